What follows belongs to an exercise in optimizing a design on an open flow for small area, a short achievable clock period and few clock cycles per item; a production flow would make more cautious choices.
RTL that was checked went through simulation tests only; none was proved equivalent to the original.
Order is by start time. A run may have started before the one above it ended, and the first run may already hold edits.
Not every run is shown, and edits may drop behaviour that the tests do not exercise.
The RTL of runs 2 to 5 was laid out without a check of its function.

**design/flow/design.v**
```verilog
package ex_pkg;
  localparam int unsigned XLEN    = 32;
  localparam int unsigned RADDR_W = 5;
  typedef enum logic [3:0] {
    OP_ADD   = 4'd0,
    OP_SUB   = 4'd1,
    OP_AND   = 4'd2,
    OP_OR    = 4'd3,
    OP_XOR   = 4'd4,
    OP_SLL   = 4'd5,
    OP_SRL   = 4'd6,
    OP_SRA   = 4'd7,
    OP_SLT   = 4'd8,
    OP_SLTU  = 4'd9,
    OP_MUL   = 4'd10,
    OP_MULH  = 4'd11,
    OP_MULHU = 4'd12,
    OP_CLROV = 4'd13
  } op_field_e;
  typedef enum logic [3:0] {
    ALU_NOP,
    ALU_ADD,
    ALU_SUB,
    ALU_AND,
    ALU_OR,
    ALU_XOR,
    ALU_SLL,
    ALU_SRL,
    ALU_SRA,
    ALU_SLT,
    ALU_SLTU
  } alu_op_e;
  typedef enum logic [1:0] {
    MUL_LO,
    MUL_HSS,
    MUL_HUU
  } mul_op_e;
endpackage
module ex_decoder
(
  input  logic               clk,
  input  logic               rst_n,
  input  logic               issue_valid_i,
  output logic               issue_ready_o,
  input  ex_pkg::op_field_e          issue_op_i,
  input  logic [ex_pkg::RADDR_W-1:0] issue_rd_i,
  input  logic [ex_pkg::XLEN-1:0]    issue_a_i,
  input  logic [ex_pkg::XLEN-1:0]    issue_b_i,
  output logic               req_valid,
  input  logic               req_ready,
  output logic               req_is_mul,
  output ex_pkg::alu_op_e            req_alu_op,
  output ex_pkg::mul_op_e            req_mul_op,
  output logic               req_clr_ov,
  output logic               req_illegal,
  output logic [ex_pkg::RADDR_W-1:0] req_rd,
  output logic [ex_pkg::XLEN-1:0]    req_op_a,
  output logic [ex_pkg::XLEN-1:0]    req_op_b
);
  logic    dec_is_mul;
  ex_pkg::alu_op_e dec_alu_op;
  ex_pkg::mul_op_e dec_mul_op;
  logic    dec_clr_ov;
  logic    dec_illegal;
  logic               valid_q;
  logic               is_mul_q;
  ex_pkg::alu_op_e            alu_op_q;
  ex_pkg::mul_op_e            mul_op_q;
  logic               clr_ov_q;
  logic               illegal_q;
  logic [ex_pkg::RADDR_W-1:0] rd_q;
  logic [ex_pkg::XLEN-1:0]    op_a_q;
  logic [ex_pkg::XLEN-1:0]    op_b_q;
  logic issue_xfer;
  always_comb begin
    dec_is_mul  = 1'b0;
    dec_alu_op  = ex_pkg::ALU_NOP;
    dec_mul_op  = ex_pkg::MUL_LO;
    dec_clr_ov  = 1'b0;
    dec_illegal = 1'b0;
    case (issue_op_i)
      ex_pkg::OP_ADD:   dec_alu_op = ex_pkg::ALU_ADD;
      ex_pkg::OP_SUB:   dec_alu_op = ex_pkg::ALU_SUB;
      ex_pkg::OP_AND:   dec_alu_op = ex_pkg::ALU_AND;
      ex_pkg::OP_OR:    dec_alu_op = ex_pkg::ALU_OR;
      ex_pkg::OP_XOR:   dec_alu_op = ex_pkg::ALU_XOR;
      ex_pkg::OP_SLL:   dec_alu_op = ex_pkg::ALU_SLL;
      ex_pkg::OP_SRL:   dec_alu_op = ex_pkg::ALU_SRL;
      ex_pkg::OP_SRA:   dec_alu_op = ex_pkg::ALU_SRA;
      ex_pkg::OP_SLT:   dec_alu_op = ex_pkg::ALU_SLT;
      ex_pkg::OP_SLTU:  dec_alu_op = ex_pkg::ALU_SLTU;
      ex_pkg::OP_MUL: begin
        dec_is_mul = 1'b1;
        dec_mul_op = ex_pkg::MUL_LO;
      end
      ex_pkg::OP_MULH: begin
        dec_is_mul = 1'b1;
        dec_mul_op = ex_pkg::MUL_HSS;
      end
      ex_pkg::OP_MULHU: begin
        dec_is_mul = 1'b1;
        dec_mul_op = ex_pkg::MUL_HUU;
      end
      ex_pkg::OP_CLROV: dec_clr_ov = 1'b1;
      default:  dec_illegal = 1'b1;
    endcase
  end
  assign issue_ready_o = ~valid_q | req_ready;
  assign issue_xfer    = issue_valid_i & issue_ready_o;
  always_ff @(posedge clk or negedge rst_n) begin
    if (!rst_n) begin
      valid_q <= 1'b0;
    end else if (issue_ready_o) begin
      valid_q <= issue_valid_i;
    end
  end
  always_ff @(posedge clk) begin
    if (issue_xfer) begin
      is_mul_q  <= dec_is_mul;
      alu_op_q  <= dec_alu_op;
      mul_op_q  <= dec_mul_op;
      clr_ov_q  <= dec_clr_ov;
      illegal_q <= dec_illegal;
      rd_q      <= issue_rd_i;
      op_a_q    <= issue_a_i;
      op_b_q    <= issue_b_i;
    end
  end
  assign req_valid   = valid_q;
  assign req_is_mul  = is_mul_q;
  assign req_alu_op  = alu_op_q;
  assign req_mul_op  = mul_op_q;
  assign req_clr_ov  = clr_ov_q;
  assign req_illegal = illegal_q;
  assign req_rd      = rd_q;
  assign req_op_a    = op_a_q;
  assign req_op_b    = op_b_q;
endmodule
module ex_alu
(
  input  ex_pkg::alu_op_e         operator_i,
  input  logic [ex_pkg::XLEN-1:0] operand_a_i,
  input  logic [ex_pkg::XLEN-1:0] operand_b_i,
  output logic [ex_pkg::XLEN-1:0] result_o,
  output logic            overflow_o
);
  logic [ex_pkg::XLEN-1:0] sum;
  logic [ex_pkg::XLEN-1:0] diff;
  logic [4:0]      shamt;
  logic            lt_signed;
  logic            lt_unsigned;
  logic            add_ovf;
  logic            sub_ovf;
  assign sum  = operand_a_i + operand_b_i;
  assign diff = operand_a_i - operand_b_i;
  assign shamt = operand_b_i[4:0];
  assign lt_signed   = $signed(operand_a_i) < $signed(operand_b_i);
  assign lt_unsigned = operand_a_i < operand_b_i;
  assign add_ovf = (operand_a_i[ex_pkg::XLEN-1] == operand_b_i[ex_pkg::XLEN-1]) &
                   (sum[ex_pkg::XLEN-1] != operand_a_i[ex_pkg::XLEN-1]);
  assign sub_ovf = (operand_a_i[ex_pkg::XLEN-1] != operand_b_i[ex_pkg::XLEN-1]) &
                   (diff[ex_pkg::XLEN-1] != operand_a_i[ex_pkg::XLEN-1]);
  always_comb begin
    case (operator_i)
      ex_pkg::ALU_ADD:  overflow_o = add_ovf;
      ex_pkg::ALU_SUB:  overflow_o = sub_ovf;
      default:  overflow_o = 1'b0;
    endcase
  end
  always_comb begin
    case (operator_i)
      ex_pkg::ALU_ADD:  result_o = sum;
      ex_pkg::ALU_SUB:  result_o = diff;
      ex_pkg::ALU_AND:  result_o = operand_a_i & operand_b_i;
      ex_pkg::ALU_OR:   result_o = operand_a_i | operand_b_i;
      ex_pkg::ALU_XOR:  result_o = operand_a_i ^ operand_b_i;
      ex_pkg::ALU_SLL:  result_o = operand_a_i << shamt;
      ex_pkg::ALU_SRL:  result_o = operand_a_i >> shamt;
      ex_pkg::ALU_SRA:  result_o = $unsigned($signed(operand_a_i) >>> shamt);
      ex_pkg::ALU_SLT:  result_o = {{(ex_pkg::XLEN-1){1'b0}}, lt_signed};
      ex_pkg::ALU_SLTU: result_o = {{(ex_pkg::XLEN-1){1'b0}}, lt_unsigned};
      default:  result_o = '0;
    endcase
  end
endmodule
module ex_mult
#(
  parameter int unsigned MUL_BITS_PER_CYCLE = 4
) (
  input  logic            clk,
  input  logic            rst_n,
  input  logic            start_i,
  input  ex_pkg::mul_op_e         operator_i,
  input  logic [ex_pkg::XLEN-1:0] op_a_i,
  input  logic [ex_pkg::XLEN-1:0] op_b_i,
  output logic            busy_o,
  output logic            done_o,
  output logic [ex_pkg::XLEN-1:0] result_o
);
  localparam int unsigned STEPS = ex_pkg::XLEN / MUL_BITS_PER_CYCLE;
  localparam int unsigned CNT_W = $clog2(STEPS);
  logic             busy_q;
  logic             done_q;
  logic [CNT_W-1:0] cnt_q;
  logic             last_step;
  logic [2*ex_pkg::XLEN-1:0]             mcand_q;
  logic [ex_pkg::XLEN-1:0]               mplier_q;
  logic [2*ex_pkg::XLEN-1:0]             acc_q;
  logic [2*ex_pkg::XLEN-1:0]             partial;
  logic [MUL_BITS_PER_CYCLE-1:0] chunk;
  logic                          b_signed_q;
  ex_pkg::mul_op_e                       op_q;
  logic                          a_signed;
  assign last_step = (cnt_q == CNT_W'(STEPS - 1));
  assign chunk     = mplier_q[MUL_BITS_PER_CYCLE-1:0];
  assign a_signed  = (operator_i == ex_pkg::MUL_HSS);
  always_comb begin
    partial = '0;
    for (int i = 0; i < MUL_BITS_PER_CYCLE; i++) begin
      if (chunk[i]) begin
        partial = partial + (mcand_q << i);
      end
    end
    if (last_step && b_signed_q && chunk[MUL_BITS_PER_CYCLE-1]) begin
      partial = partial - (mcand_q << MUL_BITS_PER_CYCLE);
    end
  end
  always_ff @(posedge clk or negedge rst_n) begin
    if (!rst_n) begin
      busy_q <= 1'b0;
      done_q <= 1'b0;
      cnt_q  <= '0;
    end else begin
      done_q <= busy_q & last_step;
      if (busy_q) begin
        cnt_q <= cnt_q + 1'b1;
        if (last_step) begin
          busy_q <= 1'b0;
        end
      end else if (start_i) begin
        busy_q <= 1'b1;
        cnt_q  <= '0;
      end
    end
  end
  always_ff @(posedge clk) begin
    if (!busy_q && start_i) begin
      mcand_q    <= {{ex_pkg::XLEN{a_signed & op_a_i[ex_pkg::XLEN-1]}}, op_a_i};
      mplier_q   <= op_b_i;
      acc_q      <= '0;
      b_signed_q <= a_signed;
      op_q       <= operator_i;
    end else if (busy_q) begin
      acc_q    <= acc_q + partial;
      mcand_q  <= mcand_q << MUL_BITS_PER_CYCLE;
      mplier_q <= mplier_q >> MUL_BITS_PER_CYCLE;
    end
  end
  assign busy_o   = busy_q;
  assign done_o   = done_q;
  assign result_o = (op_q == ex_pkg::MUL_LO) ? acc_q[ex_pkg::XLEN-1:0] : acc_q[2*ex_pkg::XLEN-1:ex_pkg::XLEN];
endmodule
module ex_stage
#(
  parameter int unsigned MUL_BITS_PER_CYCLE = 4
) (
  input  logic clk,
  input  logic rst_n,
  input  logic               req_valid,
  output logic               req_ready,
  input  logic               req_is_mul,
  input  ex_pkg::alu_op_e            req_alu_op,
  input  ex_pkg::mul_op_e            req_mul_op,
  input  logic               req_clr_ov,
  input  logic               req_illegal,
  input  logic [ex_pkg::RADDR_W-1:0] req_rd,
  input  logic [ex_pkg::XLEN-1:0]    req_op_a,
  input  logic [ex_pkg::XLEN-1:0]    req_op_b,
  output logic               res_valid,
  input  logic               res_ready,
  output logic [ex_pkg::RADDR_W-1:0] res_rd,
  output logic               res_we,
  output logic [ex_pkg::XLEN-1:0]    res_data,
  output logic               res_illegal,
  output logic ovf_o,
  output logic mul_busy_o
);
  typedef enum logic [1:0] {
    EX_IDLE,
    EX_MUL,
    EX_MUL_DONE
  } ex_state_e;
  ex_state_e state_q;
  ex_state_e state_d;
  logic [ex_pkg::XLEN-1:0]    alu_result;
  logic               alu_ovf;
  logic               alu_xfer;
  logic               mul_start;
  logic               mul_busy;
  logic               mul_done;
  logic [ex_pkg::XLEN-1:0]    mul_result;
  logic [ex_pkg::RADDR_W-1:0] mul_rd_q;
  logic               ovf_q;
  ex_alu i_alu (
    .operator_i  (req_alu_op),
    .operand_a_i (req_op_a),
    .operand_b_i (req_op_b),
    .result_o    (alu_result),
    .overflow_o  (alu_ovf)
  );
  ex_mult #(
    .MUL_BITS_PER_CYCLE (MUL_BITS_PER_CYCLE)
  ) i_mult (
    .clk        (clk),
    .rst_n      (rst_n),
    .start_i    (mul_start),
    .operator_i (req_mul_op),
    .op_a_i     (req_op_a),
    .op_b_i     (req_op_b),
    .busy_o     (mul_busy),
    .done_o     (mul_done),
    .result_o   (mul_result)
  );
  always_comb begin
    state_d     = state_q;
    req_ready   = 1'b0;
    mul_start   = 1'b0;
    res_valid   = 1'b0;
    res_rd      = req_rd;
    res_we      = ~req_illegal & ~req_clr_ov;
    res_illegal = req_illegal;
    res_data    = alu_result;
    case (state_q)
      EX_IDLE: begin
        if (req_valid) begin
          if (req_is_mul) begin
            req_ready = 1'b1;
            mul_start = 1'b1;
            state_d   = EX_MUL;
          end else begin
            res_valid = 1'b1;
            req_ready = res_ready;
          end
        end
      end
      EX_MUL, EX_MUL_DONE: begin
        res_rd      = mul_rd_q;
        res_we      = 1'b1;
        res_illegal = 1'b0;
        res_data    = mul_result;
        if (mul_done || state_q == EX_MUL_DONE) begin
          res_valid = 1'b1;
          state_d   = res_ready ? EX_IDLE : EX_MUL_DONE;
        end
      end
      default: state_d = EX_IDLE;
    endcase
  end
  assign alu_xfer = (state_q == EX_IDLE) & req_valid & ~req_is_mul & res_ready;
  always_ff @(posedge clk or negedge rst_n) begin
    if (!rst_n) begin
      state_q <= EX_IDLE;
      ovf_q   <= 1'b0;
    end else begin
      state_q <= state_d;
      if (alu_xfer) begin
        if (req_clr_ov) begin
          ovf_q <= 1'b0;
        end else if (alu_ovf) begin
          ovf_q <= 1'b1;
        end
      end
    end
  end
  always_ff @(posedge clk) begin
    if (mul_start) begin
      mul_rd_q <= req_rd;
    end
  end
  assign ovf_o      = ovf_q;
  assign mul_busy_o = mul_busy;
endmodule
module ex_result_stage
(
  input  logic               clk,
  input  logic               rst_n,
  input  logic               res_valid,
  output logic               res_ready,
  input  logic [ex_pkg::RADDR_W-1:0] res_rd,
  input  logic               res_we,
  input  logic [ex_pkg::XLEN-1:0]    res_data,
  input  logic               res_illegal,
  output logic               wb_valid_o,
  input  logic               wb_ready_i,
  output logic [ex_pkg::RADDR_W-1:0] wb_rd_o,
  output logic               wb_we_o,
  output logic [ex_pkg::XLEN-1:0]    wb_data_o,
  output logic               wb_illegal_o
);
  logic               valid_q;
  logic               we_q;
  logic [ex_pkg::RADDR_W-1:0] rd_q;
  logic [ex_pkg::XLEN-1:0]    data_q;
  logic               illegal_q;
  logic               res_xfer;
  assign res_ready = ~valid_q | wb_ready_i;
  assign res_xfer  = res_valid & res_ready;
  always_ff @(posedge clk or negedge rst_n) begin
    if (!rst_n) begin
      valid_q <= 1'b0;
      we_q    <= 1'b0;
    end else if (res_ready) begin
      valid_q <= res_valid;
      if (res_xfer) begin
        we_q <= res_we;
      end
    end
  end
  always_ff @(posedge clk) begin
    if (res_xfer) begin
      rd_q      <= res_rd;
      data_q    <= res_data;
      illegal_q <= res_illegal;
    end
  end
  assign wb_valid_o   = valid_q;
  assign wb_rd_o      = rd_q;
  assign wb_we_o      = we_q;
  assign wb_data_o    = data_q;
  assign wb_illegal_o = illegal_q;
endmodule
module ex_top
#(
  parameter int unsigned MUL_BITS_PER_CYCLE = 4
) (
  input  logic               clk,
  input  logic               rst_n,
  input  logic               issue_valid_i,
  output logic               issue_ready_o,
  input  ex_pkg::op_field_e          issue_op_i,
  input  logic [ex_pkg::RADDR_W-1:0] issue_rd_i,
  input  logic [ex_pkg::XLEN-1:0]    issue_a_i,
  input  logic [ex_pkg::XLEN-1:0]    issue_b_i,
  output logic               wb_valid_o,
  input  logic               wb_ready_i,
  output logic [ex_pkg::RADDR_W-1:0] wb_rd_o,
  output logic               wb_we_o,
  output logic [ex_pkg::XLEN-1:0]    wb_data_o,
  output logic               wb_illegal_o,
  output logic               ovf_o,
  output logic               mul_busy_o
);
  logic               req_valid;
  logic               req_ready;
  logic               req_is_mul;
  ex_pkg::alu_op_e            req_alu_op;
  ex_pkg::mul_op_e            req_mul_op;
  logic               req_clr_ov;
  logic               req_illegal;
  logic [ex_pkg::RADDR_W-1:0] req_rd;
  logic [ex_pkg::XLEN-1:0]    req_op_a;
  logic [ex_pkg::XLEN-1:0]    req_op_b;
  logic               res_valid;
  logic               res_ready;
  logic [ex_pkg::RADDR_W-1:0] res_rd;
  logic               res_we;
  logic [ex_pkg::XLEN-1:0]    res_data;
  logic               res_illegal;
  ex_decoder i_decoder (
    .clk           (clk),
    .rst_n         (rst_n),
    .issue_valid_i (issue_valid_i),
    .issue_ready_o (issue_ready_o),
    .issue_op_i    (issue_op_i),
    .issue_rd_i    (issue_rd_i),
    .issue_a_i     (issue_a_i),
    .issue_b_i     (issue_b_i),
    .req_valid     (req_valid),
    .req_ready     (req_ready),
    .req_is_mul    (req_is_mul),
    .req_alu_op    (req_alu_op),
    .req_mul_op    (req_mul_op),
    .req_clr_ov    (req_clr_ov),
    .req_illegal   (req_illegal),
    .req_rd        (req_rd),
    .req_op_a      (req_op_a),
    .req_op_b      (req_op_b)
  );
  ex_stage #(
    .MUL_BITS_PER_CYCLE (MUL_BITS_PER_CYCLE)
  ) i_ex_stage (
    .clk        (clk),
    .rst_n      (rst_n),
    .req_valid     (req_valid),
    .req_ready     (req_ready),
    .req_is_mul    (req_is_mul),
    .req_alu_op    (req_alu_op),
    .req_mul_op    (req_mul_op),
    .req_clr_ov    (req_clr_ov),
    .req_illegal   (req_illegal),
    .req_rd        (req_rd),
    .req_op_a      (req_op_a),
    .req_op_b      (req_op_b),
    .res_valid     (res_valid),
    .res_ready     (res_ready),
    .res_rd        (res_rd),
    .res_we        (res_we),
    .res_data      (res_data),
    .res_illegal   (res_illegal),
    .ovf_o      (ovf_o),
    .mul_busy_o (mul_busy_o)
  );
  ex_result_stage i_result_stage (
    .clk          (clk),
    .rst_n        (rst_n),
    .res_valid     (res_valid),
    .res_ready     (res_ready),
    .res_rd        (res_rd),
    .res_we        (res_we),
    .res_data      (res_data),
    .res_illegal   (res_illegal),
    .wb_valid_o   (wb_valid_o),
    .wb_ready_i   (wb_ready_i),
    .wb_rd_o      (wb_rd_o),
    .wb_we_o      (wb_we_o),
    .wb_data_o    (wb_data_o),
    .wb_illegal_o (wb_illegal_o)
  );
endmodule
```
**design/flow/run.sh**
```bash
#!/bin/bash
# synth_recipe.tcl (not shown) runs the flow's synth.tcl, then flattens the netlist and writes it again
# the make line also repeats each setting of config.mk as NAME=value (left out here)
make -C /OpenROAD-flow-scripts/flow DESIGN_CONFIG=/design/flow/config.mk WORK_HOME=/design/flow/orfs CLKGATE_MAP_FILE= SYNTH_SCRIPT=/design/flow/synth_recipe.tcl finish
```
**design/flow/config.mk**
```make
export PLATFORM = sky130hd
export DESIGN_NAME = ex_top
export DESIGN_NICKNAME = ex_top
export VERILOG_FILES = /design/flow/design.v
export SDC_FILE = /design/flow/constraint.sdc
export NUM_CORES = 4
export LEC_CHECK = 0
export CAP_MARGIN = 20
export CORE_MARGIN = 2
export CORE_UTILIZATION = 40
export SLEW_MARGIN = 20
```
**design/flow/constraint.sdc**
```tcl
create_clock -name core_clock -period 13.0 [get_ports {clk}]
set_input_delay 2.6000 -clock core_clock [delete_from_list [all_inputs] [get_ports {clk}]]
set_output_delay 2.6000 -clock core_clock [all_outputs]
set_load 0.01 [all_outputs]
```
==> results of run 1 <==
final timing paths:
path,end,slack [ps],startpoint
worst max-delay path,i_ex_stage.i_mult.acc_q[63]$_SDFFE_PP0P_,780,i_ex_stage.i_mult.mplier_q[0]$_DFFE_PP_
worst min-delay path,i_ex_stage.i_mult.op_q[0]$_DFFE_PP_,440,i_decoder.mul_op_q[0]$_SDFFCE_PP0P_
worst max register to register,i_ex_stage.i_mult.acc_q[63]$_SDFFE_PP0P_,780,i_ex_stage.i_mult.mplier_q[0]$_DFFE_PP_
worst min register to register,i_ex_stage.i_mult.op_q[0]$_DFFE_PP_,440,i_decoder.mul_op_q[0]$_SDFFCE_PP0P_
max in group asynchronous,i_ex_stage.i_mult.busy_q$_DFF_PN0_,10190,rst_n
min in group asynchronous,i_result_stage.valid_q$_DFFE_PN0N_,2390,rst_n
logic make-up (layout without fill, tap and decap cells):
family / after synthesis / after routing / synth area share (%)
XOR/XNOR: 297 / 297 / 6.74
buffers and inverters: 591 / 573 / 5.80
AO/OA/AOI/OAI: 1876 / 1876 / 30.7
AND/OR/NAND/NOR: 1485 / 1485 / 17.0
multiplexers: 186 / 186 / 5.26
flip-flops: 295 / 295 / 21.0
adder cells (fa/ha/maj): 412 / 412 / 13.4
stage by stage:
| step | setup slack, ps | area, µm² |
|---|---|---|
| 3_3_place_gp | 553 | 41100 |
| 4_1_cts | 337 | 42400 |
| 6_report | 785 | 42700 |
| 3_5_place_dp | 403 | 41100 |
| 5_1_grt | -85.2 | 42700 |
| 2_1_floorplan | 451 | 38800 |
cells in the final DEF, fill, tap and decap left out, types with 77 or more instances in the layout:
master and n:
sky130_fd_sc_hd__buf_4 86, sky130_fd_sc_hd__o21ai_0 452, sky130_fd_sc_hd__clkdlybuf4s50_1 119, sky130_fd_sc_hd__mux2_2 94, sky130_fd_sc_hd__a21oi_1 540, sky130_fd_sc_hd__edfxtp_1 220
sky130_fd_sc_hd__nand2_1 561, sky130_fd_sc_hd__mux2i_1 87, sky130_fd_sc_hd__a21o_1 272, sky130_fd_sc_hd__xor2_1 116, sky130_fd_sc_hd__nand3_1 77, sky130_fd_sc_hd__xnor2_1 179
sky130_fd_sc_hd__inv_1 290, sky130_fd_sc_hd__nor2_1 456, sky130_fd_sc_hd__ha_1 393
layout make-up:
cell class,count,area (µm²),share of cell area (%)
well taps,1276,1600,3.74
inverters,299,1120,2.64
repair buffers,207,1870,4.38
clock inverters,26,294,0.689
clock buffers,41,941,2.21
flip-flops and latches,295,8160,19.1
multi-input cells,4256,28700,67.2
flip-flops by register name (all words and copies together), names as in the netlist, 2 cells and up:
name and flops:
i_ex_stage.i_mult.acc_q 64, i_ex_stage.i_mult.mcand_q 64, i_decoder.op_a_q 32, i_decoder.op_b_q 32, i_ex_stage.i_mult.mplier_q 32, i_result_stage.data_q 32
i_decoder.rd_q 5, i_ex_stage.mul_rd_q 5, i_result_stage.rd_q 5, i_decoder.alu_op_q 4, i_ex_stage.i_mult.cnt_q 3, i_decoder.mul_op_q 2
i_ex_stage.i_mult.op_q 2, i_ex_stage.state_q 2
layer usage:
layer | vias up | track usage, %
li1 | 18700 | -
met1 | 18700 | 41.2
met2 | 1650 | 42.6
met3 | 213 | 3.41
met4 | 0 | 9.30
met5 | - | 0
timing repair:
action	in CTS	in global routing
setup buffers	0	7
endpoints found under the setup margin	0	13
gates resized for setup	0	71
cell usage after synthesis (18+ instances only):
library cell	n	share of area, %
sky130_fd_sc_hd__xor2_1	117	2.6
sky130_fd_sc_hd__a211o_1	18	0.41
sky130_fd_sc_hd__buf_1	29	0.28
sky130_fd_sc_hd__a22oi_1	20	0.39
sky130_fd_sc_hd__nand4_1	68	1.1
sky130_fd_sc_hd__and3_1	35	0.56
sky130_fd_sc_hd__a22o_1	42	0.95
sky130_fd_sc_hd__nor3_1	64	0.83
sky130_fd_sc_hd__clkbuf_1	251	2.4
sky130_fd_sc_hd__a221oi_1	39	0.88
sky130_fd_sc_hd__edfxtp_1	220	17
sky130_fd_sc_hd__o21a_1	35	0.68
sky130_fd_sc_hd__a21oi_1	552	7.1
sky130_fd_sc_hd__mux2_2	94	2.7
sky130_fd_sc_hd__inv_1	295	2.9
sky130_fd_sc_hd__nand3_1	78	1.0
sky130_fd_sc_hd__o221ai_1	20	0.45
sky130_fd_sc_hd__o211ai_1	38	0.74
sky130_fd_sc_hd__o21bai_1	56	1.1
sky130_fd_sc_hd__a221o_1	24	0.62
sky130_fd_sc_hd__nand2_1	562	5.4
sky130_fd_sc_hd__mux2i_1	87	2.2
sky130_fd_sc_hd__a21o_1	272	5.3
sky130_fd_sc_hd__o31ai_1	35	0.68
sky130_fd_sc_hd__nand2b_1	53	0.85
sky130_fd_sc_hd__and2_1	31	0.50
sky130_fd_sc_hd__xnor2_1	179	4.0
sky130_fd_sc_hd__nor2_1	462	4.5
sky130_fd_sc_hd__a31oi_1	44	0.71
sky130_fd_sc_hd__o22ai_1	20	0.32
sky130_fd_sc_hd__nor2b_1	55	0.89
sky130_fd_sc_hd__a211oi_1	46	0.89
sky130_fd_sc_hd__ha_1	404	13
sky130_fd_sc_hd__o21ai_0	459	5.9
sky130_fd_sc_hd__dfxtp_1	64	3.3
==> run summary, run 1 <==
Setup path:
- The start-to-end type of the worst setup path is reg2reg.
- The arrival time at the worst endpoint is 12690 ps.
- The number of cells on the critical path is between 50 and 60.
- On the worst path, the slowest cell contributes a delay of about 420 ps.
- The kind of start point of the critical path is a flip-flop.
- The cell family with the largest share of critical-path delay is compound AO/OA/AOI/OAI gates.
- In this run the worst path has a maximum fanout of 7.
- The library cell appearing most often on the critical path is sky130_fd_sc_hd__a21o_1.
- For the worst flop-to-flop path, the logic depth is 57.
- The data required time of the worst path is approximately 13000 ps.
- For this design, the slowest cell found on the critical path is sky130_fd_sc_hd__edfxtp_1.
- Together, buffers and inverters on the worst path number 1.
- The critical path capture point type is a flip-flop.

Placement:
- The number of cells in the design after placement is 6326.
- Port buffering added between 100 and 150 buffers.
- Detailed placement ended at an HPWL of around 110 mm.
- The last weighted congestion value of the routability-driven placer is between 1 and 1.5.

Clock tree:
- The clock root buffer is sky130_fd_sc_hd__clkbuf_16.
- The clock drives between 200 and 300 sinks.
- After clock tree synthesis, the clock-pin slew on the worst setup and hold paths is around 60 ps.
- The H-tree was split into 2 levels.
- The maximum root-to-sink buffer count is 3.
- In this run, post-CTS hold repair placed 0 buffers.
- The CTS tree is done.
- The total clock buffers created by CTS is 37.
- The clock latency reported for the late side of the worst-skew pair is ~600 ps.

Route:
- The number of search-and-repair iterations in the first detailed-routing pass is 6.
- The average via count per standard cell is 6.14.
- For this block, the initial DRC count from the detailed router was around 4200.
- The routed wire length per instance is around 23 µm.
- The via count is between 30000 and 40000.
- Once detail routing completed, the nets flagged for antenna violations numbered 0.
- Wire segments on met2 add up to slightly above 60 mm in the final route.
- The total length of routed wires is approximately 150 mm.
- The highest layer touched by signal routing is met4.
- The detailed router put a total of 68.2 mm of wire on met1.
- The total DRC errors in the routed layout is 0.
- The amount of wire on met3 after detailed routing is 10.5 mm.

Yosys:
- The number of nets in the synthesized netlist is 5630.
- Synthesis produced a little over 5000 cells.
- The post-synthesis average cell area is ~7.5 µm².
- Of all flip-flops after synthesis, the portion carrying an async set or reset was under 10%.
- The number of warnings issued by yosys is 5.
- The post-synthesis cell type count is a little under 100.
- The synthesized design contains 295 register bits.
- The post-synth design cell area is around 0.039 mm².
- Summing the sequential cell areas from Yosys gives about a fifth of the chip area.
- In the synthesized netlist the dominant register cell turns out to be sky130_fd_sc_hd__edfxtp_1.
- Yosys mapped a number of flops with a built-in enable equal to 220.

Timing:
- The number of endpoints with negative hold slack in the final report is 0.
- The fmax is between 80 and 90 MHz.
- The portion of the clock cycle consumed by the worst path in the final layout is a little over nine tenths.
- The slew at the pin closest to its max-slew limit is around 1100 ps.
- Measured against its own limit, the worst slew margin works out to approximately 28%.
- The maximum clock skew at final layout is between 20 and 30 ps.
- The final hold slack is roughly 440 ps.
- Setup violations remaining at the end of the flow were counted as 0.
- Setup total negative slack on the finished layout was measured at 0 ps.
- The time the final worst path needs with I/O delays and setup is roughly 12000 ps.
- The count of final max-slew check failures was 0.

Global routing:
- The largest net degree at the start of global routing is 96.
- Global routing finished with a remaining overflow of 0.
- The number of antenna violations at the first check in global routing is 3.
- The number of global-route vias before repair was between 30000 and 40000.
- The global-route wire length before repair is roughly 220 mm.
- The global-route usage over all layers is between 20 and 30%.

Final layout:
- The diode insertion count for antenna repair is 0.
- The filler-free cell count of the finished design is 6400.
- The share of cells above drive strength 1 is 7.24%.
- The layout overhead on the synthesized area is 9.97%.
- The utilization of the core after routing is approximately 44%.
- The layout filler cell count is around 10000.
- After the last flow step, the layout net total stands at approximately 5600.

Floorplan:
- Pin placement for this block handled between 100 and 150 I/O pins.
- The die is 315 µm tall.
- The standard-cell row count is around 110.
- Once the floorplan was initialized, standard cells occupied 40.2% of the core.
- The area of the placeable core is between 0.09 and 0.1 mm².
- The floorplan die area is between 0.09 and 0.1 mm².
- From left edge to right edge, the die measures 315 µm.

Worst hold path:
- In this run the worst hold path is classified as reg2reg.
- Counting instances, the worst hold path has a depth of 0.

Job:
- The number of max-capacitance violations reported is 0.

Run status:
- The flow ran to the end and the layout has no timing, DRC or antenna violations.
Testbench counts, summed over its fixed seeds: cycles 58,910, items 16,000.
Power of run 1 is not shown: default switching activity piles up to over one toggle a cycle in this logic, so the estimate is an artifact.
==> run 2, diff against run 1 <==
==> design/flow/design.v (replaced) <==
package ex_pkg;
  localparam int unsigned XLEN    = 32;
  localparam int unsigned RADDR_W = 5;
  typedef enum logic [3:0] {
    OP_ADD   = 4'd0,
    OP_SUB   = 4'd1,
    OP_AND   = 4'd2,
    OP_OR    = 4'd3,
    OP_XOR   = 4'd4,
    OP_SLL   = 4'd5,
    OP_SRL   = 4'd6,
    OP_SRA   = 4'd7,
    OP_SLT   = 4'd8,
    OP_SLTU  = 4'd9,
    OP_MUL   = 4'd10,
    OP_MULH  = 4'd11,
    OP_MULHU = 4'd12,
    OP_CLROV = 4'd13
  } op_field_e;
  typedef enum logic [3:0] {
    ALU_NOP,
    ALU_ADD,
    ALU_SUB,
    ALU_AND,
    ALU_OR,
    ALU_XOR,
    ALU_SLL,
    ALU_SRL,
    ALU_SRA,
    ALU_SLT,
    ALU_SLTU
  } alu_op_e;
  typedef enum logic [1:0] {
    MUL_LO,
    MUL_HSS,
    MUL_HUU
  } mul_op_e;
endpackage
module ex_decoder
(
  input  logic [3:0] op_i,
  output logic       is_mul_o,    
  output logic       mul_hi_o,    
  output logic       mul_sgn_o,   
  output logic       we_o,        
  output logic       illegal_o    
);
  always_comb begin
    is_mul_o  = (op_i == 4'd10) | (op_i == 4'd11) | (op_i == 4'd12);
    mul_hi_o  = (op_i == 4'd11) | (op_i == 4'd12);
    mul_sgn_o = (op_i == 4'd11);
    we_o      = (op_i <= 4'd12);
    illegal_o = (op_i >= 4'd14);
  end
endmodule
module ex_alu
(
  input  logic [3:0]  op_i,
  input  logic [31:0] a_i,
  input  logic [31:0] b_i,
  output logic [31:0] result_o,
  output logic        overflow_o
);
  logic        sub;
  logic [31:0] b_x;
  logic [32:0] sum;
  logic        lt_s, lt_u;
  logic [31:0] a_rev, sh_in, sh_out, sh_rev;
  logic        sh_fill;
  assign sub = (op_i == 4'd1) | (op_i == 4'd8) | (op_i == 4'd9);
  assign b_x = b_i ^ {32{sub}};
  assign sum = {1'b0, a_i} + {1'b0, b_x} + {32'd0, sub};
  assign overflow_o = ((op_i == 4'd0) | (op_i == 4'd1)) &
                      (a_i[31] == b_x[31]) & (sum[31] != a_i[31]);
  assign lt_u = ~sum[32];
  assign lt_s = (a_i[31] != b_i[31]) ? a_i[31] : sum[31];
  always_comb begin
    for (int i = 0; i < 32; i++) a_rev[i] = a_i[31-i];
  end
  assign sh_in   = (op_i == 4'd5) ? a_rev : a_i;
  assign sh_fill = (op_i == 4'd7) & a_i[31];
  assign sh_out  = $unsigned($signed({sh_fill, sh_in}) >>> b_i[4:0]);
  always_comb begin
    for (int i = 0; i < 32; i++) sh_rev[i] = sh_out[31-i];
  end
  always_comb begin
    case (op_i)
      4'd0, 4'd1: result_o = sum[31:0];
      4'd2:       result_o = a_i & b_i;
      4'd3:       result_o = a_i | b_i;
      4'd4:       result_o = a_i ^ b_i;
      4'd5:       result_o = sh_rev;
      4'd6, 4'd7: result_o = sh_out;
      4'd8:       result_o = {31'd0, lt_s};
      4'd9:       result_o = {31'd0, lt_u};
      default:    result_o = 32'd0;
    endcase
  end
endmodule
module ex_mult
#(
  parameter int unsigned K = 8
) (
  input  logic [31:0]  h_i,        
  input  logic         h_sgn_i,    
  input  logic [31:0]  a_i,        
  input  logic         a_sgn_i,    
  input  logic [K-1:0] c_i,        
  input  logic         c_sgn_i,    
  output logic [31:0]  h_o,        
  output logic [K-1:0] l_o         
);
  logic signed [33+K:0] t;
  logic signed [32:0]   a_x, h_x;
  logic signed [K:0]    c_x;
  assign a_x = {a_sgn_i & a_i[31], a_i};
  assign h_x = {h_sgn_i & h_i[31], h_i};
  assign c_x = {c_sgn_i & c_i[K-1], c_i};
  assign t   = h_x + a_x * c_x;
  assign h_o = t[K+31:K];
  assign l_o = t[K-1:0];
endmodule
module ex_top
#(
  parameter int unsigned K = 8
) (
  input  logic               clk,
  input  logic               rst_n,
  input  logic               issue_valid_i,
  output logic               issue_ready_o,
  input  ex_pkg::op_field_e          issue_op_i,
  input  logic [ex_pkg::RADDR_W-1:0] issue_rd_i,
  input  logic [ex_pkg::XLEN-1:0]    issue_a_i,
  input  logic [ex_pkg::XLEN-1:0]    issue_b_i,
  output logic               wb_valid_o,
  input  logic               wb_ready_i,
  output logic [ex_pkg::RADDR_W-1:0] wb_rd_o,
  output logic               wb_we_o,
  output logic [ex_pkg::XLEN-1:0]    wb_data_o,
  output logic               wb_illegal_o,
  output logic               ovf_o,
  output logic               mul_busy_o
);
  localparam int unsigned S  = 32 / K;
  localparam int unsigned CW = (S > 1) ? $clog2(S) : 1;
  logic        rdy_q;
  logic        v1_q;
  logic [3:0]  op1_q;
  logic [4:0]  rd1_q;
  logic [31:0] a1_q;
  logic [31:0] b1_q;
  logic [CW-1:0] cnt_q;
  logic        hv_q, hwe_q, hill_q, ovf_q;
  logic [4:0]  hrd_q;
  logic [31:0] hd_q;
  logic        sv_q, swe_q, sill_q, sf_q;
  logic [4:0]  srd_q;
  logic [31:0] sd_q;
  logic        spec_q;
  logic        busy_q;
  logic is_mul, mul_hi, mul_sgn, dec_we, dec_ill;
  ex_decoder i_dec (
    .op_i      (op1_q),
    .is_mul_o  (is_mul),
    .mul_hi_o  (mul_hi),
    .mul_sgn_o (mul_sgn),
    .we_o      (dec_we),
    .illegal_o (dec_ill)
  );
  logic in_mul, in_hi_unused, in_sgn_unused, in_we_unused, in_ill_unused;
  ex_decoder i_dec_in (
    .op_i      (issue_op_i),
    .is_mul_o  (in_mul),
    .mul_hi_o  (in_hi_unused),
    .mul_sgn_o (in_sgn_unused),
    .we_o      (in_we_unused),
    .illegal_o (in_ill_unused)
  );
  logic [31:0] alu_res;
  logic        alu_ovf;
  logic        alu_flag;
  ex_alu i_alu (
    .op_i       (op1_q),
    .a_i        (a1_q),
    .b_i        (b1_q),
    .result_o   (alu_res),
    .overflow_o (alu_ovf)
  );
  assign alu_flag = (op1_q == 4'd13) ? 1'b0 : (alu_ovf | spec_q);
  logic          first, last;
  logic [31:0]   h_new;
  logic [K-1:0]  l_new;
  logic [31:0]   lo_word;
  logic [31:0]   mul_res;
  assign first = (cnt_q == '0);
  assign last  = (cnt_q == CW'(S - 1));
  ex_mult #(.K(K)) i_mult (
    .h_i     (first ? 32'd0 : hd_q),
    .h_sgn_i (mul_sgn),
    .a_i     (a1_q),
    .a_sgn_i (mul_sgn),
    .c_i     (b1_q[K-1:0]),
    .c_sgn_i (mul_sgn & last),
    .h_o     (h_new),
    .l_o     (l_new)
  );
  assign lo_word = {l_new, b1_q[31:K]};
  assign mul_res = mul_hi ? h_new : lo_word;
  logic head_free, alu_go, mul_go, mul_fin;
  assign head_free = ~hv_q | wb_ready_i;
  assign alu_go    = v1_q & ~is_mul & (~sv_q | head_free);
  assign mul_go    = v1_q & is_mul & (~first | (~sv_q & head_free));
  assign mul_fin   = mul_go & last;
  logic v1_d, sv_d, mul_d;
  logic [CW-1:0] cnt_d;
  assign v1_d  = rdy_q ? issue_valid_i : (v1_q & ~(alu_go | mul_fin));
  assign mul_d = rdy_q ? in_mul : is_mul;
  assign cnt_d = mul_go ? (last ? '0 : cnt_q + 1'b1) : cnt_q;
  always_comb begin
    sv_d = sv_q;
    if (alu_go & (sv_q | ~head_free)) sv_d = 1'b1;
    else if (sv_q & head_free)        sv_d = 1'b0;
  end
  always_ff @(posedge clk or negedge rst_n) begin
    if (!rst_n) begin
      rdy_q  <= 1'b1;
      v1_q   <= 1'b0;
      cnt_q  <= '0;
      hv_q   <= 1'b0;
      sv_q   <= 1'b0;
      ovf_q  <= 1'b0;
      spec_q <= 1'b0;
      busy_q <= 1'b0;
    end else begin
      v1_q   <= v1_d;
      cnt_q  <= cnt_d;
      sv_q   <= sv_d;
      busy_q <= v1_d & mul_d;
      rdy_q  <= ~v1_d | (~mul_d & ~sv_d) | (mul_d & (cnt_d == CW'(S - 1)));
      if (alu_go) spec_q <= alu_flag;
      if (head_free) begin
        if (sv_q) begin
          hv_q  <= 1'b1;
          ovf_q <= sf_q;
        end else if (alu_go) begin
          hv_q  <= 1'b1;
          ovf_q <= alu_flag;
        end else if (mul_fin) begin
          hv_q  <= 1'b1;
          ovf_q <= spec_q;
        end else begin
          hv_q  <= 1'b0;
          ovf_q <= spec_q;
        end
      end
      if (alu_go & (sv_q | ~head_free)) sf_q <= alu_flag;
    end
  end
  always_ff @(posedge clk) begin
    if (rdy_q) begin
      op1_q <= issue_op_i;
      rd1_q <= issue_rd_i;
      a1_q  <= issue_a_i;
      b1_q  <= issue_b_i;
    end else if (mul_go) begin
      b1_q  <= lo_word;
    end
  end
  always_ff @(posedge clk) begin
    if (head_free) begin
      if (sv_q) begin
        hd_q   <= sd_q;
        hrd_q  <= srd_q;
        hwe_q  <= swe_q;
        hill_q <= sill_q;
      end else if (alu_go) begin
        hd_q   <= alu_res;
        hrd_q  <= rd1_q;
        hwe_q  <= dec_we;
        hill_q <= dec_ill;
      end else if (mul_go) begin
        hd_q   <= last ? mul_res : h_new;
        hrd_q  <= rd1_q;
        hwe_q  <= 1'b1;
        hill_q <= 1'b0;
      end
    end
    if (alu_go & (sv_q | ~head_free)) begin
      sd_q   <= alu_res;
      srd_q  <= rd1_q;
      swe_q  <= dec_we;
      sill_q <= dec_ill;
    end
  end
  assign issue_ready_o = rdy_q;
  assign wb_valid_o    = hv_q;
  assign wb_rd_o       = hrd_q;
  assign wb_we_o       = hwe_q;
  assign wb_data_o     = hd_q;
  assign wb_illegal_o  = hill_q;
  assign ovf_o         = ovf_q;
  assign mul_busy_o    = busy_q;
endmodule
==> run 2 against run 1 <==
  * Still clean on timing, DRC and antenna
  * Synthesized area down 40%
  * Critical path depth down 34
  * Critical endpoint is now hd_q[30]$_DFFE_PP_
  * Worst hold slack better by 9.7 ps
  * Sequential cell count down 134
  * Clock-buffer cell count down 23
==> run summary, run 2 <==
Global routing:
- The met3 layer usage reported by global route is under 10%.
- The met1 capacity usage during global routing is ~42%.
- The total overflow left after global routing is 0.
- The number of antenna violations at the first check in global routing is 4.
- The global-route wire length before repair is approximately 140 mm.
- The largest net degree at the start of global routing is 67.
- Global routing used 49.4% of the available met2 tracks.
- The number of global-route vias before repair was between 20000 and 25000.
- met2 is the most crowded layer.
- The global-route usage over all layers is a little under a third.

Timing:
- Setup repair after global routing left no endpoint under its margin.
- The slew at the pin closest to its max-slew limit is approximately 1100 ps.
- The time the final worst path needs with I/O delays and setup is roughly 7500 ps.
- The number of endpoints with negative hold slack in the final report is 0.
- Setup violations remaining at the end of the flow were counted as 0.
- The count of final max-slew check failures is 0.
- The final setup TNS is 0 ps.
- The portion of the clock cycle consumed by the worst path in the final layout is between 50 and 60%.
- The clock arrives with roughly 16 ps of skew.
- Static timing analysis puts the maximum clock frequency at 133 MHz.
- The worst pin sits at a relative slew slack of a little over a quarter.

Clock tree:
- In this run, post-CTS repair resized a total of 0 instances.
- The maximum root-to-sink buffer count is 2.
- The post-CTS setup buffer count is 0.
- TritonCTS built the clock tree.
- The hold buffer count at CTS is 0.
- The H-tree depth is 4.
- Clock tree synthesis found a total of about 160 sinks.
- The CTS clock-pin slew for the worst setup and hold paths is approximately 70 ps.
- The clock root buffer is sky130_fd_sc_hd__clkbuf_16.
- At the later pin of the worst-skew pair, clock insertion delay measures 510 ps.
- The total clock buffers created by CTS is 17.

Worst hold path:
- The path category of the worst min-delay check is reg2reg.
- The startpoint identified for the worst hold timing path is rd1_q[3]$_DFFE_PP_.
- The worst hold path was traced through 0 stages.
- The worst hold endpoint is srd_q[3]$_DFFE_PP_.

Route:
- The violation count after the first detailed-routing iteration is ~2200.
- Summing over every cut layer, the via total after detailed routing is between 15000 and 20000.
- In the routed design, unresolved DRC markers number 0.
- Dividing the detail-routed via count by the number of cells gives between 5 and 6.
- The first TritonRoute pass finished after 5 iterations.
- Dividing the detail-routed wire length by the instance count gives approximately 28 µm.
- The total length of routed wires is 93.6 mm.
- In this run the remaining antenna-violating nets after routing total 0.

Yosys:
- The share of synthesized cell area in full adder, half adder and majority cells is 33.3%.
- The synthesized design contains between 150 and 200 register bits.
- The area share of the leading cell type in the synthesized netlist is roughly 23%.
- The post-synth design cell area is about 0.023 mm².
- By area, the combinational part of the netlist is dominated by adder cells.
- Yosys mapped a number of flops with a built-in enable equal to ~150.
- The commonest cells after synthesis are sky130_fd_sc_hd__inv_1 (379), sky130_fd_sc_hd__nor2_1 (269), sky130_fd_sc_hd__fa_1 (267), sky130_fd_sc_hd__nand2_1 (259), sky130_fd_sc_hd__ha_1 (188).
- By area the synthesized netlist is led by sky130_fd_sc_hd__fa_1 (23%), sky130_fd_sc_hd__edfxtp_1 (20%), sky130_fd_sc_hd__ha_1 (10%), sky130_fd_sc_hd__inv_1 (6.2%), sky130_fd_sc_hd__mux4_2 (4.4%).
- The dominant register cell in the synthesized netlist is sky130_fd_sc_hd__edfxtp_1.
- Counting flops with an async set or reset pin after synthesis yields a share of roughly 5.6%.
- Summing the sequential cell areas from Yosys gives 20.7% of the chip area.
- The synthesized design spends more area on one cell type than any other, namely sky130_fd_sc_hd__fa_1.
- The number of different library cells used by synthesis comes to 85.
- The post-synthesis average cell area is slightly above 9 µm².
- The most common cell in the synthesized netlist is sky130_fd_sc_hd__inv_1.
- The synthesized netlist devotes 14.0% of its cell area to compound gates.
- The area share of and/or/nand/nor cells after synthesis is 12.8%.
- The share of cell area taken by muxes after synthesis is roughly 6.9%.
- After Yosys synthesis, XOR and XNOR cells account for 3.45% of the synthesized area.
- The cell count after synthesis came out at around 2500.
- The post-synth net total is 3048.
- During synthesis, Yosys emitted a total of 3 warnings.

Setup path:
- The start-to-end type of the worst setup path is reg2reg.
- For the worst setup path, the data required time is 13330 ps.
- Along the worst path, the maximum fanout reaches 27.
- The critical path capture point type is a flip-flop.
- The arrival time at the worst endpoint is roughly 7900 ps.
- The critical path runs through a total of 23 cells.
- The startpoint identified for the worst register-to-register timing path is op1_q[3]$_DFFE_PP_.
- The worst setup path is launched from a flip-flop.
- The number of cells on the worst reg-to-reg path is 23.
- The library cell appearing most often on the critical path is sky130_fd_sc_hd__fa_1.
- The cell family with the largest share of critical-path delay is adder cells.
- The critical path contains buffers and inverters numbering 3 combined.
- Walking the worst path, the cells encountered are nand2b_1 > nor2_1 > nand3_1 > buf_4 > nor2_1 > fa_1 > inv_1 > fa_1 > fa_1 > fa_1 > fa_1 > inv_1 > ha_1 > a21oi_1 > o21ai_0 > a211o_1 > a221o_1 > a311oi_2 > nor3_1 > o31ai_2 > nand3_1 > and3_1 > a311oi_2.
- In this design, the stage delay of the slowest critical-path cell is around 700 ps.
- In this run the register-to-register setup slack is between 5000 and 6000 ps.
- The capturing point of the worst reg2reg path is hd_q[30]$_DFFE_PP_.
- The slowest stage of the critical path belongs to the cell sky130_fd_sc_hd__edfxtp_1.

Final layout:
- The library cell used most frequently in the layout, excluding fill and tap cells, is sky130_fd_sc_hd__inv_1.
- The utilization of the core after routing is around 45%.
- In the final design database the tool counted 3081 nets.
- The share of cells above drive strength 1 is under 10%.
- The top cell types in the final layout, fill and taps aside, are sky130_fd_sc_hd__inv_1 (379), sky130_fd_sc_hd__nor2_1 (267), sky130_fd_sc_hd__fa_1 (267), sky130_fd_sc_hd__nand2_1 (259), sky130_fd_sc_hd__ha_1 (188).
- The area growth from synthesis to layout is 10.8%.
- The layout filler cell count is ~5600.
- The total area of sequential cells is approximately 0.0048 mm².
- Summing all multi-input logic gate instances after layout gives approximately 0.016 mm².

Floorplan:
- From left edge to right edge, the die measures roughly 240 µm.
- The area of the placeable core is 0.0574 mm².
- From bottom edge to top edge, the die measures 244 µm.
- The initial cell density of the core is 40.3%.
- Row generation in the floorplan step produced a little under 90 rows.
- Pin placement for this block handled 120 I/O pins.
- The die covers between 0.05 and 0.06 mm².

Job:
- The number of max-capacitance violations reported is 0.

Run status:
- The run finished with no timing, DRC or antenna violations.

Placement:
- During placement, the flow inserted port buffers numbering 119.
- Detailed placement ended at an HPWL of ~71 mm.
- The last weighted congestion value of the routability-driven placer is roughly 0.95.
[run 2: logic make-up (layout without fill, tap and decap cells)]
logic type      count (synthesis)  after routing
other cells                     0              2
fa+ha+maj                     456            456
buf+inv                       531            577
mux                            99             99
compound gates                491            491
flops                         161            161
simple gates                  687            687
xor+xnor                       91             91
[run 2: per-stage QoR]
step | hold slack, ps | area, µm² | std cells | worst slack [ps]
6_report | 452 | 25600 | 3329 | 5470
5_1_grt | 455 | 25600 | 3327 | 4970
4_1_cts | 450 | 25600 | 3327 | 5480
2_1_floorplan | 422 | 23100 | 2516 | 6250
3_3_place_gp | 429 | 25000 | 3295 | 5630
3_5_place_dp | 435 | 25000 | 3295 | 5530
[run 2: final cells by class]
class | count | share of cell area (%)
repair buffers | 159 | 5.82
clock buffers | 18 | 1.76
flip-flops and latches | 161 | 18.7
diodes | 2 | 0.0195
well taps | 765 | 3.74
multi-input cells | 1824 | 63.8
inverters | 386 | 5.66
clock inverters | 14 | 0.503
[run 2: worst max-delay path by stage]
stage          slack [ps]                 end               start
2_1_floorplan        6250  hd_q[29]$_DFFE_PP_  op1_q[2]$_DFFE_PP_
3_3_place_gp         5630  hd_q[28]$_DFFE_PP_   b1_q[3]$_DFFE_PP_
3_5_place_dp         5530  hd_q[30]$_DFFE_PP_  op1_q[3]$_DFFE_PP_
4_1_cts              5480  hd_q[30]$_DFFE_PP_  op1_q[3]$_DFFE_PP_
5_1_grt              4970  hd_q[18]$_DFFE_PP_  op1_q[3]$_DFFE_PP_
6_report             5470  hd_q[30]$_DFFE_PP_  op1_q[3]$_DFFE_PP_
[run 2: layer usage]
metal | up-vias | share of wire [%]
met5 | - | 0.014
met1 | 9951 | 42
met2 | 1000 | 45
met3 | 209 | 9.1
met4 | 2 | 4.5
li1 | 8559 | -
Power of run 2 is left out for the same reason.
==> run 3, diff against run 2 <==
==> design/flow/design.v (replaced) <==
package ex_pkg;
  localparam int unsigned XLEN    = 32;
  localparam int unsigned RADDR_W = 5;
  typedef enum logic [3:0] {
    OP_ADD   = 4'd0,
    OP_SUB   = 4'd1,
    OP_AND   = 4'd2,
    OP_OR    = 4'd3,
    OP_XOR   = 4'd4,
    OP_SLL   = 4'd5,
    OP_SRL   = 4'd6,
    OP_SRA   = 4'd7,
    OP_SLT   = 4'd8,
    OP_SLTU  = 4'd9,
    OP_MUL   = 4'd10,
    OP_MULH  = 4'd11,
    OP_MULHU = 4'd12,
    OP_CLROV = 4'd13
  } op_field_e;
  typedef enum logic [3:0] {
    ALU_NOP,
    ALU_ADD,
    ALU_SUB,
    ALU_AND,
    ALU_OR,
    ALU_XOR,
    ALU_SLL,
    ALU_SRL,
    ALU_SRA,
    ALU_SLT,
    ALU_SLTU
  } alu_op_e;
  typedef enum logic [1:0] {
    MUL_LO,
    MUL_HSS,
    MUL_HUU
  } mul_op_e;
endpackage
module ex_decoder
(
  input  logic [3:0] op_i,
  output logic       mul_o,     
  output logic       mh_o,      
  output logic       mhu_o,     
  output logic       sum_o,     
  output logic       sub_o,     
  output logic       ovf_o,     
  output logic       and_o,
  output logic       or_o,
  output logic       xor_o,
  output logic       sll_o,
  output logic       srl_o,     
  output logic       sra_o,
  output logic       slt_o,
  output logic       sltu_o,
  output logic       clr_o,     
  output logic       ill_o      
);
  always_comb begin
    mul_o  = (op_i == 4'd10) | (op_i == 4'd11) | (op_i == 4'd12);
    mh_o   = (op_i == 4'd11);
    mhu_o  = (op_i == 4'd12);
    sum_o  = (op_i == 4'd0) | (op_i == 4'd1);
    sub_o  = (op_i == 4'd1) | (op_i == 4'd8) | (op_i == 4'd9);
    ovf_o  = (op_i == 4'd0) | (op_i == 4'd1);
    and_o  = (op_i == 4'd2);
    or_o   = (op_i == 4'd3);
    xor_o  = (op_i == 4'd4);
    sll_o  = (op_i == 4'd5);
    srl_o  = (op_i == 4'd6) | (op_i == 4'd7);
    sra_o  = (op_i == 4'd7);
    slt_o  = (op_i == 4'd8);
    sltu_o = (op_i == 4'd9);
    clr_o  = (op_i == 4'd13);
    ill_o  = (op_i == 4'd14) | (op_i == 4'd15);
  end
endmodule
module ex_alu
(
  input  logic [31:0] a_i,
  input  logic [31:0] b_i,
  input  logic        cin_i,     
  input  logic        sum_i,
  input  logic        sub_i,
  input  logic        ovf_i,
  input  logic        and_i,
  input  logic        or_i,
  input  logic        xor_i,
  input  logic        sll_i,
  input  logic        srl_i,
  input  logic        sra_i,
  input  logic        slt_i,
  input  logic        sltu_i,
  output logic [31:0] result_o,
  output logic        overflow_o
);
  logic [31:0] b_x;
  logic [33:0] sum_w;
  logic [31:0] sum;
  logic        cout;
  logic        lt_s, lt_u;
  logic [31:0] a_rev, sh_in, sh_out, sh_rev;
  logic        sh_fill;
  assign b_x   = b_i ^ {32{sub_i}};
  assign sum_w = {1'b0, a_i, 1'b1} + {1'b0, b_x, sub_i | cin_i};
  assign sum   = sum_w[32:1];
  assign cout  = sum_w[33];
  assign overflow_o = ovf_i & (a_i[31] == b_x[31]) & (sum[31] != a_i[31]);
  assign lt_u = ~cout;
  assign lt_s = (a_i[31] != b_i[31]) ? a_i[31] : sum[31];
  always_comb begin
    for (int i = 0; i < 32; i++) a_rev[i] = a_i[31-i];
  end
  assign sh_in   = sll_i ? a_rev : a_i;
  assign sh_fill = sra_i & a_i[31];
  assign sh_out  = $unsigned($signed({sh_fill, sh_in}) >>> b_i[4:0]);
  always_comb begin
    for (int i = 0; i < 32; i++) sh_rev[i] = sh_out[31-i];
  end
  assign result_o = ({32{sum_i}} & sum) |
                    ({32{and_i}} & (a_i & b_i)) |
                    ({32{or_i}}  & (a_i | b_i)) |
                    ({32{xor_i}} & (a_i ^ b_i)) |
                    ({32{sll_i}} & sh_rev) |
                    ({32{srl_i}} & sh_out) |
                    {31'd0, (slt_i & lt_s) | (sltu_i & lt_u)};
endmodule
module ex_mult
#(
  parameter int unsigned K = 8
) (
  input  logic [32:0]    hs_i,      
  input  logic [32:0]    hc_i,
  input  logic           cin_i,     
  input  logic [31:0]    a_i,       
  input  logic           a_sgn_i,   
  input  logic [K/2-1:0] one_i,     
  input  logic [K/2-1:0] two_i,     
  input  logic [K/2-1:0] neg_i,     
  input  logic           corr_i,    
  input  logic           first_i,
  input  logic           last_i,
  output logic [32:0]    hs_o,
  output logic [32:0]    hc_o,
  output logic           cout_o,
  output logic [K-1:0]   l_o        
);
  localparam int W = K + 33;
  localparam int D = K / 2;
  localparam int N = D + 4;    
  localparam logic [W-1:0] BIAS  = W'(64'd5726623062);
  localparam logic [W-1:0] ROWS  = W'(64'h4_0000_0000 * ((64'd1 << (2 * D)) - 64'd1) / 64'd3);
  localparam logic [W-1:0] K_MID   = W'(BIAS * ((64'd1 << K) - 64'd1)) - ROWS;
  localparam logic [W-1:0] K_FIRST = K_MID + BIAS;
  localparam logic [W-1:0] K_LAST  = W'(0) - BIAS - ROWS;
  function automatic integer count_at(input integer lvl);
    integer n, i;
    begin
      n = N;
      for (i = 0; i < lvl; i = i + 1) n = 2 * (n / 3) + (n % 3);
      count_at = n;
    end
  endfunction
  function automatic integer levels(input integer dummy);
    integer n, i, l;
    begin
      n = N;
      l = 0;
      for (i = 0; i < 16; i = i + 1) begin
        if (n > 2) begin
          n = 2 * (n / 3) + (n % 3);
          l = l + 1;
        end
      end
      levels = l;
    end
  endfunction
  localparam int L = levels(0);
  logic [32:0]  a_x;
  logic [W-1:0] ops [L+1][N];
  logic [W-1:0] negk;
  logic [W-1:0] kc;
  logic [W-1:0] corr;
  assign a_x = {a_sgn_i & a_i[31], a_i};
  genvar j;
  generate
    for (j = 0; j < D; j++) begin : g_row
      logic [34:0] mag, v;
      assign mag = ({35{one_i[j]}} & {a_x[32], a_x[32], a_x}) |
                   ({35{two_i[j]}} & {a_x[32], a_x, 1'b0});
      assign v   = mag ^ {35{neg_i[j]}};
      assign ops[0][j] = W'({~v[34], v[33:0]}) << (2 * j);
    end
  endgenerate
  assign kc = first_i ? K_FIRST : (last_i ? K_LAST : K_MID);
  always_comb begin
    negk = kc;
    for (int i = 0; i < D; i++) negk[2*i] = neg_i[i];
  end
  assign corr = {(corr_i ? a_x : 33'd0), {(K-1){1'b0}}, cin_i};
  assign ops[0][D]   = W'(hs_i);
  assign ops[0][D+1] = W'(hc_i);
  assign ops[0][D+2] = negk;
  assign ops[0][D+3] = corr;
  genvar l, g;
  generate
    for (l = 0; l < L; l++) begin : g_lvl
      localparam int NI = count_at(l);
      localparam int NG = NI / 3;
      for (g = 0; g < NG; g++) begin : g_csa
        logic [W-1:0] x, y, z;
        assign x = ops[l][3*g];
        assign y = ops[l][3*g+1];
        assign z = ops[l][3*g+2];
        assign ops[l+1][2*g]   = x ^ y ^ z;
        assign ops[l+1][2*g+1] = {((x[W-2:0] & y[W-2:0]) | (x[W-2:0] & z[W-2:0]) | (y[W-2:0] & z[W-2:0])), 1'b0};
      end
      for (g = 3 * NG; g < NI; g++) begin : g_pass
        assign ops[l+1][2*NG + g - 3*NG] = ops[l][g];
      end
      for (g = count_at(l + 1); g < N; g++) begin : g_zero
        assign ops[l+1][g] = '0;
      end
    end
  endgenerate
  logic [K:0] low;
  assign low    = {1'b0, ops[L][0][K-1:0]} + {1'b0, ops[L][1][K-1:0]};
  assign l_o    = low[K-1:0];
  assign cout_o = low[K];
  assign hs_o   = ops[L][0][W-1:K];
  assign hc_o   = ops[L][1][W-1:K];
endmodule
module ex_top
#(
  parameter int unsigned K = 8
) (
  input  logic               clk,
  input  logic               rst_n,
  input  logic               issue_valid_i,
  output logic               issue_ready_o,
  input  ex_pkg::op_field_e          issue_op_i,
  input  logic [ex_pkg::RADDR_W-1:0] issue_rd_i,
  input  logic [ex_pkg::XLEN-1:0]    issue_a_i,
  input  logic [ex_pkg::XLEN-1:0]    issue_b_i,
  output logic               wb_valid_o,
  input  logic               wb_ready_i,
  output logic [ex_pkg::RADDR_W-1:0] wb_rd_o,
  output logic               wb_we_o,
  output logic [ex_pkg::XLEN-1:0]    wb_data_o,
  output logic               wb_illegal_o,
  output logic               ovf_o,
  output logic               mul_busy_o
);
  localparam int unsigned S  = 32 / K;
  localparam int unsigned D  = K / 2;
  localparam int unsigned CW = (S > 1) ? $clog2(S) : 1;
  logic          rdy_q;
  logic          v1_q;
  logic [4:0]    rd1_q;
  logic [31:0]   a1_q;
  logic [31:0]   b1_q;
  logic          c_mul, c_mh, c_mhu, c_sum, c_sub, c_ovf, c_and, c_or, c_xor;
  logic          c_sll, c_srl, c_sra, c_slt, c_sltu, c_clr, c_ill;
  logic [D-1:0]  bo_q, bt_q, bn_q;    
  logic          cin_q;
  logic [CW-1:0] cnt_q;
  logic          hv_q, hwe_q, hill_q, ovf_q;
  logic [4:0]    hrd_q;
  logic [31:0]   hd_q;
  logic          sv_q, swe_q, sill_q, sf_q;
  logic [4:0]    srd_q;
  logic [31:0]   sd_q;
  logic          sx_q;
  logic [32:0]   hc_q;
  logic          spec_q;
  logic          busy_q;
  logic i_mul, i_mh, i_mhu, i_sum, i_sub, i_ovf, i_and, i_or, i_xor;
  logic i_sll, i_srl, i_sra, i_slt, i_sltu, i_clr, i_ill;
  ex_decoder i_dec (
    .op_i   (issue_op_i),
    .mul_o  (i_mul),
    .mh_o   (i_mh),
    .mhu_o  (i_mhu),
    .sum_o  (i_sum),
    .sub_o  (i_sub),
    .ovf_o  (i_ovf),
    .and_o  (i_and),
    .or_o   (i_or),
    .xor_o  (i_xor),
    .sll_o  (i_sll),
    .srl_o  (i_srl),
    .sra_o  (i_sra),
    .slt_o  (i_slt),
    .sltu_o (i_sltu),
    .clr_o  (i_clr),
    .ill_o  (i_ill)
  );
  logic [31:0] alu_res;
  logic        alu_ovf;
  logic        alu_flag;
  logic        c_we;
  ex_alu i_alu (
    .a_i        (a1_q),
    .b_i        (b1_q),
    .cin_i      (cin_q),
    .sum_i      (c_sum),
    .sub_i      (c_sub),
    .ovf_i      (c_ovf),
    .and_i      (c_and),
    .or_i       (c_or),
    .xor_i      (c_xor),
    .sll_i      (c_sll),
    .srl_i      (c_srl),
    .sra_i      (c_sra),
    .slt_i      (c_slt),
    .sltu_i     (c_sltu),
    .result_o   (alu_res),
    .overflow_o (alu_ovf)
  );
  assign alu_flag = ~c_clr & (alu_ovf | spec_q);
  assign c_we     = ~c_clr & ~c_ill;
  logic          first, last;
  logic [32:0]   hs_new, hc_new;
  logic          cout;
  logic [K-1:0]  l_new;
  logic [31:0]   lo_word;
  assign first = (cnt_q == '0);
  assign last  = (cnt_q == CW'(S - 1));
  ex_mult #(.K(K)) i_mult (
    .hs_i    (first ? 33'd0 : {sx_q, sd_q}),
    .hc_i    (first ? 33'd0 : hc_q),
    .cin_i   (cin_q),
    .a_i     (a1_q),
    .a_sgn_i (c_mh),
    .one_i   (bo_q),
    .two_i   (bt_q),
    .neg_i   (bn_q),
    .corr_i  (c_mhu & last & b1_q[K-1]),
    .first_i (first),
    .last_i  (last),
    .hs_o    (hs_new),
    .hc_o    (hc_new),
    .cout_o  (cout),
    .l_o     (l_new)
  );
  assign lo_word = {l_new, b1_q[31:K]};
  logic [K-1:0] nx_chunk;
  logic         nx_low;
  logic [D-1:0] nx_one, nx_two, nx_neg;
  assign nx_chunk = rdy_q ? issue_b_i[K-1:0] : b1_q[2*K-1:K];
  assign nx_low   = rdy_q ? 1'b0 : b1_q[K-1];
  always_comb begin
    for (int j = 0; j < D; j++) begin
      logic x2, x1, x0;
      x2 = nx_chunk[2*j+1];
      x1 = nx_chunk[2*j];
      x0 = (j == 0) ? nx_low : nx_chunk[2*j-1];
      nx_one[j] = x1 ^ x0;
      nx_two[j] = (x2 & ~x1 & ~x0) | (~x2 & x1 & x0);
      nx_neg[j] = x2 & ~(x1 & x0);
    end
  end
  logic [31:0] res;
  logic        res_v, head_free, res_go, to_second, mul_go, fin_hi;
  assign res       = alu_res | ({32{c_mul & last}} & lo_word);
  assign res_v     = v1_q & (~c_mul | (last & ~c_mh & ~c_mhu));
  assign head_free = ~hv_q | wb_ready_i;
  assign res_go    = res_v & (~sv_q | head_free);
  assign to_second = res_v & (sv_q == head_free);
  assign mul_go    = v1_q & c_mul & (~first | ~sv_q);
  assign fin_hi    = v1_q & c_mul & last & (c_mh | c_mhu);
  logic          v1_d, sv_d, mul_d, lo_d;
  logic [CW-1:0] cnt_d;
  assign v1_d  = rdy_q ? issue_valid_i : (v1_q & ~res_go);
  assign mul_d = rdy_q ? i_mul : (c_mul & ~fin_hi);
  assign lo_d  = rdy_q ? (~i_mh & ~i_mhu) : (~c_mh & ~c_mhu);
  assign cnt_d = mul_go ? (last ? '0 : cnt_q + 1'b1) : cnt_q;
  assign sv_d  = to_second | (sv_q & ~head_free);
  always_ff @(posedge clk or negedge rst_n) begin
    if (!rst_n) begin
      rdy_q  <= 1'b1;
      v1_q   <= 1'b0;
      cnt_q  <= '0;
      hv_q   <= 1'b0;
      sv_q   <= 1'b0;
      ovf_q  <= 1'b0;
      spec_q <= 1'b0;
      busy_q <= 1'b0;
    end else begin
      v1_q   <= v1_d;
      cnt_q  <= cnt_d;
      sv_q   <= sv_d;
      busy_q <= v1_d & mul_d;
      rdy_q  <= ~v1_d | (~mul_d & ~sv_d) | (mul_d & lo_d & (cnt_d == CW'(S - 1)));
      if (res_go) spec_q <= alu_flag;
      if (head_free) begin
        hv_q  <= sv_q | res_v;
        ovf_q <= sv_q ? sf_q : (res_v ? alu_flag : spec_q);
      end
      if (to_second) sf_q <= alu_flag;
    end
  end
  always_ff @(posedge clk) begin
    if (rdy_q) begin
      rd1_q  <= issue_rd_i;
      a1_q   <= issue_a_i;
      b1_q   <= issue_b_i;
      cin_q  <= 1'b0;
      c_mul  <= i_mul;
      c_mh   <= i_mh;
      c_mhu  <= i_mhu;
      c_sum  <= i_sum;
      c_sub  <= i_sub;
      c_ovf  <= i_ovf;
      c_and  <= i_and;
      c_or   <= i_or;
      c_xor  <= i_xor;
      c_sll  <= i_sll;
      c_srl  <= i_srl;
      c_sra  <= i_sra;
      c_slt  <= i_slt;
      c_sltu <= i_sltu;
      c_clr  <= i_clr;
      c_ill  <= i_ill;
    end else if (fin_hi) begin
      a1_q   <= hs_new[31:0];
      b1_q   <= hc_new[31:0];
      cin_q  <= cout;
      c_mul  <= 1'b0;
      c_sum  <= 1'b1;
    end else if (mul_go) begin
      b1_q   <= lo_word;
      cin_q  <= cout;
    end
    if (rdy_q | mul_go) begin
      bo_q <= nx_one;
      bt_q <= nx_two;
      bn_q <= nx_neg;
    end
    hc_q <= hc_new;
  end
  always_ff @(posedge clk) begin
    if (head_free) begin
      if (sv_q) begin
        hd_q   <= sd_q;
        hrd_q  <= srd_q;
        hwe_q  <= swe_q;
        hill_q <= sill_q;
      end else begin
        hd_q   <= res;
        hrd_q  <= rd1_q;
        hwe_q  <= c_mul | c_we;
        hill_q <= ~c_mul & c_ill;
      end
    end
    if (to_second) begin
      sd_q   <= res;
      srd_q  <= rd1_q;
      swe_q  <= c_mul | c_we;
      sill_q <= ~c_mul & c_ill;
    end else if (mul_go) begin
      sd_q   <= hs_new[31:0];
    end
    if (mul_go) sx_q <= hs_new[32];
  end
  assign issue_ready_o = rdy_q;
  assign wb_valid_o    = hv_q;
  assign wb_rd_o       = hrd_q;
  assign wb_we_o       = hwe_q;
  assign wb_data_o     = hd_q;
  assign wb_illegal_o  = hill_q;
  assign ovf_o         = ovf_q;
  assign mul_busy_o    = busy_q;
endmodule
==> run 3 against run 2 <==
  * Still clean
  * Utilization increased by 1.0 points
  * Register-to-register slack improved by 1800 ps
  * Global-route usage decreased by 0.26 points
  * Cell area increased by 5.8%
  * Sequential share of layout area increased by 4.3 points
  * Final cell count decreased by 0.42%
  * Largest cell class unchanged
  * Sequential cell count increased by 59
==> run summary, run 3 <==
Run status:
- The run finished with no timing, DRC or antenna violations.

Global routing:
- The number of global-route vias before repair came to 20400.
- The number of antenna violations at the first check in global routing came to 5.
- The largest net degree at the start of global routing is 82.
- The first global-routing pass estimated 143 mm of wire.
- The total congestion overflow after global routing is 0.
- The global-route usage over all layers is a little under a third.

Route:
- The pre-antenna-repair detailed-routing pass consisted of 7 iterations.
- The routed design has 99.4 mm of wire.
- In this run the remaining antenna-violating nets after routing total 0.
- The via count is between 20000 and 25000.
- The average via count per standard cell is ~6.2.
- Detailed routing placed a total of about 44 mm of wire on met2.
- Detailed routing placed a total of between 10 and 15 mm of wire on met3.
- The detailed router finished its first iteration with about 2500 violations.
- After detailed routing, the average wire length per cell comes to 30.0 µm.
- The detailed router used layers up to and including met4.
- The post-route met1 wirelength is just under 40 mm.
- The total DRC errors in the routed layout is 0.

Setup path:
- The arrival time at the worst endpoint is approximately 6100 ps.
- The maximum net fanout on the critical path is 42.
- For the worst flop-to-flop path, the logic depth is 18.
- The critical path capture point type is a flip-flop.
- The data required time of the worst path is 13340 ps.
- Across all register-to-register paths, the minimum setup slack is approximately 7300 ps.
- The start-to-end type of the worst setup path is reg2reg.
- STA classifies the critical path startpoint as a flip-flop.

Yosys:
- The synthesized netlist contains 82 unique library cells.
- In the synthesized netlist, the cells that appear most often are sky130_fd_sc_hd__inv_1 (281), sky130_fd_sc_hd__nand2_1 (281), sky130_fd_sc_hd__fa_1 (195), sky130_fd_sc_hd__edfxtp_1 (177), sky130_fd_sc_hd__clkbuf_1 (149).
- The cell area that synthesis handed to floorplanning was ~0.024 mm².
- Of the total synthesized cell area, the portion taken by full adders, half adders and majority gates is a little under a quarter.
- The largest family of logic cells by synthesized area is adder cells.
- For this run, the register share of the synthesized area comes to 25.8%.
- The area share of the leading cell type in the synthesized netlist is between 20% and 30%.
- The post-synthesis average cell area is 9.69 µm².
- Summing the areas of all and, or, nand and nor instances in the mapped netlist gives under 10% of the synthesized area.
- The synthesized netlist devotes 7.19% of its cell area to XOR and XNOR gates.
- Summing the areas of all compound-gate instances in the mapped netlist gives between 10% and 20% of the synthesized area.
- The share of cell area taken by muxes after synthesis is 11.6%.
- The post-synth net total is 2899.
- In the post-synthesis netlist, the biggest area contributors are sky130_fd_sc_hd__edfxtp_1 (22%), sky130_fd_sc_hd__fa_1 (16%), sky130_fd_sc_hd__ha_1 (7.2%), sky130_fd_sc_hd__inv_1 (4.4%), sky130_fd_sc_hd__nand2_1 (4.4%).
- The biggest area contributor in the post-synthesis netlist is sky130_fd_sc_hd__edfxtp_1.
- The number of register bits inferred by synthesis is 220.
- The dominant register cell in the synthesized netlist is sky130_fd_sc_hd__edfxtp_1.
- The fraction of synthesis flops using an asynchronous set or reset pin is 4.09%.
- Yosys printed 5 warnings.
- The cell count after synthesis came out at around 2500.
- The number of flops mapped to enable cells by yosys is about 180.

Final layout:
- Leaving out fill and tap cells, the most frequent cells in the layout are sky130_fd_sc_hd__inv_1 (281), sky130_fd_sc_hd__nand2_1 (280), sky130_fd_sc_hd__fa_1 (195), sky130_fd_sc_hd__edfxtp_1 (177).
- The area of the multi-input gates is roughly 0.016 mm².
- With fillers left out, the area of the finished cells amounts to 0.0271 mm².
- Counting flops per register, the top entry is hc_q.
- The layout has between 5000 and 6000 filler cells.
- Of the cells placed in the final design, the portion with a size suffix greater than 1 is between 10% and 20%.
- The number of flip-flops in the largest register is 33.
- The filler-free cell count of the finished design is about 3300.
- In the final design database the tool counted between 2000 and 3000 nets.
- Once layout is complete, the utilization of the core stands at 45.6%.
- Across the whole layout, storage elements account for ~0.0062 mm².
- The most frequent standard cell in the layout excluding fill and tap cells is sky130_fd_sc_hd__inv_1.
- The layout overhead on the synthesized area is 12.4%.

Timing:
- Derived from the worst setup path, the maximum achievable clock frequency is ~170 MHz.
- Clock skew on the completed layout was measured at between 15 and 20 ps.
- For the pin with the worst max-slew slack, the measured transition is around 1200 ps.
- In the finished design, the share of the clock period the worst path needs comes to between 40% and 50%.
- Setup repair after global routing left no endpoint under its margin.
- Setup violations remaining at the end of the flow were counted as 0.
- The count of final max-slew check failures is 0.
- The worst path needs around 5700 ps of the cycle, external delays included.
- The tightest slew margin relative to the limit is a little over a fifth.
- The number of endpoints with negative hold slack in the final report is 0.
- The final setup TNS is 0 ps.

Clock tree:
- At the later pin of the worst-skew pair, clock insertion delay measures between 600 and 700 ps.
- Hold repair after CTS inserted 0 buffers.
- TritonCTS built the clock tree.
- The clock root buffer is sky130_fd_sc_hd__clkbuf_16.
- The clock passes through at most 3 buffers.
- The post-CTS setup buffer count is 0.
- The H-tree depth is 1.
- The clock net in this run drives a total of 220 sinks.
- The number of clock buffers added by TritonCTS is 30.
- The CTS clock-pin slew for the worst setup and hold paths is 60 ps.
- The quantity of gates resized following cts is 0.

Placement:
- The count of input and output buffers is roughly 120.
- Summing all placed instances gives a cell area of between 0.02 and 0.03 mm².
- The number of cells in the design after placement is around 3300.
- The HPWL after detailed placement is between 70 and 80 mm.
- The last weighted congestion value of the routability-driven placer is 0.989.

Floorplan:
- The floorplan step defined a die boundary enclosing 0.0622 mm².
- The floorplan has 89 rows.
- The floorplan step set the die width to 249 µm.
- From bottom edge to top edge, the die measures between 200 and 250 µm.
- The initial cell density of the core is about two fifths.
- The area of the placeable core is 0.0594 mm².
- 120 I/O pins were placed.

Job:
- The number of max-capacitance violations reported is 0.

Worst hold path:
- The depth of the worst hold-timing path is 0.
- The path category of the worst min-delay check is reg2reg.
-- run 3: changes by cell type after synthesis, sizes merged, moves of 22 or more --
cell	change
a22oi	+102
clkbuf	+45
dfxtp	+34
edfxtp	+25
fa	-72
ha	-49
inv	-98
mux2	+73
mux2i	+37
nand2	+22
nor2	-174
xnor2	+48
xor2	+59
-- run 3: layout make-up --
cell class / instances / area share (%)
multi-input cells: 1795 / 59.2
clock inverters: 14 / 0.721
repair buffers: 183 / 6.32
inverters: 287 / 3.98
clock buffers: 42 / 3.23
well taps: 773 / 3.57
flip-flops and latches: 220 / 23.0
diodes: 1 / 0.00924
-- run 3: metrics by stage --
step           worst slack, ps  hold WS (ps)
2_1_floorplan             7460           422
3_3_place_gp              7010           438
3_5_place_dp              6950           453
4_1_cts                   7130           468
5_1_grt                   6900           482
6_report                  7260           465
-- run 3: final timing paths --
check / from / to
max in group asynchronous: rst_n / rdy_q$_DFF_PN1_
min in group asynchronous: rst_n / cnt_q[0]$_DFF_PN0_
min: rd1_q[2]$_DFFE_PP_ / srd_q[2]$_DFFE_PP_
min reg2reg: rd1_q[2]$_DFFE_PP_ / srd_q[2]$_DFFE_PP_
max: cnt_q[0]$_DFF_PN0_ / sd_q[30]$_DFFE_PP_
max reg2reg: cnt_q[0]$_DFF_PN0_ / sd_q[30]$_DFFE_PP_
-- run 3: kinds of logic after synthesis --
kind of cell | after synthesis
AO/OA/AOI/OAI | 548
XOR/XNOR | 198
adder cells (fa/ha/maj) | 334
buffers and inverters | 473
flip-flops | 220
multiplexers | 207
AND/OR/NAND/NOR | 508
-- run 3: critical path: stages, from the launching register on --
cell	delay, ps
sky130_fd_sc_hd__dfrtp_1	410
sky130_fd_sc_hd__inv_1	70
sky130_fd_sc_hd__ha_1	530
sky130_fd_sc_hd__inv_2	430
sky130_fd_sc_hd__buf_4	440
sky130_fd_sc_hd__ha_1	360
sky130_fd_sc_hd__inv_1	60
sky130_fd_sc_hd__fa_1	530
sky130_fd_sc_hd__inv_1	60
sky130_fd_sc_hd__fa_1	490
sky130_fd_sc_hd__fa_1	450
sky130_fd_sc_hd__a21o_1	170
sky130_fd_sc_hd__a21oi_1	200
sky130_fd_sc_hd__xor2_1	300
sky130_fd_sc_hd__o211ai_1	150
sky130_fd_sc_hd__a221o_1	280
sky130_fd_sc_hd__a211o_1	250
sky130_fd_sc_hd__mux2i_1	150
sky130_fd_sc_hd__o31ai_1	90
-- run 3: layer usage --
layer / vias up / GRT usage [%]
met5: - / 0
met3: 265 / 6.59
met2: 1313 / 49.0
met1: 10400 / 42.5
li1: 8714 / -
met4: 0 / 12.8
Power of run 3 is left out for the same reason.
==> run 4, diff against run 3 <==
--- a/design/flow/design.v
+++ b/design/flow/design.v
@@ -232,7 +232,7 @@
 endmodule
 module ex_top
 #(
-  parameter int unsigned K = 8
+  parameter int unsigned K = 16
 ) (
   input  logic               clk,
   input  logic               rst_n,
==> run 4 against run 3 <==
  * Still clean on timing, DRC and antenna
  * Register-to-register slack worse by 810 ps
  * Sequential cell count up 11
  * Sequential share of layout area fell by 3.8 points
  * Die area is 30% higher
  * Critical path type unchanged
==> run summary, run 4 <==
Run status:
- The flow ran to the end and the layout has no timing, DRC or antenna violations.

Global routing:
- The number of global-route vias before repair came to approximately 26000.
- The first global-routing pass estimated approximately 190 mm of wire.
- The number of antenna violations at the first check in global routing came to 7.
- The largest net degree at the start of global routing is a little under 70.
- Across every metal layer, demand over resource in global routing totals 31.4%.
- The total congestion overflow after global routing is 0.

Timing:
- The count of final max-slew check failures is 0.
- For the pin with the worst max-slew slack, the measured transition is ~1200 ps.
- After routing, the total negative slack on setup checks comes to 0 ps.
- Setup repair after global routing left no endpoint under its margin.
- The portion of the clock cycle consumed by the worst path in the final layout is just over 50%.
- The fmax is about 150 MHz.
- The time the final worst path needs with I/O delays and setup is between 6000 and 7000 ps.
- Setup violations remaining at the end of the flow were counted as 0.
- The number of endpoints with negative hold slack in the final report came to 0.
- Measured against its own limit, the worst slew margin works out to 22.7%.
- The maximum clock skew at final layout is between 30 and 40 ps.

Clock tree:
- The CTS clock-pin slew for the worst setup and hold paths is roughly 70 ps.
- The number of setup buffers added after CTS is 0.
- For this design, the sink count on the clock tree is 231.
- CTS built an H-tree with a depth of 1.
- For this design, the CTS-stage hold fixing added 0 buffers.
- In this run, post-CTS repair resized a total of 0 instances.
- Clock tree synthesis selected as its root buffer the cell sky130_fd_sc_hd__clkbuf_16.
- For the worst-skew pair, the clock arrives at the later sink with an insertion delay of 620 ps.
- Counting the buffers created by CTS gives 28.
- The longest clock path from root to sink contains 3 buffers.
- The CTS tree is done.

Final layout:
- The register with the most flip-flops in the layout has 33 of them.
- The library cells used most frequently in the layout, excluding fill and tap cells, are sky130_fd_sc_hd__inv_1 (425), sky130_fd_sc_hd__fa_1 (305), sky130_fd_sc_hd__xnor2_1 (287), sky130_fd_sc_hd__a22oi_1 (252), sky130_fd_sc_hd__nand2_1 (234).
- The final-stage net count is 3868.
- Counting the fill cells in the layout gives 7595.
- The post-route netlist has 8.41% of its cells at a drive strength greater than 1.
- Summing all flip-flop and latch instances after layout gives roughly 0.0066 mm².
- From synthesis to final layout, the design area changed by 9.09%.
- hc_q holds more flip-flops than any other register.
- The most frequent standard cell in the layout excluding fill and tap cells is sky130_fd_sc_hd__inv_1.
- The area of the multi-input gates is 0.0220 mm².

Yosys:
- Yosys attributes the largest share of cell area to sky130_fd_sc_hd__fa_1 (19%), sky130_fd_sc_hd__edfxtp_1 (18%), sky130_fd_sc_hd__ha_1 (8.0%), sky130_fd_sc_hd__xnor2_1 (8.0%), sky130_fd_sc_hd__a22oi_1 (6.0%).
- The most common cell in the synthesized netlist is sky130_fd_sc_hd__inv_1.
- The dominant register cell in the synthesized netlist is sky130_fd_sc_hd__edfxtp_1.
- Yosys mapped the design onto 87 distinct sky130hd cell types.
- By count the netlist is led by sky130_fd_sc_hd__inv_1 (426), sky130_fd_sc_hd__fa_1 (305), sky130_fd_sc_hd__xnor2_1 (287), sky130_fd_sc_hd__a22oi_1 (252), sky130_fd_sc_hd__nand2_1 (235).
- For this run, asynchronously set or reset flops after synthesis account for under 10%.
- The number of register bits inferred by synthesis is 231.
- The share of synthesized area in the top cell type comes to between 10% and 20%.
- The share of synthesized area occupied by flip-flops and latches is roughly a fifth.
- The post-synthesis average cell area is ~9.4 µm².
- When the netlist entered floorplanning its net count stood at 3913.
- The number of warnings issued by yosys is 5.
- The cell taking the most area after synthesis is sky130_fd_sc_hd__fa_1.
- The cell count after synthesis came out at 3330.
- The number of flops mapped to enable cells by yosys is around 190.
- Summing every instance area after synthesis gives between 0.03 and 0.04 mm².

Setup path:
- The critical path runs through a total of 18 cells.
- The start-to-end type of the worst setup path is reg2reg.
- The cell that appears most often on the critical path is sky130_fd_sc_hd__fa_1.
- STA puts the critical path data required time at around 13000 ps.
- The maximum net fanout on the critical path is 25.
- The cell family with the largest share of critical-path delay is adder cells.
- Among all stages on the critical path, the largest delay is contributed by sky130_fd_sc_hd__edfxtp_1.
- Walking the worst path, the cells encountered are a22oi_1 > xnor2_1 > fa_1 > inv_1 > fa_1 > fa_1 > fa_1 > fa_1 > inv_1 > ha_1 > or2_2 > o311a_1 > and3_1 > nor2_1 > xnor2_1 > a32o_1 > or4b_1 > mux2_2.
- For the worst flop-to-flop path, the logic depth is 18.
- The arrival time at the worst endpoint is about 6900 ps.
- The number of buffer and inverter instances along the worst setup path is 2.
- STA classifies the critical path endpoint as a flip-flop.
- The kind of start point of the critical path is a flip-flop.
- For this run, the slowest stage of the critical path takes slightly below 1000 ps.

Route:
- In this run the remaining antenna-violating nets after routing total 0.
- In the routed layout, each cell is associated on average with a via count of slightly above 6.
- The routed wire length per instance is approximately 30 µm.
- Before antenna repair, the detailed router went through 6 iterations.
- The total length of routed wires is ~130 mm.
- The total DRC errors in the routed layout is 0.
- Detailed routing inserted a total of approximately 27000 vias.
- For this block, the initial DRC count from the detailed router was between 4000 and 5000.

Worst hold path:
- The path class of the tightest hold or removal check is reg2reg.
- Along the worst hold path, the cell count comes to 0.

Floorplan:
- The area of the placeable core is just under 0.08 mm².
- The initial cell density of the core is 40.4%.
- The die span in y is between 200 and 300 µm.
- The floorplan die area is 0.0807 mm².
- The standard-cell row count is approximately 100.
- The die is between 200 and 300 µm wide.
- between 100 and 150 I/O pins were placed.

Placement:
- The HPWL after detailed placement is approximately 94 mm.
- The last weighted congestion value of the routability-driven placer is 1.06.
- The count of input and output buffers is roughly 120.

Job:
- The number of max-capacitance violations reported is 0.
run 4: routing by layer:
layer | track usage [%] | routed length, µm
met4 | 13.3 | 6680
met2 | 45.8 | 53300
met3 | 9.42 | 17300
met5 | 0 | 37
met1 | 43.1 | 50900
run 4: area by class of cell:
type | instances | share of cell area [%]
Antenna cell | 4 | 0.0293
Multi-Input combinational cell | 2385 | 64.3
Clock buffer | 33 | 2.10
Inverter | 432 | 4.74
Sequential cell | 231 | 19.2
Clock inverter | 19 | 0.475
Timing Repair Buffer | 207 | 5.41
Tap cell | 1040 | 3.80
run 4: logic make-up (layout without fill, tap and decap cells):
kind of cell,after synthesis,count (layout),synth area share [%]
compound gates,764,764,16.4
flops,231,231,20.9
simple gates,564,564,8.24
buf+inv,714,691,9.02
fa+ha+maj,506,506,27.5
mux,191,191,7.94
xor+xnor,360,360,10.1
other cells,0,4,0
run 4: metrics by stage:
step / hold WS, ps / worst slack (ps) / utilization [%] / std cells / cell area [µm²]
2_1_floorplan: 422 / 7010 / - / 3330 / 31400
3_3_place_gp: 425 / 6590 / 42.9 / 4295 / 33300
3_5_place_dp: 434 / 6540 / 42.9 / 4295 / 33300
4_1_cts: 444 / 6540 / 44.1 / 4347 / 34200
5_1_grt: 460 / 6190 / 44.1 / 4347 / 34200
6_report: 439 / 6440 / 44.1 / 4351 / 34200
run 4: worst paths after layout:
path                               startpoint            endpoint  slack [ps]
setup reg to reg            a1_q[2]$_DFFE_PP_  sd_q[29]$_DFFE_PP_        6440
hold reg to reg            rd1_q[1]$_DFFE_PP_  srd_q[1]$_DFFE_PP_         440
setup / recovery            a1_q[2]$_DFFE_PP_  sd_q[29]$_DFFE_PP_        6440
min in group asynchronous               rst_n    hv_q$_DFFE_PN0N_        2310
hold / removal             rd1_q[1]$_DFFE_PP_  srd_q[1]$_DFFE_PP_         440
max in group asynchronous               rst_n     cnt_q$_DFF_PN0_       10340
Power of run 4 is left out for the same reason.
==> run 5, diff against run 4 <==
--- a/design/flow/design.v
+++ b/design/flow/design.v
@@ -232,7 +232,7 @@
 endmodule
 module ex_top
 #(
-  parameter int unsigned K = 16
+  parameter int unsigned K = 8
 ) (
   input  logic               clk,
   input  logic               rst_n,
==> design/flow/flow/run.sh (new file) <==
#!/bin/bash
# Standard layout, with timing repair aimed below the clock period
set -e
export SETUP_SLACK_MARGIN=8
bash standard.sh > standard.log 2>&1
==> design/flow/standard.sh (new file) <==
#!/bin/bash
# synth_recipe.tcl (not shown) runs the flow's synth.tcl, then flattens the netlist and writes it again
# the make line also repeats each setting of config.mk as NAME=value (left out here)
make -C /OpenROAD-flow-scripts/flow DESIGN_CONFIG=/design/flow/config.mk WORK_HOME=/design/flow/orfs CLKGATE_MAP_FILE= SYNTH_SCRIPT=/design/flow/synth_recipe.tcl "${@:-finish}"
removed: design/flow/run.sh
==> run 5 against run 4 <==
  * Still clean
  * Register-to-register slack better by 1500 ps
  * Synthesized area is 23% lower
  * Worst setup slack better by 1500 ps
  * Clock-buffer cell count is 4 higher
  * Clock skew is 11 ps lower
  * Non-clock buffer count is 1 lower
==> run summary, run 5 <==
Yosys:
- The post-synthesis average cell area is roughly 9.7 µm².
- The number of register bits inferred by synthesis is 220.
- The top cell type by area accounts for approximately 22% of the synthesized area.
- After synthesis the cells add up to 0.0241 mm².
- The synthesized design contains around 180 enable-type register cells.
- For this run, the register share of the synthesized area comes to roughly a quarter.
- In the synthesized netlist the dominant register cell turns out to be sky130_fd_sc_hd__edfxtp_1.
- The largest total area in the synthesized netlist belongs to sky130_fd_sc_hd__edfxtp_1.
- The post-synthesis cell type count is 82.
- The number of nets handed over by synthesis was 2899.
- Sorting the synthesized cells by how often they occur yields sky130_fd_sc_hd__inv_1 (281), sky130_fd_sc_hd__nand2_1 (281), sky130_fd_sc_hd__fa_1 (195), sky130_fd_sc_hd__edfxtp_1 (177), sky130_fd_sc_hd__clkbuf_1 (149).
- Ranked by total cell area, the synthesized netlist is headed by sky130_fd_sc_hd__edfxtp_1 (22%), sky130_fd_sc_hd__fa_1 (16%), sky130_fd_sc_hd__ha_1 (7.2%), sky130_fd_sc_hd__inv_1 (4.4%), sky130_fd_sc_hd__nand2_1 (4.4%).
- The synthesized netlist cell count is ~2500.
- The fraction of synthesis flops using an asynchronous set or reset pin is 4.09%.
- The number of warnings issued by yosys is 5.

Setup path:
- For the worst setup path, the data required time is 13310 ps.
- Traced cell by cell, the critical path runs through a22oi_2 > xor2_1 > fa_1 > fa_1 > fa_1 > fa_1 > inv_2 > ha_4 > a21o_1 > a21oi_4 > xor2_2 > o211ai_1 > a221o_1 > a211o_1 > mux2i_1 > o31ai_1.
- Counting stages on the worst path, the most repeated cell is sky130_fd_sc_hd__fa_1.
- The maximum net fanout on the critical path is 6.
- The kind of start point of the critical path is a flip-flop.
- STA classifies the critical path endpoint as a flip-flop.
- The slowest stage cell on the critical path is sky130_fd_sc_hd__fa_1.
- The arrival time at the worst endpoint is between 5000 and 6000 ps.
- The critical path is of the reg2reg type.
- The kind of cell with the highest combined delay along the critical path is adder cells.
- The number of buffer and inverter instances along the worst setup path is 1.
- On the worst path, the slowest cell contributes a delay of about 550 ps.

Clock tree:
- The CTS clock-pin slew for the worst setup and hold paths is roughly 70 ps.
- Buffers inserted during clock tree synthesis total 27.
- TritonCTS built the clock tree.
- The clock root buffer is sky130_fd_sc_hd__clkbuf_16.
- CTS built an H-tree with a depth of 1.
- At the later pin of the worst-skew pair, clock insertion delay measures between 500 and 600 ps.
- Counting along the longest clock path gives a buffer depth of 3.
- The clock drives 220 sinks.

Route:
- The via count is ~21000.
- The violation count after the first detailed-routing iteration is approximately 2500.
- The final antenna-violating net count is 0.
- Dividing the detail-routed via count by the number of cells gives 6.22.
- The routed wire length per instance is between 20 and 30 µm.
- After detailed routing, the number of remaining DRC violations is 0.
- The routed design has 99.6 mm of wire.
- The first detailed-routing pass took 7 iterations.

Global routing:
- The largest net degree at the start of global routing is between 60 and 70.
- For this run, the total global-route usage over all layers was measured as between 30% and 40%.
- The number of global-route vias before repair came to 20700.
- The number of antenna violations at the first check in global routing is 5.
- Global routing finished with a remaining overflow of 0.
- The first global-routing pass estimated 143 mm of wire.

Placement:
- Input and output buffers added on the ports amount to between 100 and 150.
- The last weighted congestion value of the routability-driven placer is 0.997.
- In this run the cell area measured after placement is between 0.02 and 0.03 mm².
- Summed over all nets, the half-perimeter wirelength after detailed placement is around 73 mm.
- In this run, placement finished with an instance count of ~3300.

Final layout:
- The most frequent standard cell in the layout excluding fill and tap cells is sky130_fd_sc_hd__inv_1.
- The share of cells above drive strength 1 is 11.3%.
- Once layout is done, the placed cells without fillers occupy approximately 0.027 mm².
- After the last flow step, the layout net total stands at slightly below 3000.
- The finished layout holds 3333 standard cells, fillers aside.
- Relative to the synthesized area, the layout overhead comes to 13.3%.
- The register with the most flip-flops in the layout has 33 of them.
- Fill cells in the final layout number 5634.
- The register with the most flip-flops is hc_q.
- Leaving out fill and tap cells, the most frequent cells in the layout are sky130_fd_sc_hd__inv_1 (280), sky130_fd_sc_hd__nand2_1 (279), sky130_fd_sc_hd__fa_1 (193), sky130_fd_sc_hd__edfxtp_1 (177), sky130_fd_sc_hd__o21ai_0 (139).

Run status:
- The run finished with no timing, DRC or antenna violations.

Job:
- The number of max-capacitance violations reported is 0.

Timing:
- The tightest slew margin relative to the limit is between 10 and 15%.
- The count of final setup violators is 0.
- The portion of the clock cycle consumed by the worst path in the final layout is 38.7%.
- The maximum clock skew at final layout is between 20 and 30 ps.
- The time the final worst path needs with I/O delays and setup is 5030 ps.
- The count of final max-slew check failures was 0.
- The number of endpoints with negative hold slack in the final report is 0.
- The fmax is around 200 MHz.
- The slew at the pin closest to its max-slew limit is between 1000 and 1500 ps.
- Setup repair after global routing could not meet its margin everywhere.
- For the final routed database, the setup TNS stands at 0 ps.

Floorplan:
- The floorplan die area is approximately 0.062 mm².
- The floorplan has 89 rows.
- During I/O placement, the number of pins put on the boundary was 120.
- In this run the standard cell core region covers 0.0594 mm².
- Measured along the x axis, the die boundary spans 249 µm.
- The die span in y is around 250 µm.
- For this configuration, the core starts out at a cell density of between 40% and 50%.

Worst hold path:
- The path class of the tightest hold or removal check is reg2reg.
## run 5: changes by cell type after synthesis, sizes merged, moves of 28 or more
cell    delta
a22oi    -123
and2      -43
buf       -44
clkbuf    -52
fa       -110
ha        -62
inv      -145
nand2     +46
nor2      -33
o21ai     -28
xnor2    -174
## run 5: kinds of logic after synthesis
group / after synthesis / share of synthesized area [%]
xor+xnor: 198 / 7.19
compound gates: 548 / 15.1
simple gates: 508 / 9.10
buf+inv: 473 / 7.84
flops: 220 / 25.8
fa+ha+maj: 334 / 23.4
mux: 207 / 11.6
## run 5: stage by stage
stage | worst slack (ps) | hold WS, ps | util (%)
after floorplan | 8000 | 422 | -
after global placement | 7040 | 438 | 43.7
after detailed placement | 6980 | 449 | 43.7
after CTS | 7950 | 460 | 45.7
after global routing | 7810 | 478 | 46.0
final | 7970 | 454 | 46.0
## run 5: final cells by class
class,instances,area (µm²),share of cell area (%)
well taps,773,967,3.54
diodes,2,5.00,0.0183
repair buffers,206,1990,7.30
multi-input cells,1795,16100,59.0
flip-flops and latches,220,6230,22.8
clock inverters,13,146,0.536
clock buffers,37,743,2.72
inverters,287,1110,4.05
## run 5: routing by layer
layer / GRT usage (%) / wire, µm / vias to the layer above
met5: 0 / 0 / -
met4: 15.4 / 5850 / 0
met3: 7.81 / 11200 / 293
met2: 48.0 / 43400 / 1325
met1: 41.6 / 39200 / 10300
li1: - / - / 8758
## run 5: timing repair
item                                    in CTS  in global routing
hold buffers                                 0                  0
setup buffers                               21                  5
endpoints found under the setup margin      89                 47
pin swaps                                    7                  4
gates resized for setup                     27                 28
cloned                                       1                  0
## run 5: path summary, 6_finish.rpt
path | startpoint | slack, ps | depth (start not counted) | end
worst max-delay path | a1_q[2]$_DFFE_PP_ | 7970 | 16 | sd_q[30]$_DFFE_PP_
worst min-delay path | rd1_q[2]$_DFFE_PP_ | 450 | 0 | srd_q[2]$_DFFE_PP_
worst max register to register | a1_q[2]$_DFFE_PP_ | 7970 | 16 | sd_q[30]$_DFFE_PP_
worst min register to register | rd1_q[2]$_DFFE_PP_ | 450 | 0 | srd_q[2]$_DFFE_PP_
max in group asynchronous | rst_n | 10310 | 1 | sv_q$_DFF_PN0_
min in group asynchronous | rst_n | 2340 | 1 | ovf_q$_DFFE_PN0N_
## run 5: worst reg2reg max path: stages, from the launching register on
cell	delay, ps
sky130_fd_sc_hd__edfxtp_1	540
sky130_fd_sc_hd__a22oi_2	260
sky130_fd_sc_hd__xor2_1	210
sky130_fd_sc_hd__fa_1	460
sky130_fd_sc_hd__fa_1	550
sky130_fd_sc_hd__fa_1	450
sky130_fd_sc_hd__fa_1	510
sky130_fd_sc_hd__inv_2	50
sky130_fd_sc_hd__ha_4	240
sky130_fd_sc_hd__a21o_1	210
sky130_fd_sc_hd__a21oi_4	160
sky130_fd_sc_hd__xor2_2	200
sky130_fd_sc_hd__o211ai_1	130
sky130_fd_sc_hd__a221o_1	290
sky130_fd_sc_hd__a211o_1	270
sky130_fd_sc_hd__mux2i_1	160
sky130_fd_sc_hd__o31ai_1	90
Power of run 5 is left out for the same reason.
==> run 6, diff against run 5 <==
--- a/design/flow/design.v
+++ b/design/flow/design.v
@@ -95,16 +95,19 @@
   output logic        overflow_o
 );
   logic [31:0] b_x;
-  logic [33:0] sum_w;
   logic [31:0] sum;
   logic        cout;
   logic        lt_s, lt_u;
   logic [31:0] a_rev, sh_in, sh_out, sh_rev;
   logic        sh_fill;
-  assign b_x   = b_i ^ {32{sub_i}};
-  assign sum_w = {1'b0, a_i, 1'b1} + {1'b0, b_x, sub_i | cin_i};
-  assign sum   = sum_w[32:1];
-  assign cout  = sum_w[33];
+  assign b_x = b_i ^ {32{sub_i}};
+  ex_add i_add (
+    .a_i    (a_i),
+    .b_i    (b_x),
+    .cin_i  (sub_i | cin_i),
+    .sum_o  (sum),
+    .cout_o (cout)
+  );
   assign overflow_o = ovf_i & (a_i[31] == b_x[31]) & (sum[31] != a_i[31]);
   assign lt_u = ~cout;
   assign lt_s = (a_i[31] != b_i[31]) ? a_i[31] : sum[31];
@@ -125,12 +128,44 @@
                     ({32{srl_i}} & sh_out) |
                     {31'd0, (slt_i & lt_s) | (sltu_i & lt_u)};
 endmodule
+module ex_add
+(
+  input  logic [31:0] a_i,
+  input  logic [31:0] b_i,
+  input  logic        cin_i,
+  output logic [31:0] sum_o,
+  output logic        cout_o
+);
+  logic [31:0] p, g, gp, pp;
+  always_comb begin
+    p  = a_i ^ b_i;
+    g  = a_i & b_i;
+    gp = g;
+    pp = p;
+    gp[0] = g[0] | (p[0] & cin_i);
+    for (int l = 0; l < 5; l++) begin
+      for (int i = (2 << l) - 1; i < 32; i += (2 << l)) begin
+        gp[i] = gp[i] | (pp[i] & gp[i - (1 << l)]);
+        pp[i] = pp[i] & pp[i - (1 << l)];
+      end
+    end
+    for (int l = 3; l >= 0; l--) begin
+      for (int i = 3 * (1 << l) - 1; i < 32; i += (2 << l)) begin
+        gp[i] = gp[i] | (pp[i] & gp[i - (1 << l)]);
+        pp[i] = pp[i] & pp[i - (1 << l)];
+      end
+    end
+    sum_o  = p ^ {gp[30:0], cin_i};
+    cout_o = gp[31];
+  end
+endmodule
 module ex_mult
 #(
-  parameter int unsigned K = 8
+  parameter int unsigned K    = 8,
+  parameter int unsigned CORR = 0    
 ) (
-  input  logic [32:0]    hs_i,      
-  input  logic [32:0]    hc_i,
+  input  logic [33:0]    hs_i,      
+  input  logic [33:0]    hc_i,
   input  logic           cin_i,     
   input  logic [31:0]    a_i,       
   input  logic           a_sgn_i,   
@@ -138,21 +173,16 @@
   input  logic [K/2-1:0] two_i,     
   input  logic [K/2-1:0] neg_i,     
   input  logic           corr_i,    
-  input  logic           first_i,
-  input  logic           last_i,
-  output logic [32:0]    hs_o,
-  output logic [32:0]    hc_o,
+  output logic [33:0]    hs_o,
+  output logic [33:0]    hc_o,
   output logic           cout_o,
   output logic [K-1:0]   l_o        
 );
-  localparam int W = K + 33;
+  localparam int W = K + 34;
   localparam int D = K / 2;
-  localparam int N = D + 4;    
-  localparam logic [W-1:0] BIAS  = W'(64'd5726623062);
-  localparam logic [W-1:0] ROWS  = W'(64'h4_0000_0000 * ((64'd1 << (2 * D)) - 64'd1) / 64'd3);
-  localparam logic [W-1:0] K_MID   = W'(BIAS * ((64'd1 << K) - 64'd1)) - ROWS;
-  localparam logic [W-1:0] K_FIRST = K_MID + BIAS;
-  localparam logic [W-1:0] K_LAST  = W'(0) - BIAS - ROWS;
+  localparam int N = D + 3 + CORR;    
+  localparam logic [W-1:0] ROWS   = W'(64'h4_0000_0000 * ((64'd1 << (2 * D)) - 64'd1) / 64'd3);
+  localparam logic [W-1:0] KCONST = W'(64'h2_0000_0000 * ((64'd1 << K) - 64'd1)) - ROWS;
   function automatic integer count_at(input integer lvl);
     integer n, i;
     begin
@@ -179,8 +209,6 @@
   logic [32:0]  a_x;
   logic [W-1:0] ops [L+1][N];
   logic [W-1:0] negk;
-  logic [W-1:0] kc;
-  logic [W-1:0] corr;
   assign a_x = {a_sgn_i & a_i[31], a_i};
   genvar j;
   generate
@@ -192,16 +220,18 @@
       assign ops[0][j] = W'({~v[34], v[33:0]}) << (2 * j);
     end
   endgenerate
-  assign kc = first_i ? K_FIRST : (last_i ? K_LAST : K_MID);
   always_comb begin
-    negk = kc;
+    negk = KCONST;
     for (int i = 0; i < D; i++) negk[2*i] = neg_i[i];
   end
-  assign corr = {(corr_i ? a_x : 33'd0), {(K-1){1'b0}}, cin_i};
   assign ops[0][D]   = W'(hs_i);
   assign ops[0][D+1] = W'(hc_i);
   assign ops[0][D+2] = negk;
-  assign ops[0][D+3] = corr;
+  generate
+    if (CORR != 0) begin : g_corr
+      assign ops[0][D+3] = W'({(corr_i ? a_x : 33'd0), {K{1'b0}}});
+    end
+  endgenerate
   genvar l, g;
   generate
     for (l = 0; l < L; l++) begin : g_lvl
@@ -224,7 +254,7 @@
     end
   endgenerate
   logic [K:0] low;
-  assign low    = {1'b0, ops[L][0][K-1:0]} + {1'b0, ops[L][1][K-1:0]};
+  assign low    = {1'b0, ops[L][0][K-1:0]} + {1'b0, ops[L][1][K-1:0]} + {{K{1'b0}}, cin_i};
   assign l_o    = low[K-1:0];
   assign cout_o = low[K];
   assign hs_o   = ops[L][0][W-1:K];
@@ -232,7 +262,7 @@
 endmodule
 module ex_top
 #(
-  parameter int unsigned K = 8
+  parameter int unsigned K = 12
 ) (
   input  logic               clk,
   input  logic               rst_n,
@@ -251,10 +281,13 @@
   output logic               ovf_o,
   output logic               mul_busy_o
 );
-  localparam int unsigned S  = 32 / K;
-  localparam int unsigned D  = K / 2;
-  localparam int unsigned CW = (S > 1) ? $clog2(S) : 1;
-  logic          rdy_q;
+  localparam int unsigned S    = (32 + K - 1) / K;
+  localparam int unsigned E    = S * K - 32;
+  localparam int unsigned D    = K / 2;
+  localparam int unsigned CW   = (S > 1) ? $clog2(S) : 1;
+  localparam int unsigned CORR = (E == 0) ? 1 : 0;
+  logic          rdy_q;      
+  logic          ld_q;       
   logic          v1_q;
   logic [4:0]    rd1_q;
   logic [31:0]   a1_q;
@@ -264,14 +297,14 @@
   logic [D-1:0]  bo_q, bt_q, bn_q;    
   logic          cin_q;
   logic [CW-1:0] cnt_q;
+  logic          last_q;              
   logic          hv_q, hwe_q, hill_q, ovf_q;
   logic [4:0]    hrd_q;
   logic [31:0]   hd_q;
   logic          sv_q, swe_q, sill_q, sf_q;
   logic [4:0]    srd_q;
   logic [31:0]   sd_q;
-  logic          sx_q;
-  logic [32:0]   hc_q;
+  logic [33:0]   hs_q, hc_q;
   logic          spec_q;
   logic          busy_q;
   logic i_mul, i_mh, i_mhu, i_sum, i_sub, i_ovf, i_and, i_or, i_xor;
@@ -319,36 +352,51 @@
   );
   assign alu_flag = ~c_clr & (alu_ovf | spec_q);
   assign c_we     = ~c_clr & ~c_ill;
-  logic          first, last;
-  logic [32:0]   hs_new, hc_new;
+  logic [33:0]   hs_new, hc_new;
   logic          cout;
   logic [K-1:0]  l_new;
   logic [31:0]   lo_word;
-  assign first = (cnt_q == '0);
-  assign last  = (cnt_q == CW'(S - 1));
-  ex_mult #(.K(K)) i_mult (
-    .hs_i    (first ? 33'd0 : {sx_q, sd_q}),
-    .hc_i    (first ? 33'd0 : hc_q),
+  ex_mult #(.K(K), .CORR(CORR)) i_mult (
+    .hs_i    (hs_q),
+    .hc_i    (hc_q),
     .cin_i   (cin_q),
     .a_i     (a1_q),
     .a_sgn_i (c_mh),
     .one_i   (bo_q),
     .two_i   (bt_q),
     .neg_i   (bn_q),
-    .corr_i  (c_mhu & last & b1_q[K-1]),
-    .first_i (first),
-    .last_i  (last),
+    .corr_i  (c_mhu & last_q & b1_q[K-1]),
     .hs_o    (hs_new),
     .hc_o    (hc_new),
     .cout_o  (cout),
     .l_o     (l_new)
   );
-  assign lo_word = {l_new, b1_q[31:K]};
+  assign lo_word = {l_new[K-E-1:0], b1_q[31:K-E]};
+  logic [31:0] fin_a, fin_b;
+  generate
+    if (E == 0) begin : g_fin
+      assign fin_a = hs_new[31:0];
+      assign fin_b = hc_new[31:0];
+    end else begin : g_fin_ext
+      assign fin_a = {hs_new[31-E:0], l_new[K-1:K-E]};
+      assign fin_b = {hc_new[31-E:0], {E{cout}}};
+    end
+  endgenerate
   logic [K-1:0] nx_chunk;
   logic         nx_low;
   logic [D-1:0] nx_one, nx_two, nx_neg;
-  assign nx_chunk = rdy_q ? issue_b_i[K-1:0] : b1_q[2*K-1:K];
-  assign nx_low   = rdy_q ? 1'b0 : b1_q[K-1];
+  generate
+    if (E == 0) begin : g_noext
+      assign nx_chunk = ld_q ? issue_b_i[K-1:0] : b1_q[2*K-1:K];
+    end else begin : g_ext
+      logic ext;
+      assign ext      = c_mh & b1_q[31-K*(S-2)];
+      assign nx_chunk = ld_q ? issue_b_i[K-1:0] :
+                        (cnt_q == CW'(S - 2)) ? {{E{ext}}, b1_q[31-K*(S-2):K]} :
+                                                b1_q[2*K-1:K];
+    end
+  endgenerate
+  assign nx_low = ~ld_q & b1_q[K-1];
   always_comb begin
     for (int j = 0; j < D; j++) begin
       logic x2, x1, x0;
@@ -361,47 +409,51 @@
     end
   end
   logic [31:0] res;
-  logic        res_v, head_free, res_go, to_second, mul_go, fin_hi;
-  assign res       = alu_res | ({32{c_mul & last}} & lo_word);
-  assign res_v     = v1_q & (~c_mul | (last & ~c_mh & ~c_mhu));
+  logic        c_lo, res_v, res_go, head_free, mul_go, fin_hi;
+  assign c_lo      = ~c_mh & ~c_mhu;
+  assign res       = alu_res | ({32{c_mul & last_q}} & lo_word);
+  assign res_v     = v1_q & (~c_mul | (last_q & c_lo));
+  assign res_go    = res_v & ~sv_q;
   assign head_free = ~hv_q | wb_ready_i;
-  assign res_go    = res_v & (~sv_q | head_free);
-  assign to_second = res_v & (sv_q == head_free);
-  assign mul_go    = v1_q & c_mul & (~first | ~sv_q);
-  assign fin_hi    = v1_q & c_mul & last & (c_mh | c_mhu);
-  logic          v1_d, sv_d, mul_d, lo_d;
+  assign mul_go    = v1_q & c_mul & ~(last_q & c_lo & sv_q);
+  assign fin_hi    = v1_q & c_mul & last_q & ~c_lo;
+  logic          v1_d, sv_d, mul_d, lo_d, fin_d;
   logic [CW-1:0] cnt_d;
-  assign v1_d  = rdy_q ? issue_valid_i : (v1_q & ~res_go);
-  assign mul_d = rdy_q ? i_mul : (c_mul & ~fin_hi);
-  assign lo_d  = rdy_q ? (~i_mh & ~i_mhu) : (~c_mh & ~c_mhu);
-  assign cnt_d = mul_go ? (last ? '0 : cnt_q + 1'b1) : cnt_q;
-  assign sv_d  = to_second | (sv_q & ~head_free);
+  assign v1_d  = ld_q ? issue_valid_i : (v1_q & ~res_go);
+  assign mul_d = ld_q ? i_mul : (c_mul & ~fin_hi);
+  assign lo_d  = ld_q ? (~i_mh & ~i_mhu) : c_lo;
+  assign cnt_d = mul_go ? (last_q ? '0 : cnt_q + 1'b1) : cnt_q;
+  assign fin_d = mul_d & lo_d & (cnt_d == CW'(S - 1)) & ~sv_d;
+  assign sv_d  = ~head_free & (sv_q | res_go);
   always_ff @(posedge clk or negedge rst_n) begin
     if (!rst_n) begin
-      rdy_q  <= 1'b1;
-      v1_q   <= 1'b0;
-      cnt_q  <= '0;
-      hv_q   <= 1'b0;
-      sv_q   <= 1'b0;
-      ovf_q  <= 1'b0;
-      spec_q <= 1'b0;
-      busy_q <= 1'b0;
+      rdy_q   <= 1'b1;
+      ld_q    <= 1'b1;
+      v1_q    <= 1'b0;
+      cnt_q   <= '0;
+      last_q  <= 1'b0;
+      hv_q    <= 1'b0;
+      sv_q    <= 1'b0;
+      ovf_q   <= 1'b0;
+      spec_q  <= 1'b0;
+      busy_q  <= 1'b0;
     end else begin
-      v1_q   <= v1_d;
-      cnt_q  <= cnt_d;
-      sv_q   <= sv_d;
-      busy_q <= v1_d & mul_d;
-      rdy_q  <= ~v1_d | (~mul_d & ~sv_d) | (mul_d & lo_d & (cnt_d == CW'(S - 1)));
+      v1_q    <= v1_d;
+      cnt_q   <= cnt_d;
+      last_q  <= (cnt_d == CW'(S - 1));
+      sv_q    <= sv_d;
+      busy_q  <= v1_d & mul_d;
+      rdy_q   <= ~v1_d | (~mul_d & ~sv_d) | fin_d;
+      ld_q    <= ~v1_d | ~(mul_d | sv_d) | (mul_d & lo_d & ~sv_d & (cnt_d == CW'(S - 1)));
       if (res_go) spec_q <= alu_flag;
       if (head_free) begin
         hv_q  <= sv_q | res_v;
         ovf_q <= sv_q ? sf_q : (res_v ? alu_flag : spec_q);
       end
-      if (to_second) sf_q <= alu_flag;
     end
   end
   always_ff @(posedge clk) begin
-    if (rdy_q) begin
+    if (ld_q) begin
       rd1_q  <= issue_rd_i;
       a1_q   <= issue_a_i;
       b1_q   <= issue_b_i;
@@ -423,21 +475,27 @@
       c_clr  <= i_clr;
       c_ill  <= i_ill;
     end else if (fin_hi) begin
-      a1_q   <= hs_new[31:0];
-      b1_q   <= hc_new[31:0];
+      a1_q   <= fin_a;
+      b1_q   <= fin_b;
       cin_q  <= cout;
       c_mul  <= 1'b0;
       c_sum  <= 1'b1;
     end else if (mul_go) begin
-      b1_q   <= lo_word;
+      b1_q   <= {l_new, b1_q[31:K]};
       cin_q  <= cout;
     end
-    if (rdy_q | mul_go) begin
+    if (ld_q | mul_go) begin
       bo_q <= nx_one;
       bt_q <= nx_two;
       bn_q <= nx_neg;
     end
-    hc_q <= hc_new;
+    if (mul_go & ~last_q) begin
+      hs_q <= hs_new;
+      hc_q <= hc_new;
+    end else if (mul_go | ~v1_q | ~c_mul | ~last_q) begin
+      hs_q <= 34'h2_0000_0000;
+      hc_q <= '0;
+    end
   end
   always_ff @(posedge clk) begin
     if (head_free) begin
@@ -453,15 +511,13 @@
         hill_q <= ~c_mul & c_ill;
       end
     end
-    if (to_second) begin
+    if (res_go) begin
       sd_q   <= res;
       srd_q  <= rd1_q;
       swe_q  <= c_mul | c_we;
       sill_q <= ~c_mul & c_ill;
-    end else if (mul_go) begin
-      sd_q   <= hs_new[31:0];
+      sf_q   <= alu_flag;
     end
-    if (mul_go) sx_q <= hs_new[32];
   end
   assign issue_ready_o = rdy_q;
   assign wb_valid_o    = hv_q;
==> design/flow/run.sh (new file) <==
#!/bin/bash
# synth_recipe.tcl (not shown) runs the flow's synth.tcl, then flattens the netlist and writes it again
# the make line also repeats each setting of config.mk as NAME=value (left out here)
make -C /OpenROAD-flow-scripts/flow DESIGN_CONFIG=/design/flow/config.mk WORK_HOME=/design/flow/orfs CLKGATE_MAP_FILE= SYNTH_SCRIPT=/design/flow/synth_recipe.tcl finish
removed: design/flow/flow/run.sh
removed: design/flow/standard.sh
==> run 6 against run 5 <==
  * Non-clock buffer count fell by 20
  * Clock skew fell by 13 ps
  * Synthesized cell count rose by 3.3%
==> run summary, run 6 <==
Global routing:
- The total overflow left after global routing is 0.
- The number of antenna violations at the first check in global routing was 5.
- The global-route usage over all layers is between 20% and 30%.
- The number of global-route vias before repair is 20800.
- The first global-routing pass estimated around 140 mm of wire.
- Entering global routing, the biggest net connects 77 pins.

Final layout:
- Summing all multi-input logic gate instances after layout gives between 0.015 and 0.02 mm².
- The layout overhead on the synthesized area is 11.3%.
- The layout filler cell count is 6086.
- In the layout the commonest cells are sky130_fd_sc_hd__inv_1 (329), sky130_fd_sc_hd__edfxtp_1 (250), sky130_fd_sc_hd__fa_1 (216), sky130_fd_sc_hd__a22oi_1 (201), sky130_fd_sc_hd__ha_1 (176).
- Across the whole layout, storage elements account for just under 0.008 mm².
- The most frequent standard cell in the layout excluding fill and tap cells is sky130_fd_sc_hd__inv_1.
- After the last flow step, the layout net total stands at roughly 3000.
- The post-route netlist has slightly below 10% of its cells at a drive strength greater than 1.
- In the final layout, the registers with the most flip-flops are hc_q: 34 flops, hs_q: 34 flops.

Yosys:
- The synthesized netlist cell count is approximately 2600.
- In this run the biggest area consumer among cell types represents roughly 28% of the synthesized area.
- The Yosys step of the flow raised 6 warnings.
- In the post-synthesis netlist, the biggest area contributors are sky130_fd_sc_hd__edfxtp_1 (28%), sky130_fd_sc_hd__fa_1 (16%), sky130_fd_sc_hd__ha_1 (8.2%), sky130_fd_sc_hd__a22oi_1 (5.7%), sky130_fd_sc_hd__inv_1 (4.6%).
- The post-synthesis cell type count is 70.
- Of the synthesized area, sequential elements account for between 20% and 30%.
- Counting flops with a built-in enable in the synthesized netlist gives 250.
- The number of register bits inferred by synthesis is around 260.
- Synthesis produced a netlist with a net count of 3040.
- After synthesis, the most frequently instantiated cells are sky130_fd_sc_hd__inv_1 (330), sky130_fd_sc_hd__edfxtp_1 (250), sky130_fd_sc_hd__fa_1 (216), sky130_fd_sc_hd__a22oi_1 (201), sky130_fd_sc_hd__clkbuf_1 (182).
- The synthesized netlist occupies a cell area of between 0.02 and 0.03 mm².
- In the post-synthesis netlist, the cell with the most instances is sky130_fd_sc_hd__inv_1.
- The dominant register cell in the synthesized netlist is sky130_fd_sc_hd__edfxtp_1.
- The synthesized design spends more area on one cell type than any other, namely sky130_fd_sc_hd__edfxtp_1.
- The post-synthesis average cell area is ~10 µm².
- In the synthesized netlist the async set-or-reset flop fraction comes to approximately 4.2%.

Setup path:
- The maximum net fanout on the critical path is 33.
- Broken down by cell family, the worst path's largest delay share belongs to compound AO/OA/AOI/OAI gates.
- Data on the critical path arrives at its endpoint at approximately 6200 ps.
- Among all stages on the critical path, the largest delay is contributed by sky130_fd_sc_hd__fa_1.
- STA classifies the critical path endpoint as a flip-flop.
- The critical path goes through buf_4 > or2_2 > fa_1 > fa_1 > a211oi_1 > o211ai_1 > a21o_1 > a221o_1 > a31o_2 > nor2_1 > nor2_1 > a211oi_1 > fa_1 > xor2_1 > o21ai_0 > a221oi_1 > o211ai_1 > a21oi_1 > o21ai_0 > mux2_2.
- The kind of start point of the critical path is a flip-flop.
- By startpoint and endpoint, the worst setup path is classified as reg2reg.
- At the worst endpoint, the required time is ~13000 ps.
- On the worst path, the slowest cell contributes a delay of about 470 ps.
- The cell that appears most often on the critical path is sky130_fd_sc_hd__fa_1.
- The number of buffers and inverters on the critical path is 1.

Clock tree:
- The CTS tree is done.
- In this run the number of H-tree levels came out at 1.
- The clock passes through at most 3 buffers.
- After clock tree synthesis, the clock-pin slew on the worst setup and hold paths is approximately 60 ps.
- The total clock buffers created by CTS is 31.
- The clock drives 262 sinks.
- The post-CTS setup buffer count is 0.
- For this design, the CTS-stage hold fixing added 0 buffers.
- The clock root buffer is sky130_fd_sc_hd__clkbuf_16.
- Once the clock tree was built, the resizer swapped 0 gates to a different size.
- The clock latency reported for the late side of the worst-skew pair is around 600 ps.

Floorplan:
- The die covers a little under 0.07 mm².
- In this run the count of I/O pins placed on the die edge is 120.
- The floorplan step defined a core boundary enclosing 0.0660 mm².
- The die is between 200 and 300 µm tall.
- In this run the core area contains 94 standard-cell rows.
- Once the floorplan was initialized, standard cells occupied 40.5% of the core.
- From left edge to right edge, the die measures around 260 µm.

Route:
- The average via count per standard cell is around 6.0.
- The count of nets left with antenna violations once routing finished came out at 0.
- The total length of routed wires is around 94 mm.
- The violation count after the first detailed-routing iteration is between 2000 and 3000.
- For this run, design rule violations remaining after detail routing come to 0.
- The routed wire length per instance is between 20 and 30 µm.
- The number of search-and-repair iterations in the first detailed-routing pass is 6.
- Summing over every cut layer, the via total after detailed routing is slightly above 20000.

Timing:
- The count of final max-slew check failures was 0.
- The number of endpoints with negative hold slack in the final report is 0.
- Static timing analysis puts the maximum clock frequency at roughly 170 MHz.
- Setup violations remaining at the end of the flow were counted as 0.
- Setup repair after global routing left no endpoint under its margin.
- The routed design could run at a clock period as short as 5820 ps.
- The portion of the clock cycle consumed by the worst path in the final layout is between 40% and 50%.
- Between clock sinks in the finished design, the worst skew comes to 14.7 ps.
- The slew at the pin closest to its max-slew limit is between 1000 and 1500 ps.
- The final setup TNS is 0 ps.
- Headroom to the max-slew limit came out at between 20% and 30%.

Run status:
- The run finished with no timing, DRC or antenna violations.

Placement:
- The HPWL after detailed placement is 68.0 mm.
- The count of input and output buffers is about 120.
- At the end of routability-driven placement, the weighted congestion stood at just under 1.

Worst hold path:
- The path category of the worst min-delay check is reg2reg.

Job:
- Max-cap violations in this run came to 0.
-- run 6: cell types whose count changed after synthesis, sizes merged, moves of 31 or more --
cell / change
edfxtp: +73
a21oi: -31
a22oi: +72
inv: +48
and2: +45
clkbuf: +32
nand2: -120
xor2: +54
o21ai: -37
dfxtp: -33
ha: +37
-- run 6: cells by family after synthesis --
| logic type | share of synthesized area [%] |
|---|---|
| AND/OR/NAND/NOR | 6.49 |
| buffers and inverters | 7.98 |
| XOR/XNOR | 8.59 |
| AO/OA/AOI/OAI | 13.5 |
| multiplexers | 9.74 |
| flip-flops | 29.2 |
| adder cells (fa/ha/maj) | 24.4 |
-- run 6: through the flow --
step | util (%) | cell area [µm²] | cells | hold slack [ps] | setup WS, ps
global route | 45.0 | 29700 | 3461 | 450 | 6840
finish | 45.1 | 29700 | 3462 | 445 | 7180
global placement | 43.3 | 28600 | 3395 | 430 | 7330
CTS | 44.9 | 29600 | 3453 | 446 | 7170
floorplan | - | 26700 | 2571 | 422 | 7670
detailed placement | 43.4 | 28600 | 3397 | 434 | 7220
-- run 6: cell type report --
cell class                 instances  share of cell area, %
sequential                       262                   26.3
antenna                            3                 0.0253
timing repair buffer             186                   6.06
clock buffer                      37                   2.69
multi-input combinational       1759                   56.5
clock inverter                    19                  0.627
inverter                         332                   4.19
tap                              864                   3.64
-- run 6: worst paths after layout --
check	end	startpoint	slack, ps	cells past startpoint
max	hd_q[0]$_DFFE_PP_	c_sub$_DFFE_PP_	7180	20
min in group asynchronous	sv_q$_DFF_PN0_	rst_n	2360	1
max in group asynchronous	rdy_q$_DFF_PN1_	rst_n	10270	1
min reg2reg	srd_q[4]$_DFFE_PP_	rd1_q[4]$_DFFE_PP_	440	0
min	srd_q[4]$_DFFE_PP_	rd1_q[4]$_DFFE_PP_	440	0
max reg2reg	hd_q[0]$_DFFE_PP_	c_sub$_DFFE_PP_	7180	20
-- run 6: per-layer routing --
metal  GRT usage [%]  up-vias  routed length [µm]
li1                -     8864                   -
met1            39.7    10500               40100
met2            40.2     1117               40600
met3            4.70      182                9640
met4            9.20        6                3370
met5               0        -                  59
-- run 6: worst register-to-register path: cells and delay by family (launching register included) --
family                   cells  cell delay, ps
AO/OA/AOI/OAI               11            2530
adder cells (fa/ha/maj)      3            1200
AND/OR/NAND/NOR              3             690
flip-flops                   1             360
buffers and inverters        1             300
multiplexers                 1             280
XOR/XNOR                     1             230
Testbench counts for the RTL of run 6, summed over its fixed seeds: cycles 27,123, items 16,000.
Power of run 6 is left out for the same reason.
==> run 7, diff against run 6 <==
--- a/design/flow/design.v
+++ b/design/flow/design.v
@@ -96,6 +96,7 @@
 );
   logic [31:0] b_x;
   logic [31:0] sum;
+  logic [31:0] p, g;
   logic        cout;
   logic        lt_s, lt_u;
   logic [31:0] a_rev, sh_in, sh_out, sh_rev;
@@ -106,7 +107,9 @@
     .b_i    (b_x),
     .cin_i  (sub_i | cin_i),
     .sum_o  (sum),
-    .cout_o (cout)
+    .cout_o (cout),
+    .p_o    (p),
+    .g_o    (g)
   );
   assign overflow_o = ovf_i & (a_i[31] == b_x[31]) & (sum[31] != a_i[31]);
   assign lt_u = ~cout;
@@ -121,9 +124,8 @@
     for (int i = 0; i < 32; i++) sh_rev[i] = sh_out[31-i];
   end
   assign result_o = ({32{sum_i}} & sum) |
-                    ({32{and_i}} & (a_i & b_i)) |
-                    ({32{or_i}}  & (a_i | b_i)) |
-                    ({32{xor_i}} & (a_i ^ b_i)) |
+                    ({32{and_i | or_i}} & g) |
+                    ({32{xor_i | or_i}} & p) |
                     ({32{sll_i}} & sh_rev) |
                     ({32{srl_i}} & sh_out) |
                     {31'd0, (slt_i & lt_s) | (sltu_i & lt_u)};
@@ -134,7 +136,9 @@
   input  logic [31:0] b_i,
   input  logic        cin_i,
   output logic [31:0] sum_o,
-  output logic        cout_o
+  output logic        cout_o,
+  output logic [31:0] p_o,       
+  output logic [31:0] g_o        
 );
   logic [31:0] p, g, gp, pp;
   always_comb begin
@@ -157,6 +161,8 @@
     end
     sum_o  = p ^ {gp[30:0], cin_i};
     cout_o = gp[31];
+    p_o    = p;
+    g_o    = g;
   end
 endmodule
 module ex_mult
@@ -297,7 +303,7 @@
   logic [D-1:0]  bo_q, bt_q, bn_q;    
   logic          cin_q;
   logic [CW-1:0] cnt_q;
-  logic          last_q;              
+  logic          first_q, last_q;     
   logic          hv_q, hwe_q, hill_q, ovf_q;
   logic [4:0]    hrd_q;
   logic [31:0]   hd_q;
@@ -415,7 +421,7 @@
   assign res_v     = v1_q & (~c_mul | (last_q & c_lo));
   assign res_go    = res_v & ~sv_q;
   assign head_free = ~hv_q | wb_ready_i;
-  assign mul_go    = v1_q & c_mul & ~(last_q & c_lo & sv_q);
+  assign mul_go    = v1_q & c_mul & ~(first_q & sv_q);
   assign fin_hi    = v1_q & c_mul & last_q & ~c_lo;
   logic          v1_d, sv_d, mul_d, lo_d, fin_d;
   logic [CW-1:0] cnt_d;
@@ -423,7 +429,7 @@
   assign mul_d = ld_q ? i_mul : (c_mul & ~fin_hi);
   assign lo_d  = ld_q ? (~i_mh & ~i_mhu) : c_lo;
   assign cnt_d = mul_go ? (last_q ? '0 : cnt_q + 1'b1) : cnt_q;
-  assign fin_d = mul_d & lo_d & (cnt_d == CW'(S - 1)) & ~sv_d;
+  assign fin_d = mul_d & lo_d & (cnt_d == CW'(S - 1));
   assign sv_d  = ~head_free & (sv_q | res_go);
   always_ff @(posedge clk or negedge rst_n) begin
     if (!rst_n) begin
@@ -431,6 +437,7 @@
       ld_q    <= 1'b1;
       v1_q    <= 1'b0;
       cnt_q   <= '0;
+      first_q <= 1'b1;
       last_q  <= 1'b0;
       hv_q    <= 1'b0;
       sv_q    <= 1'b0;
@@ -440,11 +447,12 @@
     end else begin
       v1_q    <= v1_d;
       cnt_q   <= cnt_d;
+      first_q <= (cnt_d == '0);
       last_q  <= (cnt_d == CW'(S - 1));
       sv_q    <= sv_d;
       busy_q  <= v1_d & mul_d;
       rdy_q   <= ~v1_d | (~mul_d & ~sv_d) | fin_d;
-      ld_q    <= ~v1_d | ~(mul_d | sv_d) | (mul_d & lo_d & ~sv_d & (cnt_d == CW'(S - 1)));
+      ld_q    <= ~v1_d | ~(mul_d | sv_d) | (mul_d & lo_d & (cnt_d == CW'(S - 1)) & ~sv_d);
       if (res_go) spec_q <= alu_flag;
       if (head_free) begin
         hv_q  <= sv_q | res_v;
@@ -492,7 +500,7 @@
     if (mul_go & ~last_q) begin
       hs_q <= hs_new;
       hc_q <= hc_new;
-    end else if (mul_go | ~v1_q | ~c_mul | ~last_q) begin
+    end else begin
       hs_q <= 34'h2_0000_0000;
       hc_q <= '0;
     end
==> design/flow/flow/run.sh (new file) <==
#!/bin/bash
# Standard layout, with timing repair aimed below the clock period
set -e
export SETUP_SLACK_MARGIN=8
bash standard.sh > standard.log 2>&1
==> design/flow/standard.sh (new file) <==
#!/bin/bash
# synth_recipe.tcl (not shown) runs the flow's synth.tcl, then flattens the netlist and writes it again
# the make line also repeats each setting of config.mk as NAME=value (left out here)
make -C /OpenROAD-flow-scripts/flow DESIGN_CONFIG=/design/flow/config.mk WORK_HOME=/design/flow/orfs CLKGATE_MAP_FILE= SYNTH_SCRIPT=/design/flow/synth_recipe.tcl "${@:-finish}"
removed: design/flow/run.sh
==> run 7 against run 6 <==
  * Via count shrank 6.8%
  * Cell area shrank 4.8%
  * Fmax grew 18%
  * Worst setup slack gained 870 ps
  * Worst hold slack gained 1.8 ps
  * Sequential cell count grew 1
  * Synthesized area shrank 7.9%
  * Sequential share of layout area shrank 0.99 points
  * Final cell count shrank 6.0%
  * First-iteration DRC count shrank 17%
  * Register-to-register slack gained 870 ps
  * Largest cell class unchanged
  * Highest routed layer is now met4
==> run summary, run 7 <==
Setup path:
- The startpoint identified for the worst register-to-register timing path is bo_q[2]$_DFFE_PP_.
- The maximum net fanout on the critical path is 5.
- STA puts the critical path data required time at 13300 ps.
- Tracing the worst setup path back leads to its startpoint at bo_q[2]$_DFFE_PP_.
- Data on the critical path arrives at its endpoint at 5250 ps.
- The kind of start point of the critical path is a flip-flop.
- The critical path is of the reg2reg type.
- The worst setup path is captured at a flip-flop.
- Counting cells, the worst reg-to-reg path comes to 18.

Yosys:
- Yosys mapped the design onto 73 distinct sky130hd cell types.
- The most common cell in the synthesized netlist is sky130_fd_sc_hd__inv_1.
- Counting instances in the post-synthesis netlist gives the leading cell types as sky130_fd_sc_hd__inv_1 (279), sky130_fd_sc_hd__fa_1 (216), sky130_fd_sc_hd__a22oi_1 (200), sky130_fd_sc_hd__edfxtp_1 (182), sky130_fd_sc_hd__clkbuf_1 (158).
- In this run, synthesis produced a sequential element count of 263.
- The post-synthesis average cell area is 10.4 µm².
- By area the synthesized netlist is led by sky130_fd_sc_hd__edfxtp_1 (22%), sky130_fd_sc_hd__fa_1 (18%), sky130_fd_sc_hd__a22oi_1 (6.1%), sky130_fd_sc_hd__ha_1 (5.8%), sky130_fd_sc_hd__dfxtp_1 (5.6%).
- For this run, the number of Yosys warnings is 6.
- The share of synthesized area occupied by flip-flops and latches is a little under 30%.
- Synthesis produced a netlist whose cell count is between 2000 and 2500.
- Yosys mapped a number of flops with a built-in enable equal to around 180.
- The post-synth net total is 2778.
- The area share of the leading cell type in the synthesized netlist is 22.2%.
- The synthesized netlist occupies a cell area of 0.0246 mm².
- Counting flops with an async set or reset pin after synthesis yields a share of roughly 4.6%.
- The dominant register cell in the synthesized netlist is sky130_fd_sc_hd__edfxtp_1.
- The largest total area in the synthesized netlist belongs to sky130_fd_sc_hd__edfxtp_1.

Timing:
- Adding up every negative setup slack in the final design gives 0 ps.
- Setup violations remaining at the end of the flow were counted as 0.
- The count of final max-slew check failures is 0.
- The tightest slew margin relative to the limit is about 16%.
- In the finished design, the share of the clock period the worst path needs comes to between 30% and 40%.
- For the final database, setup skew stands at between 15 and 20 ps.
- The slew at the pin closest to its max-slew limit is 1250 ps.
- The final hold slack is 447 ps.
- The fmax is about 200 MHz.
- The number of endpoints with negative hold slack in the final report is 0.
- Setup repair after global routing could not meet its margin everywhere.
- The time the final worst path needs with I/O delays and setup is 4950 ps.

Route:
- The via count is between 15000 and 20000.
- The total length of routed wires is between 80 and 90 mm.
- After detailed routing, the number of vias per cell comes to slightly below 6.
- The total DRC errors in the routed layout is 0.
- The number of search-and-repair iterations in the first detailed-routing pass is 6.
- The detailed router finished its first iteration with 2081 violations.
- The final antenna-violating net count is 0.
- Dividing the detail-routed wire length by the instance count gives about 26 µm.

Global routing:
- The global-route wire length before repair is ~130 mm.
- The number of antenna violations at the first check in global routing is 0.
- The total congestion overflow after global routing is 0.
- The number of global-route vias before repair was around 19000.
- The global-route usage over all layers is approximately 27%.
- The largest net degree at the start of global routing is roughly 70.

Floorplan:
- The total I/O pin count is 120.
- The total area inside the core boundary comes to 0.0606 mm².
- The die outline width is approximately 250 µm.
- The initialized floorplan defines 90 standard-cell rows.
- The die covers roughly 0.064 mm².
- The initial cell density of the core is about 41%.
- The die is ~250 µm tall.

Clock tree:
- The H-tree was split into 2 levels.
- The number of clock sinks seen by CTS is 263.
- No sink is reached through more buffers than the 3 on the longest clock path.
- TritonCTS built the clock tree.
- In this run, post-CTS hold repair placed 0 buffers.
- The clock latency reported for the late side of the worst-skew pair is between 500 and 600 ps.
- The CTS clock-pin slew for the worst setup and hold paths is ~60 ps.
- The tree is rooted in a sky130_fd_sc_hd__clkbuf_16.
- The total clock buffers created by CTS is 34.

Worst hold path:
- The worst hold path belongs to the class reg2reg.
- The startpoint of the tightest hold check path is rd1_q[1]$_DFFE_PP_.
- The depth of the worst hold-timing path is 0.

Job:
- The tool flagged a number of max-cap violations equal to 0.

Placement:
- The placed instances occupy a cell area of about 0.026 mm².
- The last weighted congestion value of the routability-driven placer is 0.912.
- The HPWL after detailed placement is about 63 mm.
- The count of buffers added on input and output ports is 119.
- The number of cells in the design after placement is roughly 3100.

Final layout:
- Leaving out fill and tap cells, the most frequent cell in the layout is sky130_fd_sc_hd__inv_1.
- The layout overhead on the synthesized area is 15.0%.
- The largest registers in the layout are hc_q: 34 flops, hs_q: 34 flops.
- In the layout the commonest cells are sky130_fd_sc_hd__inv_1 (274), sky130_fd_sc_hd__fa_1 (214), sky130_fd_sc_hd__a22oi_1 (193), sky130_fd_sc_hd__edfxtp_1 (182), sky130_fd_sc_hd__nand2_1 (143).
- The filler-free cell count of the finished design is ~3300.
- The cell area after layout is between 0.02 and 0.03 mm².
- At the end of the flow, the number of nets in the layout was roughly 2900.
- Counting the fill cells in the layout gives between 5000 and 6000.
- Cells with a size suffix above 1 make up 13.4% of the layout.

Run status:
- The run finished with no timing, DRC or antenna violations.
-- run 7: timing repair --
action                                  CTS  global route
pin swaps                                 2            21
endpoints found under the setup margin   30            21
setup buffers                            44            18
gates resized for setup                  12            62
-- run 7: cells by family after synthesis --
kind of cell / synth area share [%]
fa+ha+maj: 23.4
simple gates: 6.89
xor+xnor: 9.04
flops: 29.1
buf+inv: 7.44
compound gates: 14.6
mux: 9.59
-- run 7: final cells by class --
| class | count | area [µm²] | share of cell area (%) |
|---|---|---|---|
| antenna | 2 | 5.00 | 0.0177 |
| clock buffer | 44 | 940 | 3.32 |
| clock inverter | 17 | 135 | 0.478 |
| inverter | 286 | 1070 | 3.79 |
| multi-input combinational | 1631 | 15900 | 56.2 |
| sequential | 263 | 7150 | 25.3 |
| tap | 782 | 978 | 3.46 |
| timing repair buffer | 229 | 2110 | 7.47 |
-- run 7: through the flow --
step                      utilization (%)  setup slack [ps]
final                                46.7              8050
after global routing                 46.7              7880
after CTS                            46.0              8000
after detailed placement             43.6              7180
after global placement               43.6              7270
after floorplan                         -              8040
-- run 7: per-layer routing --
layer | share of wire, % | up-vias | GRT usage [%]
met1 | 42 | 9734 | 37.9
met4 | 3.8 | 0 | 9.97
met2 | 43 | 1022 | 39.2
met3 | 11 | 150 | 8.08
li1 | - | 8367 | -
met5 | 0 | - | 0
-- run 7: worst paths after layout --
kind                                 endpoint  slack (ps)
setup reg to reg           b1_q[29]$_DFFE_PP_        8050
setup / recovery           b1_q[29]$_DFFE_PP_        8050
hold / removal             srd_q[1]$_DFFE_PP_         450
hold reg to reg            srd_q[1]$_DFFE_PP_         450
min in group asynchronous    busy_q$_DFF_PN0_        2410
max in group asynchronous      sv_q$_DFF_PN0_       10200
-- run 7: critical path, stage by stage, from the launching register on --
cell and delay (ps):
sky130_fd_sc_hd__edfxtp_1 470, sky130_fd_sc_hd__buf_6 160, sky130_fd_sc_hd__a22oi_2 130, sky130_fd_sc_hd__xor2_1 110
sky130_fd_sc_hd__fa_1 560, sky130_fd_sc_hd__inv_2 40, sky130_fd_sc_hd__fa_1 520, sky130_fd_sc_hd__inv_2 50
sky130_fd_sc_hd__fa_1 470, sky130_fd_sc_hd__fa_1 510, sky130_fd_sc_hd__inv_2 50, sky130_fd_sc_hd__ha_4 230
sky130_fd_sc_hd__nand3_2 60, sky130_fd_sc_hd__nand2_1 40, sky130_fd_sc_hd__a41o_1 230, sky130_fd_sc_hd__o41a_1 440
sky130_fd_sc_hd__xnor2_2 250, sky130_fd_sc_hd__mux2i_1 110, sky130_fd_sc_hd__mux2_4 270
Testbench counts for the RTL of run 7, summed over its fixed seeds: cycles 27,123, items 16,000.
Power of run 7 is left out for the same reason.
==> run 8, diff against run 7 <==
==> design/flow/flow/run.sh (replaced) <==
#!/bin/bash
# The standard layout (standard.sh, unchanged synthesis), with timing
# repair aimed below the clock period and plain buffers on the ports.
set -e
export SETUP_SLACK_MARGIN=9
export BUFFER_PORTS_ARGS="-buffer_cell sky130_fd_sc_hd__buf_2"
bash standard.sh > standard.log 2>&1
--- a/design/flow/config.mk
+++ b/design/flow/config.mk
@@ -8,4 +8,5 @@
 export CAP_MARGIN = 20
 export CORE_MARGIN = 2
 export CORE_UTILIZATION = 40
+export CTS_BUF_LIST = sky130_fd_sc_hd__clkbuf_8
 export SLEW_MARGIN = 20
==> run 8 against run 7 <==
  * Worst hold slack lost 1.4 ps
  * Non-clock buffer count grew 111
  * Routed wire length grew 4.1%
  * Via count grew 4.7%
  * Sequential share of layout area shrank 1.2 points
  * Critical endpoint is now b1_q[31]$_DFFE_PP_
==> run summary, run 8 <==
Floorplan:
- The floorplan step set the die width to 252 µm.
- The initial cell density of the core is 40.6%.
- The area of the placeable core is between 0.06 and 0.07 mm².
- The floorplan step defined a die boundary enclosing 0.0635 mm².
- The total I/O pin count is 120.
- The die is between 200 and 300 µm tall.
- The standard-cell row count is 90.

Final layout:
- The layout filler cell count is between 5000 and 6000.
- Leaving out fill and tap cells, the most frequent cells in the layout are sky130_fd_sc_hd__inv_1 (284), sky130_fd_sc_hd__fa_1 (189), sky130_fd_sc_hd__edfxtp_1 (182), sky130_fd_sc_hd__a22oi_1 (181), sky130_fd_sc_hd__buf_4 (156).
- The post-route netlist has 27.4% of its cells at a drive strength greater than 1.
- Leaving out fill and tap cells, the most frequent cell in the layout is sky130_fd_sc_hd__inv_1.
- The net count of the finished layout is 2979.
- The layout overhead on the synthesized area is 20.6%.
- The largest registers in the layout are hc_q: 34 flops, hs_q: 34 flops.

Clock tree:
- The maximum root-to-sink buffer count is 3.
- The clock latency reported for the late side of the worst-skew pair is 700 ps.
- Buffers inserted during clock tree synthesis total 50.
- The tree is rooted in a sky130_fd_sc_hd__clkbuf_8.
- The CTS clock-pin slew for the worst setup and hold paths is approximately 80 ps.
- TritonCTS built the clock tree.
- The number of clock sinks seen by CTS is around 260.
- The H-tree depth is 2.

Yosys:
- Yosys mapped a number of flops with a built-in enable equal to 182.
- Among all flip-flop cells after synthesis, the most frequent one is sky130_fd_sc_hd__edfxtp_1.
- The most common cell in the synthesized netlist is sky130_fd_sc_hd__inv_1.
- Sorting the synthesized cells by how often they occur yields sky130_fd_sc_hd__inv_1 (279), sky130_fd_sc_hd__fa_1 (216), sky130_fd_sc_hd__a22oi_1 (200), sky130_fd_sc_hd__edfxtp_1 (182), sky130_fd_sc_hd__clkbuf_1 (158).
- Summing the sequential cell areas from Yosys gives between 20 and 30% of the chip area.
- In this run the cell area of the synthesized design comes to between 0.02 and 0.025 mm².
- Synthesis inferred ~260 register bits.
- The post-synthesis average cell area is 10.4 µm².
- The area share of the leading cell type in the synthesized netlist is between 20% and 30%.
- Yosys printed 6 warnings.
- After synthesis, the netlist uses 73 different library cells.
- In the synthesized netlist the async set-or-reset flop fraction comes to under 10%.
- The number of nets in the synthesized netlist is 2778.
- Sorting the synthesized cells by area gives the leading types as sky130_fd_sc_hd__edfxtp_1 (22%), sky130_fd_sc_hd__fa_1 (18%), sky130_fd_sc_hd__a22oi_1 (6.1%), sky130_fd_sc_hd__ha_1 (5.8%), sky130_fd_sc_hd__dfxtp_1 (5.6%).
- After technology mapping, the gate count stands at about 2400.
- The cell taking the most area after synthesis is sky130_fd_sc_hd__edfxtp_1.

Global routing:
- The total congestion overflow after global routing is 0.
- The number of global-route vias before repair is between 15000 and 20000.
- The first global-routing pass estimated between 100 and 150 mm of wire.
- The number of antenna violations at the first check in global routing came to 5.
- Across every metal layer, demand over resource in global routing totals between 20% and 30%.
- Entering global routing, the biggest net connects 87 pins.

Run status:
- The run finished with no timing, DRC or antenna violations.

Route:
- The routed wire length per instance is around 26 µm.
- In this run, the number of DRC markers left after iteration 0 of detailed routing was 2218.
- The average via count per standard cell is between 5 and 6.
- The total DRC errors in the routed layout is 0.
- Once detail routing completed, the nets flagged for antenna violations numbered 0.
- For this run, the detailed router's first-pass iteration total came to 6.
- The total length of routed wires is roughly 90 mm.
- The routed layout has ~20000 vias.

Timing:
- Subtracting the final worst setup slack from the clock period gives ~4900 ps.
- The final hold slack is ~450 ps.
- The final setup TNS is 0 ps.
- The tightest slew margin relative to the limit is a little under a third.
- The count of final max-slew check failures is 0.
- Dividing the final minimum period by the clock period gives a little under two fifths.
- The number of endpoints with negative hold slack in the final report is 0.
- For the pin with the worst max-slew slack, the measured transition is ~1000 ps.
- The maximum clock skew at final layout is 54.9 ps.
- The count of final setup violators is 0.
- Setup repair after global routing could not meet its margin everywhere.
- Derived from the worst setup path, the maximum achievable clock frequency is 204 MHz.

Placement:
- Routability-driven placement finished with a final weighted congestion of 0.958.
- The count of input and output buffers is between 100 and 150.
- Summed over all nets, the half-perimeter wirelength after detailed placement is between 60 and 70 mm.

Setup path:
- Along the worst path, the maximum fanout reaches 6.
- The arrival time at the worst endpoint is about 5300 ps.
- STA classifies the critical path endpoint as a flip-flop.
- The start-to-end type of the worst setup path is reg2reg.
- STA classifies the critical path startpoint as a flip-flop.
- The data required time of the worst path is roughly 13000 ps.

Job:
- The tool flagged a number of max-cap violations equal to 0.

Worst hold path:
- The path category of the worst min-delay check is reg2reg.
-- run 8: worst max-delay path, stage by stage, from the launching register on --
cell and delay [ps]:
sky130_fd_sc_hd__edfxtp_1 450, sky130_fd_sc_hd__buf_12 170, sky130_fd_sc_hd__a22oi_2 210, sky130_fd_sc_hd__xor2_2 100, sky130_fd_sc_hd__fa_1 480, sky130_fd_sc_hd__inv_1 50, sky130_fd_sc_hd__fa_1 480, sky130_fd_sc_hd__inv_1 60
sky130_fd_sc_hd__fa_2 530, sky130_fd_sc_hd__fa_1 420, sky130_fd_sc_hd__inv_2 80, sky130_fd_sc_hd__ha_4 210, sky130_fd_sc_hd__buf_4 150, sky130_fd_sc_hd__a41o_1 210, sky130_fd_sc_hd__o41a_1 430, sky130_fd_sc_hd__a31oi_1 220
sky130_fd_sc_hd__xor2_1 220, sky130_fd_sc_hd__o21ai_1 90
-- run 8: worst paths after layout --
path	startpoint	endpoint	slack (ps)	cells past startpoint
min	rd1_q[1]$_DFFE_PP_	srd_q[1]$_DFFE_PP_	450	0
max reg2reg	bt_q[1]$_DFFE_PP_	b1_q[31]$_DFFE_PP_	8110	17
max	bt_q[1]$_DFFE_PP_	b1_q[31]$_DFFE_PP_	8110	17
min reg2reg	rd1_q[1]$_DFFE_PP_	srd_q[1]$_DFFE_PP_	450	0
max in group asynchronous	rst_n	rdy_q$_DFF_PN1_	10910	1
min in group asynchronous	rst_n	busy_q$_DFF_PN0_	1790	1
-- run 8: cell families (layout without fill, tap and decap cells) --
group                    after synthesis  in the layout  share of synthesized area, %
flip-flops                           263            263                          29.1
AO/OA/AOI/OAI                        513            513                          14.6
AND/OR/NAND/NOR                      368            368                          6.89
multiplexers                         165            165                          9.59
buffers and inverters                477            720                          7.44
adder cells (fa/ha/maj)              331            331                          23.4
other                                  0              1                             0
XOR/XNOR                             254            254                          9.04
-- run 8: area by class of cell --
| type | instances | area (µm²) | share of cell area, % |
|---|---|---|---|
| multi-input cells | 1631 | 16700 | 56.4 |
| repair buffers | 340 | 2690 | 9.05 |
| diodes | 1 | 2.50 | 0.00843 |
| inverters | 286 | 1070 | 3.62 |
| flip-flops and latches | 263 | 7150 | 24.1 |
| clock buffers | 55 | 757 | 2.55 |
| well taps | 782 | 978 | 3.30 |
| clock inverters | 39 | 269 | 0.907 |
-- run 8: timing repair --
item	in CTS	in global routing
cloned	2	1
setup buffers	134	33
hold buffers	0	0
resized for setup	173	120
pin swaps	81	67
endpoints found under the setup margin	142	94
-- run 8: per-layer routing --
metal / part of all wire, % / global-route usage (%) / vias up
met5: 0.016 / 0 / -
met4: 4.0 / 9.92 / 2
met3: 12 / 8.65 / 208
met2: 43 / 40.6 / 1183
met1: 41 / 38.8 / 10200
li1: - / - / 8633
-- run 8: metrics by stage --
stage	utilization, %	std cells	instance area (µm²)	setup slack [ps]
5_1_grt	49.0	3397	29700	7980
6_report	49.0	3397	29700	8110
3_5_place_dp	42.9	3131	26000	7530
2_1_floorplan	-	2371	24900	8320
3_3_place_gp	42.8	3130	25900	7440
4_1_cts	47.6	3361	28800	8180
Power of run 8 is left out for the same reason.
==> run 9, diff against run 8 <==
==> design/flow/flow/run.sh (replaced) <==
#!/bin/bash
# The standard layout (standard.sh, unchanged synthesis), with timing
# repair aimed below the clock period and plain buffers on the ports.
set -e
export SETUP_SLACK_MARGIN=8
export BUFFER_PORTS_ARGS="-buffer_cell sky130_fd_sc_hd__buf_1"
bash standard.sh > standard.log 2>&1
--- a/design/flow/config.mk
+++ b/design/flow/config.mk
@@ -5,8 +5,8 @@
 export SDC_FILE = /design/flow/constraint.sdc
 export NUM_CORES = 4
 export LEC_CHECK = 0
-export CAP_MARGIN = 20
+export CAP_MARGIN = 0
 export CORE_MARGIN = 2
 export CORE_UTILIZATION = 40
 export CTS_BUF_LIST = sky130_fd_sc_hd__clkbuf_8
-export SLEW_MARGIN = 20
+export SLEW_MARGIN = 0
==> run 9 against run 8 <==
  * Synthesized cell count unchanged
  * Clock skew is 9.5 ps lower
  * Routed wire length is 4.4% lower
  * Sequential share of layout area is 2.0 points higher
  * Worst hold slack improved by 1.6 ps
  * Final cell count is 3.4% lower
  * Fmax decreased by 2.2%
  * Worst setup slack lost 110 ps
  * Critical path type unchanged
  * Largest cell class unchanged
  * Highest routed layer is now met4
==> run summary, run 9 <==
Run status:
- The flow ran to the end and the layout has no timing, DRC or antenna violations.

Yosys:
- The largest family of logic cells by synthesized area is adder cells.
- The synthesized design spends more area on one cell type than any other, namely sky130_fd_sc_hd__edfxtp_1.
- The xor and xnor fraction of the mapped netlist area is 9.04%.
- In this run the biggest area consumer among cell types represents between 20 and 25% of the synthesized area.
- The number of register bits inferred by synthesis is ~260.
- After Yosys synthesis, full adders, half adders and majority gates account for 23.4% of the synthesized area.
- The synthesized netlist cell count is 2371.
- Sorting the synthesized cells by area gives the leading types as sky130_fd_sc_hd__edfxtp_1 (22%), sky130_fd_sc_hd__fa_1 (18%), sky130_fd_sc_hd__a22oi_1 (6.1%), sky130_fd_sc_hd__ha_1 (5.8%), sky130_fd_sc_hd__dfxtp_1 (5.6%).
- A synthesized cell averages between 10 and 15 µm².
- Of the total synthesized cell area, the portion taken by AND, OR, NAND and NOR gates is 6.89%.
- In the synthesized netlist, the cells that appear most often are sky130_fd_sc_hd__inv_1 (279), sky130_fd_sc_hd__fa_1 (216), sky130_fd_sc_hd__a22oi_1 (200), sky130_fd_sc_hd__edfxtp_1 (182), sky130_fd_sc_hd__clkbuf_1 (158).
- The dominant register cell in the synthesized netlist is sky130_fd_sc_hd__edfxtp_1.
- After synthesis, the netlist uses 73 different library cells.
- The post-synth design cell area is 0.0246 mm².
- The most common cell in the synthesized netlist is sky130_fd_sc_hd__inv_1.
- For this run, the number of Yosys warnings is 6.
- The share of cell area taken by muxes after synthesis is under 10%.
- The synthesized design contains 182 enable-type register cells.
- The fraction of synthesis flops using an asynchronous set or reset pin is under 10%.
- The compound-cell area share of the yosys netlist is 14.6%.
- The share of synthesized area occupied by flip-flops and latches is just under 30%.
- Synthesis produced a netlist with a net count of ~2800.

Route:
- For this run, the detailed router's first-pass iteration total came to 9.
- Summing over every cut layer, the via total after detailed routing is between 15000 and 20000.
- After detailed routing, the total wire length is 85.8 mm.
- The violation count after the first detailed-routing iteration is roughly 2200.
- In the routed layout, each cell is associated on average with a via count of just under 6.
- The final antenna-violating net count is 0.
- The total DRC errors in the routed layout is 0.
- Dividing the detail-routed wire length by the instance count gives approximately 26 µm.

Setup path:
- For this design, the slowest cell found on the critical path is sky130_fd_sc_hd__fa_1.
- The critical path capture point type is a flip-flop.
- The number of buffer and inverter instances along the worst setup path is 4.
- The most numerous cell type found on the critical path is sky130_fd_sc_hd__fa_1.
- On the worst path, the slowest cell contributes a delay of 520 ps.
- Traced cell by cell, the critical path runs through buf_4 > a22oi_2 > xor2_1 > fa_1 > inv_1 > fa_1 > inv_1 > fa_2 > fa_1 > inv_2 > ha_4 > nand3_2 > nand2_1 > a41o_1 > o41a_1 > xnor2_2 > mux2i_1 > mux2_4.
- The cell family with the largest share of critical-path delay is adder cells.
- STA puts the critical path data arrival time at roughly 5400 ps.
- The data required time of the worst path is between 10000 and 15000 ps.
- STA classifies the critical path startpoint as a flip-flop.
- By startpoint and endpoint, the worst setup path is classified as reg2reg.
- Along the worst path, the maximum fanout reaches 5.

Global routing:
- The global-route wire length before repair is 127 mm.
- The number of antenna violations at the first check in global routing is 4.
- Global routing consumed, over all layers together, approximately 27% of the routing resources.
- The number of global-route vias before repair was 19300.
- Summed over all layers, the global routing overflow is 0.
- The largest net degree at the start of global routing is 75.

Timing:
- In the final timing run, aggregate negative setup slack is 0 ps.
- In this run the tightest slew margin relative to its limit is 24.1%.
- The count of final max-slew check failures is 0.
- The portion of the clock cycle consumed by the worst path in the final layout is between 30% and 40%.
- For the final database, setup skew stands at 45.3 ps.
- Setup repair after global routing could not meet its margin everywhere.
- Setup violations remaining at the end of the flow were counted as 0.
- Setup slack closes at about 8000 ps.
- For this run, the top clock speed supported by timing is between 150 and 200 MHz.
- The slew at the pin closest to its max-slew limit is 1140 ps.
- The clock period could shrink to ~5000 ps.
- The number of endpoints with negative hold slack in the final report came to 0.

Final layout:
- The largest registers in the layout are hc_q: 34 flops, hs_q: 34 flops.
- The area growth from synthesis to layout is 11.5%.
- The net count of the finished layout is 2867.
- Of the cells placed in the final design, the portion with a size suffix greater than 1 is ~14%.
- In the layout the commonest cells are sky130_fd_sc_hd__inv_1 (286), sky130_fd_sc_hd__fa_1 (213), sky130_fd_sc_hd__a22oi_1 (192), sky130_fd_sc_hd__edfxtp_1 (182), sky130_fd_sc_hd__nand2_1 (143).
- Leaving out fill and tap cells, the most frequent cell in the layout is sky130_fd_sc_hd__inv_1.

Clock tree:
- The number of clock sinks seen by CTS is 263.
- In this run the clock root is driven by a sky130_fd_sc_hd__clkbuf_8.
- The clock latency reported for the late side of the worst-skew pair is ~680 ps.
- TritonCTS built the clock tree.
- The maximum root-to-sink buffer count is 3.
- After clock tree synthesis, the flow added hold-fix buffers numbering 0.
- In this run the number of H-tree levels came out at 2.
- The total clock buffers created by CTS is 48.
- After clock tree synthesis, the clock-pin slew on the worst setup and hold paths is roughly 70 ps.

Floorplan:
- Measured along the y axis, the die boundary spans approximately 250 µm.
- 120 I/O pins were placed.
- The floorplan die area is 0.0635 mm².
- The standard-cell row count is 90.
- The initial cell density of the core is 40.6%.
- The area of the placeable core is around 0.061 mm².
- The die outline width is approximately 250 µm.

Worst hold path:
- The path class of the tightest hold or removal check is reg2reg.

Placement:
- The last weighted congestion value of the routability-driven placer is roughly 0.96.
- Before CTS, the worst setup slack after placement is about 7200 ps.
- After legalization and detailed placement, the total HPWL measured ~61 mm.
- The count of buffers added on input and output ports is between 100 and 150.

Job:
- The number of max-capacitance violations reported is 0.
==> run 9: cell type report <==
cell class / count / area, µm²
Fill cell: 5665 / 33200
Clock buffer: 52 / 716
Inverter: 286 / 1070
Multi-Input combinational cell: 1631 / 15800
Timing Repair Buffer: 230 / 1400
Antenna cell: 2 / 5.00
Clock inverter: 35 / 258
Tap cell: 782 / 978
Sequential cell: 263 / 7150
==> run 9: routing by layer <==
metal	vias to the layer above	wire length [µm]	GRT usage [%]
met3	162	10200	7.78
li1	8412	-	-
met5	-	0	0
met2	1226	36300	38.4
met1	9710	36200	38.4
met4	0	3050	9.99
==> run 9: what timing repair did <==
| action | CTS | global route |
|---|---|---|
| gates resized for setup | 15 | 48 |
| setup buffers | 43 | 19 |
| endpoints found under the hold margin | 0 | 0 |
| pin swaps | 4 | 13 |
| setup endpoints to repair | 27 | 19 |
| gates cloned | 0 | 1 |
==> run 9: cells by family (layout without fill, tap and decap cells) <==
family	count (synthesis)	in the layout
simple gates	368	368
xor+xnor	254	254
mux	165	165
compound gates	513	513
buf+inv	477	603
fa+ha+maj	331	331
flops	263	263
other cells	0	2
==> run 9: worst paths after layout <==
check,start,endpoint,slack [ps],depth (start not counted)
worst max-delay path,bt_q[1]$_DFFE_PP_,b1_q[29]$_DFFE_PP_,8000,18
worst min-delay path,rd1_q[1]$_DFFE_PP_,srd_q[1]$_DFFE_PP_,450,0
worst max register to register,bt_q[1]$_DFFE_PP_,b1_q[29]$_DFFE_PP_,8000,18
worst min register to register,rd1_q[1]$_DFFE_PP_,srd_q[1]$_DFFE_PP_,450,0
max in group asynchronous,rst_n,spec_q$_DFFE_PN0P_,10590,1
min in group asynchronous,rst_n,busy_q$_DFF_PN0_,1960,1
==> run 9: per-stage QoR <==
step	area (µm²)	hold WS (ps)	std cells	utilization (%)
6_report	27400	447	3281	45.3
5_1_grt	27400	478	3280	45.3
4_1_cts	27000	449	3259	44.6
3_5_place_dp	25700	435	3129	42.3
3_3_place_gp	25700	433	3129	42.3
2_1_floorplan	24600	422	2371	-
Power of run 9 is left out for the same reason.
==> run 10, diff against run 9 <==
==> design/flow/flow/run.sh (replaced) <==
#!/bin/bash
# The standard layout (standard.sh, unchanged synthesis), with timing
# repair aimed below the clock period and plain buffers on the ports.
set -e
export SETUP_SLACK_MARGIN=8
export BUFFER_PORTS_ARGS="-buffer_cell sky130_fd_sc_hd__buf_2"
bash standard.sh > standard.log 2>&1
--- a/design/flow/config.mk
+++ b/design/flow/config.mk
@@ -5,8 +5,8 @@
 export SDC_FILE = /design/flow/constraint.sdc
 export NUM_CORES = 4
 export LEC_CHECK = 0
-export CAP_MARGIN = 0
+export CAP_MARGIN = 20
 export CORE_MARGIN = 2
 export CORE_UTILIZATION = 40
 export CTS_BUF_LIST = sky130_fd_sc_hd__clkbuf_8
-export SLEW_MARGIN = 0
+export SLEW_MARGIN = 20
==> run 10 against run 9 <==
  * Final cell count down 0.21%
  * Routed wire length barely moved
  * Fmax grew 2.0%
  * Die area did not move
  * Register-to-register slack improved by 96 ps
  * Clock-buffer cell count grew 7
  * Cell area is 0.53% higher
==> run summary, run 10 <==
Yosys:
- Sequential elements use just under 30% of the synthesized area.
- In the synthesized netlist the dominant register cell turns out to be sky130_fd_sc_hd__edfxtp_1.
- The top cell type by area accounts for approximately 22% of the synthesized area.
- The synthesized design contains approximately 180 enable-type register cells.
- Counting flops with an async set or reset pin after synthesis yields a share of between 4 and 5%.
- The synthesized netlist cell count is around 2400.
- During synthesis, Yosys emitted a total of 6 warnings.
- The post-synth net total is 2778.
- The post-synthesis average cell area is approximately 10 µm².
- Sorting the synthesized cells by area gives the leading types as sky130_fd_sc_hd__edfxtp_1 (22%), sky130_fd_sc_hd__fa_1 (18%), sky130_fd_sc_hd__a22oi_1 (6.1%), sky130_fd_sc_hd__ha_1 (5.8%), sky130_fd_sc_hd__dfxtp_1 (5.6%).
- The cell area that synthesis handed to floorplanning was roughly 0.025 mm².
- Counting instances in the post-synthesis netlist gives the leading cell types as sky130_fd_sc_hd__inv_1 (279), sky130_fd_sc_hd__fa_1 (216), sky130_fd_sc_hd__a22oi_1 (200), sky130_fd_sc_hd__edfxtp_1 (182), sky130_fd_sc_hd__clkbuf_1 (158).
- The post-synthesis cell type count is between 70 and 80.
- Among all cell types in the netlist, the one instantiated most often is sky130_fd_sc_hd__inv_1.
- The synthesized design spends more area on one cell type than any other, namely sky130_fd_sc_hd__edfxtp_1.
- Counting flops and latches in the post-synthesis netlist gives approximately 260.

Clock tree:
- Buffers inserted during clock tree synthesis total 49.
- Hold repair after CTS inserted 0 buffers.
- After clock tree synthesis, the clock-pin slew on the worst setup and hold paths is 70 ps.
- The CTS tree is done.
- No sink is reached through more buffers than the 3 on the longest clock path.
- The clock reaches the later pin of the worst-skew pair after 670 ps.
- For this design, the sink count on the clock tree is 263.
- CTS built an H-tree with a depth of 2.
- CTS placed an instance of sky130_fd_sc_hd__clkbuf_8 at the clock tree root.

Global routing:
- The number of global-route vias before repair is around 19000.
- The number of antenna violations at the first check in global routing was 5.
- The largest net degree at the start of global routing is 69.
- The global-route usage over all layers is a little over a quarter.
- The global-route wire length before repair is approximately 130 mm.
- Global routing finished with a remaining overflow of 0.

Floorplan:
- For this design the top-level I/O count stands at 120.
- The standard-cell row count is 90.
- From bottom edge to top edge, the die measures roughly 250 µm.
- The area of the placeable core is ~0.061 mm².
- The floorplan die area is approximately 0.064 mm².
- Measured along the x axis, the die boundary spans 252 µm.
- The initial cell density of the core is 40.6%.

Timing:
- Counting I/O delays and the setup requirement, the final critical path takes ~4900 ps.
- In this run the tightest slew margin relative to its limit is a little over a quarter.
- The count of final setup violators is 0.
- Setup repair after global routing could not meet its margin everywhere.
- The fmax is around 200 MHz.
- The count of final max-slew check failures is 0.
- Across the routed clock network, the largest skew measured is roughly 37 ps.
- The final setup TNS is 0 ps.
- The worst path uses a little under two fifths of the clock period.
- The slew at the pin closest to its max-slew limit is about 1100 ps.
- The number of endpoints with negative hold slack in the final report came to 0.
- The final hold slack is ~460 ps.

Final layout:
- The share of cells above drive strength 1 is 18.0%.
- The layout overhead on the synthesized area is 12.1%.
- The largest registers in the layout are hc_q: 34 flops, hs_q: 34 flops.
- In the layout the commonest cells are sky130_fd_sc_hd__inv_1 (286), sky130_fd_sc_hd__fa_1 (214), sky130_fd_sc_hd__a22oi_1 (198), sky130_fd_sc_hd__edfxtp_1 (182), sky130_fd_sc_hd__nand2_1 (144).
- The most frequent standard cell in the layout excluding fill and tap cells is sky130_fd_sc_hd__inv_1.
- For this run, the post-layout net count is between 2000 and 3000.

Setup path:
- Data on the critical path is required at its endpoint by 13420 ps.
- The critical path capture point type is a flip-flop.
- Along the worst path, the maximum fanout reaches 8.
- The critical path is of the reg2reg type.
- The worst setup path is launched from a flip-flop.
- The arrival time at the worst endpoint is ~5300 ps.

Route:
- The violation count after the first detailed-routing iteration is approximately 2400.
- The via count is ~19000.
- Dividing the detail-routed wire length by the instance count gives 26.2 µm.
- The number of search-and-repair iterations in the first detailed-routing pass is 6.
- The final layout contains routed wiring with a total length of ~86 mm.
- Using the TritonRoute via totals, the vias-per-cell ratio works out to just under 6.
- The total DRC errors in the routed layout is 0.
- The final antenna-violating net count is 0.

Worst hold path:
- The path category of the worst min-delay check is reg2reg.

Placement:
- The congestion estimate from routability-driven global placement came to just under 1.
- The HPWL after detailed placement is around 61 mm.
- Port buffering added 119 buffers.

Job:
- The number of max-capacitance violations reported is 0.

Run status:
- The flow ran to the end and the layout has no timing, DRC or antenna violations.
run 10: cell counts after synthesis:
Identical to the previous run, type by type.
run 10: timing repair:
action                                  4_1_cts  5_1_grt
gates cloned                                  0        3
pin swaps                                     0       10
setup buffers                                34       15
resized for setup                            15       36
endpoints found under the setup margin       28       14
run 10: layer usage:
metal	up-vias	track usage, %	part of all wire (%)
met5	-	0	0.015
met4	2	9.03	3.5
met3	155	8.19	12
met2	1077	39.1	43
met1	9727	38.0	42
li1	8399	-	-
run 10: worst paths after layout:
check,from,to,slack [ps],depth (start not counted)
setup / recovery,bt_q[0]$_DFFE_PP_,b1_q[29]$_DFFE_PP_,8100,18
hold / removal,rd1_q[0]$_DFFE_PP_,srd_q[0]$_DFFE_PP_,460,0
setup reg to reg,bt_q[0]$_DFFE_PP_,b1_q[29]$_DFFE_PP_,8100,18
hold reg to reg,rd1_q[0]$_DFFE_PP_,srd_q[0]$_DFFE_PP_,460,0
max in group asynchronous,rst_n,first_q$_DFF_PN1_,10910,1
min in group asynchronous,rst_n,busy_q$_DFF_PN0_,1810,1
run 10: worst max-delay path: stages (launching register included):
cell	delay [ps]
sky130_fd_sc_hd__edfxtp_1	430
sky130_fd_sc_hd__buf_12	170
sky130_fd_sc_hd__a22oi_2	220
sky130_fd_sc_hd__xor2_2	100
sky130_fd_sc_hd__fa_1	550
sky130_fd_sc_hd__inv_2	40
sky130_fd_sc_hd__fa_1	480
sky130_fd_sc_hd__inv_1	50
sky130_fd_sc_hd__fa_1	470
sky130_fd_sc_hd__fa_1	510
sky130_fd_sc_hd__inv_2	50
sky130_fd_sc_hd__ha_4	260
sky130_fd_sc_hd__nand3_1	90
sky130_fd_sc_hd__nand2_1	70
sky130_fd_sc_hd__a41o_1	230
sky130_fd_sc_hd__o41a_1	350
sky130_fd_sc_hd__xnor2_1	200
sky130_fd_sc_hd__mux2i_1	100
sky130_fd_sc_hd__mux2_2	280
run 10: cells by family after synthesis:
kind of cell,count (synthesis),synth area share [%]
and+or+nand+nor,368,6.89
adders and majority gates,331,23.4
AOI/OAI and AO/OA,513,14.6
muxes,165,9.59
xor gates and xnor gates,254,9.04
DFF,263,29.1
buffers and inverters,477,7.44
run 10: through the flow:
stage / setup WS, ps / utilization (%) / instances / instance area [µm²]
finish: 8100 / 45.5 / 3274 / 27600
CTS: 8020 / 44.9 / 3253 / 27200
floorplan: 8040 / - / 2371 / 24600
detailed placement: 7320 / 42.6 / 3130 / 25800
global placement: 7370 / 42.6 / 3130 / 25800
global route: 7940 / 45.5 / 3272 / 27600
run 10: final cells by class:
class	count	area, µm²
Fill cell	5718	33000
Multi-Input combinational cell	1631	15800
Sequential cell	263	7150
Timing Repair Buffer	220	1500
Inverter	286	1070
Tap cell	782	978
Clock buffer	59	812
Clock inverter	30	265
Antenna cell	3	7.51
Power of run 10 is left out for the same reason.
==> run 11, diff against run 10 <==
--- a/design/flow/config.mk
+++ b/design/flow/config.mk
@@ -7,6 +7,7 @@
 export LEC_CHECK = 0
 export CAP_MARGIN = 20
 export CORE_MARGIN = 2
-export CORE_UTILIZATION = 40
+export CORE_UTILIZATION = 55
 export CTS_BUF_LIST = sky130_fd_sc_hd__clkbuf_8
+export PLACE_DENSITY = 0.8
 export SLEW_MARGIN = 20
==> run 11 against run 10 <==
  * Still clean on timing, DRC and antenna
  * Worst hold slack lost 5.5 ps
  * First-iteration DRC count is 34% higher
  * Via count grew 3.7%
  * Synthesized area stayed put
  * Cell area down 0.78%
  * Final cell count down 5.4%
  * Routed wire length shrank 4.0%
  * Clock-buffer cell count fell by 10
  * Utilization grew 16 points
  * Sequential cell count unchanged
  * Largest cell class unchanged
==> run summary, run 11 <==
Timing:
- The time the final worst path needs with I/O delays and setup is slightly below 5000 ps.
- The count of final max-slew check failures is 0.
- Setup repair after global routing could not meet its margin everywhere.
- The worst pin sits at a relative slew slack of a little under a quarter.
- The final setup TNS is 0 ps.
- The portion of the clock cycle consumed by the worst path in the final layout is 38.1%.
- The maximum clock skew at final layout is approximately 28 ps.
- The slew at the pin closest to its max-slew limit is 1150 ps.
- Based on the critical path, the design can be clocked at up to 202 MHz.
- The count of final setup violators is 0.
- The number of endpoints with negative hold slack in the final report came to 0.
- The final hold slack is ~450 ps.

Clock tree:
- Clock tree synthesis inserted a total of 47 buffers.
- The CTS tree is done.
- The H-tree was split into 2 levels.
- The number of clock sinks seen by CTS is roughly 260.
- Clock tree synthesis selected as its root buffer the cell sky130_fd_sc_hd__clkbuf_8.
- The later pin in the worst-skew pair is clocked with a latency of 660 ps.
- The clock passes through at most 3 buffers.
- After clock tree synthesis, the clock-pin slew on the worst setup and hold paths is 70 ps.

Job:
- The number of max-capacitance violations reported is 0.

Route:
- Summing over every cut layer, the via total after detailed routing is 20100.
- The detail route stage leaves a number of antenna-violating nets equal to 0.
- The number of search-and-repair iterations in the first detailed-routing pass is 9.
- For this run, design rule violations remaining after detail routing come to 0.
- Summed over all layers, the routed wires come to 82.3 mm.
- The average via count per standard cell is 6.48.
- The detailed router finished its first iteration with ~3200 violations.
- Dividing the detail-routed wire length by the instance count gives about 27 µm.

Setup path:
- The minimum setup slack among reg-to-reg paths is approximately 8000 ps.
- The kind of start point of the critical path is a flip-flop.
- The arrival time at the worst endpoint is ~5400 ps.
- Of all nets on the critical path, the largest fanout is 7.
- The start-to-end type of the worst setup path is reg2reg.
- STA classifies the critical path endpoint as a flip-flop.
- The data required time of the worst path is about 13000 ps.

Placement:
- The cell area after placement is between 0.02 and 0.03 mm².
- The HPWL after detailed placement is ~59 mm.
- Input and output buffers added on the ports amount to around 120.
- Routability-driven placement finished with a final weighted congestion of slightly above 1.
- Counting tap cells, the placed design contains a total of a little under 3000 instances.

Yosys:
- The compound-cell area share of the yosys netlist is 14.6%.
- Yosys instantiated no cell more often than sky130_fd_sc_hd__inv_1.
- The xor and xnor fraction of the mapped netlist area is a little under a tenth.
- The post-synth design cell area is between 0.02 and 0.025 mm².
- Yosys attributes the largest share of cell area to sky130_fd_sc_hd__edfxtp_1 (22%), sky130_fd_sc_hd__fa_1 (18%), sky130_fd_sc_hd__a22oi_1 (6.1%), sky130_fd_sc_hd__ha_1 (5.8%), sky130_fd_sc_hd__dfxtp_1 (5.6%).
- By count the netlist is led by sky130_fd_sc_hd__inv_1 (279), sky130_fd_sc_hd__fa_1 (216), sky130_fd_sc_hd__a22oi_1 (200), sky130_fd_sc_hd__edfxtp_1 (182), sky130_fd_sc_hd__clkbuf_1 (158).
- The number of warnings issued by yosys is 6.
- When the netlist entered floorplanning its net count stood at 2778.
- The post-synthesis average cell area is roughly 10 µm².
- The cell count after synthesis came out at 2371.
- The number of flops mapped to enable cells by yosys is between 150 and 200.
- Of the post-synthesis cell area, the dominant cell type holds between 20% and 30%.
- After Yosys synthesis, and, or, nand and nor cells account for 6.89% of the synthesized area.
- The share of synthesized area occupied by flip-flops and latches is slightly below 30%.
- sky130_fd_sc_hd__edfxtp_1 takes more of the synthesized area than any other cell.
- The number of register bits inferred by synthesis is about 260.
- The largest family of logic cells by synthesized area is adder cells.
- The post-synthesis cell type count is 73.
- The share of cell area taken by muxes after synthesis is under 10%.
- The share of synthesized cell area in full adder, half adder and majority cells is around a quarter.
- In the synthesized netlist the dominant register cell turns out to be sky130_fd_sc_hd__edfxtp_1.
- Of all flip-flops after synthesis, the portion carrying an async set or reset was approximately 4.6%.

Floorplan:
- The floorplan has a little under 80 rows.
- The die is around 220 µm wide.
- The die span in y is between 200 and 250 µm.
- The die covers roughly 0.046 mm².
- Once the floorplan was initialized, standard cells occupied between 50% and 60% of the core.
- The total I/O pin count is 120.
- The region available for standard cell placement spans 0.0442 mm².

Global routing:
- Entering global routing, the biggest net connects 65 pins.
- The global-route usage over all layers is approximately a third.
- The number of global-route vias before repair is about 20000.
- The global-route wire length before repair is 122 mm.
- Global routing finished with a remaining overflow of 0.
- The number of antenna violations at the first check in global routing was 1.

Final layout:
- Summing all non-filler instances in the final layout gives an area of approximately 0.027 mm².
- The diode insertion count for antenna repair is 0.
- For this run, the post-layout net count is 2873.
- The share of cells above drive strength 1 is approximately 18%.
- Compared with the post-synthesis result, the final layout area differs by 11.2%.
- The largest registers in the layout are hc_q: 34 flops, hs_q: 34 flops.
- The layout filler cell count is approximately 3500.
- Leaving out fill and tap cells, the most frequent cell in the layout is sky130_fd_sc_hd__inv_1.
- The total area of sequential cells is a little over 0.007 mm².
- The filler-free cell count of the finished design is 3097.
- Leaving out fill and tap cells, the most frequent cells in the layout are sky130_fd_sc_hd__inv_1 (292), sky130_fd_sc_hd__fa_1 (215), sky130_fd_sc_hd__a22oi_1 (192), sky130_fd_sc_hd__edfxtp_1 (182), sky130_fd_sc_hd__nand2_1 (144).
- The area of the multi-input gates is between 0.015 and 0.02 mm².

Run status:
- The run finished with no timing, DRC or antenna violations.

Worst hold path:
- The tightest min-delay check is of the reg2reg type.
-- run 11: cells by family after synthesis --
kind of cell,Yosys count
xor gates and xnor gates,254
muxes,165
adders and majority gates,331
AOI/OAI and AO/OA,513
buffers and inverters,477
and+or+nand+nor,368
DFF,263
-- run 11: per-stage QoR --
step / worst slack (ps) / utilization, %
floorplan: 8040 / -
global placement: 7430 / 57.6
detailed placement: 7320 / 57.6
CTS: 8010 / 60.8
global route: 7860 / 61.9
finish: 8040 / 61.9
-- run 11: critical path, stage by stage, from the launching register on --
cell,delay (ps)
sky130_fd_sc_hd__edfxtp_1,530
sky130_fd_sc_hd__buf_4,200
sky130_fd_sc_hd__buf_6,130
sky130_fd_sc_hd__a22oi_1,200
sky130_fd_sc_hd__xnor2_1,110
sky130_fd_sc_hd__fa_1,500
sky130_fd_sc_hd__inv_1,50
sky130_fd_sc_hd__fa_1,510
sky130_fd_sc_hd__fa_1,440
sky130_fd_sc_hd__fa_1,500
sky130_fd_sc_hd__inv_1,70
sky130_fd_sc_hd__ha_2,330
sky130_fd_sc_hd__a21o_1,190
sky130_fd_sc_hd__a41o_1,210
sky130_fd_sc_hd__a21o_1,200
sky130_fd_sc_hd__a21oi_2,150
sky130_fd_sc_hd__nor3_1,100
sky130_fd_sc_hd__a221o_1,320
-- run 11: repair_timing --
item,CTS,global route
setup endpoints to repair,29,19
setup buffers,44,34
hold buffers,0,0
pin swaps,2,15
resized for setup,9,37
gates cloned,0,3
-- run 11: path summary, 6_finish.rpt --
check,end,cells after the start,start
setup / recovery,b1_q[2]$_DFFE_PP_,17,bt_q[0]$_DFFE_PP_
hold / removal,srd_q[0]$_DFFE_PP_,0,rd1_q[0]$_DFFE_PP_
setup reg to reg,b1_q[2]$_DFFE_PP_,17,bt_q[0]$_DFFE_PP_
hold reg to reg,srd_q[0]$_DFFE_PP_,0,rd1_q[0]$_DFFE_PP_
max in group asynchronous,first_q$_DFF_PN1_,1,rst_n
min in group asynchronous,cnt_q[0]$_DFF_PN0_,1,rst_n
-- run 11: routing by layer --
| metal | vias to the layer above | wire [µm] | global-route usage, % |
|---|---|---|---|
| met5 | - | 0 | 0 |
| met4 | 0 | 3960 | 14.1 |
| met3 | 279 | 12500 | 12.7 |
| met2 | 1520 | 35000 | 50.2 |
| met1 | 9865 | 30900 | 47.6 |
| li1 | 8418 | - | - |
-- run 11: cell type report --
| type | instances | area share (%) |
|---|---|---|
| Clock buffer | 49 | 2.47 |
| Multi-Input combinational cell | 1631 | 57.6 |
| Clock inverter | 39 | 1.18 |
| Timing Repair Buffer | 237 | 5.92 |
| Tap cell | 592 | 2.71 |
| Sequential cell | 263 | 26.2 |
| Inverter | 286 | 3.92 |
Power of run 11 is left out for the same reason.
==> run 12, diff against run 11 <==
--- a/design/flow/design.v
+++ b/design/flow/design.v
@@ -44,10 +44,8 @@
   output logic       mhu_o,     
   output logic       sum_o,     
   output logic       sub_o,     
-  output logic       ovf_o,     
-  output logic       and_o,
-  output logic       or_o,
-  output logic       xor_o,
+  output logic       g_o,       
+  output logic       p_o,       
   output logic       sll_o,
   output logic       srl_o,     
   output logic       sra_o,
@@ -62,10 +60,8 @@
     mhu_o  = (op_i == 4'd12);
     sum_o  = (op_i == 4'd0) | (op_i == 4'd1);
     sub_o  = (op_i == 4'd1) | (op_i == 4'd8) | (op_i == 4'd9);
-    ovf_o  = (op_i == 4'd0) | (op_i == 4'd1);
-    and_o  = (op_i == 4'd2);
-    or_o   = (op_i == 4'd3);
-    xor_o  = (op_i == 4'd4);
+    g_o    = (op_i == 4'd2) | (op_i == 4'd3);
+    p_o    = (op_i == 4'd3) | (op_i == 4'd4);
     sll_o  = (op_i == 4'd5);
     srl_o  = (op_i == 4'd6) | (op_i == 4'd7);
     sra_o  = (op_i == 4'd7);
@@ -82,10 +78,9 @@
   input  logic        cin_i,     
   input  logic        sum_i,
   input  logic        sub_i,
-  input  logic        ovf_i,
-  input  logic        and_i,
-  input  logic        or_i,
-  input  logic        xor_i,
+  input  logic        ovf_i,     
+  input  logic        g_i,       
+  input  logic        p_i,       
   input  logic        sll_i,
   input  logic        srl_i,
   input  logic        sra_i,
@@ -124,8 +119,8 @@
     for (int i = 0; i < 32; i++) sh_rev[i] = sh_out[31-i];
   end
   assign result_o = ({32{sum_i}} & sum) |
-                    ({32{and_i | or_i}} & g) |
-                    ({32{xor_i | or_i}} & p) |
+                    ({32{g_i}} & g) |
+                    ({32{p_i}} & p) |
                     ({32{sll_i}} & sh_rev) |
                     ({32{srl_i}} & sh_out) |
                     {31'd0, (slt_i & lt_s) | (sltu_i & lt_u)};
@@ -298,7 +293,7 @@
   logic [4:0]    rd1_q;
   logic [31:0]   a1_q;
   logic [31:0]   b1_q;
-  logic          c_mul, c_mh, c_mhu, c_sum, c_sub, c_ovf, c_and, c_or, c_xor;
+  logic          c_mul, c_mh, c_mhu, c_sum, c_sub, c_g, c_p;
   logic          c_sll, c_srl, c_sra, c_slt, c_sltu, c_clr, c_ill;
   logic [D-1:0]  bo_q, bt_q, bn_q;    
   logic          cin_q;
@@ -310,10 +305,11 @@
   logic          sv_q, swe_q, sill_q, sf_q;
   logic [4:0]    srd_q;
   logic [31:0]   sd_q;
-  logic [33:0]   hs_q, hc_q;
+  logic [1:0]    sx_q;      
+  logic [33:0]   hc_q;
   logic          spec_q;
   logic          busy_q;
-  logic i_mul, i_mh, i_mhu, i_sum, i_sub, i_ovf, i_and, i_or, i_xor;
+  logic i_mul, i_mh, i_mhu, i_sum, i_sub, i_g, i_p;
   logic i_sll, i_srl, i_sra, i_slt, i_sltu, i_clr, i_ill;
   ex_decoder i_dec (
     .op_i   (issue_op_i),
@@ -322,10 +318,8 @@
     .mhu_o  (i_mhu),
     .sum_o  (i_sum),
     .sub_o  (i_sub),
-    .ovf_o  (i_ovf),
-    .and_o  (i_and),
-    .or_o   (i_or),
-    .xor_o  (i_xor),
+    .g_o    (i_g),
+    .p_o    (i_p),
     .sll_o  (i_sll),
     .srl_o  (i_srl),
     .sra_o  (i_sra),
@@ -344,10 +338,9 @@
     .cin_i      (cin_q),
     .sum_i      (c_sum),
     .sub_i      (c_sub),
-    .ovf_i      (c_ovf),
-    .and_i      (c_and),
-    .or_i       (c_or),
-    .xor_i      (c_xor),
+    .ovf_i      (c_sum & ~c_mh & ~c_mhu),
+    .g_i        (c_g),
+    .p_i        (c_p),
     .sll_i      (c_sll),
     .srl_i      (c_srl),
     .sra_i      (c_sra),
@@ -363,7 +356,7 @@
   logic [K-1:0]  l_new;
   logic [31:0]   lo_word;
   ex_mult #(.K(K), .CORR(CORR)) i_mult (
-    .hs_i    (hs_q),
+    .hs_i    (first_q ? 34'd0 : {sx_q, sd_q}),
     .hc_i    (hc_q),
     .cin_i   (cin_q),
     .a_i     (a1_q),
@@ -471,10 +464,8 @@
       c_mhu  <= i_mhu;
       c_sum  <= i_sum;
       c_sub  <= i_sub;
-      c_ovf  <= i_ovf;
-      c_and  <= i_and;
-      c_or   <= i_or;
-      c_xor  <= i_xor;
+      c_g    <= i_g;
+      c_p    <= i_p;
       c_sll  <= i_sll;
       c_srl  <= i_srl;
       c_sra  <= i_sra;
@@ -497,13 +488,7 @@
       bt_q <= nx_two;
       bn_q <= nx_neg;
     end
-    if (mul_go & ~last_q) begin
-      hs_q <= hs_new;
-      hc_q <= hc_new;
-    end else begin
-      hs_q <= 34'h2_0000_0000;
-      hc_q <= '0;
-    end
+    hc_q <= (mul_go & ~last_q) ? hc_new : 34'h2_0000_0000;
   end
   always_ff @(posedge clk) begin
     if (head_free) begin
@@ -525,7 +510,10 @@
       swe_q  <= c_mul | c_we;
       sill_q <= ~c_mul & c_ill;
       sf_q   <= alu_flag;
+    end else if (mul_go) begin
+      sd_q   <= hs_new[31:0];
     end
+    if (mul_go) sx_q <= hs_new[33:32];
   end
   assign issue_ready_o = rdy_q;
   assign wb_valid_o    = hv_q;
--- a/design/flow/config.mk
+++ b/design/flow/config.mk
@@ -7,7 +7,8 @@
 export LEC_CHECK = 0
 export CAP_MARGIN = 20
 export CORE_MARGIN = 2
-export CORE_UTILIZATION = 55
-export CTS_BUF_LIST = sky130_fd_sc_hd__clkbuf_8
-export PLACE_DENSITY = 0.8
+export CORE_UTILIZATION = 40
+export CTS_BUF_LIST = sky130_fd_sc_hd__clkbuf_16
+export CTS_CLUSTER_DIAMETER = 100
+export CTS_CLUSTER_SIZE = 20
 export SLEW_MARGIN = 20
==> run 12 against run 11 <==
  * Worst hold slack improved by 9.7 ps
  * First-iteration DRC count fell by 13%
  * Register-to-register slack improved by 30 ps
  * Worst setup slack improved by 34 ps
  * Die area rose by 35%
  * Sequential cell count fell by 35
  * Critical path type unchanged
  * Critical endpoint unchanged
  * Largest cell class unchanged
==> run summary, run 12 <==
Run status:
- The flow ran to the end and the layout has no timing, DRC or antenna violations.

Clock tree:
- The number of clock sinks seen by CTS is between 200 and 250.
- The hold buffer count at CTS is 0.
- The CTS tree is done.
- The CTS clock-pin slew for the worst setup and hold paths is around 90 ps.
- The clock reaches the later pin of the worst-skew pair after around 550 ps.
- TritonCTS created 18 clock buffers.
- The longest clock path from root to sink contains 3 buffers.
- CTS built an H-tree with a depth of 1.
- Clock tree synthesis selected as its root buffer the cell sky130_fd_sc_hd__clkbuf_16.

Global routing:
- The largest net degree at the start of global routing is 66.
- Global routing used between 30% and 40% of the available tracks across all layers.
- The first global-routing pass estimated approximately 140 mm of wire.
- The total overflow left after global routing is 0.
- The number of global-route vias before repair came to ~20000.
- The number of antenna violations at the first check in global routing came to 9.

Yosys:
- The number of warnings issued by yosys is 6.
- The area share of the leading cell type in the synthesized netlist is roughly 22%.
- Yosys attributes the largest share of cell area to sky130_fd_sc_hd__edfxtp_1 (22%), sky130_fd_sc_hd__fa_1 (18%), sky130_fd_sc_hd__a22oi_1 (6.0%), sky130_fd_sc_hd__ha_1 (5.8%), sky130_fd_sc_hd__xor2_1 (5.3%).
- The post-synth design cell area is about 0.024 mm².
- The fraction of synthesis flops using an asynchronous set or reset pin is 5.26%.
- When the netlist entered floorplanning its net count stood at ~2800.
- The share of synthesized area occupied by flip-flops and latches is between 20% and 30%.
- The number of different library cells used by synthesis comes to 67.
- The most common cell in the synthesized netlist is sky130_fd_sc_hd__inv_1.
- The number of register bits inferred by synthesis is between 200 and 250.
- In this run the mean area of a mapped cell was approximately 10 µm².
- The dominant register cell in the synthesized netlist is sky130_fd_sc_hd__edfxtp_1.
- The biggest area contributor in the post-synthesis netlist is sky130_fd_sc_hd__edfxtp_1.
- The synthesized design contains around 180 enable-type register cells.
- Ranked by instance count, the synthesized netlist is headed by sky130_fd_sc_hd__inv_1 (295), sky130_fd_sc_hd__fa_1 (216), sky130_fd_sc_hd__a22oi_1 (193), sky130_fd_sc_hd__edfxtp_1 (181), sky130_fd_sc_hd__nand2_1 (168).
- Counting every instance in the synthesized netlist gives between 2000 and 2500.

Timing:
- The number of endpoints with negative hold slack in the final report is 0.
- Setup repair after global routing could not meet its margin everywhere.
- The maximum clock skew at final layout is roughly 35 ps.
- In the final timing run, aggregate negative setup slack is 0 ps.
- The time the final worst path needs with I/O delays and setup is 4920 ps.
- The tightest slew margin relative to the limit is a little under a fifth.
- The fmax is ~200 MHz.
- The count of final setup violators is 0.
- The count of final max-slew check failures is 0.
- The slew at the pin closest to its max-slew limit is around 1200 ps.
- The portion of the clock cycle consumed by the worst path in the final layout is around 38%.

Setup path:
- STA classifies the critical path endpoint as a flip-flop.
- Together, buffers and inverters on the worst path number 2.
- The signal on the critical path passes through buf_12 > a22oi_1 > xor2_1 > fa_1 > fa_1 > fa_1 > fa_1 > inv_1 > ha_1 > nor3_2 > o2111ai_2 > a41o_1 > a21o_1 > a21oi_2 > nor3_2 > a221o_1.
- The worst setup path is launched from a flip-flop.
- On the worst path, the slowest cell contributes a delay of 520 ps.
- The maximum net fanout on the critical path is 18.
- Data arrives at the worst endpoint at around 5200 ps.
- The library cell appearing most often on the critical path is sky130_fd_sc_hd__fa_1.
- The data required time of the worst path is about 13000 ps.
- The start-to-end type of the worst setup path is reg2reg.
- The largest individual stage delay along the critical path comes from the cell sky130_fd_sc_hd__fa_1.
- The cell family with the largest share of critical-path delay is adder cells.
- The worst register-to-register path has a setup slack of around 8100 ps.

Final layout:
- In the layout the commonest cells are sky130_fd_sc_hd__inv_1 (299), sky130_fd_sc_hd__fa_1 (214), sky130_fd_sc_hd__a22oi_1 (187), sky130_fd_sc_hd__edfxtp_1 (181), sky130_fd_sc_hd__nand2_1 (168).
- The number of flip-flops in the largest register is 34.
- The register with the most flip-flops is hc_q.
- The most frequent standard cell in the layout excluding fill and tap cells is sky130_fd_sc_hd__inv_1.
- The final-stage net count is about 2900.
- The diode insertion count for antenna repair is 0.
- Of the cells placed in the final design, the portion with a size suffix greater than 1 is between 15 and 20%.
- The layout overhead on the synthesized area is 10.9%.

Floorplan:
- After floorplanning, the core was divided into 90 placement rows.
- The die covers around 0.063 mm².
- The area of the placeable core is ~0.060 mm².
- Pin placement for this block handled 120 I/O pins.
- The die is between 200 and 300 µm tall.
- The initial cell density of the core is roughly two fifths.
- The die outline width is 250 µm.

Job:
- The number of max-capacitance violations reported is 0.

Placement:
- After legalization and detailed placement, the total HPWL measured 74.4 mm.
- Routability-driven placement finished with a final weighted congestion of a little under 1.
- Input and output buffers added on the ports amount to 119.

Route:
- The total DRC errors in the routed layout is 0.
- The routed wire length per instance is around 30 µm.
- The detailed router placed 20400 vias in this run.
- The total length of routed wires is a little over 100 mm.
- The violation count after the first detailed-routing iteration is 2756.
- The average via count per standard cell is approximately 6.2.
- The final antenna-violating net count is 0.
- The number of search-and-repair iterations in the first detailed-routing pass is 8.

Worst hold path:
- The path category of the worst min-delay check is reg2reg.
-- run 12: cell count changes after synthesis, moves of 8 or more --
cell and change:
sky130_fd_sc_hd__dfxtp_1 -34, sky130_fd_sc_hd__mux2_1 +9, sky130_fd_sc_hd__nor2_1 +17, sky130_fd_sc_hd__o21ai_0 -14, sky130_fd_sc_hd__nand2_1 +24, sky130_fd_sc_hd__mux4_2 +9
sky130_fd_sc_hd__o21ai_1 +22, sky130_fd_sc_hd__and2_1 -29, sky130_fd_sc_hd__inv_1 +16, sky130_fd_sc_hd__mux2i_1 +8, sky130_fd_sc_hd__xor2_1 +8, sky130_fd_sc_hd__nor2b_1 +23
sky130_fd_sc_hd__a222oi_1 +9
-- run 12: repair_timing --
action	4_1_cts	5_1_grt
pin swaps	3	14
setup buffers	39	12
gates resized for setup	19	42
cloned	0	1
setup endpoints to repair	38	40
-- run 12: logic make-up (layout without fill, tap and decap cells) --
family          count (synthesis)  count (layout)  share of synthesized area, %
buf+inv                       485             559                          7.63
flops                         228             228                          26.6
compound gates                511             511                          14.5
mux                           181             181                          10.5
xor+xnor                      261             261                          9.43
simple gates                  412             412                          7.67
fa+ha+maj                     329             329                          23.7
-- run 12: final timing paths --
check	start	end	cells after the start
max	a1_q[2]$_DFFE_PP_	b1_q[2]$_DFFE_PP_	16
min	rd1_q[4]$_DFFE_PP_	srd_q[4]$_DFFE_PP_	0
max reg2reg	a1_q[2]$_DFFE_PP_	b1_q[2]$_DFFE_PP_	16
min reg2reg	rd1_q[4]$_DFFE_PP_	srd_q[4]$_DFFE_PP_	0
max in group asynchronous	rst_n	first_q$_DFF_PN1_	1
min in group asynchronous	rst_n	ovf_q$_DFFE_PN0P_	1
-- run 12: per-layer routing --
layer / global-route usage [%] / vias to the layer above / part of all wire [%]
met4: 12.4 / 6 / 4.7
li1: - / 8463 / -
met1: 45.5 / 10300 / 41
met3: 6.64 / 208 / 12
met5: 0 / - / 0.041
met2: 47.3 / 1403 / 43
-- run 12: layout make-up --
type	instances	area (µm²)
Fill cell	5856	33300
Multi-Input combinational cell	1694	16200
Sequential cell	228	6450
Timing Repair Buffer	229	1570
Inverter	300	1130
Tap cell	782	978
Clock buffer	19	475
Clock inverter	11	100
-- run 12: per-stage QoR --
step	instance area, µm²	hold WS [ps]	worst slack, ps	std cells	util, %
after floorplan	24200	422	8030	2407	-
after global placement	25500	431	7220	3180	42.5
after detailed placement	25500	438	7240	3180	42.5
after CTS	26500	456	7940	3249	44.1
after global routing	26900	475	7890	3263	44.7
final	26900	460	8080	3263	44.7
Testbench counts for the RTL of run 12, summed over its fixed seeds: cycles 27,123, items 16,000.
Power of run 12 is left out for the same reason.
==> run 13, diff against run 12 <==
--- a/design/flow/config.mk
+++ b/design/flow/config.mk
@@ -8,7 +8,7 @@
 export CAP_MARGIN = 20
 export CORE_MARGIN = 2
 export CORE_UTILIZATION = 40
-export CTS_BUF_LIST = sky130_fd_sc_hd__clkbuf_16
-export CTS_CLUSTER_DIAMETER = 100
-export CTS_CLUSTER_SIZE = 20
+export CTS_BUF_LIST = sky130_fd_sc_hd__clkbuf_8
+export CTS_CLUSTER_DIAMETER = 80
+export CTS_CLUSTER_SIZE = 15
 export SLEW_MARGIN = 20
==> run 13 against run 12 <==
  * Worst setup slack better by 47 ps
  * Clock skew is 12 ps higher
  * Via count is 0.34% higher
  * Critical path depth is 3 higher
  * Utilization is 0.065 points lower
  * Register-to-register slack better by 50 ps
  * Synthesized area stayed put
  * Die area stayed put
  * Non-clock buffer count stayed put
  * Sequential share of layout area hardly changed
  * Worst hold slack hardly changed
  * Global-route usage hardly changed
  * Critical endpoint is now sd_q[0]$_DFFE_PP_
  * Highest routed layer unchanged
==> run summary, run 13 <==
Setup path:
- The number of buffer and inverter instances along the worst setup path is 2.
- The library cell appearing most often on the critical path is sky130_fd_sc_hd__fa_2.
- The worst setup path is captured at a flip-flop.
- The slowest stage of the critical path is the sky130_fd_sc_hd__edfxtp_1 cell.
- The critical path goes through buf_12 > or2_2 > fa_1 > fa_2 > a211oi_2 > o211ai_1 > a41o_2 > a41o_4 > a31oi_4 > inv_1 > a31oi_2 > fa_2 > xor2_2 > a21boi_0 > o21ai_1 > nand3_1 > a211o_1 > nor2_1 > a21oi_1.
- For the worst setup path, the data arrival time is about 5300 ps.
- The maximum net fanout on the critical path is 17.
- The kind of start point of the critical path is a flip-flop.
- The data required time of the worst path is between 10000 and 15000 ps.
- The largest single stage delay on the critical path is around 440 ps.
- The cell family with the largest share of critical-path delay is compound AO/OA/AOI/OAI gates.
- The setup path with the least slack is of type reg2reg.

Clock tree:
- The number of clock sinks seen by CTS is roughly 230.
- TritonCTS built the clock tree.
- The H-tree depth is 1.
- In this run the clock root is driven by a sky130_fd_sc_hd__clkbuf_8.
- After clock tree synthesis, the clock-pin slew on the worst setup and hold paths is ~90 ps.
- The maximum root-to-sink buffer count is 3.
- The clock reaches the later pin of the worst-skew pair after around 650 ps.
- The total clock buffers created by CTS is 22.
- In this run, post-CTS hold repair placed 0 buffers.

Timing:
- Setup repair after global routing could not meet its margin everywhere.
- At the pin with the least slew margin, the transition time is approximately 1200 ps.
- The number of endpoints with negative hold slack in the final report came to 0.
- The final setup TNS is 0 ps.
- Setup violations remaining at the end of the flow were counted as 0.
- The portion of the clock cycle consumed by the worst path in the final layout is a little under two fifths.
- In this run the tightest slew margin relative to its limit is ~18%.
- The count of final max-slew check failures was 0.
- Once routing completed, OpenROAD measured the worst setup slack at around 8100 ps.
- The time the final worst path needs with I/O delays and setup is slightly below 5000 ps.
- The fmax is ~210 MHz.
- The maximum clock skew at final layout is about 47 ps.

Floorplan:
- The standard-cell row count is 90.
- The die outline width is 250 µm.
- The die covers 0.0626 mm².
- The total I/O pin count is between 100 and 150.
- The area of the placeable core is 0.0601 mm².
- The die span in y is between 200 and 300 µm.
- For this configuration, the core starts out at a cell density of between 40% and 50%.

Route:
- Summed over all layers, the routed wires come to between 100 and 150 mm.
- In this run the remaining antenna-violating nets after routing total 0.
- The routed layout has roughly 20000 vias.
- The violation count after the first detailed-routing iteration is 2761.
- After detailed routing, the average wire length per cell comes to slightly above 30 µm.
- The number of search-and-repair iterations in the first detailed-routing pass is 7.
- The average via count per standard cell is 6.24.
- The total DRC errors in the routed layout is 0.

Yosys:
- The dominant register cell in the synthesized netlist is sky130_fd_sc_hd__edfxtp_1.
- The number of register bits inferred by synthesis is around 230.
- Sorting the synthesized cells by area gives the leading types as sky130_fd_sc_hd__edfxtp_1 (22%), sky130_fd_sc_hd__fa_1 (18%), sky130_fd_sc_hd__a22oi_1 (6.0%), sky130_fd_sc_hd__ha_1 (5.8%), sky130_fd_sc_hd__xor2_1 (5.3%).
- By count the netlist is led by sky130_fd_sc_hd__inv_1 (295), sky130_fd_sc_hd__fa_1 (216), sky130_fd_sc_hd__a22oi_1 (193), sky130_fd_sc_hd__edfxtp_1 (181), sky130_fd_sc_hd__nand2_1 (168).
- For this run, asynchronously set or reset flops after synthesis account for about 5.3%.
- The area share of the leading cell type in the synthesized netlist is about 22%.
- The synthesized netlist cell count is 2407.
- In this run the mean area of a mapped cell was between 10 and 15 µm².
- Summing every instance area after synthesis gives 0.0242 mm².
- By instance count, the leading cell after synthesis is sky130_fd_sc_hd__inv_1.
- The share of synthesized area occupied by flip-flops and latches is 26.6%.
- During synthesis, Yosys emitted a total of 6 warnings.
- The largest total area in the synthesized netlist belongs to sky130_fd_sc_hd__edfxtp_1.
- The post-synthesis cell type count is 67.
- The number of flops mapped to enable cells by yosys is approximately 180.
- The post-synth net total is around 2800.

Final layout:
- The cell area after layout is ~0.027 mm².
- In the final design database the tool counted just under 3000 nets.
- The share of cells above drive strength 1 is 17.7%.
- The register with the most flip-flops is hc_q.
- The filler-free cell count of the finished design is between 3000 and 4000.
- Compared with the post-synthesis result, the final layout area differs by 10.7%.
- Leaving out fill and tap cells, the most frequent cells in the layout are sky130_fd_sc_hd__inv_1 (304), sky130_fd_sc_hd__fa_1 (214), sky130_fd_sc_hd__a22oi_1 (186), sky130_fd_sc_hd__edfxtp_1 (181), sky130_fd_sc_hd__nand2_1 (168).
- The library cell used most frequently in the layout, excluding fill and tap cells, is sky130_fd_sc_hd__inv_1.
- The register with the most flip-flops in the layout has 34 of them.

Placement:
- The last weighted congestion value of the routability-driven placer is a little under 1.
- Detailed placement finished with a half-perimeter wire length of between 70 and 80 mm.
- Before CTS, the worst setup slack after placement is just over 7000 ps.
- The number of cells in the design after placement is roughly 3200.
- The count of input and output buffers is ~120.
- The cell area after placement is ~0.026 mm².

Worst hold path:
- The path category of the worst min-delay check is reg2reg.

Global routing:
- The global-route wire length before repair is between 100 and 150 mm.
- The number of global-route vias before repair is slightly above 20000.
- The number of antenna violations at the first check in global routing is 8.
- Entering global routing, the biggest net connects 66 pins.
- For this run the aggregate overflow at the end of global routing stands at 0.
- The global-route usage over all layers is between 30% and 40%.

Run status:
- The flow ran to the end and the layout has no timing, DRC or antenna violations.

Job:
- The tool flagged a number of max-cap violations equal to 0.
-- run 13: cell counts after synthesis --
Identical to the previous run, type by type.
-- run 13: worst paths after layout --
path / start / cells past startpoint / end / slack (ps)
worst max-delay path: c_sub$_DFFE_PP_ / 19 / sd_q[0]$_DFFE_PP_ / 8120
max in group asynchronous: rst_n / 1 / first_q$_DFF_PN1_ / 10900
worst min-delay path: rd1_q[4]$_DFFE_PP_ / 0 / srd_q[4]$_DFFE_PP_ / 460
worst max register to register: c_sub$_DFFE_PP_ / 19 / sd_q[0]$_DFFE_PP_ / 8120
worst min register to register: rd1_q[4]$_DFFE_PP_ / 0 / srd_q[4]$_DFFE_PP_ / 460
min in group asynchronous: rst_n / 1 / hv_q$_DFFE_PN0P_ / 1810
-- run 13: cell families (layout without fill, tap and decap cells) --
logic type | after synthesis | count (layout) | synth area share [%]
fa+ha+maj | 329 | 329 | 23.7
mux | 181 | 181 | 10.5
other cells | 0 | 1 | 0
simple gates | 412 | 412 | 7.67
flops | 228 | 228 | 26.6
buf+inv | 485 | 569 | 7.63
xor+xnor | 261 | 261 | 9.43
compound gates | 511 | 511 | 14.5
-- run 13: routing by layer --
| metal | track usage [%] | routed length [µm] | vias up |
|---|---|---|---|
| met5 | 0 | 42 | - |
| met4 | 13.7 | 5150 | 6 |
| met3 | 6.65 | 11200 | 243 |
| met2 | 47.0 | 43000 | 1368 |
| met1 | 45.1 | 41400 | 10400 |
| li1 | - | - | 8465 |
-- run 13: worst register-to-register path, delay by kind of cell, from the launching register on --
kind                       cells  cell delay, ps
AOI/OAI and AO/OA             10            2070
adders and majority gates      3            1160
and+or+nand+nor                3             510
DFF                            1             440
buffers and inverters          2             270
xor gates and xnor gates       1             180
-- run 13: through the flow --
stage                     utilization (%)  hold slack [ps]
final                                44.6              460
after global routing                 44.6              478
after CTS                            43.9              460
after detailed placement             42.5              438
after global placement               42.5              431
after floorplan                         -              422
-- run 13: cell type report --
class | instances | area, µm²
Tap cell | 782 | 978
Clock buffer | 22 | 303
Antenna cell | 1 | 2.50
Multi-Input combinational cell | 1694 | 16300
Clock inverter | 18 | 115
Timing Repair Buffer | 229 | 1590
Inverter | 300 | 1130
Sequential cell | 228 | 6450
Fill cell | 5880 | 33300
-- run 13: timing repair --
action                     CTS  global route
gates resized for setup     21            60
pin swaps                    3            22
setup buffers               39            12
setup endpoints to repair   38            37
gates cloned                 0             1
Power of run 13 is left out for the same reason.
==> run 14, diff against run 13 <==
==> design/flow/flow/run.sh (replaced) <==
#!/bin/bash
# The standard layout (standard.sh, unchanged synthesis), with timing
# repair aimed below the clock period and plain buffers on the ports.
set -e
export SETUP_SLACK_MARGIN=8.4
export BUFFER_PORTS_ARGS="-buffer_cell sky130_fd_sc_hd__buf_2"
bash standard.sh > standard.log 2>&1
==> run 14 against run 13 <==
  * Still clean on timing, DRC and antenna
  * Global-route usage grew 0.67 points
  * Die area unchanged
  * Synthesized area unchanged
  * Final cell count increased by 1.7%
  * Cell area up 3.5%
  * Register-to-register slack better by 90 ps
  * Largest cell class unchanged
  * Clock-buffer cell count grew 1
  * Fmax up 1.9%
  * Clock skew rose by 7.2 ps
  * First-iteration DRC count is 15% lower
  * Synthesized cell count unchanged
  * Non-clock buffer count increased by 50
==> run summary, run 14 <==
Timing:
- The fmax is roughly 210 MHz.
- The number of endpoints with negative hold slack in the final report is 0.
- The final critical path takes up 36.8% of the cycle.
- The count of final max-slew check failures is 0.
- The tightest slew margin relative to the limit is around a quarter.
- The count of final setup violators is 0.
- The slew at the pin closest to its max-slew limit is roughly 1100 ps.
- The maximum clock skew at final layout is 54.4 ps.
- Setup repair after global routing could not meet its margin everywhere.
- Subtracting the final worst setup slack from the clock period gives ~4800 ps.
- The final setup TNS is 0 ps.

Global routing:
- The first global-routing pass estimated 148 mm of wire.
- Entering global routing, the biggest net connects between 70 and 80 pins.
- The number of global-route vias before repair is slightly above 20000.
- The global-route usage over all layers is between 30% and 40%.
- The number of antenna violations at the first check in global routing is 11.
- Summed over all layers, the global routing overflow is 0.

Floorplan:
- The total I/O pin count is between 100 and 150.
- The floorplan step defined a core boundary enclosing ~0.06 mm².
- The floorplan has 90 rows.
- The die is around 250 µm tall.
- The floorplan step defined a die boundary enclosing about 0.063 mm².
- The initial utilization of the core area, before any placement, comes to 40.3%.
- The die outline width is about 250 µm.

Route:
- The violation count after the first detailed-routing iteration is ~2400.
- The total DRC errors in the routed layout is 0.
- The count of nets left with antenna violations once routing finished came out at 0.
- The number of search-and-repair iterations in the first detailed-routing pass is 6.
- The routed wire length per instance is ~31 µm.
- The total length of routed wires is between 100 and 150 mm.
- The via count is 20700.
- The average via count per standard cell is 6.21.

Yosys:
- Synthesis inferred 228 register bits.
- In the post-synthesis netlist, the cell with the most instances is sky130_fd_sc_hd__inv_1.
- The share of the Yosys chip area taken by registers is 26.6%.
- The fraction of synthesis flops using an asynchronous set or reset pin is roughly 5.3%.
- The cell area that synthesis handed to floorplanning was approximately 0.024 mm².
- Averaged over all synthesized cells, the footprint is between 10 and 15 µm².
- The synthesized netlist cell count is approximately 2400.
- The post-synth net total is roughly 2800.
- For this run, the leading register cell type out of synthesis is sky130_fd_sc_hd__edfxtp_1.
- The largest total area in the synthesized netlist belongs to sky130_fd_sc_hd__edfxtp_1.
- Ranked by instance count, the synthesized netlist is headed by sky130_fd_sc_hd__inv_1 (295), sky130_fd_sc_hd__fa_1 (216), sky130_fd_sc_hd__a22oi_1 (193), sky130_fd_sc_hd__edfxtp_1 (181), sky130_fd_sc_hd__nand2_1 (168).
- Counting flops with a built-in enable in the synthesized netlist gives ~180.
- After synthesis, the netlist uses 67 different library cells.
- The area share of the leading cell type in the synthesized netlist is roughly 22%.
- Ranked by total cell area, the synthesized netlist is headed by sky130_fd_sc_hd__edfxtp_1 (22%), sky130_fd_sc_hd__fa_1 (18%), sky130_fd_sc_hd__a22oi_1 (6.0%), sky130_fd_sc_hd__ha_1 (5.8%), sky130_fd_sc_hd__xor2_1 (5.3%).
- The number of warnings issued by yosys is 6.

Final layout:
- The area of the multi-input gates is 0.0166 mm².
- Cells with a size suffix above 1 make up around 22% of the layout.
- The register with the most flip-flops in the layout has 34 of them.
- The most frequent standard cell in the layout excluding fill and tap cells is sky130_fd_sc_hd__inv_1.
- For this run, the post-layout net count is 2932.
- Fill cells in the final layout number 5769.
- The layout overhead on the synthesized area is 14.6%.
- In the final layout, flip-flops and latches occupy 0.00645 mm².
- The library cells used most frequently in the layout, excluding fill and tap cells, are sky130_fd_sc_hd__inv_1 (296), sky130_fd_sc_hd__fa_1 (211), sky130_fd_sc_hd__edfxtp_1 (181), sky130_fd_sc_hd__a22oi_1 (175), sky130_fd_sc_hd__nand2_1 (167).
- The register with the most flip-flops is hc_q.

Setup path:
- The maximum net fanout on the critical path is 5.
- For the worst setup path, the data arrival time is approximately 5200 ps.
- By startpoint and endpoint, the worst setup path is classified as reg2reg.
- The most critical setup path has its startpoint at a1_q[5]$_DFFE_PP_.
- The worst setup path is launched from a flip-flop.
- Measured in cells, the most critical reg-to-reg path has a length of 17.
- The minimum setup slack among reg-to-reg paths is about 8200 ps.
- The most critical setup path has its endpoint at b1_q[1]$_DFFE_PP_.
- The reg-to-reg startpoint is a1_q[5]$_DFFE_PP_.
- Data on the critical path is required at its endpoint by about 13000 ps.
- The worst setup path is captured at a flip-flop.
- The capturing point of the worst reg2reg path is b1_q[1]$_DFFE_PP_.

Placement:
- The last weighted congestion value of the routability-driven placer is between 0.9 and 1.
- The count of input and output buffers is about 120.
- The HPWL after detailed placement is about 75 mm.

Run status:
- The flow ran to the end and the layout has no timing, DRC or antenna violations.

Clock tree:
- Buffers inserted during clock tree synthesis total 23.
- The H-tree depth is 1.
- The number of clock sinks seen by CTS is ~230.
- The later pin in the worst-skew pair is clocked with a latency of approximately 660 ps.
- The CTS tree is done.
- The CTS clock-pin slew for the worst setup and hold paths is 100 ps.
- The tree is rooted in a sky130_fd_sc_hd__clkbuf_8.
- The hold buffer count at CTS is 0.
- The maximum root-to-sink buffer count is 3.

Job:
- The number of max-capacitance violations reported is 0.

Worst hold path:
- The path category of the worst min-delay check is reg2reg.
==> run 14: cell type report <==
cell class / instances / area share (%)
clock inverter: 19 / 0.477
antenna: 4 / 0.0360
timing repair buffer: 279 / 7.73
multi-input combinational: 1694 / 59.8
clock buffer: 23 / 1.14
inverter: 300 / 4.05
tap: 782 / 3.52
sequential: 228 / 23.2
==> run 14: critical path: stages, from the launching register on <==
cell	delay, ps
sky130_fd_sc_hd__edfxtp_1	440
sky130_fd_sc_hd__buf_12	170
sky130_fd_sc_hd__buf_4	150
sky130_fd_sc_hd__a22oi_2	140
sky130_fd_sc_hd__xnor2_1	120
sky130_fd_sc_hd__fa_1	550
sky130_fd_sc_hd__inv_1	50
sky130_fd_sc_hd__fa_1	500
sky130_fd_sc_hd__fa_1	440
sky130_fd_sc_hd__fa_1	510
sky130_fd_sc_hd__inv_1	70
sky130_fd_sc_hd__ha_4	260
sky130_fd_sc_hd__a21o_1	180
sky130_fd_sc_hd__a41o_1	220
sky130_fd_sc_hd__a21o_1	180
sky130_fd_sc_hd__a21oi_4	200
sky130_fd_sc_hd__nor3_4	70
sky130_fd_sc_hd__a221o_1	290
==> run 14: logic make-up after synthesis <==
family,count (synthesis),synth area share (%)
compound gates,511,14.5
xor+xnor,261,9.43
fa+ha+maj,329,23.7
buf+inv,485,7.63
flops,228,26.6
mux,181,10.5
simple gates,412,7.67
==> run 14: how the worst min path moves through the flow <==
stage                  startpoint  slack (ps)  depth (start not counted)                 end
5_1_grt        rd1_q[4]$_DFFE_PP_         490                          0  srd_q[4]$_DFFE_PP_
3_5_place_dp   rd1_q[1]$_DFFE_PP_         440                          0  srd_q[1]$_DFFE_PP_
2_1_floorplan  rd1_q[0]$_DFFE_PP_         420                          0  srd_q[0]$_DFFE_PP_
4_1_cts        rd1_q[1]$_DFFE_PP_         460                          0  srd_q[1]$_DFFE_PP_
3_3_place_gp   rd1_q[4]$_DFFE_PP_         430                          0  srd_q[4]$_DFFE_PP_
6_report       rd1_q[1]$_DFFE_PP_         460                          0  srd_q[1]$_DFFE_PP_
==> run 14: routing by layer <==
layer | wire, µm | GRT usage [%] | vias up
met1 | 41300 | 44.9 | 10500
met3 | 11600 | 7.78 | 244
met2 | 43900 | 47.9 | 1310
li1 | - | - | 8581
met4 | 5750 | 15.7 | 10
met5 | 67 | 0 | -
==> run 14: through the flow <==
step / utilization (%) / hold slack [ps] / area (µm²) / worst slack, ps / cells
after floorplan: - / 422 / 24400 / 8390 / 2407
after global placement: 42.6 / 430 / 25600 / 7440 / 3181
after detailed placement: 42.6 / 440 / 25600 / 7360 / 3181
after CTS: 45.3 / 457 / 27300 / 8210 / 3310
after global routing: 46.2 / 485 / 27800 / 8100 / 3325
final: 46.2 / 459 / 27800 / 8220 / 3329
==> run 14: what timing repair did <==
item                                    CTS  global route
pin swaps                                36            27
cloned                                    3             0
setup buffers                            84            15
resized for setup                        79            80
endpoints found under the setup margin   55            57
Power of run 14 is left out for the same reason.
==> run 15, diff against run 14 <==
--- a/design/flow/design.v
+++ b/design/flow/design.v
@@ -243,8 +243,12 @@
         assign x = ops[l][3*g];
         assign y = ops[l][3*g+1];
         assign z = ops[l][3*g+2];
-        assign ops[l+1][2*g]   = x ^ y ^ z;
-        assign ops[l+1][2*g+1] = {((x[W-2:0] & y[W-2:0]) | (x[W-2:0] & z[W-2:0]) | (y[W-2:0] & z[W-2:0])), 1'b0};
+        logic [W-1:0] cs, cc;
+        for (genvar i = 0; i < W; i++) begin : g_bit
+          assign {cc[i], cs[i]} = {1'b0, x[i]} + {1'b0, y[i]} + {1'b0, z[i]};
+        end
+        assign ops[l+1][2*g]   = cs;
+        assign ops[l+1][2*g+1] = {cc[W-2:0], 1'b0};
       end
       for (g = 3 * NG; g < NI; g++) begin : g_pass
         assign ops[l+1][2*NG + g - 3*NG] = ops[l][g];
==> design/flow/flow/run.sh (replaced) <==
#!/bin/bash
# The standard layout (standard.sh, unchanged synthesis), with timing
# repair aimed below the clock period and plain buffers on the ports.
set -e
export SETUP_SLACK_MARGIN=8
export BUFFER_PORTS_ARGS="-buffer_cell sky130_fd_sc_hd__buf_2"
bash standard.sh > standard.log 2>&1
==> run 15 against run 14 <==
  * Worst setup slack got worse by 110 ps
  * First-iteration DRC count rose by 7.2%
  * Register-to-register slack got worse by 110 ps
  * Non-clock buffer count fell by 68
  * Utilization fell by 1.7 points
  * Sequential cell count did not move
  * Synthesized cell count fell by 1.7%
  * Global-route usage rose by 0.45 points
  * Cell area fell by 5.4%
  * Highest routed layer unchanged
==> run summary, run 15 <==
Run status:
- The run finished with no timing, DRC or antenna violations.

Timing:
- The portion of the clock cycle consumed by the worst path in the final layout is about 38%.
- The number of endpoints with negative hold slack in the final report is 0.
- At the pin with the least slew margin, the transition time is between 1000 and 1500 ps.
- Setup slack closes at about 8100 ps.
- Hold is met by approximately 460 ps.
- The count of final setup violators is 0.
- Derived from the worst setup path, the maximum achievable clock frequency is between 200 and 250 MHz.
- Across the routed clock network, the largest skew measured is between 50 and 60 ps.
- Setup repair after global routing could not meet its margin everywhere.
- The count of final max-slew check failures is 0.
- After routing, the total negative slack on setup checks comes to 0 ps.
- The time the final worst path needs with I/O delays and setup is 4890 ps.
- In this run the tightest slew margin relative to its limit is 22.2%.

Yosys:
- The synthesized design devotes to its leading area cell type a little under a quarter of total area.
- The synthesized netlist devotes between 10% and 20% of its cell area to compound gates.
- In this run the cell area of the synthesized design comes to roughly 0.024 mm².
- By area, the combinational part of the netlist is dominated by adder cells.
- The number of register bits inferred by synthesis is about 230.
- After technology mapping, the gate count stands at approximately 2400.
- The area share of and/or/nand/nor cells after synthesis is under 10%.
- The synthesized netlist devotes a little under a tenth of its cell area to XOR and XNOR gates.
- In this run, distinct cell masters in the synthesized netlist total 70.
- Sorting the synthesized cells by area gives the leading types as sky130_fd_sc_hd__edfxtp_1 (23%), sky130_fd_sc_hd__fa_1 (18%), sky130_fd_sc_hd__xor2_1 (7.7%), sky130_fd_sc_hd__a22oi_1 (6.3%), sky130_fd_sc_hd__ha_1 (5.9%).
- The most common cell in the synthesized netlist is sky130_fd_sc_hd__fa_1.
- Summing the sequential cell areas from Yosys gives a little over a quarter of the chip area.
- Ranked by instance count, the synthesized netlist is headed by sky130_fd_sc_hd__fa_1 (216), sky130_fd_sc_hd__inv_1 (210), sky130_fd_sc_hd__xor2_1 (210), sky130_fd_sc_hd__a22oi_1 (200), sky130_fd_sc_hd__edfxtp_1 (181).
- In the synthesized netlist, mux cells make up 8.99% of the area.
- The share of synthesized cell area in full adder, half adder and majority cells is about 24%.
- The post-synth net total is approximately 2800.
- The number of flops mapped to enable cells by yosys is ~180.
- The number of warnings issued by yosys is 6.
- For this run, the leading register cell type out of synthesis is sky130_fd_sc_hd__edfxtp_1.
- After synthesis, the share of flip-flops with an asynchronous set or reset is approximately 5.3%.
- The post-synthesis average cell area is around 10 µm².
- The cell taking the most area after synthesis is sky130_fd_sc_hd__edfxtp_1.

Clock tree:
- The clock latency reported for the late side of the worst-skew pair is ~670 ps.
- Clock-pin slew was measured on the worst setup and hold paths at approximately 110 ps.
- The H-tree depth is 1.
- The cell sitting at the root of the clock tree is a sky130_fd_sc_hd__clkbuf_8.
- In this run, post-CTS hold repair placed 0 buffers.
- The total clock buffers created by CTS is 25.
- The number of clock sinks seen by CTS is 228.
- The maximum root-to-sink buffer count is 3.
- TritonCTS built the clock tree.

Route:
- After detailed routing, the number of remaining DRC violations is 0.
- The count of nets left with antenna violations once routing finished came out at 0.
- The total length of routed wires is around 100 mm.
- The routed wire length per instance is 32.2 µm.
- The first TritonRoute pass finished after 17 iterations.
- The routed layout has ~20000 vias.
- In this run, the number of DRC markers left after iteration 0 of detailed routing was between 2000 and 3000.
- The average via count per standard cell is about 6.3.

Setup path:
- The critical path capture point type is a flip-flop.
- STA classifies the critical path startpoint as a flip-flop.
- The start point of the critical path is first_q$_DFF_PN1_.
- The data required time of the worst path is ~13000 ps.
- The reg-to-reg startpoint is first_q$_DFF_PN1_.
- The setup path with the least slack is of type reg2reg.
- For flop-to-flop paths, the worst setup slack is between 8000 and 9000 ps.
- The arrival time at the worst endpoint is 5260 ps.
- The maximum net fanout on the critical path is 18.
- The number of cells on the worst reg-to-reg path is 14.
- In this run the critical register-to-register path is captured at hd_q[28]$_DFFE_PP_.

Final layout:
- The layout filler cell count is around 5600.
- The number of flip-flops in the largest register is 34.
- Registers take between 0.006 and 0.007 mm².
- The area of the multi-input gates is between 0.015 and 0.02 mm².
- The top cell types in the final layout, fill and taps aside, are sky130_fd_sc_hd__fa_1 (215), sky130_fd_sc_hd__inv_1 (214), sky130_fd_sc_hd__xor2_1 (209), sky130_fd_sc_hd__a22oi_1 (197), sky130_fd_sc_hd__edfxtp_1 (181).
- After the last flow step, the layout net total stands at around 2800.
- Leaving out fill and tap cells, the most frequent cell in the layout is sky130_fd_sc_hd__fa_1.
- The layout overhead on the synthesized area is 9.83%.
- The register with the most flip-flops is hc_q.
- In the final layout, the share of cells above drive strength 1 is between 10% and 20%.
- After routing the design area is ~0.026 mm².

Global routing:
- The number of global-route vias before repair is 20100.
- The total congestion overflow after global routing is 0.
- The largest net degree at the start of global routing is 79.
- The global-route wire length before repair is between 100 and 150 mm.
- The global-route usage over all layers is between 30 and 40%.
- The number of antenna violations at the first check in global routing is 3.

Placement:
- Timing analysis after detailed placement gives a worst setup slack of 7390 ps.
- Summed over all nets, the half-perimeter wirelength after detailed placement is 76.8 mm.
- In this run the cell area measured after placement is roughly 0.025 mm².
- The last weighted congestion value of the routability-driven placer is ~1.0.
- Buffers placed on the I/O ports in this run total 119.

Job:
- The number of max-capacitance violations reported is 0.

Floorplan:
- The area of the placeable core is 0.0591 mm².
- The standard-cell row count is 89.
- The floorplan step set the die height to 249 µm.
- The die outline width is approximately 250 µm.
- The total I/O pin count is 120.
- The floorplan die area is ~0.062 mm².
- The initial cell density of the core is 40.5%.

Worst hold path:
- The worst hold endpoint is srd_q[3]$_DFFE_PP_.
- In this run the worst hold path is classified as reg2reg.
- The startpoint identified for the worst hold timing path is rd1_q[3]$_DFFE_PP_.
- The worst hold path was traced through 0 stages.
-- run 15: cell types whose count changed after synthesis, sizes merged, moves of 9 or more --
cell   previous run  this run
xnor2           113        51
mux2             82        48
a21oi            70       101
inv             298       214
nor2            100       140
o21a              6        17
and3              3        21
and2             37        11
xor2            148       210
mux2i            49        40
nor3             22        13
a31oi            20         8
-- run 15: layer usage --
metal / global-route usage [%] / vias to the layer above / routed length, µm
met4: 16.4 / 2 / 6690
li1: - / 8403 / -
met2: 50.1 / 1284 / 45000
met5: 0 / - / 13
met3: 7.02 / 271 / 10400
met1: 44.6 / 10300 / 41000
-- run 15: kinds of logic after synthesis --
logic type                 count (synthesis)
muxes                                    141
DFF                                      228
adders and majority gates                330
and+or+nand+nor                          447
buffers and inverters                    414
AOI/OAI and AO/OA                        546
xor gates and xnor gates                 261
-- run 15: cell type report --
class,instances,area share (%)
Timing Repair Buffer,211,5.17
Inverter,217,3.10
Antenna cell,3,0.0285
Sequential cell,228,24.5
Clock buffer,25,1.31
Tap cell,773,3.68
Clock inverter,21,0.780
Multi-Input combinational cell,1725,61.4
-- run 15: worst max path at each step --
stage	endpoint	slack [ps]	cells after the start
CTS	b1_q[3]$_DFFE_PP_	7990	15
global route	b1_q[3]$_DFFE_PP_	7970	15
finish	hd_q[28]$_DFFE_PP_	8110	14
detailed placement	b1_q[3]$_DFFE_PP_	7390	16
floorplan	b1_q[0]$_DFFE_PP_	8020	14
global placement	b1_q[0]$_DFFE_PP_	7430	16
-- run 15: critical path, stage by stage (launching register included) --
cell	delay (ps)
sky130_fd_sc_hd__dfstp_4	820
sky130_fd_sc_hd__nor2_1	120
sky130_fd_sc_hd__fa_1	450
sky130_fd_sc_hd__ha_1	280
sky130_fd_sc_hd__ha_1	290
sky130_fd_sc_hd__inv_1	60
sky130_fd_sc_hd__fa_1	500
sky130_fd_sc_hd__inv_1	50
sky130_fd_sc_hd__ha_1	320
sky130_fd_sc_hd__a21oi_1	360
sky130_fd_sc_hd__o21bai_1	130
sky130_fd_sc_hd__xor2_1	260
sky130_fd_sc_hd__a221oi_1	550
sky130_fd_sc_hd__o21a_1	300
sky130_fd_sc_hd__a21oi_1	90
-- run 15: repair_timing --
| action | in CTS | in global routing |
|---|---|---|
| setup endpoints to repair | 40 | 52 |
| pin swaps | 1 | 14 |
| resized for setup | 23 | 41 |
| setup buffers | 18 | 3 |
| cloned | 0 | 0 |
-- run 15: stage by stage --
step / cells / util, %
6_report: 3203 / 44.5
5_1_grt: 3200 / 44.5
4_1_cts: 3196 / 44.1
3_5_place_dp: 3132 / 42.7
3_3_place_gp: 3132 / 42.7
2_1_floorplan: 2367 / -
Testbench counts for the RTL of run 15, summed over its fixed seeds: cycles 27,123, items 16,000.
Power of run 15 is left out for the same reason.
==> run 16, diff against run 15 <==
==> design/flow/flow/run.sh (replaced) <==
#!/bin/bash
# The standard layout (standard.sh, unchanged synthesis), with timing
# repair aimed below the clock period and plain buffers on the ports.
set -e
export SETUP_SLACK_MARGIN=8.2
export BUFFER_PORTS_ARGS="-buffer_cell sky130_fd_sc_hd__buf_2"
bash standard.sh > standard.log 2>&1
==> run 16 against run 15 <==
  * Still clean on timing, DRC and antenna
  * Sequential share of layout area shrank 0.64 points
  * Clock skew shrank 17 ps
  * Die area is the same
  * Routed wire length grew 0.83%
  * Via count grew 1.2%
  * Final cell count grew 1.4%
  * Global-route usage shrank 0.10 points
  * Clock-buffer cell count is the same
  * Critical path depth shrank 1
  * Synthesized area is the same
  * Sequential cell count is the same
  * Cell area grew 2.7%
==> run summary, run 16 <==
Run status:
- The run finished with no timing, DRC or antenna violations.

Clock tree:
- The total clock buffers created by CTS is 25.
- The clock root buffer is sky130_fd_sc_hd__clkbuf_8.
- TritonCTS built the clock tree.
- CTS built an H-tree with a depth of 1.
- CTS saw 228 sinks.
- The clock passes through at most 3 buffers.
- In this run, post-CTS hold repair placed 0 buffers.
- For the worst-skew pair, the clock arrives at the later sink with an insertion delay of about 660 ps.
- After clock tree synthesis, the clock-pin slew on the worst setup and hold paths is ~110 ps.

Timing:
- The count of final max-slew check failures is 0.
- The fmax is ~210 MHz.
- Setup repair after global routing could not meet its margin everywhere.
- The portion of the clock cycle consumed by the worst path in the final layout is a little under two fifths.
- The count of final setup violators is 0.
- The slew at the pin closest to its max-slew limit is around 1200 ps.
- The number of endpoints with negative hold slack in the final report came to 0.
- The clock period could shrink to approximately 4800 ps.
- The maximum clock skew at final layout is approximately 38 ps.
- The tightest hold path in the finished design has a slack of between 400 and 500 ps.
- The tightest slew margin relative to the limit is between 15 and 20%.
- The final setup TNS is 0 ps.

Yosys:
- The dominant register cell in the synthesized netlist is sky130_fd_sc_hd__edfxtp_1.
- The share of synthesized area occupied by flip-flops and latches is 26.9%.
- Of the total synthesized cell area, the portion taken by full adders, half adders and majority gates is between 20% and 30%.
- In the synthesized netlist, mux cells make up under 10% of the area.
- The Yosys step of the flow raised 6 warnings.
- After Yosys synthesis, and, or, nand and nor cells account for under 10% of the synthesized area.
- The synthesized netlist contains 70 unique library cells.
- The synthesized netlist devotes 15.6% of its cell area to compound gates.
- Of all flip-flops after synthesis, the portion carrying an async set or reset was about 5.3%.
- Ranked by instance count, the synthesized netlist is headed by sky130_fd_sc_hd__fa_1 (216), sky130_fd_sc_hd__inv_1 (210), sky130_fd_sc_hd__xor2_1 (210), sky130_fd_sc_hd__a22oi_1 (200), sky130_fd_sc_hd__edfxtp_1 (181).
- By area the synthesized netlist is led by sky130_fd_sc_hd__edfxtp_1 (23%), sky130_fd_sc_hd__fa_1 (18%), sky130_fd_sc_hd__xor2_1 (7.7%), sky130_fd_sc_hd__a22oi_1 (6.3%), sky130_fd_sc_hd__ha_1 (5.9%).
- By area, the combinational part of the netlist is dominated by adder cells.
- The area share of the leading cell type in the synthesized netlist is a little under a quarter.
- The post-synthesis average cell area is 10.1 µm².
- The number of flops mapped to enable cells by yosys is between 150 and 200.
- sky130_fd_sc_hd__edfxtp_1 takes more of the synthesized area than any other cell.
- The synthesized netlist cell count is 2367.
- The most common cell in the synthesized netlist is sky130_fd_sc_hd__fa_1.
- In this run, synthesis produced a sequential element count of 228.
- The synthesized netlist occupies a cell area of roughly 0.024 mm².
- The xor and xnor fraction of the mapped netlist area is under 10%.
- Synthesis produced a netlist with a net count of between 2000 and 3000.

Route:
- After detailed routing, the number of remaining DRC violations is 0.
- The via count is approximately 20000.
- The total length of routed wires is around 100 mm.
- After the first detailed-routing iteration, the DRC count stood at between 2000 and 3000.
- The final antenna-violating net count is 0.
- Using the TritonRoute via totals, the vias-per-cell ratio works out to roughly 6.3.
- Dividing the detail-routed wire length by the instance count gives around 32 µm.
- The number of search-and-repair iterations in the first detailed-routing pass is 20.

Setup path:
- The worst setup path is launched from a flip-flop.
- At the worst endpoint, the required time is between 10000 and 15000 ps.
- The critical path capture point type is a flip-flop.
- The critical path is of the reg2reg type.
- Of all nets on the critical path, the largest fanout is 7.
- The arrival time at the worst endpoint is around 5300 ps.

Final layout:
- The final-stage net count is about 2900.
- The area of the multi-input gates is 0.0164 mm².
- After filler insertion, the fill cell instance count of the layout stands at 5552.
- The number of flip-flops in the largest register is 34.
- In the layout the commonest cells are sky130_fd_sc_hd__inv_1 (213), sky130_fd_sc_hd__fa_1 (211), sky130_fd_sc_hd__xor2_1 (208), sky130_fd_sc_hd__a22oi_1 (187), sky130_fd_sc_hd__edfxtp_1 (181).
- The share of cells above drive strength 1 is approximately a fifth.
- Counting flops per register, the top entry is hc_q.
- Leaving out fill and tap cells, the most frequent cell in the layout is sky130_fd_sc_hd__inv_1.
- The sequential cells in the finished layout cover a total of around 0.0064 mm².
- Compared with the post-synthesis result, the final layout area differs by 12.8%.

Floorplan:
- In this run the count of I/O pins placed on the die edge is between 100 and 150.
- The area of the placeable core is ~0.06 mm².
- Once the floorplan was initialized, standard cells occupied roughly two fifths of the core.
- The die covers approximately 0.06 mm².
- The die is approximately 250 µm tall.
- The die outline width is between 200 and 250 µm.
- The floorplan has 89 rows.

Job:
- The number of max-capacitance violations reported is 0.

Global routing:
- For this run, the total global-route usage over all layers was measured as around a third.
- The number of antenna violations at the first check in global routing came to 4.
- The number of global-route vias before repair is approximately 20000.
- Global routing finished with a remaining overflow of 0.
- The global-route wire length before repair is approximately 150 mm.
- The largest net degree at the start of global routing is 75.

Placement:
- The last weighted congestion value of the routability-driven placer is 0.991.
- The count of input and output buffers is 119.
- Detailed placement ended at an HPWL of 76.1 mm.

Worst hold path:
- The path category of the worst min-delay check is reg2reg.
==> run 16: cell types whose count changed in the layout (fill, tap and decap cells not counted), moves of 4 or more <==
cell and change:
sky130_fd_sc_hd__bufbuf_16 +4, sky130_fd_sc_hd__fa_1 -4, sky130_fd_sc_hd__a22oi_1 -10, sky130_fd_sc_hd__fa_2 +4, sky130_fd_sc_hd__a22oi_2 +10, sky130_fd_sc_hd__buf_4 +36, sky130_fd_sc_hd__buf_12 +5
==> run 16: cells by family (layout without fill, tap and decap cells) <==
| logic type | Yosys count | count (layout) |
|---|---|---|
| other | 0 | 2 |
| adders and majority gates | 330 | 330 |
| xor gates and xnor gates | 261 | 261 |
| AOI/OAI and AO/OA | 546 | 546 |
| and+or+nand+nor | 447 | 447 |
| muxes | 141 | 141 |
| DFF | 228 | 228 |
| buffers and inverters | 414 | 520 |
==> run 16: critical path: stages (launching register included) <==
cell                        delay [ps]
sky130_fd_sc_hd__edfxtp_1          620
sky130_fd_sc_hd__buf_4             230
sky130_fd_sc_hd__buf_4             160
sky130_fd_sc_hd__a22oi_1           200
sky130_fd_sc_hd__xor2_1            200
sky130_fd_sc_hd__fa_1              500
sky130_fd_sc_hd__fa_1              520
sky130_fd_sc_hd__fa_1              520
sky130_fd_sc_hd__inv_1              70
sky130_fd_sc_hd__fa_1              460
sky130_fd_sc_hd__ha_1              380
sky130_fd_sc_hd__nor2_1            300
sky130_fd_sc_hd__a2111oi_4         120
sky130_fd_sc_hd__a221o_1           310
==> run 16: final timing paths <==
| path | startpoint | to | slack [ps] | depth (start not counted) |
|---|---|---|---|---|
| hold / removal | rd1_q[3]$_DFFE_PP_ | srd_q[3]$_DFFE_PP_ | 460 | 0 |
| hold reg to reg | rd1_q[3]$_DFFE_PP_ | srd_q[3]$_DFFE_PP_ | 460 | 0 |
| max in group asynchronous | rst_n | rdy_q$_DFF_PN1_ | 10890 | 1 |
| setup reg to reg | a1_q[2]$_DFFE_PP_ | b1_q[1]$_DFFE_PP_ | 8160 | 13 |
| min in group asynchronous | rst_n | ovf_q$_DFFE_PN0P_ | 1820 | 1 |
| setup / recovery | a1_q[2]$_DFFE_PP_ | b1_q[1]$_DFFE_PP_ | 8160 | 13 |
==> run 16: per-stage QoR <==
step	cells	cell area [µm²]	worst slack, ps	util [%]
3_5_place_dp	3127	25200	7380	42.7
5_1_grt	3246	27000	8060	45.7
2_1_floorplan	2367	24000	8200	-
6_report	3248	27000	8160	45.7
3_3_place_gp	3126	25200	7400	42.7
4_1_cts	3218	26400	8180	44.7
==> run 16: timing repair <==
action / in CTS / in global routing
gates resized for setup: 41 / 70
gates cloned: 4 / 2
endpoints found under the hold margin: 0 / 0
setup buffers: 42 / 26
endpoints found under the setup margin: 53 / 45
pin swaps: 11 / 45
==> run 16: area by class of cell <==
cell class              count  area share [%]
multi-input cells        1725            60.5
inverters                 217            3.02
flip-flops and latches    228            23.9
well taps                 773            3.58
clock buffers              25            1.27
repair buffers            258            7.10
clock inverters            20           0.607
diodes                      2          0.0185
==> run 16: per-layer routing <==
layer | GRT usage, % | up-vias | share of wire (%)
li1 | - | 8505 | -
met1 | 43.3 | 10400 | 39
met2 | 50.7 | 1299 | 45
met3 | 7.46 | 277 | 10
met4 | 16.9 | 4 | 6.4
met5 | 0 | - | 0.025
Power of run 16 is left out for the same reason.

## afterwards: timing with drivers on the ports
How much do the figures lean on ideal ports? The routed layouts below were timed once more, with nothing changed but the port constraints. Step 1 sets driving cells, clkbuf_16 on the clock port and buf_2 on the other inputs (assumed; they add their load-dependent delay and slew). Step 2 also shifts input and output timing later by t, the mid clock arrival at the registers, as if the neighbouring blocks saw the same clock. Slacks: ideal / step 1 / step 2; pairs: ideal / step 1.
run | t (ns) | setup slack, ns | clock arrival spread, ns | pins driven straight from the clock port
run 1 | 0.655 | 0.785 / 0.785 / 0.785 | 0.035 / 0.034 | 1
run 2 | 0.556 | 5.467 / 5.467 / 5.467 | 0.016 / 0.017 | 1
run 3 | 0.669 | 7.259 / 7.259 / 6.944 | 0.015 / 0.015 | 1
run 4 | 0.663 | 6.445 / 6.445 / 6.445 | 0.039 / 0.039 | 1
run 5 | 0.628 | 7.971 / 7.971 / 7.533 | 0.028 / 0.028 | 1
run 6 | 0.663 | 7.176 / 7.176 / 7.176 | 0.015 / 0.015 | 1
run 7 | 0.614 | 8.048 / 8.048 / 8.048 | 0.018 / 0.018 | 1
run 8 | 0.734 | 8.108 / 8.108 / 8.108 | 0.056 / 0.056 | 1
run 9 | 0.720 | 8.000 / 8.000 / 8.000 | 0.046 / 0.045 | 1
run 10 | 0.706 | 8.096 / 8.096 / 8.096 | 0.037 / 0.037 | 1
run 11 | 0.700 | 8.043 / 8.043 / 8.043 | 0.027 / 0.027 | 1
run 12 | 0.589 | 8.077 / 8.077 / 8.077 | 0.035 / 0.035 | 1
run 13 | 0.688 | 8.123 / 8.123 / 8.123 | 0.048 / 0.047 | 1
run 14 | 0.694 | 8.215 / 8.215 / 8.215 | 0.054 / 0.055 | 1
run 15 | 0.707 | 8.105 / 8.105 / 8.105 | 0.055 / 0.056 | 1
run 16 | 0.699 | 8.165 / 8.165 / 8.165 | 0.044 / 0.044 | 1
After both steps every run listed still meets setup and hold. For run 5, which loses most, drivers alone change the setup slack by 0.000 ns; drivers and shift together by -0.438 ns.
